Source: an optimization exercise on an open RTL-to-GDS flow (aim: small area, a short achievable clock period and few clock cycles per item). Production flows keep margins and buffers that such runs may drop. Where RTL was checked, it was by simulation tests only, not by an equivalence proof against the original. Runs are listed by start time; runs that overlapped did not see each other's results, and the first one shown may already differ from the original design. Not every run is shown, and edits may drop behaviour that the tests do not exercise. No functional check of the RTL was part of runs 3 to 8, 12 and 13. Power is estimated from default activity; no workload was simulated.

<file path="flow/design.v">
package tbs_pkg;
  localparam int unsigned ID_W    = 32;
  localparam int unsigned TOKEN_W = 16;
  localparam int unsigned EVENT_W = 3;
  localparam int unsigned LEVEL_W = 5;
  localparam int unsigned ENTRY_W = ID_W + TOKEN_W;
  localparam logic [TOKEN_W-1:0] BUCKET_RESET = 16'd10;
  localparam logic REQ_TICK   = 1'b0;
  localparam logic REQ_PACKET = 1'b1;
  typedef enum logic [EVENT_W-1:0] {
    EV_TOKEN_ADDED   = 3'd0,
    EV_TOKEN_DROPPED = 3'd1,
    EV_TOO_BIG       = 3'd2,
    EV_QUEUED        = 3'd3,
    EV_QUEUE_FULL    = 3'd4,
    EV_PASSED        = 3'd5
  } event_t;
  typedef enum logic [1:0] {
    ST_IDLE = 2'b01,
    ST_EXEC = 2'b10
  } state_t;
endpackage
module tbs_ram #(
  parameter int unsigned WIDTH = 48,
  parameter int unsigned DEPTH = 16
) (
  input  logic                     clk,
  input  logic                     we,
  input  logic [$clog2(DEPTH)-1:0] waddr,
  input  logic [WIDTH-1:0]         wdata,
  input  logic [$clog2(DEPTH)-1:0] raddr,
  output logic [WIDTH-1:0]         rdata
);
  logic [WIDTH-1:0] mem [DEPTH];
  always_ff @(posedge clk) begin
    if (we) begin
      mem[waddr] <= wdata;
    end
    rdata <= mem[raddr];
  end
endmodule
module token_bucket_shaper #(
  parameter int unsigned QUEUE_DEPTH = 16
) (
  input  logic                         clk,
  input  logic                         rst,
  input  logic                         cfg_wen,
  input  logic [tbs_pkg::TOKEN_W-1:0]  cfg_wdata,    
  input  logic                         s_tvalid,
  output logic                         s_tready,
  input  logic [47:0]                  s_tdata,      
  input  logic                         s_tuser,      
  output logic                         m_tvalid,
  input  logic                         m_tready,
  output logic [55:0]                  m_tdata,      
  output logic [3:0]                   m_tuser       
);
  localparam int unsigned PW = $clog2(QUEUE_DEPTH);
  localparam int unsigned CW = $clog2(QUEUE_DEPTH + 1);
  tbs_pkg::state_t state;
  logic [tbs_pkg::TOKEN_W-1:0] bucket_size;
  logic [tbs_pkg::TOKEN_W-1:0] token_total;
  logic [PW-1:0]      head_ptr;
  logic [PW-1:0]      tail_ptr;
  logic [CW-1:0]      wait_count;
  logic               item_kind;
  logic [tbs_pkg::ID_W-1:0]    item_id;
  logic [tbs_pkg::TOKEN_W-1:0] item_need;
  logic               out_valid;
  tbs_pkg::event_t             out_ev;
  logic               out_rel;
  logic [tbs_pkg::ID_W-1:0]    out_rid;
  logic [tbs_pkg::TOKEN_W-1:0] out_tok;
  logic [tbs_pkg::LEVEL_W-1:0] out_q;
  logic [tbs_pkg::ENTRY_W-1:0] head_entry;
  logic [tbs_pkg::ID_W-1:0]    head_id;
  logic [tbs_pkg::TOKEN_W-1:0] head_need;
  logic               fire;
  logic               push;
  logic               pop;
  logic               q_empty;
  logic               q_full;
  logic [tbs_pkg::TOKEN_W-1:0] tok_inc;
  logic [tbs_pkg::TOKEN_W-1:0] token_total_next;
  tbs_pkg::event_t             ev_next;
  logic               rel_next;
  logic [tbs_pkg::ID_W-1:0]    rid_next;
  logic [CW-1:0]      wait_count_next;
  logic [CW+tbs_pkg::LEVEL_W-1:0] level_ext;
  tbs_ram #(
    .WIDTH (tbs_pkg::ENTRY_W),
    .DEPTH (QUEUE_DEPTH)
  ) u_wait_ram (
    .clk   (clk),
    .we    (push),
    .waddr (tail_ptr),
    .wdata ({item_need, item_id}),
    .raddr (head_ptr),
    .rdata (head_entry)
  );
  assign head_id   = head_entry[tbs_pkg::ID_W-1:0];
  assign head_need = head_entry[tbs_pkg::ENTRY_W-1:tbs_pkg::ID_W];
  assign s_tready = (state == tbs_pkg::ST_IDLE);
  assign fire     = (state == tbs_pkg::ST_EXEC) && (!out_valid || m_tready);
  assign q_empty  = (wait_count == '0);
  assign q_full   = (wait_count >= CW'(QUEUE_DEPTH));
  assign tok_inc  = (token_total < bucket_size) ? token_total + 1'b1 : token_total;
  always_comb begin
    token_total_next = token_total;
    ev_next          = tbs_pkg::EV_TOKEN_ADDED;
    rel_next         = 1'b0;
    rid_next         = '0;
    push             = 1'b0;
    pop              = 1'b0;
    if (item_kind == tbs_pkg::REQ_TICK) begin
      ev_next          = (token_total < bucket_size) ? tbs_pkg::EV_TOKEN_ADDED : tbs_pkg::EV_TOKEN_DROPPED;
      token_total_next = tok_inc;
      if (!q_empty && tok_inc >= head_need) begin
        token_total_next = tok_inc - head_need;
        rel_next         = 1'b1;
        rid_next         = head_id;
        pop              = fire;
      end
    end else begin
      if (item_need > bucket_size) begin
        ev_next = tbs_pkg::EV_TOO_BIG;
      end else if (q_empty && token_total >= item_need) begin
        token_total_next = token_total - item_need;
        ev_next          = tbs_pkg::EV_PASSED;
        rel_next         = 1'b1;
        rid_next         = item_id;
      end else if (q_full) begin
        ev_next = tbs_pkg::EV_QUEUE_FULL;
      end else begin
        ev_next = tbs_pkg::EV_QUEUED;
        push    = fire;
      end
    end
  end
  always_comb begin
    wait_count_next = wait_count;
    if (push) begin
      wait_count_next = wait_count + 1'b1;
    end else if (pop) begin
      wait_count_next = wait_count - 1'b1;
    end
  end
  assign level_ext = {{tbs_pkg::LEVEL_W{1'b0}}, wait_count_next};
  always_ff @(posedge clk) begin
    if (rst) begin
      state       <= tbs_pkg::ST_IDLE;
      bucket_size <= tbs_pkg::BUCKET_RESET;
      token_total <= '0;
      head_ptr    <= '0;
      tail_ptr    <= '0;
      wait_count  <= '0;
      out_valid   <= 1'b0;
    end else begin
      if (cfg_wen) begin
        bucket_size <= cfg_wdata;
      end
      if (fire) begin
        out_valid <= 1'b1;
      end else if (m_tready) begin
        out_valid <= 1'b0;
      end
      case (state)
        tbs_pkg::ST_IDLE: begin
          if (s_tvalid) begin
            state <= tbs_pkg::ST_EXEC;
          end
        end
        tbs_pkg::ST_EXEC: begin
          if (fire) begin
            state       <= tbs_pkg::ST_IDLE;
            token_total <= token_total_next;
            wait_count  <= wait_count_next;
            if (push) begin
              tail_ptr <= (tail_ptr == PW'(QUEUE_DEPTH - 1)) ? '0 : tail_ptr + 1'b1;
            end
            if (pop) begin
              head_ptr <= (head_ptr == PW'(QUEUE_DEPTH - 1)) ? '0 : head_ptr + 1'b1;
            end
          end
        end
        default: begin
          state <= tbs_pkg::ST_IDLE;
        end
      endcase
    end
  end
  always_ff @(posedge clk) begin
    if (s_tvalid && s_tready) begin
      item_kind <= s_tuser;
      item_id   <= s_tdata[tbs_pkg::ID_W-1:0];
      item_need <= s_tdata[tbs_pkg::ENTRY_W-1:tbs_pkg::ID_W];
    end
    if (fire) begin
      out_ev  <= ev_next;
      out_rel <= rel_next;
      out_rid <= rid_next;
      out_tok <= token_total_next;
      out_q   <= level_ext[tbs_pkg::LEVEL_W-1:0];
    end
  end
  assign m_tvalid = out_valid;
  assign m_tdata  = {3'b000, out_q, out_tok, out_rid};
  assign m_tuser  = {out_rel, out_ev};
endmodule
</file>
<file path="flow/run.sh">
#!/bin/bash
# synth_recipe.tcl (not shown) runs the flow's synth.tcl, then flattens the netlist and writes it again
# the make line also repeats each setting of config.mk as NAME=value (left out here)
make -C /OpenROAD-flow-scripts/flow DESIGN_CONFIG=/design/flow/config.mk WORK_HOME=/design/flow/orfs CLKGATE_MAP_FILE= SYNTH_SCRIPT=/design/flow/synth_recipe.tcl finish
</file>
<file path="flow/constraint.sdc">
create_clock -name core_clock -period 5.5 [get_ports {clk}]
set_input_delay 1.1000 -clock core_clock [delete_from_list [all_inputs] [get_ports {clk}]]
set_output_delay 1.1000 -clock core_clock [all_outputs]
set_load 0.01 [all_outputs]
</file>
<file path="flow/config.mk">
export PLATFORM = sky130hd
export DESIGN_NAME = token_bucket_shaper
export DESIGN_NICKNAME = token_bucket_shaper
export VERILOG_FILES = /design/flow/design.v
export SDC_FILE = /design/flow/constraint.sdc
export NUM_CORES = 4
export LEC_CHECK = 0
export CAP_MARGIN = 20
export CORE_MARGIN = 2
export CORE_UTILIZATION = 40
export SLEW_MARGIN = 20
</file>
==> results_tabular.tex, run 1 <==
\begin{tabular}{lr}
\hline
Metric & Value \\
\hline
\multicolumn{2}{l}{\textbf{Clocking}} \\
Postcts setup bufs & 0 \\
CTS resizes & 0 \\
CTS tree & built \\
Clock insertion delay at the later pin of the skew report & 670 ps \\
Hold bufs inserted after CTS & 0 \\
Clock tree sinks & 970 \\
Number of clock buffers inserted by TritonCTS & 99 \\
Count of H-tree levels built during CTS & 3 \\
Clock edge transition at the registers on the reported setup and hold paths & 70 ps \\
Root Driver & sky130\_fd\_sc\_hd\_\_clkbuf\_16 \\
Clock buffer depth & 3 \\
\multicolumn{2}{l}{\textbf{Setup path}} \\
Crit. End Element & register \\
Count of cell instances traversed by the critical path & 16 \\
Type of origin of the critical path & register \\
Top delay family on crit path & compound AO/OA/AOI/OAI gates \\
Worst Reg2Reg Path Length in Cells & 16 \\
Buf/Inv on CP & 0 \\
Setup Crit Path Kind & reg2reg \\
Maximum fanout along the worst path & 21 \\
Slowest library cell on the worst path & sky130\_fd\_sc\_hd\_\_dfxtp\_1 \\
Ordered list of cells on the worst path & ha\_1, a21o\_1, a211oi\_1, o21ai\_0, a21o\_2, o31a\_1, or2\_2, ha\_1, nand2\_1, o21ai\_0, a2111oi\_2, or2\_2, nor3\_2, nand4\_1, a21boi\_0, nor2\_1 \\
Critical path arrival & 5570 ps \\
Worst stage delay on the critical path & 490 ps \\
Required time of the worst setup path & 5920 ps \\
\multicolumn{2}{l}{\textbf{Floorplanning}} \\
Area of the core region & about 95000 um2 \\
Die span in y & 315 um \\
Count of standard-cell rows & 113 \\
Total I/O pin count & 132 \\
Die Span X & 315 um \\
Initial core utilization & 40.5\% \\
Area of the die & 99000 um2 \\
\multicolumn{2}{l}{\textbf{Synth}} \\
Yosys warning total & 2 \\
Commonest cells post-synth & 874 x sky130\_fd\_sc\_hd\_\_edfxtp\_1, 240 x sky130\_fd\_sc\_hd\_\_mux4\_2, 96 x sky130\_fd\_sc\_hd\_\_dfxtp\_1 \\
Count of flip-flops with a built-in enable after synthesis & 874 \\
Fraction of the yosys area taken by sequential cells & 73.0\% \\
Leading cell types by total area after synthesis & sky130\_fd\_sc\_hd\_\_edfxtp\_1 68\%, sky130\_fd\_sc\_hd\_\_mux4\_2 14\%, sky130\_fd\_sc\_hd\_\_dfxtp\_1 5.0\% \\
Fraction of synthesized cell area taken by the top area cell type & 68.0\% \\
Primary flip-flop cell chosen by synthesis mapping & sky130\_fd\_sc\_hd\_\_edfxtp\_1 \\
Most repeated cell in the gate-level netlist after synthesis & sky130\_fd\_sc\_hd\_\_edfxtp\_1 \\
Distinct cell type count after synthesis & 77 \\
Cell Area, Synth & $\sim$39000 um2 \\
Post-synthesis sequential element count & 970 \\
Synthesized area per cell & 19.4 um2 \\
Leading area contributor after synthesis & sky130\_fd\_sc\_hd\_\_edfxtp\_1 \\
Async set or reset register ratio after synthesis & 0\% \\
Post-Synthesis Cells & 1985 \\
\multicolumn{2}{l}{\textbf{Flow run}} \\
Max-capacitance violation count & 0 \\
\multicolumn{2}{l}{\textbf{GRT}} \\
First-pass GRT wire length & 135000 um \\
All-Layer GR Usage & 18.8\% \\
Number of antenna violations at the first check in global routing & 1 \\
Maximum number of pins on one net before global-route repair & 107 \\
Leftover overflow at the end of global routing & 0 \\
Via count of the first global-routing pass & a little over 20000 \\
\multicolumn{2}{l}{\textbf{Timing}} \\
Final Setup Violations & 0 \\
Minimum clock period & 5150 ps \\
Peak Freq & 0.194 GHz \\
Period utilisation layout & 93.7\% \\
Tightest slew margin relative to the limit & 35.1\% \\
Layout Skew & 32.3 ps \\
Max-slew violation count & 0 \\
Actual slew at the worst max-slew pin & 970 ps \\
Summed negative setup slack over all endpoints & 0 ps \\
Setup repair after global routing missed its margin & false \\
Final Hold Viols & 0 \\
\multicolumn{2}{l}{\textbf{Cells and area}} \\
Final design utilization & 47.6\% \\
Final-layout fill cell count & 7953 \\
Nets & around 2300 \\
Fraction of layout instances using a drive strength above 1 & 21.7\% \\
Final antenna diode count & 0 \\
Synth-to-Final Area Change & 17.4\% \\
Total non-filler cell area in the finished layout & approximately 45000 um2 \\
\multicolumn{2}{l}{\textbf{Power}} \\
Overall power of the completed layout & 15.3 mW \\
P\_leak & between 10 and 15 nW \\
P per Cell Area & $\sim$340 nW/um2 \\
Max VDD drop & $\sim$0.24 mV \\
\multicolumn{2}{l}{\textbf{Place}} \\
DP Area & between 40000 and 50000 um2 \\
Placed wire-length estimate after detailed placement & 49100 um \\
Count of input and output buffers & between 100 and 150 \\
Final Wtd Congestion & between 0.9 and 1 \\
\multicolumn{2}{l}{\textbf{Detailed routing}} \\
\# DRC & 0 \\
Remaining antenna violation count after routing & 0 \\
Number of iterations in the first detailed-routing pass & 5 \\
Number of vias per cell & around 5.6 \\
Overall via count from detail\_route & slightly below 20000 \\
Wire length per cell after detailed routing & 26.3 um \\
Routed WL & 92700 um \\
First-iteration detailed-routing DRC count & 1822 \\
\multicolumn{2}{l}{\textbf{Hold path}} \\
Path type of the worst min-delay path & reg2reg \\
Cell count of the worst hold path & 2 \\
\multicolumn{2}{l}{\textbf{Outcome}} \\
Outcome & complete, no violations \\
\hline
\end{tabular}
-- cells by family (layout without fill, tap and decap cells) --
kind of cell             Yosys count  after routing  share of synthesized area (%)
XOR/XNOR                          35             35                          0.794
multiplexers                     274            274                           14.9
other                              1              3                        0.00972
adder cells (fa/ha/maj)           73             73                           2.41
AND/OR/NAND/NOR                  245            245                           3.16
buffers and inverters            162            439                           1.65
flip-flops                       970            970                           73.0
AO/OA/AOI/OAI                    225            225                           4.08
-- worst register-to-register path: stages (launching register included) --
cell and delay, ps:
sky130_fd_sc_hd__dfxtp_1 490, sky130_fd_sc_hd__ha_1 310, sky130_fd_sc_hd__a21o_1 160, sky130_fd_sc_hd__a211oi_1 230, sky130_fd_sc_hd__o21ai_0 150, sky130_fd_sc_hd__a21o_2 350
sky130_fd_sc_hd__o31a_1 340, sky130_fd_sc_hd__or2_2 300, sky130_fd_sc_hd__ha_1 370, sky130_fd_sc_hd__nand2_1 70, sky130_fd_sc_hd__o21ai_0 430, sky130_fd_sc_hd__a2111oi_2 180
sky130_fd_sc_hd__or2_2 470, sky130_fd_sc_hd__nor3_2 440, sky130_fd_sc_hd__nand4_1 210, sky130_fd_sc_hd__a21boi_0 310, sky130_fd_sc_hd__nor2_1 70
-- report_power, final --
group          switching [mW]  internal [mW]  total (mW)  leakage (nW)
Clock                    2.81           4.02        6.82          1.63
Combinational           0.190          0.139       0.329          4.32
Sequential              0.102           8.09        8.19          8.63
-- sequential cells by signal, summed over array words and instances, names as in the netlist, 4 cells and up --
| name | cells |
|---|---|
| bucket_size | 16 |
| head_ptr | 4 |
| item_id | 32 |
| item_need | 16 |
| out_q | 5 |
| out_rid | 32 |
| out_tok | 16 |
| tail_ptr | 4 |
| token_total | 16 |
| u_wait_ram.mem | 768 |
| u_wait_ram.rdata | 48 |
| wait_count | 5 |
-- final timing paths --
| kind | slack (ps) | to | start |
|---|---|---|---|
| worst max-delay path | 350 | out_q[3]$_DFFE_PP_ | token_total[5]$_SDFFE_PP0P_ |
| worst min-delay path | 500 | bucket_size[14]$_SDFFE_PP0P_ | bucket_size[14]$_SDFFE_PP0P_ |
| worst max register to register | 350 | out_q[3]$_DFFE_PP_ | token_total[5]$_SDFFE_PP0P_ |
| worst min register to register | 500 | bucket_size[14]$_SDFFE_PP0P_ | bucket_size[14]$_SDFFE_PP0P_ |
-- layer usage --
metal / global-route usage [%] / part of all wire, %
met3: 2.84 / 6.3
met4: 4.47 / 1.6
met5: 0 / 0
met2: 30.5 / 49
met1: 26.8 / 43
-- through the flow --
stage	hold WS (ps)	setup WS (ps)	instances
after floorplan	460	403	1987
after global placement	482	358	3341
after detailed placement	485	262	3341
after CTS	503	231	3529
after global routing	543	74.0	3529
final	497	347	3529
-- area by class of cell --
cell class | instances | area (um2) | share of cell area, %
repair buffers | 185 | 2030 | 4.49
well taps | 1265 | 1580 | 3.49
multi-input cells | 855 | 9950 | 21.9
flip-flops and latches | 970 | 28200 | 62.2
clock buffers | 123 | 2670 | 5.89
clock inverters | 65 | 658 | 1.45
inverters | 66 | 250 | 0.552
-- layout by cell type, fill, tap and decap left out, drive strengths merged, types with 8 or more instances in the layout --
cell type,Yosys,final
o21ai,31,31
a22o,32,32
a211oi,10,10
dfxtp,96,96
nor2,71,71
xor2,18,18
ha,71,71
nand2b,11,11
mux4,240,240
xnor2,17,17
clkdlybuf4s50,0,128
inv,64,72
nor4,11,11
nor3,17,17
clkbuf,63,123
and3,9,9
nand4,8,8
mux2i,30,30
nand3,20,20
clkinv,2,45
a21oi,70,70
bufinv,0,12
edfxtp,874,874
a21o,9,9
buf,33,57
nand2,56,56
and2,10,10
Testbench counts, summed over its fixed seeds: cycles 32,040, items 16,000.
==> run 2, diff against run 1 <==
==> flow/design.v (replaced) <==
package tbs_pkg;
  localparam int unsigned ID_W    = 32;
  localparam int unsigned TOKEN_W = 16;
  localparam int unsigned EVENT_W = 3;
  localparam int unsigned LEVEL_W = 5;
  localparam int unsigned ENTRY_W = ID_W + TOKEN_W;
  localparam logic [TOKEN_W-1:0] BUCKET_RESET = 16'd10;
  localparam logic REQ_TICK   = 1'b0;
  localparam logic REQ_PACKET = 1'b1;
  typedef enum logic [EVENT_W-1:0] {
    EV_TOKEN_ADDED   = 3'd0,
    EV_TOKEN_DROPPED = 3'd1,
    EV_TOO_BIG       = 3'd2,
    EV_QUEUED        = 3'd3,
    EV_QUEUE_FULL    = 3'd4,
    EV_PASSED        = 3'd5
  } event_t;
  typedef enum logic [1:0] {
    ST_IDLE = 2'b01,
    ST_EXEC = 2'b10
  } state_t;
endpackage
module tbs_ram #(
  parameter int unsigned WIDTH = 48,
  parameter int unsigned DEPTH = 16
) (
  input  logic                     clk,
  input  logic                     we,
  input  logic [$clog2(DEPTH)-1:0] waddr,
  input  logic [WIDTH-1:0]         wdata,
  input  logic [$clog2(DEPTH)-1:0] raddr,
  output logic [WIDTH-1:0]         rdata
);
  logic [WIDTH-1:0] mem [DEPTH];
  always_ff @(posedge clk) begin
    if (we) begin
      mem[waddr] <= wdata;
    end
    rdata <= mem[raddr];
  end
endmodule
module token_bucket_shaper #(
  parameter int unsigned QUEUE_DEPTH = 16
) (
  input  logic                         clk,
  input  logic                         rst,
  input  logic                         cfg_wen,
  input  logic [tbs_pkg::TOKEN_W-1:0]  cfg_wdata,    
  input  logic                         s_tvalid,
  output logic                         s_tready,
  input  logic [47:0]                  s_tdata,      
  input  logic                         s_tuser,      
  output logic                         m_tvalid,
  input  logic                         m_tready,
  output logic [55:0]                  m_tdata,      
  output logic [3:0]                   m_tuser       
);
  localparam int unsigned IW = tbs_pkg::ID_W;
  localparam int unsigned TW = tbs_pkg::TOKEN_W;
  localparam int unsigned PW = $clog2(QUEUE_DEPTH);
  localparam int unsigned CW = $clog2(QUEUE_DEPTH + 1);
  logic               sk_v;
  logic               sk_kind;
  logic [IW-1:0]      sk_id;
  logic [TW-1:0]      sk_need;
  logic               in_v;
  logic               in_kind;
  logic [IW-1:0]      in_id;
  logic [TW-1:0]      in_need;
  logic               out_v;
  tbs_pkg::event_t    out_ev;
  logic               out_rel;
  logic [IW-1:0]      out_rid;
  logic [TW-1:0]      bucket_size;
  logic [TW-1:0]      tokens;
  logic [CW-1:0]      count;
  logic [PW-1:0]      head;
  logic [PW-1:0]      head1;
  logic [PW-1:0]      tail;
  logic [TW-1:0]      head_need;
  logic [IW-1:0]      mem_id   [QUEUE_DEPTH];
  logic [TW-1:0]      mem_need [QUEUE_DEPTH];
  logic               accept;
  logic               fire;
  logic               in_load;
  logic               q_empty;
  logic               q_full;
  logic               lt;
  logic [TW-1:0]      inc;
  logic               tick_rel;
  logic               big;
  logic               pass;
  logic               push;
  logic               pop;
  logic [TW-1:0]      tokens_next;
  tbs_pkg::event_t    ev_next;
  logic               rel_next;
  logic [IW-1:0]      rid_next;
  assign s_tready = !sk_v;
  assign accept   = s_tvalid && !sk_v;
  assign fire     = in_v && (!out_v || m_tready);
  assign in_load  = !in_v || fire;
  assign q_empty  = (count == '0);
  assign q_full   = count[CW-1];
  assign lt       = tokens < bucket_size;
  assign inc      = tokens + TW'(lt);
  assign tick_rel = !q_empty && (inc >= head_need);
  assign big      = in_need > bucket_size;
  assign pass     = !big && q_empty && (tokens >= in_need);
  always_comb begin
    tokens_next = tokens;
    ev_next     = tbs_pkg::EV_TOKEN_ADDED;
    rel_next    = 1'b0;
    rid_next    = '0;
    push        = 1'b0;
    pop         = 1'b0;
    if (in_kind == tbs_pkg::REQ_TICK) begin
      ev_next     = lt ? tbs_pkg::EV_TOKEN_ADDED : tbs_pkg::EV_TOKEN_DROPPED;
      tokens_next = tick_rel ? inc - head_need : inc;
      rel_next    = tick_rel;
      rid_next    = tick_rel ? mem_id[head] : '0;
      pop         = tick_rel;
    end else begin
      if (big) begin
        ev_next = tbs_pkg::EV_TOO_BIG;
      end else if (pass) begin
        ev_next     = tbs_pkg::EV_PASSED;
        tokens_next = tokens - in_need;
        rel_next    = 1'b1;
        rid_next    = in_id;
      end else if (q_full) begin
        ev_next = tbs_pkg::EV_QUEUE_FULL;
      end else begin
        ev_next = tbs_pkg::EV_QUEUED;
        push    = 1'b1;
      end
    end
  end
  always_ff @(posedge clk) begin
    if (rst) begin
      sk_v        <= 1'b0;
      in_v        <= 1'b0;
      out_v       <= 1'b0;
      bucket_size <= tbs_pkg::BUCKET_RESET;
      tokens      <= '0;
      count       <= '0;
      head        <= '0;
      head1       <= PW'(1);
      tail        <= '0;
    end else begin
      if (cfg_wen) begin
        bucket_size <= cfg_wdata;
      end
      if (sk_v) begin
        if (in_load) sk_v <= 1'b0;
      end else begin
        if (accept && !in_load) sk_v <= 1'b1;
      end
      if (in_load) begin
        in_v <= sk_v || accept;
      end
      if (fire) begin
        out_v <= 1'b1;
      end else if (m_tready) begin
        out_v <= 1'b0;
      end
      if (fire) begin
        tokens <= tokens_next;
        if (push) begin
          count <= count + 1'b1;
          tail  <= tail + 1'b1;
        end
        if (pop) begin
          count <= count - 1'b1;
          head  <= head1;
          head1 <= head1 + 1'b1;
        end
      end
    end
  end
  always_ff @(posedge clk) begin
    if (!sk_v) begin
      sk_kind <= s_tuser;
      sk_id   <= s_tdata[IW-1:0];
      sk_need <= s_tdata[tbs_pkg::ENTRY_W-1:IW];
    end
    if (in_load) begin
      if (sk_v) begin
        in_kind <= sk_kind;
        in_id   <= sk_id;
        in_need <= sk_need;
      end else begin
        in_kind <= s_tuser;
        in_id   <= s_tdata[IW-1:0];
        in_need <= s_tdata[tbs_pkg::ENTRY_W-1:IW];
      end
    end
    if (fire) begin
      out_ev  <= ev_next;
      out_rel <= rel_next;
      out_rid <= rid_next;
      if (pop) begin
        head_need <= mem_need[head1];
      end else if (push && q_empty) begin
        head_need <= in_need;
      end
    end
    if (!q_full) begin
      mem_id[tail]   <= in_id;
      mem_need[tail] <= in_need;
    end
  end
  assign m_tvalid = out_v;
  assign m_tdata  = {3'b000, count, tokens, out_rid};
  assign m_tuser  = {out_rel, out_ev};
endmodule
==> results_tabular.tex, run 2 <==
\begin{tabular}{lr}
\hline
Metric & Value \\
\hline
\multicolumn{2}{l}{\textbf{Timing}} \\
Peak Freq & between 0.15 and 0.2 GHz \\
Max-slew violation count & 0 \\
Layout Skew & 47.5 ps \\
Period utilisation layout & 95.6\% \\
Summed negative setup slack over all endpoints & 0 ps \\
Minimum clock period & 5260 ps \\
Final Hold Viols & 0 \\
Tightest slew margin relative to the limit & 25.5\% \\
Final Setup Violations & 0 \\
Actual slew at the worst max-slew pin & 1120 ps \\
\multicolumn{2}{l}{\textbf{GRT}} \\
Number of antenna violations at the first check in global routing & 1 \\
Maximum number of pins on one net before global-route repair & 66 \\
First-pass GRT wire length & roughly 140000 um \\
Leftover overflow at the end of global routing & 0 \\
Via count of the first global-routing pass & 20600 \\
All-Layer GR Usage & roughly a fifth \\
\multicolumn{2}{l}{\textbf{Detailed routing}} \\
Overall via count from detail\_route & 20000 \\
First-iteration detailed-routing DRC count & approximately 1700 \\
Remaining antenna violation count after routing & 1 \\
Routed WL & 93300 um \\
Number of vias per cell & 5.55 \\
Wire length per cell after detailed routing & 25.9 um \\
Number of iterations in the first detailed-routing pass & 5 \\
\# DRC & 0 \\
\multicolumn{2}{l}{\textbf{Outcome}} \\
Layout Check Fails & antenna violations \\
Outcome & finished with violations \\
\multicolumn{2}{l}{\textbf{Power}} \\
P\_leak & between 15 and 20 nW \\
P per Cell Area & 345 nW/um2 \\
Max VDD drop & 0.212 mV \\
\multicolumn{2}{l}{\textbf{Setup path}} \\
Worst reg2reg path endpoint & count[2]\$\_SDFFE\_PP0P\_ \\
Maximum fanout along the worst path & 5 \\
Crit. End Element & register \\
Worst Reg2Reg Path Length in Cells & 24 \\
Reg2reg start & bucket\_size[1]\$\_SDFFE\_PP1P\_ \\
Critical path arrival & 5780 ps \\
Setup Crit Path Kind & reg2reg \\
Required time of the worst setup path & 6020 ps \\
Setup slack, reg-to-reg & 240 ps \\
Type of origin of the critical path & register \\
\multicolumn{2}{l}{\textbf{Synth}} \\
Fraction of the yosys area taken by sequential cells & 72.2\% \\
Post-Synthesis Cells & slightly above 2000 \\
Leading area contributor after synthesis & sky130\_fd\_sc\_hd\_\_edfxtp\_1 \\
Primary flip-flop cell chosen by synthesis mapping & sky130\_fd\_sc\_hd\_\_edfxtp\_1 \\
Most repeated cell in the gate-level netlist after synthesis & sky130\_fd\_sc\_hd\_\_edfxtp\_1 \\
Post-synthesis sequential element count & slightly below 1000 \\
Distinct cell type count after synthesis & 78 \\
Leading cell types by total area after synthesis & sky130\_fd\_sc\_hd\_\_edfxtp\_1 67\%, sky130\_fd\_sc\_hd\_\_mux4\_2 14\%, sky130\_fd\_sc\_hd\_\_dfxtp\_1 5.6\% \\
Async set or reset register ratio after synthesis & 0\% \\
Synthesized area per cell & 19.4 um2 \\
Commonest cells post-synth & 869 x sky130\_fd\_sc\_hd\_\_edfxtp\_1, 240 x sky130\_fd\_sc\_hd\_\_mux4\_2, 109 x sky130\_fd\_sc\_hd\_\_dfxtp\_1 \\
Fraction of synthesized cell area taken by the top area cell type & about two thirds \\
Cell Area, Synth & 39200 um2 \\
Count of flip-flops with a built-in enable after synthesis & 869 \\
Yosys warning total & 1 \\
\multicolumn{2}{l}{\textbf{Floorplanning}} \\
Area of the die & 100000 um2 \\
Area of the core region & between 90000 and 100000 um2 \\
Initial core utilization & 40.4\% \\
Total I/O pin count & 132 \\
Count of standard-cell rows & roughly 110 \\
Die span in y & 317 um \\
Die Span X & 317 um \\
\multicolumn{2}{l}{\textbf{Place}} \\
Placed wire-length estimate after detailed placement & 50300 um \\
Placed insts & $\sim$3400 \\
DP Area & 42400 um2 \\
Final Wtd Congestion & 0.849 \\
Count of input and output buffers & roughly 130 \\
\multicolumn{2}{l}{\textbf{Hold path}} \\
Cell count of the worst hold path & 1 \\
Worst hold path startpoint & sk\_id[3]\$\_DFF\_P\_ \\
Path type of the worst min-delay path & reg2reg \\
End point of the most critical hold path & sk\_id[3]\$\_DFF\_P\_ \\
\multicolumn{2}{l}{\textbf{Clocking}} \\
Clock insertion delay at the later pin of the skew report & 680 ps \\
Count of H-tree levels built during CTS & 3 \\
Clock tree sinks & 978 \\
Clock edge transition at the registers on the reported setup and hold paths & $\sim$60 ps \\
CTS tree & built \\
Root Driver & sky130\_fd\_sc\_hd\_\_clkbuf\_16 \\
Clock buffer depth & 3 \\
Number of clock buffers inserted by TritonCTS & approximately 100 \\
\multicolumn{2}{l}{\textbf{Cells and area}} \\
Commonest non-fill, non-tap cells in the layout & 869 x sky130\_fd\_sc\_hd\_\_edfxtp\_1, 240 x sky130\_fd\_sc\_hd\_\_mux4\_2, 126 x sky130\_fd\_sc\_hd\_\_clkdlybuf4s50\_1 \\
Synth-to-Final Area Change & 17.5\% \\
Total non-filler cell area in the finished layout & 46000 um2 \\
Final design utilization & between 40\% and 50\% \\
Fraction of layout instances using a drive strength above 1 & 25.9\% \\
Number of flip-flops in the largest register & 512 \\
Biggest registers after layout & mem\_id x512, mem\_need x256 \\
Number of standard cells in the final layout excluding fillers & 3609 \\
Register with the most flip-flops & mem\_id \\
Final-layout fill cell count & 7979 \\
Nets & 2384 \\
Most frequent standard cell in the layout excluding fill and tap cells & sky130\_fd\_sc\_hd\_\_edfxtp\_1 \\
\multicolumn{2}{l}{\textbf{Flow run}} \\
Max-capacitance violation count & 0 \\
\hline
\end{tabular}
## run 2: cell count changes in the layout (fill, tap and decap cells not counted), moves of 7 or more
cell,before,now
sky130_fd_sc_hd__buf_4,31,80
sky130_fd_sc_hd__mux2_2,4,53
sky130_fd_sc_hd__a21oi_1,68,35
sky130_fd_sc_hd__buf_12,26,5
sky130_fd_sc_hd__a21o_1,8,21
sky130_fd_sc_hd__o211ai_1,5,17
sky130_fd_sc_hd__o21ai_0,29,41
sky130_fd_sc_hd__mux2i_1,30,20
sky130_fd_sc_hd__nor4_1,10,1
sky130_fd_sc_hd__xnor2_1,17,25
sky130_fd_sc_hd__and2_1,9,2
sky130_fd_sc_hd__dfxtp_1,92,99
## run 2: what timing repair did
| action | CTS | global route |
|---|---|---|
| pin swaps | 4 | 26 |
| gates resized for setup | 4 | 18 |
| hold buffers | 0 | 0 |
| setup buffers | 0 | 3 |
| setup endpoints to repair | 2 | 29 |
## run 2: report_power, final
part	internal [mW]	total [mW]	leakage (nW)	switching [mW]
logic	0.279	0.594	4.54	0.315
clock network	4.08	6.92	1.66	2.83
registers	8.22	8.35	8.92	0.129
total	12.6	15.9	15.1	3.28
## run 2: how the worst max path moves through the flow
stage	from	endpoint	slack [ps]	cells past startpoint
6_report	bucket_size[1]$_SDFFE_PP1P_	count[2]$_SDFFE_PP0P_	240	24
2_1_floorplan	tokens[1]$_SDFFE_PP0P_	count[4]$_SDFFE_PP0P_	20	27
3_5_place_dp	bucket_size[1]$_SDFFE_PP1P_	count[2]$_SDFFE_PP0P_	-200	24
4_1_cts	bucket_size[1]$_SDFFE_PP1P_	count[2]$_SDFFE_PP0P_	40	24
5_1_grt	bucket_size[1]$_SDFFE_PP1P_	count[4]$_SDFFE_PP0P_	-20	26
3_3_place_gp	bucket_size[1]$_SDFFE_PP1P_	count[2]$_SDFFE_PP0P_	-70	24
## run 2: worst max-delay path, stage by stage (launching register included)
cell and delay, ps:
sky130_fd_sc_hd__dfxtp_2 320, sky130_fd_sc_hd__inv_2 40, sky130_fd_sc_hd__ha_4 220, sky130_fd_sc_hd__a21o_1 170, sky130_fd_sc_hd__a21o_1 160, sky130_fd_sc_hd__a211oi_2 170
sky130_fd_sc_hd__o21bai_1 90, sky130_fd_sc_hd__a211o_1 270, sky130_fd_sc_hd__a21oi_2 180, sky130_fd_sc_hd__ha_2 210, sky130_fd_sc_hd__and4_1 210, sky130_fd_sc_hd__nand4_1 220
sky130_fd_sc_hd__nor2_2 220, sky130_fd_sc_hd__xor2_2 210, sky130_fd_sc_hd__ha_4 240, sky130_fd_sc_hd__a21o_1 180, sky130_fd_sc_hd__a21o_1 210, sky130_fd_sc_hd__a2111oi_4 340
sky130_fd_sc_hd__a2bb2oi_2 150, sky130_fd_sc_hd__nand2_2 160, sky130_fd_sc_hd__xnor2_2 90, sky130_fd_sc_hd__ha_2 200, sky130_fd_sc_hd__or3_1 350, sky130_fd_sc_hd__a21oi_1 170
sky130_fd_sc_hd__mux2_1 330
## run 2: layout make-up
class	count	area [um2]	share of cell area, %
inverters	66	250	0.544
clock buffers	130	2770	6.02
clock inverters	61	644	1.40
flip-flops and latches	978	28300	61.5
repair buffers	214	2000	4.35
diodes	5	12.5	0.0272
well taps	1276	1600	3.47
multi-input cells	879	10400	22.7
## run 2: cell families after synthesis
family | count (synthesis) | synth area share (%)
xor gates and xnor gates | 48 | 1.07
DFF | 978 | 72.2
other | 1 | 0.00958
adders and majority gates | 74 | 2.40
and+or+nand+nor | 222 | 2.71
AOI/OAI and AO/OA | 218 | 3.96
muxes | 314 | 15.9
buffers and inverters | 163 | 1.76
## run 2: layer usage
metal / track usage (%) / share of wire (%)
met4: 4.32 / 1.7
met2: 30.8 / 49
met1: 26.8 / 44
met3: 2.59 / 5.6
met5: 0 / 0
## run 2: metrics by stage
stage / power, mW / hold WS [ps] / setup WS (ps)
6_report: 15.9 / 469 / 241
5_1_grt: 16.4 / 488 / -15.7
4_1_cts: 16.0 / 473 / 43.0
3_5_place_dp: 9.09 / 458 / -199
3_3_place_gp: 9.07 / 454 / -65.4
2_1_floorplan: 8.80 / 446 / 24.4
Testbench counts for the RTL of run 2, summed over its fixed seeds: cycles 16,080, items 16,000.
==> run 3, diff against run 2 <==
--- a/flow/design.v
+++ b/flow/design.v
@@ -79,4 +79,6 @@
   logic [PW-1:0]      tail;
   logic [TW-1:0]      head_need;
+  logic [TW-1:0]      head_need_m1;    
+  logic               head_need_z;     
   logic [IW-1:0]      mem_id   [QUEUE_DEPTH];
   logic [TW-1:0]      mem_need [QUEUE_DEPTH];
@@ -87,5 +89,4 @@
   logic               q_full;
   logic               lt;
-  logic [TW-1:0]      inc;
   logic               tick_rel;
   logic               big;
@@ -103,11 +104,25 @@
   assign q_empty  = (count == '0);
   assign q_full   = count[CW-1];
+  logic [TW:0]        dif_h;     
+  logic [TW:0]        dif_h1;    
+  logic [TW:0]        dif_n;     
+  logic [TW-1:0]      tok_p1;
+  logic               ge_h;
+  logic               ge_h1;
+  logic               ge_n;
+  logic               is_tick;
+  assign dif_h   = {1'b0, tokens} - {1'b0, head_need};
+  assign dif_h1  = {1'b0, tokens} - {1'b0, head_need_m1};
+  assign dif_n   = {1'b0, tokens} - {1'b0, in_need};
+  assign tok_p1  = tokens + 1'b1;
+  assign ge_h    = !dif_h[TW];
+  assign ge_h1   = !dif_h1[TW] || head_need_z;
+  assign ge_n    = !dif_n[TW];
+  assign is_tick = (in_kind == tbs_pkg::REQ_TICK);
   assign lt       = tokens < bucket_size;
-  assign inc      = tokens + TW'(lt);
-  assign tick_rel = !q_empty && (inc >= head_need);
+  assign tick_rel = !q_empty && (lt ? ge_h1 : ge_h);
   assign big      = in_need > bucket_size;
-  assign pass     = !big && q_empty && (tokens >= in_need);
+  assign pass     = !big && q_empty && ge_n;
   always_comb begin
-    tokens_next = tokens;
     ev_next     = tbs_pkg::EV_TOKEN_ADDED;
     rel_next    = 1'b0;
@@ -115,7 +130,6 @@
     push        = 1'b0;
     pop         = 1'b0;
-    if (in_kind == tbs_pkg::REQ_TICK) begin
+    if (is_tick) begin
       ev_next     = lt ? tbs_pkg::EV_TOKEN_ADDED : tbs_pkg::EV_TOKEN_DROPPED;
-      tokens_next = tick_rel ? inc - head_need : inc;
       rel_next    = tick_rel;
       rid_next    = tick_rel ? mem_id[head] : '0;
@@ -126,5 +140,4 @@
       end else if (pass) begin
         ev_next     = tbs_pkg::EV_PASSED;
-        tokens_next = tokens - in_need;
         rel_next    = 1'b1;
         rid_next    = in_id;
@@ -137,4 +150,14 @@
     end
   end
+  always_comb begin
+    if (is_tick) begin
+      if (lt) tokens_next = tick_rel ? dif_h1[TW-1:0] : tok_p1;
+      else    tokens_next = tick_rel ? dif_h[TW-1:0]  : tokens;
+    end else begin
+      tokens_next = pass ? dif_n[TW-1:0] : tokens;
+    end
+  end
+  logic [TW-1:0] next_need;
+  assign next_need = mem_need[head1];
   always_ff @(posedge clk) begin
     if (rst) begin
@@ -201,7 +224,11 @@
       out_rid <= rid_next;
       if (pop) begin
-        head_need <= mem_need[head1];
+        head_need    <= next_need;
+        head_need_m1 <= next_need - 1'b1;
+        head_need_z  <= (next_need == '0);
       end else if (push && q_empty) begin
-        head_need <= in_need;
+        head_need    <= in_need;
+        head_need_m1 <= in_need - 1'b1;
+        head_need_z  <= (in_need == '0);
       end
     end
--- a/flow/config.mk
+++ b/flow/config.mk
@@ -9,3 +9,4 @@
 export CORE_MARGIN = 2
 export CORE_UTILIZATION = 40
+export SETUP_SLACK_MARGIN = 3.5
 export SLEW_MARGIN = 20
==> results_tabular.tex, run 3 <==
\begin{tabular}{lr}
\hline
Metric & Value \\
\hline
\multicolumn{2}{l}{\textbf{Outcome}} \\
Outcome & complete, no violations \\
\multicolumn{2}{l}{\textbf{Detailed routing}} \\
First-iteration detailed-routing DRC count & approximately 2600 \\
\# DRC & 0 \\
Overall via count from detail\_route & approximately 23000 \\
Wire length per cell after detailed routing & 28.6 um \\
Number of vias per cell & roughly 5.7 \\
Remaining antenna violation count after routing & 0 \\
Number of iterations in the first detailed-routing pass & 5 \\
Routed WL & 117000 um \\
\multicolumn{2}{l}{\textbf{Power}} \\
P\_leak & 17.6 nW \\
Overall power of the completed layout & 16.4 mW \\
Comb pwr share & approximately 7.1\% \\
Max VDD drop & 0.282 mV \\
Clock share of power & 41.2\% \\
Internal power component & 12.8 mW \\
Switching pwr & approximately 3.7 mW \\
Switch share & 22.3\% \\
Sequential fraction of design power & 51.7\% \\
P per Cell Area & around 320 nW/um2 \\
\multicolumn{2}{l}{\textbf{Place}} \\
Placed insts & around 3700 \\
Placed wire-length estimate after detailed placement & 58300 um \\
Final Wtd Congestion & 0.929 \\
Count of input and output buffers & 128 \\
\multicolumn{2}{l}{\textbf{GRT}} \\
All-Layer GR Usage & 21.8\% \\
First-pass GRT wire length & 167000 um \\
Via count of the first global-routing pass & 23900 \\
Number of antenna violations at the first check in global routing & 4 \\
Leftover overflow at the end of global routing & 0 \\
Maximum number of pins on one net before global-route repair & 108 \\
\multicolumn{2}{l}{\textbf{Cells and area}} \\
Biggest registers after layout & mem\_id x512, mem\_need x256 \\
Number of flip-flops in the largest register & between 500 and 600 \\
Sequential Area & slightly below 30000 um2 \\
Final-layout fill cell count & 8120 \\
Footprint of the multi-input gates & 12800 um2 \\
Nets & approximately 2800 \\
Fraction of layout instances using a drive strength above 1 & 35.4\% \\
Number of standard cells in the final layout excluding fillers & 4111 \\
Commonest non-fill, non-tap cells in the layout & 886 x sky130\_fd\_sc\_hd\_\_edfxtp\_1, 213 x sky130\_fd\_sc\_hd\_\_mux4\_2, 151 x sky130\_fd\_sc\_hd\_\_buf\_4 \\
Most frequent standard cell in the layout excluding fill and tap cells & sky130\_fd\_sc\_hd\_\_edfxtp\_1 \\
Register with the most flip-flops & mem\_id \\
Synth-to-Final Area Change & 25.1\% \\
\multicolumn{2}{l}{\textbf{Clocking}} \\
Clock tree sinks & 995 \\
Clock edge transition at the registers on the reported setup and hold paths & roughly 60 ps \\
Root Driver & sky130\_fd\_sc\_hd\_\_clkbuf\_16 \\
Count of H-tree levels built during CTS & 3 \\
Clock insertion delay at the later pin of the skew report & about 700 ps \\
Number of clock buffers inserted by TritonCTS & between 100 and 150 \\
CTS tree & built \\
Clock buffer depth & 3 \\
\multicolumn{2}{l}{\textbf{Setup path}} \\
Critical path arrival & 3860 ps \\
Required time of the worst setup path & 5880 ps \\
Setup Crit Path Kind & reg2reg \\
Type of origin of the critical path & register \\
Setup slack, reg-to-reg & 2020 ps \\
Crit. End Element & register \\
Maximum fanout along the worst path & 9 \\
\multicolumn{2}{l}{\textbf{Timing}} \\
Period utilisation layout & approximately 63\% \\
Layout Skew & between 40 and 50 ps \\
Summed negative setup slack over all endpoints & 0 ps \\
Tightest slew margin relative to the limit & 31.2\% \\
Final Setup Violations & 0 \\
Peak Freq & 0.287 GHz \\
Final Hold Viols & 0 \\
Setup repair after global routing missed its margin & true \\
Max-slew violation count & 0 \\
Minimum clock period & 3480 ps \\
Actual slew at the worst max-slew pin & 1030 ps \\
\multicolumn{2}{l}{\textbf{Floorplanning}} \\
Total I/O pin count & 132 \\
Area of the die & 105000 um2 \\
Initial core utilization & 40.3\% \\
Count of standard-cell rows & 117 \\
Area of the core region & 102000 um2 \\
Die Span X & 324 um \\
Die span in y & 324 um \\
\multicolumn{2}{l}{\textbf{Flow run}} \\
Max-capacitance violation count & 0 \\
\multicolumn{2}{l}{\textbf{Synth}} \\
Async set or reset register ratio after synthesis & 0\% \\
Fraction of synthesized cell area taken by the top area cell type & 64.8\% \\
Count of flip-flops with a built-in enable after synthesis & between 800 and 900 \\
Primary flip-flop cell chosen by synthesis mapping & sky130\_fd\_sc\_hd\_\_edfxtp\_1 \\
Leading cell types by total area after synthesis & sky130\_fd\_sc\_hd\_\_edfxtp\_1 65\%, sky130\_fd\_sc\_hd\_\_mux4\_2 12\%, sky130\_fd\_sc\_hd\_\_dfxtp\_1 5.3\% \\
Cell Area, Synth & 41000 um2 \\
Distinct cell type count after synthesis & 74 \\
Yosys warning total & 1 \\
Post-Synthesis Cells & between 2000 and 2500 \\
Leading area contributor after synthesis & sky130\_fd\_sc\_hd\_\_edfxtp\_1 \\
Synthesized area per cell & 18.4 um2 \\
Post-synthesis sequential element count & 995 \\
Commonest cells post-synth & 886 x sky130\_fd\_sc\_hd\_\_edfxtp\_1, 210 x sky130\_fd\_sc\_hd\_\_mux4\_2, 109 x sky130\_fd\_sc\_hd\_\_dfxtp\_1 \\
Most repeated cell in the gate-level netlist after synthesis & sky130\_fd\_sc\_hd\_\_edfxtp\_1 \\
Fraction of the yosys area taken by sequential cells & 70.1\% \\
\multicolumn{2}{l}{\textbf{Hold path}} \\
Path type of the worst min-delay path & reg2reg \\
\hline
\end{tabular}
==> run 3: cell count changes after synthesis, moves of 17 or more <==
cell                       before  now
sky130_fd_sc_hd__edfxtp_1     869  886
sky130_fd_sc_hd__mux4_1         0   25
sky130_fd_sc_hd__inv_1         65   88
sky130_fd_sc_hd__mux4_2       240  210
sky130_fd_sc_hd__xnor2_1       27   45
sky130_fd_sc_hd__a21oi_1       37   61
sky130_fd_sc_hd__ha_1          72   89
sky130_fd_sc_hd__and2_1         2   19
==> run 3: worst paths after layout <==
| kind | cells after the start | to | start |
|---|---|---|---|
| worst max-delay path | 13 | head_need_m1[13]$_DFFE_PP_ | head_need[0]$_DFFE_PP_ |
| worst min-delay path | 1 | sk_need[13]$_DFF_P_ | sk_need[13]$_DFF_P_ |
| worst max register to register | 13 | head_need_m1[13]$_DFFE_PP_ | head_need[0]$_DFFE_PP_ |
| worst min register to register | 1 | sk_need[13]$_DFF_P_ | sk_need[13]$_DFF_P_ |
==> run 3: timing repair <==
action | in CTS | in global routing
resized for setup | 482 | 115
setup buffers | 170 | 45
setup endpoints to repair | 985 | 293
hold buffers | 0 | 0
gates cloned | 22 | 7
pin swaps | 49 | 46
==> run 3: cell type report <==
| type | count | share of cell area [%] |
|---|---|---|
| timing repair inverter | 3 | 0.0804 |
| clock buffer | 143 | 5.47 |
| clock inverter | 47 | 0.943 |
| sequential | 995 | 56.2 |
| tap | 1368 | 3.33 |
| timing repair buffer | 399 | 8.38 |
| multi-input combinational | 1066 | 24.8 |
| antenna | 1 | 0.00487 |
| inverter | 89 | 0.718 |
==> run 3: stage by stage <==
stage / utilization (%) / area (um2) / hold slack [ps] / worst slack (ps)
detailed placement: 43.8 / 44500 / 460 / 1040
floorplan: - / 41800 / 446 / 1950
global route: 50.5 / 51400 / 483 / 1980
global placement: 43.7 / 44500 / 453 / 995
finish: 50.5 / 51400 / 470 / 2020
CTS: 49.6 / 50500 / 474 / 2010
==> run 3: cell families (layout without fill, tap and decap cells) <==
kind of cell	count (synthesis)	after routing	share of synthesized area (%)
and+or+nand+nor	296	305	3.53
muxes	322	323	15.4
AOI/OAI and AO/OA	272	273	4.58
DFF	995	995	70.1
xor gates and xnor gates	69	69	1.47
other	1	4	0.00914
adders and majority gates	93	93	2.91
buffers and inverters	184	681	1.97
==> run 3: worst max-delay path, cell delays in order, from the launching register on <==
cell                        delay (ps)
sky130_fd_sc_hd__edfxtp_1          430
sky130_fd_sc_hd__ha_4              190
sky130_fd_sc_hd__fa_2              370
sky130_fd_sc_hd__nor2b_4           170
sky130_fd_sc_hd__o31ai_4            70
sky130_fd_sc_hd__a21oi_2           240
sky130_fd_sc_hd__nand3_1           110
sky130_fd_sc_hd__a21o_2            230
sky130_fd_sc_hd__a2bb2oi_4         210
sky130_fd_sc_hd__buf_6             140
sky130_fd_sc_hd__buf_12            140
sky130_fd_sc_hd__o32ai_4           330
sky130_fd_sc_hd__nand4_1           290
sky130_fd_sc_hd__xnor2_2           250
==> run 3: power by group through the flow <==
stage	clock, mW	sequential, mW	combinational (mW)
finish	6.77	8.49	1.17
global route	7.16	8.51	1.25
CTS	6.89	8.49	1.07
detailed placement	0	8.69	0.849
global placement	0	8.68	0.833
floorplan	0	8.63	0.546
==> run 3: metal layers <==
layer | vias to the layer above | share of wire (%) | GRT usage, % | wire [um]
li1 | 9896 | - | - | -
met1 | 12400 | 42 | 30.7 | 49500
met2 | 1005 | 48 | 34.8 | 56000
met3 | 187 | 7.4 | 3.77 | 8700
met4 | 0 | 2.7 | 6.16 | 3150
met5 | - | 0 | 0 | 0
==> run 4, diff against run 3 <==
--- a/flow/config.mk
+++ b/flow/config.mk
@@ -8,5 +8,5 @@
 export CAP_MARGIN = 20
 export CORE_MARGIN = 2
-export CORE_UTILIZATION = 40
+export CORE_UTILIZATION = 60
 export SETUP_SLACK_MARGIN = 3.5
 export SLEW_MARGIN = 20
==> results_tabular.tex, run 4 <==
\begin{tabular}{lr}
\hline
Metric & Value \\
\hline
\multicolumn{2}{l}{\textbf{Outcome}} \\
Outcome & complete, no violations \\
\multicolumn{2}{l}{\textbf{Cells and area}} \\
Biggest registers after layout & mem\_id x512, mem\_need x256 \\
Commonest non-fill, non-tap cells in the layout & 886 x sky130\_fd\_sc\_hd\_\_edfxtp\_1, 211 x sky130\_fd\_sc\_hd\_\_mux4\_2, 167 x sky130\_fd\_sc\_hd\_\_buf\_4 \\
Number of flip-flops in the largest register & 512 \\
Register with the most flip-flops & mem\_id \\
Synth-to-Final Area Change & 25.3\% \\
Footprint of the multi-input gates & 12900 um2 \\
Fraction of layout instances using a drive strength above 1 & between 30\% and 40\% \\
Most frequent standard cell in the layout excluding fill and tap cells & sky130\_fd\_sc\_hd\_\_edfxtp\_1 \\
Nets & 2856 \\
Final-layout fill cell count & approximately 3800 \\
Sequential Area & a little under 30000 um2 \\
Final antenna diode count & 0 \\
\multicolumn{2}{l}{\textbf{Setup path}} \\
Worst reg2reg path endpoint & head\_need[11]\$\_DFFE\_PP\_ \\
Type of origin of the critical path & register \\
Worst Reg2Reg Path Length in Cells & 11 \\
Setup Crit Path Kind & reg2reg \\
Setup slack, reg-to-reg & 2150 ps \\
Worst stage delay on the critical path & 520 ps \\
Ordered list of cells on the worst path & ha\_1, a21o\_1, a21o\_1, a221o\_1, a221o\_1, o22ai\_4, or4b\_4, buf\_6, o22ai\_4, buf\_6, buf\_16 \\
Reg2reg start & in\_need[9]\$\_DFFE\_PN\_ \\
Crit. End Element & register \\
Slowest library cell on the worst path & sky130\_fd\_sc\_hd\_\_or4b\_4 \\
Required time of the worst setup path & 5880 ps \\
Critical path arrival & 3730 ps \\
Maximum fanout along the worst path & 6 \\
\multicolumn{2}{l}{\textbf{Flow run}} \\
Max-capacitance violation count & 0 \\
\multicolumn{2}{l}{\textbf{Detailed routing}} \\
Number of vias per cell & 6.51 \\
\# DRC & 0 \\
Number of iterations in the first detailed-routing pass & 5 \\
First-iteration detailed-routing DRC count & between 2000 and 3000 \\
Wire length per cell after detailed routing & 30.7 um \\
Routed WL & 112000 um \\
Overall via count from detail\_route & between 20000 and 25000 \\
Remaining antenna violation count after routing & 0 \\
\multicolumn{2}{l}{\textbf{Synth}} \\
Yosys warning total & 1 \\
Distinct cell type count after synthesis & 74 \\
Post-Synthesis Cells & 2232 \\
Post-synthesis sequential element count & slightly below 1000 \\
Commonest cells post-synth & 886 x sky130\_fd\_sc\_hd\_\_edfxtp\_1, 210 x sky130\_fd\_sc\_hd\_\_mux4\_2, 109 x sky130\_fd\_sc\_hd\_\_dfxtp\_1 \\
Leading area contributor after synthesis & sky130\_fd\_sc\_hd\_\_edfxtp\_1 \\
Primary flip-flop cell chosen by synthesis mapping & sky130\_fd\_sc\_hd\_\_edfxtp\_1 \\
Synthesized area per cell & 18.4 um2 \\
Async set or reset register ratio after synthesis & 0\% \\
Fraction of the yosys area taken by sequential cells & 70.1\% \\
Count of flip-flops with a built-in enable after synthesis & 886 \\
Leading cell types by total area after synthesis & sky130\_fd\_sc\_hd\_\_edfxtp\_1 65\%, sky130\_fd\_sc\_hd\_\_mux4\_2 12\%, sky130\_fd\_sc\_hd\_\_dfxtp\_1 5.3\% \\
Most repeated cell in the gate-level netlist after synthesis & sky130\_fd\_sc\_hd\_\_edfxtp\_1 \\
Cell Area, Synth & $\sim$41000 um2 \\
Fraction of synthesized cell area taken by the top area cell type & approximately two thirds \\
\multicolumn{2}{l}{\textbf{Clocking}} \\
Clock buffer depth & 3 \\
Number of clock buffers inserted by TritonCTS & a little under 100 \\
Count of H-tree levels built during CTS & 3 \\
Clock tree sinks & a little under 1000 \\
Clock edge transition at the registers on the reported setup and hold paths & $\sim$60 ps \\
Clock insertion delay at the later pin of the skew report & 660 ps \\
CTS tree & built \\
Root Driver & sky130\_fd\_sc\_hd\_\_clkbuf\_16 \\
\multicolumn{2}{l}{\textbf{Timing}} \\
Summed negative setup slack over all endpoints & 0 ps \\
Post-route worst setup slack & 2150 ps \\
Layout Skew & roughly 23 ps \\
Final Hold Viols & 0 \\
Period utilisation layout & 60.9\% \\
Actual slew at the worst max-slew pin & 1010 ps \\
Tightest slew margin relative to the limit & approximately a third \\
Max-slew violation count & 0 \\
Final Setup Violations & 0 \\
Peak Freq & 0.298 GHz \\
Minimum clock period & 3350 ps \\
Setup repair after global routing missed its margin & true \\
\multicolumn{2}{l}{\textbf{Power}} \\
P per Cell Area & 322 nW/um2 \\
P\_leak & 17.9 nW \\
Max VDD drop & 0.271 mV \\
\multicolumn{2}{l}{\textbf{Place}} \\
Placed wire-length estimate after detailed placement & 54800 um \\
Worst setup slack after placement & 1230 ps \\
Final Wtd Congestion & 0.950 \\
Count of input and output buffers & between 100 and 150 \\
\multicolumn{2}{l}{\textbf{GRT}} \\
All-Layer GR Usage & 31.4\% \\
Leftover overflow at the end of global routing & 0 \\
Maximum number of pins on one net before global-route repair & about 130 \\
First-pass GRT wire length & 159000 um \\
Number of antenna violations at the first check in global routing & 0 \\
Via count of the first global-routing pass & 23600 \\
\multicolumn{2}{l}{\textbf{Floorplanning}} \\
Die span in y & 266 um \\
Initial core utilization & 60.9\% \\
Die Span X & 266 um \\
Total I/O pin count & between 100 and 150 \\
Area of the die & slightly above 70000 um2 \\
Area of the core region & 67400 um2 \\
Count of standard-cell rows & between 90 and 100 \\
\multicolumn{2}{l}{\textbf{Hold path}} \\
Worst hold path startpoint & sk\_id[4]\$\_DFF\_P\_ \\
Cell count of the worst hold path & 1 \\
Path type of the worst min-delay path & reg2reg \\
End point of the most critical hold path & sk\_id[4]\$\_DFF\_P\_ \\
\hline
\end{tabular}
==> run 4: changes by cell type in the layout (fill, tap and decap cells not counted), sizes merged, moves of 2 or more <==
cell      previous run  this run
buf                320       357
inv                 89        91
bufinv               7        12
clkinv              42        29
clkinvlp             1         4
and2                26        23
==> run 4: what timing repair did <==
| action | CTS | global route |
|---|---|---|
| setup buffers | 182 | 65 |
| pin swaps | 72 | 59 |
| gates cloned | 23 | 10 |
| setup endpoints to repair | 905 | 369 |
| hold buffers | 0 | 0 |
| gates resized for setup | 507 | 134 |
==> run 4: kinds of logic (layout without fill, tap and decap cells) <==
kind of cell               count (synthesis)  after routing  synth area share (%)
DFF                                      995            995                  70.1
and+or+nand+nor                          296            304                  3.53
buffers and inverters                    184            717                  1.97
xor gates and xnor gates                  69             69                  1.47
other                                      1              3               0.00914
adders and majority gates                 93             93                  2.91
AOI/OAI and AO/OA                        272            274                  4.58
muxes                                    322            322                  15.4
==> run 4: cell type report <==
| class | count | area share [%] |
|---|---|---|
| Timing Repair Buffer | 439 | 9.28 |
| Tap cell | 873 | 2.12 |
| Multi-Input combinational cell | 1065 | 25.1 |
| Inverter | 89 | 0.705 |
| Clock inverter | 42 | 1.17 |
| Sequential cell | 995 | 56.1 |
| Clock buffer | 142 | 5.31 |
| Timing Repair inverter | 5 | 0.146 |
==> run 4: worst max path at each step <==
stage | slack, ps | start | end
global placement | 1350 | in_need[4]$_DFFE_PN_ | head_need[13]$_DFFE_PP_
global route | 2070 | head_need_m1[2]$_DFFE_PP_ | count[4]$_SDFFE_PP0P_
floorplan | 1950 | in_need[9]$_DFFE_PN_ | head_need[0]$_DFFE_PP_
CTS | 2210 | in_need[9]$_DFFE_PN_ | head_need[4]$_DFFE_PP_
detailed placement | 1230 | in_need[9]$_DFFE_PN_ | head_need[12]$_DFFE_PP_
finish | 2150 | in_need[9]$_DFFE_PN_ | head_need[11]$_DFFE_PP_
==> run 4: critical path: cells and delay by family, from the launching register on <==
kind,cells,cell delay (ps)
adder cells (fa/ha/maj),1,350
buffers and inverters,3,420
AND/OR/NAND/NOR,1,520
flip-flops,1,430
AO/OA/AOI/OAI,6,1360
==> run 4: through the flow <==
stage	power, mW	util (%)	cells	hold WS [ps]	instance area (um2)
4_1_cts	16.5	74.3	3575	473	50100
6_report	16.6	76.3	3650	469	51500
3_5_place_dp	9.52	65.2	3186	459	43900
5_1_grt	17.0	76.3	3650	491	51500
2_1_floorplan	9.18	-	2234	446	41800
3_3_place_gp	9.49	65.2	3186	452	43900
==> run 4: metal layers <==
layer / GRT usage (%) / vias up / share of wire, %
met3: 4.93 / 202 / 9.0
met2: 50.8 / 1198 / 49
met4: 9.56 / 0 / 3.0
met1: 44.8 / 12400 / 39
li1: - / 9955 / -
met5: 0 / - / 0
==> run 4: power by group <==
part | total (mW) | switching (mW) | internal [mW]
combinational | 1.20 | 0.627 | 0.578
sequential | 8.49 | 0.125 | 8.36
clock | 6.87 | 2.83 | 4.03
total | 16.6 | 3.58 | 13.0
==> run 5, diff against run 4 <==
--- a/flow/design.v
+++ b/flow/design.v
@@ -64,8 +64,10 @@
   logic [IW-1:0]      sk_id;
   logic [TW-1:0]      sk_need;
+  logic               sk_big;
   logic               in_v;
   logic               in_kind;
   logic [IW-1:0]      in_id;
   logic [TW-1:0]      in_need;
+  logic               in_big;      
   logic               out_v;
   tbs_pkg::event_t    out_ev;
@@ -122,5 +124,7 @@
   assign lt       = tokens < bucket_size;
   assign tick_rel = !q_empty && (lt ? ge_h1 : ge_h);
-  assign big      = in_need > bucket_size;
+  logic s_big;
+  assign s_big    = s_tdata[tbs_pkg::ENTRY_W-1:IW] > bucket_size;
+  assign big      = in_big;
   assign pass     = !big && q_empty && ge_n;
   always_comb begin
@@ -133,5 +137,5 @@
       ev_next     = lt ? tbs_pkg::EV_TOKEN_ADDED : tbs_pkg::EV_TOKEN_DROPPED;
       rel_next    = tick_rel;
-      rid_next    = tick_rel ? mem_id[head] : '0;
+      rid_next    = tick_rel ? head_id : '0;
       pop         = tick_rel;
     end else begin
@@ -159,5 +163,13 @@
   end
   logic [TW-1:0] next_need;
-  assign next_need = mem_need[head1];
+  logic [IW-1:0] head_id;
+  always_comb begin
+    next_need = '0;
+    head_id   = '0;
+    for (int i = 0; i < QUEUE_DEPTH; i++) begin
+      next_need = next_need | (mem_need[i] & {TW{head1 == PW'(i)}});
+      head_id   = head_id   | (mem_id[i]   & {IW{head  == PW'(i)}});
+    end
+  end
   always_ff @(posedge clk) begin
     if (rst) begin
@@ -207,4 +219,5 @@
       sk_id   <= s_tdata[IW-1:0];
       sk_need <= s_tdata[tbs_pkg::ENTRY_W-1:IW];
+      sk_big  <= s_big;
     end
     if (in_load) begin
@@ -213,8 +226,10 @@
         in_id   <= sk_id;
         in_need <= sk_need;
+        in_big  <= sk_big;
       end else begin
         in_kind <= s_tuser;
         in_id   <= s_tdata[IW-1:0];
         in_need <= s_tdata[tbs_pkg::ENTRY_W-1:IW];
+        in_big  <= s_big;
       end
     end
@@ -227,5 +242,5 @@
         head_need_m1 <= next_need - 1'b1;
         head_need_z  <= (next_need == '0);
-      end else if (push && q_empty) begin
+      end else if (q_empty) begin
         head_need    <= in_need;
         head_need_m1 <= in_need - 1'b1;
==> results_tabular.tex, run 5 <==
\begin{tabular}{lr}
\hline
Metric & Value \\
\hline
\multicolumn{2}{l}{\textbf{Outcome}} \\
Outcome & complete, no violations \\
\multicolumn{2}{l}{\textbf{Floorplanning}} \\
Initial core utilization & between 60 and 70\% \\
Area of the die & 68500 um2 \\
Die span in y & 262 um \\
Area of the core region & $\sim$66000 um2 \\
Total I/O pin count & 132 \\
Die Span X & 262 um \\
Count of standard-cell rows & 94 \\
\multicolumn{2}{l}{\textbf{GRT}} \\
Number of antenna violations at the first check in global routing & 2 \\
Via count of the first global-routing pass & 25400 \\
Leftover overflow at the end of global routing & 0 \\
All-Layer GR Usage & a little over a third \\
First-pass GRT wire length & 173000 um \\
Maximum number of pins on one net before global-route repair & 48 \\
\multicolumn{2}{l}{\textbf{Setup path}} \\
Worst stage delay on the critical path & about 460 ps \\
Most Frequent Cell on Critical Path & sky130\_fd\_sc\_hd\_\_buf\_6 \\
Type of origin of the critical path & register \\
Top delay family on crit path & compound AO/OA/AOI/OAI gates \\
Crit. End Element & register \\
Ordered list of cells on the worst path & inv\_2, ha\_4, nor2b\_2, o31a\_1, o41a\_1, a211oi\_4, a21oi\_4, nand3\_4, clkinv\_8, buf\_6, buf\_6, buf\_12, buf\_12, buf\_16, mux2i\_4, buf\_6, xnor2\_1 \\
Slowest library cell on the worst path & sky130\_fd\_sc\_hd\_\_edfxtp\_1 \\
Buf/Inv on CP & 8 \\
Setup Crit Path Kind & reg2reg \\
Critical path arrival & 3990 ps \\
Maximum fanout along the worst path & 8 \\
Required time of the worst setup path & 5900 ps \\
\multicolumn{2}{l}{\textbf{Detailed routing}} \\
\# DRC & 0 \\
Overall via count from detail\_route & approximately 27000 \\
Number of vias per cell & 6.83 \\
Routed WL & about 120000 um \\
Wire length per cell after detailed routing & roughly 32 um \\
Remaining antenna violation count after routing & 0 \\
Number of iterations in the first detailed-routing pass & 6 \\
First-iteration detailed-routing DRC count & 3705 \\
\multicolumn{2}{l}{\textbf{Synth}} \\
Async set or reset register ratio after synthesis & 0\% \\
Fraction of synthesized cell area taken by the top area cell type & 66.8\% \\
Most repeated cell in the gate-level netlist after synthesis & sky130\_fd\_sc\_hd\_\_edfxtp\_1 \\
Leading area contributor after synthesis & sky130\_fd\_sc\_hd\_\_edfxtp\_1 \\
Cell Area, Synth & around 40000 um2 \\
Synthesized area per cell & about 16 um2 \\
Leading cell types by total area after synthesis & sky130\_fd\_sc\_hd\_\_edfxtp\_1 67\%, sky130\_fd\_sc\_hd\_\_dfxtp\_1 5.1\%, sky130\_fd\_sc\_hd\_\_a22o\_1 3.7\% \\
Fraction of the yosys area taken by sequential cells & 71.9\% \\
Post-synthesis sequential element count & between 900 and 1000 \\
Primary flip-flop cell chosen by synthesis mapping & sky130\_fd\_sc\_hd\_\_edfxtp\_1 \\
Count of flip-flops with a built-in enable after synthesis & 887 \\
Post-Synthesis Cells & 2566 \\
Commonest cells post-synth & 887 x sky130\_fd\_sc\_hd\_\_edfxtp\_1, 168 x sky130\_fd\_sc\_hd\_\_a22o\_1, 138 x sky130\_fd\_sc\_hd\_\_a221oi\_1 \\
Yosys warning total & 1 \\
Distinct cell type count after synthesis & 76 \\
\multicolumn{2}{l}{\textbf{Clocking}} \\
Number of clock buffers inserted by TritonCTS & 97 \\
Clock tree sinks & $\sim$1000 \\
CTS tree & built \\
Root Driver & sky130\_fd\_sc\_hd\_\_clkbuf\_16 \\
Clock insertion delay at the later pin of the skew report & 660 ps \\
Count of H-tree levels built during CTS & 3 \\
Clock buffer depth & 3 \\
Hold bufs inserted after CTS & 0 \\
Clock edge transition at the registers on the reported setup and hold paths & approximately 70 ps \\
\multicolumn{2}{l}{\textbf{Timing}} \\
Final Hold Viols & 0 \\
Peak Freq & 0.278 GHz \\
Layout Skew & 32.2 ps \\
Period utilisation layout & 65.4\% \\
Actual slew at the worst max-slew pin & approximately 1000 ps \\
Final Setup Violations & 0 \\
Max-slew violation count & 0 \\
Minimum clock period & approximately 3600 ps \\
Tightest slew margin relative to the limit & 32.0\% \\
Summed negative setup slack over all endpoints & 0 ps \\
Setup repair after global routing missed its margin & true \\
\multicolumn{2}{l}{\textbf{Power}} \\
P\_leak & 17.3 nW \\
Internal power component & between 10 and 15 mW \\
Max VDD drop & 0.339 mV \\
Switching pwr & roughly 3.7 mW \\
Clock share of power & 40.5\% \\
Switch share & 22.4\% \\
P per Cell Area & 336 nW/um2 \\
Sequential fraction of design power & 51.1\% \\
Comb pwr share & 8.4\% \\
\multicolumn{2}{l}{\textbf{Cells and area}} \\
Fraction of layout instances using a drive strength above 1 & approximately 26\% \\
Nets & 3132 \\
Number of standard cells in the final layout excluding fillers & 3914 \\
Most frequent standard cell in the layout excluding fill and tap cells & sky130\_fd\_sc\_hd\_\_edfxtp\_1 \\
Number of flip-flops in the largest register & slightly above 500 \\
Commonest non-fill, non-tap cells in the layout & 887 x sky130\_fd\_sc\_hd\_\_edfxtp\_1, 182 x sky130\_fd\_sc\_hd\_\_buf\_4, 168 x sky130\_fd\_sc\_hd\_\_a22o\_1 \\
Biggest registers after layout & mem\_id x512, mem\_need x256 \\
Synth-to-Final Area Change & 23.6\% \\
Register with the most flip-flops & mem\_id \\
\multicolumn{2}{l}{\textbf{Place}} \\
Count of input and output buffers & 128 \\
Placed insts & 3483 \\
Placed wire-length estimate after detailed placement & just over 60000 um \\
Final Wtd Congestion & 0.955 \\
\multicolumn{2}{l}{\textbf{Flow run}} \\
Max-capacitance violation count & 0 \\
\multicolumn{2}{l}{\textbf{Hold path}} \\
Path type of the worst min-delay path & reg2reg \\
\hline
\end{tabular}
## run 5: cell types whose count changed after synthesis, sizes merged, moves of 26 or more
| cell | previous run | this run |
|---|---|---|
| mux4 | 235 | 5 |
| a22o | 32 | 168 |
| a221oi | 7 | 138 |
| clkbuf | 52 | 93 |
| nand4 | 11 | 47 |
| a22oi | 14 | 47 |
| a222oi | 0 | 26 |
## run 5: kinds of logic after synthesis
family | share of synthesized area, %
other | 0.00941
flip-flops | 71.9
XOR/XNOR | 1.56
adder cells (fa/ha/maj) | 3.09
buffers and inverters | 2.20
AO/OA/AOI/OAI | 13.0
AND/OR/NAND/NOR | 5.44
multiplexers | 2.76
## run 5: final timing paths
path,slack [ps],depth (start not counted),from,endpoint
hold reg to reg,460,2,sk_big$_DFF_P_,sk_big$_DFF_P_
hold / removal,460,2,sk_big$_DFF_P_,sk_big$_DFF_P_
setup / recovery,1900,17,head_need_m1[2]$_DFFE_PP_,head_need_m1[11]$_DFFE_PP_
setup reg to reg,1900,17,head_need_m1[2]$_DFFE_PP_,head_need_m1[11]$_DFFE_PP_
## run 5: tightest hold or removal path, cell delays in order, from the launching register on
cell	delay, ps
sky130_fd_sc_hd__dfxtp_1	320
sky130_fd_sc_hd__nand2_1	50
sky130_fd_sc_hd__nand2_1	60
## run 5: repair_timing
item | 4_1_cts | 5_1_grt
resized for setup | 487 | 138
setup endpoints to repair | 807 | 276
setup buffers | 155 | 66
cloned | 21 | 6
pin swaps | 64 | 55
## run 5: cell type report
| type | instances | area [um2] |
|---|---|---|
| Antenna cell | 2 | 5.00 |
| Clock buffer | 139 | 2760 |
| Clock inverter | 42 | 472 |
| Fill cell | 3930 | 16500 |
| Inverter | 86 | 352 |
| Multi-Input combinational cell | 1375 | 11600 |
| Sequential cell | 989 | 28800 |
| Tap cell | 864 | 1080 |
| Timing Repair Buffer | 415 | 4160 |
| Timing Repair inverter | 2 | 22.5 |
## run 5: routing by layer
| metal | vias up | track usage, % | part of all wire [%] |
|---|---|---|---|
| met3 | 301 | 7.54 | 11 |
| met5 | - | 0 | 0.018 |
| met2 | 1770 | 56.3 | 47 |
| met1 | 13500 | 49.8 | 38 |
| met4 | 4 | 11.7 | 3.7 |
| li1 | 11200 | - | - |
## run 5: stage by stage
step | setup WS (ps) | area, um2 | hold WS, ps | utilization, % | power [mW]
final | 1900 | 49300 | 464 | 74.9 | 16.6
after global routing | 1770 | 49300 | 482 | 74.9 | 17.0
after CTS | 1980 | 48100 | 474 | 73.1 | 16.4
after detailed placement | 1250 | 42600 | 438 | 64.7 | 9.64
after global placement | 1360 | 42600 | 438 | 64.7 | 9.61
after floorplan | 1870 | 40300 | 418 | - | 9.25
## run 5: power groups by stage
stage          sequential [mW]  clock [mW]  combinational, mW
2_1_floorplan             8.62           0              0.628
3_3_place_gp              8.67           0              0.941
3_5_place_dp              8.68           0              0.952
4_1_cts                   8.48        6.73               1.21
5_1_grt                   8.49        7.02               1.47
6_report                  8.48        6.71               1.39
==> run 6, diff against run 5 <==
--- a/flow/config.mk
+++ b/flow/config.mk
@@ -9,4 +9,5 @@
 export CORE_MARGIN = 2
 export CORE_UTILIZATION = 60
+export CTS_BUF_LIST = sky130_fd_sc_hd__clkbuf_4 sky130_fd_sc_hd__clkbuf_8
 export SETUP_SLACK_MARGIN = 3.5
 export SLEW_MARGIN = 20
==> results_tabular.tex, run 6 <==
\begin{tabular}{lr}
\hline
Metric & Value \\
\hline
\multicolumn{2}{l}{\textbf{Synth}} \\
Post-synthesis sequential element count & 989 \\
Distinct cell type count after synthesis & 76 \\
Cell Area, Synth & 39900 um2 \\
Count of flip-flops with a built-in enable after synthesis & between 800 and 900 \\
Fraction of synthesized cell area taken by the top area cell type & approximately two thirds \\
Async set or reset register ratio after synthesis & 0\% \\
Commonest cells post-synth & 887 x sky130\_fd\_sc\_hd\_\_edfxtp\_1, 168 x sky130\_fd\_sc\_hd\_\_a22o\_1, 138 x sky130\_fd\_sc\_hd\_\_a221oi\_1 \\
Synthesized area per cell & 15.5 um2 \\
Fraction of the yosys area taken by sequential cells & 71.9\% \\
Leading area contributor after synthesis & sky130\_fd\_sc\_hd\_\_edfxtp\_1 \\
Primary flip-flop cell chosen by synthesis mapping & sky130\_fd\_sc\_hd\_\_edfxtp\_1 \\
Post-Synthesis Cells & 2566 \\
Most repeated cell in the gate-level netlist after synthesis & sky130\_fd\_sc\_hd\_\_edfxtp\_1 \\
Leading cell types by total area after synthesis & sky130\_fd\_sc\_hd\_\_edfxtp\_1 67\%, sky130\_fd\_sc\_hd\_\_dfxtp\_1 5.1\%, sky130\_fd\_sc\_hd\_\_a22o\_1 3.7\% \\
Yosys warning total & 1 \\
\multicolumn{2}{l}{\textbf{Place}} \\
Final Wtd Congestion & 0.955 \\
Count of input and output buffers & 128 \\
Placed wire-length estimate after detailed placement & 60900 um \\
Placed insts & 3483 \\
\multicolumn{2}{l}{\textbf{Clocking}} \\
Hold bufs inserted after CTS & 0 \\
Root Driver & sky130\_fd\_sc\_hd\_\_clkbuf\_8 \\
Clock insertion delay at the later pin of the skew report & 840 ps \\
Clock tree sinks & 989 \\
CTS tree & built \\
Clock buffer depth & 3 \\
Count of H-tree levels built during CTS & 4 \\
Clock edge transition at the registers on the reported setup and hold paths & roughly 70 ps \\
Number of clock buffers inserted by TritonCTS & around 160 \\
\multicolumn{2}{l}{\textbf{Detailed routing}} \\
\# DRC & 0 \\
Overall via count from detail\_route & 27000 \\
First-iteration detailed-routing DRC count & 3594 \\
Wire length per cell after detailed routing & 30.7 um \\
Number of vias per cell & 6.73 \\
Remaining antenna violation count after routing & 0 \\
Routed WL & $\sim$120000 um \\
Number of iterations in the first detailed-routing pass & 7 \\
\multicolumn{2}{l}{\textbf{Setup path}} \\
Ordered list of cells on the worst path & inv\_2, ha\_4, a21o\_1, or3\_4, o211ai\_1, o211ai\_1, buf\_4, buf\_6, buf\_6, buf\_6, buf\_6, buf\_6, a211oi\_4, buf\_6, o21ai\_4, and3\_4, mux2i\_1, a311oi\_1 \\
Critical path arrival & 4420 ps \\
Buf/Inv on CP & 8 \\
Required time of the worst setup path & 6220 ps \\
Slowest library cell on the worst path & sky130\_fd\_sc\_hd\_\_edfxtp\_1 \\
Maximum fanout along the worst path & 6 \\
Top delay family on crit path & compound AO/OA/AOI/OAI gates \\
Worst stage delay on the critical path & about 400 ps \\
Type of origin of the critical path & register \\
Setup Crit Path Kind & reg2reg \\
Crit. End Element & register \\
Most Frequent Cell on Critical Path & sky130\_fd\_sc\_hd\_\_buf\_6 \\
\multicolumn{2}{l}{\textbf{Power}} \\
Switching pwr & 3.86 mW \\
Comb pwr share & between 8 and 9\% \\
Clock share of power & 39.4\% \\
Sequential fraction of design power & 52.1\% \\
Switch share & 23.7\% \\
Internal power component & approximately 12 mW \\
P\_leak & 17.4 nW \\
P per Cell Area & 331 nW/um2 \\
Max VDD drop & between 0.2 and 0.3 mV \\
\multicolumn{2}{l}{\textbf{GRT}} \\
Maximum number of pins on one net before global-route repair & 48 \\
Leftover overflow at the end of global routing & 0 \\
First-pass GRT wire length & 174000 um \\
All-Layer GR Usage & between 30\% and 40\% \\
Via count of the first global-routing pass & 26100 \\
Number of antenna violations at the first check in global routing & 6 \\
\multicolumn{2}{l}{\textbf{Timing}} \\
Period utilisation layout & 67.1\% \\
Final Hold Viols & 0 \\
Final Setup Violations & 0 \\
Setup repair after global routing missed its margin & true \\
Actual slew at the worst max-slew pin & 1040 ps \\
Layout Skew & 49.2 ps \\
Summed negative setup slack over all endpoints & 0 ps \\
Peak Freq & 0.271 GHz \\
Max-slew violation count & 0 \\
Tightest slew margin relative to the limit & a little under a third \\
Minimum clock period & 3690 ps \\
\multicolumn{2}{l}{\textbf{Cells and area}} \\
Commonest non-fill, non-tap cells in the layout & 887 x sky130\_fd\_sc\_hd\_\_edfxtp\_1, 182 x sky130\_fd\_sc\_hd\_\_buf\_4, 168 x sky130\_fd\_sc\_hd\_\_a22o\_1 \\
Register with the most flip-flops & mem\_id \\
Synth-to-Final Area Change & 23.5\% \\
Most frequent standard cell in the layout excluding fill and tap cells & sky130\_fd\_sc\_hd\_\_edfxtp\_1 \\
Sequential Area & 28800 um2 \\
Biggest registers after layout & mem\_id x512, mem\_need x256 \\
Number of flip-flops in the largest register & 512 \\
Final-layout fill cell count & roughly 4000 \\
Number of standard cells in the final layout excluding fillers & 4018 \\
Footprint of the multi-input gates & between 10000 and 15000 um2 \\
Fraction of layout instances using a drive strength above 1 & 29.0\% \\
Nets & around 3200 \\
\multicolumn{2}{l}{\textbf{Floorplanning}} \\
Die Span X & 262 um \\
Count of standard-cell rows & 94 \\
Total I/O pin count & 132 \\
Initial core utilization & 60.6\% \\
Die span in y & about 260 um \\
Area of the core region & roughly 66000 um2 \\
Area of the die & 68500 um2 \\
\multicolumn{2}{l}{\textbf{Hold path}} \\
Path type of the worst min-delay path & reg2reg \\
\multicolumn{2}{l}{\textbf{Flow run}} \\
Max-capacitance violation count & 0 \\
\multicolumn{2}{l}{\textbf{Outcome}} \\
Outcome & complete, no violations \\
\hline
\end{tabular}
[run 6: worst paths after layout]
| kind | start | end | depth (start not counted) | slack, ps |
|---|---|---|---|---|
| worst min register to register | sk_big$_DFF_P_ | sk_big$_DFF_P_ | 2 | 450 |
| worst min-delay path | sk_big$_DFF_P_ | sk_big$_DFF_P_ | 2 | 450 |
| worst max-delay path | head_need[7]$_DFFE_PP_ | tokens[7]$_SDFFE_PP0P_ | 18 | 1810 |
| worst max register to register | head_need[7]$_DFFE_PP_ | tokens[7]$_SDFFE_PP0P_ | 18 | 1810 |
[run 6: layout make-up]
| cell class | count | share of cell area [%] |
|---|---|---|
| timing repair inverter | 2 | 0.0458 |
| clock buffer | 246 | 5.87 |
| sequential | 989 | 58.4 |
| tap | 864 | 2.20 |
| timing repair buffer | 414 | 8.46 |
| inverter | 86 | 0.714 |
| antenna | 3 | 0.0153 |
| multi-input combinational | 1373 | 23.5 |
| clock inverter | 41 | 0.737 |
[run 6: stage by stage]
step / instance area, um2 / power, mW / setup slack [ps] / util [%] / hold slack [ps]
floorplan: 40300 / 9.25 / 1870 / - / 418
global placement: 42600 / 9.61 / 1360 / 64.7 / 438
detailed placement: 42600 / 9.64 / 1250 / 64.7 / 438
CTS: 48300 / 16.2 / 2010 / 73.4 / 446
global route: 49200 / 16.8 / 1660 / 74.9 / 481
finish: 49200 / 16.3 / 1810 / 74.9 / 451
[run 6: routing by layer]
layer  track usage (%)  routed length, um  share of wire [%]  up-vias
li1                  -                  -                  -    11300
met1              50.6              47600                 39    13600
met2              56.2              57600                 47     1804
met3              7.68              14200                 12      284
met4              12.1               4060                3.3        2
met5                 0                 13              0.011        -
[run 6: power groups by stage]
| stage | logic, mW | registers, mW | clock network (mW) |
|---|---|---|---|
| global placement | 0.941 | 8.67 | 0 |
| global route | 1.47 | 8.50 | 6.79 |
| CTS | 1.24 | 8.48 | 6.48 |
| finish | 1.39 | 8.48 | 6.43 |
| detailed placement | 0.952 | 8.68 | 0 |
| floorplan | 0.628 | 8.62 | 0 |
[run 6: what timing repair did]
action,in CTS,in global routing
setup buffers,159,62
cloned,23,1
gates resized for setup,507,115
pin swaps,102,53
setup endpoints to repair,788,259
[run 6: worst register-to-register path, stage by stage, from the launching register on]
cell	delay [ps]
sky130_fd_sc_hd__edfxtp_1	400
sky130_fd_sc_hd__inv_2	90
sky130_fd_sc_hd__ha_4	210
sky130_fd_sc_hd__a21o_1	190
sky130_fd_sc_hd__or3_4	330
sky130_fd_sc_hd__o211ai_1	280
sky130_fd_sc_hd__o211ai_1	200
sky130_fd_sc_hd__buf_4	170
sky130_fd_sc_hd__buf_6	100
sky130_fd_sc_hd__buf_6	100
sky130_fd_sc_hd__buf_6	100
sky130_fd_sc_hd__buf_6	100
sky130_fd_sc_hd__buf_6	110
sky130_fd_sc_hd__a211oi_4	290
sky130_fd_sc_hd__buf_6	160
sky130_fd_sc_hd__o21ai_4	70
sky130_fd_sc_hd__and3_4	270
sky130_fd_sc_hd__mux2i_1	140
sky130_fd_sc_hd__a311oi_1	300
[run 6: logic make-up after synthesis]
kind of cell	share of synthesized area, %
fa+ha+maj	3.09
xor+xnor	1.56
buf+inv	2.20
flops	71.9
simple gates	5.44
compound gates	13.0
other cells	0.00941
mux	2.76
==> run 7, diff against run 6 <==
--- a/flow/design.v
+++ b/flow/design.v
@@ -60,4 +60,44 @@
   localparam int unsigned PW = $clog2(QUEUE_DEPTH);
   localparam int unsigned CW = $clog2(QUEUE_DEPTH + 1);
+  function automatic logic [TW:0] sub_ks(input logic [TW-1:0] a, input logic [TW-1:0] b);
+    logic [TW-1:0] g;
+    logic [TW-1:0] p;
+    logic [TW-1:0] x;
+    x = a ^ ~b;
+    g = a & ~b;
+    p = x;
+    g[0] = g[0] | p[0];
+    for (int k = 1; k < TW; k = k * 2) begin
+      for (int i = TW - 1; i >= k; i--) begin
+        g[i] = g[i] | (p[i] & g[i-k]);
+        p[i] = p[i] & p[i-k];
+      end
+    end
+    sub_ks = {g[TW-1], x ^ {g[TW-2:0], 1'b1}};
+  endfunction
+  function automatic logic [TW-1:0] inc_t(input logic [TW-1:0] a);
+    logic [TW-1:0] c;
+    c[0] = 1'b1;
+    for (int i = 1; i < TW; i++) c[i] = c[i-1] & a[i-1];
+    inc_t = a ^ c;
+  endfunction
+  function automatic logic [CW-1:0] inc_c(input logic [CW-1:0] a);
+    logic [CW-1:0] c;
+    c[0] = 1'b1;
+    for (int i = 1; i < CW; i++) c[i] = c[i-1] & a[i-1];
+    inc_c = a ^ c;
+  endfunction
+  function automatic logic [CW-1:0] dec_c(input logic [CW-1:0] a);
+    logic [CW-1:0] c;
+    c[0] = 1'b1;
+    for (int i = 1; i < CW; i++) c[i] = c[i-1] & !a[i-1];
+    dec_c = a ^ c;
+  endfunction
+  function automatic logic [PW-1:0] inc_p(input logic [PW-1:0] a);
+    logic [PW-1:0] c;
+    c[0] = 1'b1;
+    for (int i = 1; i < PW; i++) c[i] = c[i-1] & a[i-1];
+    inc_p = a ^ c;
+  endfunction
   logic               sk_v;
   logic               sk_kind;
@@ -78,9 +118,7 @@
   logic [CW-1:0]      count;
   logic [PW-1:0]      head;
-  logic [PW-1:0]      head1;
+  logic [PW-1:0]      head1;       
   logic [PW-1:0]      tail;
   logic [TW-1:0]      head_need;
-  logic [TW-1:0]      head_need_m1;    
-  logic               head_need_z;     
   logic [IW-1:0]      mem_id   [QUEUE_DEPTH];
   logic [TW-1:0]      mem_need [QUEUE_DEPTH];
@@ -90,7 +128,15 @@
   logic               q_empty;
   logic               q_full;
+  logic [TW-1:0]      s_need;
+  logic               s_big;
+  logic [TW:0]        s_cmp;
+  logic               is_tick;
+  logic [TW-1:0]      tok_p1;
+  logic [TW:0]        dif_h;       
+  logic [TW:0]        dif_h1;      
+  logic [TW:0]        dif_n;       
+  logic [TW:0]        dif_b;       
   logic               lt;
   logic               tick_rel;
-  logic               big;
   logic               pass;
   logic               push;
@@ -100,4 +146,6 @@
   logic               rel_next;
   logic [IW-1:0]      rid_next;
+  logic [TW-1:0]      next_need;
+  logic [IW-1:0]      head_id;
   assign s_tready = !sk_v;
   assign accept   = s_tvalid && !sk_v;
@@ -106,50 +154,30 @@
   assign q_empty  = (count == '0);
   assign q_full   = count[CW-1];
-  logic [TW:0]        dif_h;     
-  logic [TW:0]        dif_h1;    
-  logic [TW:0]        dif_n;     
-  logic [TW-1:0]      tok_p1;
-  logic               ge_h;
-  logic               ge_h1;
-  logic               ge_n;
-  logic               is_tick;
-  assign dif_h   = {1'b0, tokens} - {1'b0, head_need};
-  assign dif_h1  = {1'b0, tokens} - {1'b0, head_need_m1};
-  assign dif_n   = {1'b0, tokens} - {1'b0, in_need};
-  assign tok_p1  = tokens + 1'b1;
-  assign ge_h    = !dif_h[TW];
-  assign ge_h1   = !dif_h1[TW] || head_need_z;
-  assign ge_n    = !dif_n[TW];
-  assign is_tick = (in_kind == tbs_pkg::REQ_TICK);
-  assign lt       = tokens < bucket_size;
-  assign tick_rel = !q_empty && (lt ? ge_h1 : ge_h);
-  logic s_big;
-  assign s_big    = s_tdata[tbs_pkg::ENTRY_W-1:IW] > bucket_size;
-  assign big      = in_big;
-  assign pass     = !big && q_empty && ge_n;
+  assign s_need   = s_tdata[tbs_pkg::ENTRY_W-1:IW];
+  assign s_cmp    = sub_ks(bucket_size, s_need);
+  assign s_big    = !s_cmp[TW];
+  assign is_tick  = (in_kind == tbs_pkg::REQ_TICK);
+  assign tok_p1   = inc_t(tokens);
+  assign dif_h    = sub_ks(tokens, head_need);
+  assign dif_h1   = sub_ks(tok_p1, head_need);
+  assign dif_n    = sub_ks(tokens, in_need);
+  assign dif_b    = sub_ks(tokens, bucket_size);
+  assign lt       = !dif_b[TW];
+  assign tick_rel = !q_empty && (lt ? dif_h1[TW] : dif_h[TW]);
+  assign pass     = !in_big && q_empty && dif_n[TW];
+  assign pop      = is_tick && tick_rel;
+  assign push     = !is_tick && !in_big && !pass && !q_full;
   always_comb begin
-    ev_next     = tbs_pkg::EV_TOKEN_ADDED;
-    rel_next    = 1'b0;
-    rid_next    = '0;
-    push        = 1'b0;
-    pop         = 1'b0;
     if (is_tick) begin
-      ev_next     = lt ? tbs_pkg::EV_TOKEN_ADDED : tbs_pkg::EV_TOKEN_DROPPED;
-      rel_next    = tick_rel;
-      rid_next    = tick_rel ? head_id : '0;
-      pop         = tick_rel;
+      ev_next  = lt ? tbs_pkg::EV_TOKEN_ADDED : tbs_pkg::EV_TOKEN_DROPPED;
+      rel_next = tick_rel;
+      rid_next = tick_rel ? head_id : '0;
     end else begin
-      if (big) begin
-        ev_next = tbs_pkg::EV_TOO_BIG;
-      end else if (pass) begin
-        ev_next     = tbs_pkg::EV_PASSED;
-        rel_next    = 1'b1;
-        rid_next    = in_id;
-      end else if (q_full) begin
-        ev_next = tbs_pkg::EV_QUEUE_FULL;
-      end else begin
-        ev_next = tbs_pkg::EV_QUEUED;
-        push    = 1'b1;
-      end
+      rel_next = pass;
+      rid_next = pass ? in_id : '0;
+      if (in_big)      ev_next = tbs_pkg::EV_TOO_BIG;
+      else if (pass)   ev_next = tbs_pkg::EV_PASSED;
+      else if (q_full) ev_next = tbs_pkg::EV_QUEUE_FULL;
+      else             ev_next = tbs_pkg::EV_QUEUED;
     end
   end
@@ -162,6 +190,4 @@
     end
   end
-  logic [TW-1:0] next_need;
-  logic [IW-1:0] head_id;
   always_comb begin
     next_need = '0;
@@ -203,11 +229,11 @@
         tokens <= tokens_next;
         if (push) begin
-          count <= count + 1'b1;
-          tail  <= tail + 1'b1;
+          count <= inc_c(count);
+          tail  <= inc_p(tail);
         end
         if (pop) begin
-          count <= count - 1'b1;
+          count <= dec_c(count);
           head  <= head1;
-          head1 <= head1 + 1'b1;
+          head1 <= inc_p(head1);
         end
       end
@@ -218,5 +244,5 @@
       sk_kind <= s_tuser;
       sk_id   <= s_tdata[IW-1:0];
-      sk_need <= s_tdata[tbs_pkg::ENTRY_W-1:IW];
+      sk_need <= s_need;
       sk_big  <= s_big;
     end
@@ -230,5 +256,5 @@
         in_kind <= s_tuser;
         in_id   <= s_tdata[IW-1:0];
-        in_need <= s_tdata[tbs_pkg::ENTRY_W-1:IW];
+        in_need <= s_need;
         in_big  <= s_big;
       end
@@ -239,11 +265,7 @@
       out_rid <= rid_next;
       if (pop) begin
-        head_need    <= next_need;
-        head_need_m1 <= next_need - 1'b1;
-        head_need_z  <= (next_need == '0);
+        head_need <= next_need;
       end else if (q_empty) begin
-        head_need    <= in_need;
-        head_need_m1 <= in_need - 1'b1;
-        head_need_z  <= (in_need == '0);
+        head_need <= in_need;
       end
     end
--- a/flow/config.mk
+++ b/flow/config.mk
@@ -9,5 +9,5 @@
 export CORE_MARGIN = 2
 export CORE_UTILIZATION = 60
-export CTS_BUF_LIST = sky130_fd_sc_hd__clkbuf_4 sky130_fd_sc_hd__clkbuf_8
 export SETUP_SLACK_MARGIN = 3.5
 export SLEW_MARGIN = 20
+export TNS_END_PERCENT = 10
==> results_tabular.tex, run 7 <==
\begin{tabular}{lr}
\hline
Metric & Value \\
\hline
\multicolumn{2}{l}{\textbf{GRT}} \\
All-Layer GR Usage & 33.5\% \\
Maximum number of pins on one net before global-route repair & 69 \\
Via count of the first global-routing pass & $\sim$24000 \\
Leftover overflow at the end of global routing & 0 \\
First-pass GRT wire length & 161000 um \\
Number of antenna violations at the first check in global routing & 1 \\
\multicolumn{2}{l}{\textbf{Timing}} \\
Setup repair after global routing missed its margin & true \\
Post-route worst setup slack & approximately 720 ps \\
WHS & 470 ps \\
Layout Skew & 34.1 ps \\
Peak Freq & 0.209 GHz \\
Summed negative setup slack over all endpoints & 0 ps \\
Tightest slew margin relative to the limit & between 20\% and 30\% \\
Actual slew at the worst max-slew pin & approximately 1200 ps \\
Final Setup Violations & 0 \\
Max-slew violation count & 0 \\
Period utilisation layout & 86.9\% \\
Final Hold Viols & 0 \\
Minimum clock period & 4780 ps \\
\multicolumn{2}{l}{\textbf{Detailed routing}} \\
Number of vias per cell & 6.74 \\
Wire length per cell after detailed routing & $\sim$31 um \\
Overall via count from detail\_route & 24500 \\
First-iteration detailed-routing DRC count & $\sim$3200 \\
\# DRC & 0 \\
Number of iterations in the first detailed-routing pass & 5 \\
Routed WL & between 100000 and 150000 um \\
Remaining antenna violation count after routing & 0 \\
\multicolumn{2}{l}{\textbf{Floorplanning}} \\
Area of the core region & about 63000 um2 \\
Initial core utilization & approximately three fifths \\
Die span in y & 257 um \\
Count of standard-cell rows & between 90 and 100 \\
Total I/O pin count & 132 \\
Die Span X & between 200 and 300 um \\
Area of the die & around 66000 um2 \\
\multicolumn{2}{l}{\textbf{Setup path}} \\
Type of origin of the critical path & register \\
Crit. End Element & register \\
Worst stage delay on the critical path & 450 ps \\
Maximum fanout along the worst path & 8 \\
Ordered list of cells on the worst path & ha\_4, ha\_4, ha\_4, ha\_4, ha\_4, ha\_4, ha\_4, ha\_4, ha\_4, ha\_4, ha\_4, ha\_4, ha\_4, ha\_4, xor2\_1, ha\_1, buf\_4, a221o\_2, mux2\_4, buf\_12, a31oi\_4, a21oi\_1, mux2\_2 \\
Top delay family on crit path & adder cells \\
Worst Reg2Reg Path Length in Cells & 23 \\
Count of cell instances traversed by the critical path & 23 \\
Required time of the worst setup path & 6040 ps \\
Buf/Inv on CP & 2 \\
Most Frequent Cell on Critical Path & sky130\_fd\_sc\_hd\_\_ha\_4 \\
Setup Crit Path Kind & reg2reg \\
Slowest library cell on the worst path & sky130\_fd\_sc\_hd\_\_a221o\_2 \\
Critical path arrival & approximately 5300 ps \\
\multicolumn{2}{l}{\textbf{Place}} \\
Worst setup slack after placement & 373 ps \\
Placed wire-length estimate after detailed placement & 60000 um \\
Final Wtd Congestion & 0.920 \\
Count of input and output buffers & 128 \\
\multicolumn{2}{l}{\textbf{Cells and area}} \\
Biggest registers after layout & mem\_id x512, mem\_need x256 \\
Number of flip-flops in the largest register & 512 \\
Synth-to-Final Area Change & 19.5\% \\
Footprint of the multi-input gates & 10600 um2 \\
Final antenna diode count & 0 \\
Commonest non-fill, non-tap cells in the layout & 870 x sky130\_fd\_sc\_hd\_\_edfxtp\_1, 185 x sky130\_fd\_sc\_hd\_\_a22oi\_1, 115 x sky130\_fd\_sc\_hd\_\_clkdlybuf4s50\_1 \\
Sequential Area & 28200 um2 \\
Register with the most flip-flops & mem\_id \\
Fraction of layout instances using a drive strength above 1 & 18.5\% \\
Nets & 2886 \\
Final-layout fill cell count & 3910 \\
Most frequent standard cell in the layout excluding fill and tap cells & sky130\_fd\_sc\_hd\_\_edfxtp\_1 \\
\multicolumn{2}{l}{\textbf{Power}} \\
Comb pwr share & approximately 6.0\% \\
P\_leak & approximately 16 nW \\
Internal power component & 12.3 mW \\
P per Cell Area & 342 nW/um2 \\
Overall power of the completed layout & 15.7 mW \\
Clock share of power & roughly two fifths \\
Switching pwr & 3.42 mW \\
Max VDD drop & $\sim$0.33 mV \\
Sequential fraction of design power & 52.6\% \\
Switch share & 21.8\% \\
\multicolumn{2}{l}{\textbf{Synth}} \\
Fraction of synthesized cell area taken by the top area cell type & 67.9\% \\
Leading area contributor after synthesis & sky130\_fd\_sc\_hd\_\_edfxtp\_1 \\
Yosys warning total & 1 \\
Distinct cell type count after synthesis & 68 \\
Async set or reset register ratio after synthesis & 0\% \\
Count of flip-flops with a built-in enable after synthesis & 870 \\
Commonest cells post-synth & 870 x sky130\_fd\_sc\_hd\_\_edfxtp\_1, 185 x sky130\_fd\_sc\_hd\_\_a22oi\_1, 114 x sky130\_fd\_sc\_hd\_\_nor2\_1 \\
Fraction of the yosys area taken by sequential cells & around three quarters \\
Post-synthesis sequential element count & 972 \\
Most repeated cell in the gate-level netlist after synthesis & sky130\_fd\_sc\_hd\_\_edfxtp\_1 \\
Synthesized area per cell & 15.5 um2 \\
Leading cell types by total area after synthesis & sky130\_fd\_sc\_hd\_\_edfxtp\_1 68\%, sky130\_fd\_sc\_hd\_\_dfxtp\_1 5.3\%, sky130\_fd\_sc\_hd\_\_a22oi\_1 3.6\% \\
Primary flip-flop cell chosen by synthesis mapping & sky130\_fd\_sc\_hd\_\_edfxtp\_1 \\
Cell Area, Synth & 38500 um2 \\
Post-Synthesis Cells & 2474 \\
\multicolumn{2}{l}{\textbf{Clocking}} \\
Count of H-tree levels built during CTS & 3 \\
Hold bufs inserted after CTS & 0 \\
CTS tree & built \\
Clock edge transition at the registers on the reported setup and hold paths & about 60 ps \\
Clock insertion delay at the later pin of the skew report & 660 ps \\
Root Driver & sky130\_fd\_sc\_hd\_\_clkbuf\_16 \\
Clock buffer depth & 3 \\
Clock tree sinks & slightly below 1000 \\
Number of clock buffers inserted by TritonCTS & 95 \\
\multicolumn{2}{l}{\textbf{Outcome}} \\
Outcome & complete, no violations \\
\multicolumn{2}{l}{\textbf{Flow run}} \\
Max-capacitance violation count & 0 \\
\multicolumn{2}{l}{\textbf{Hold path}} \\
Cell count of the worst hold path & 1 \\
Path type of the worst min-delay path & reg2reg \\
\hline
\end{tabular}
==> run 7: cell count changes in the layout (fill, tap and decap cells not counted), moves of 25 or more <==
cell / change
sky130_fd_sc_hd__a221oi_1: -34
sky130_fd_sc_hd__a222oi_1: -26
sky130_fd_sc_hd__a22o_1: -67
sky130_fd_sc_hd__a22oi_1: +138
sky130_fd_sc_hd__buf_2: -36
sky130_fd_sc_hd__buf_4: -80
sky130_fd_sc_hd__buf_6: -45
sky130_fd_sc_hd__clkbuf_16: +96
sky130_fd_sc_hd__clkbuf_4: -79
sky130_fd_sc_hd__clkbuf_8: -160
sky130_fd_sc_hd__clkdlybuf4s50_1: +56
sky130_fd_sc_hd__xnor2_1: -25
==> run 7: cells by family (layout without fill, tap and decap cells) <==
logic type	count (synthesis)	after routing	synth area share, %
flops	972	972	73.3
compound gates	670	670	13.1
simple gates	419	421	5.40
buf+inv	208	520	2.13
fa+ha+maj	105	105	3.48
mux	61	61	1.75
xor+xnor	38	38	0.866
other cells	1	3	0.00975
==> run 7: worst paths after layout <==
kind                                from               endpoint  slack [ps]
setup / recovery  tokens[1]$_SDFFE_PP0P_  count[3]$_SDFFE_PP0P_         720
hold / removal          sk_id[2]$_DFF_P_       sk_id[2]$_DFF_P_         470
setup reg to reg  tokens[1]$_SDFFE_PP0P_  count[3]$_SDFFE_PP0P_         720
hold reg to reg         sk_id[2]$_DFF_P_       sk_id[2]$_DFF_P_         470
==> run 7: layout make-up <==
type,count,share of cell area [%]
Timing Repair Buffer,268,5.90
Inverter,76,0.626
Sequential cell,972,61.4
Multi-Input combinational cell,1298,23.0
Clock inverter,56,1.16
Clock buffer,120,5.62
Tap cell,846,2.30
==> run 7: layer usage <==
layer | wire length (um) | track usage (%)
met5 | 0 | 0
met4 | 2540 | 8.37
met3 | 12900 | 6.26
met2 | 52100 | 51.7
met1 | 45000 | 49.8
==> run 7: power by group through the flow <==
| stage | registers [mW] | clock network, mW | logic [mW] |
|---|---|---|---|
| floorplan | 8.41 | 0 | 0.475 |
| finish | 8.27 | 6.49 | 0.950 |
| global route | 8.28 | 6.84 | 1.02 |
| global placement | 8.44 | 0 | 0.748 |
| detailed placement | 8.45 | 0 | 0.759 |
| CTS | 8.27 | 6.53 | 0.864 |
==> run 7: timing repair <==
| item | CTS | global route |
|---|---|---|
| setup buffers | 51 | 23 |
| gates resized for setup | 88 | 116 |
| pin swaps | 39 | 46 |
| setup endpoints to repair | 959 | 1001 |
| cloned | 7 | 0 |
==> run 7: per-stage QoR <==
step                      utilization (%)  instance area, um2  cells
after CTS                            71.6               45300   3613
after detailed placement             65.2               41200   3379
final                                72.7               45900   3636
after global routing                 72.7               45900   3636
after floorplan                         -               38800   2476
after global placement               65.2               41200   3379
==> run 8, diff against run 7 <==
--- a/flow/config.mk
+++ b/flow/config.mk
@@ -11,3 +11,2 @@
 export SETUP_SLACK_MARGIN = 3.5
 export SLEW_MARGIN = 20
-export TNS_END_PERCENT = 10
==> results_tabular.tex, run 8 <==
\begin{tabular}{lr}
\hline
Metric & Value \\
\hline
\multicolumn{2}{l}{\textbf{GRT}} \\
Global-route track usage on met1 & 49.2\% \\
Via count of the first global-routing pass & 24100 \\
Number of antenna violations at the first check in global routing & 2 \\
First-pass GRT wire length & 164000 um \\
Global routing's busiest layer & met2 \\
Met3 routing resource usage after global routing & roughly a tenth \\
Maximum number of pins on one net before global-route repair & between 60 and 70 \\
Met2 global-route usage & 53.3\% \\
All-Layer GR Usage & 34.7\% \\
Leftover overflow at the end of global routing & 0 \\
\multicolumn{2}{l}{\textbf{Cells and area}} \\
Synth-to-Final Area Change & 20.8\% \\
Fraction of layout instances using a drive strength above 1 & 22.8\% \\
Final antenna diode count & 0 \\
Sequential Area & 28300 um2 \\
Footprint of the multi-input gates & roughly 11000 um2 \\
Commonest non-fill, non-tap cells in the layout & 870 x sky130\_fd\_sc\_hd\_\_edfxtp\_1, 185 x sky130\_fd\_sc\_hd\_\_a22oi\_1, 123 x sky130\_fd\_sc\_hd\_\_buf\_4 \\
Number of flip-flops in the largest register & a little over 500 \\
Register with the most flip-flops & mem\_id \\
Nets & 2932 \\
Biggest registers after layout & mem\_id x512, mem\_need x256 \\
Final-layout fill cell count & 3950 \\
Most frequent standard cell in the layout excluding fill and tap cells & sky130\_fd\_sc\_hd\_\_edfxtp\_1 \\
\multicolumn{2}{l}{\textbf{Synth}} \\
Most repeated cell in the gate-level netlist after synthesis & sky130\_fd\_sc\_hd\_\_edfxtp\_1 \\
Fraction of synthesized cell area taken by the top area cell type & 67.9\% \\
Post-Synthesis Cells & 2474 \\
Distinct cell type count after synthesis & 68 \\
Synthesized area per cell & 15.5 um2 \\
Fraction of the yosys area taken by sequential cells & between 70 and 80\% \\
Leading cell types by total area after synthesis & sky130\_fd\_sc\_hd\_\_edfxtp\_1 68\%, sky130\_fd\_sc\_hd\_\_dfxtp\_1 5.3\%, sky130\_fd\_sc\_hd\_\_a22oi\_1 3.6\% \\
Leading area contributor after synthesis & sky130\_fd\_sc\_hd\_\_edfxtp\_1 \\
Commonest cells post-synth & 870 x sky130\_fd\_sc\_hd\_\_edfxtp\_1, 185 x sky130\_fd\_sc\_hd\_\_a22oi\_1, 114 x sky130\_fd\_sc\_hd\_\_nor2\_1 \\
Cell Area, Synth & 38500 um2 \\
Async set or reset register ratio after synthesis & 0\% \\
Primary flip-flop cell chosen by synthesis mapping & sky130\_fd\_sc\_hd\_\_edfxtp\_1 \\
Count of flip-flops with a built-in enable after synthesis & 870 \\
Yosys warning total & 1 \\
Post-synthesis sequential element count & 972 \\
\multicolumn{2}{l}{\textbf{Timing}} \\
Actual slew at the worst max-slew pin & 1210 ps \\
Peak Freq & roughly 0.21 GHz \\
Final Hold Viols & 0 \\
Summed negative setup slack over all endpoints & 0 ps \\
Max-slew violation count & 0 \\
Layout Skew & 29.4 ps \\
Setup repair after global routing missed its margin & true \\
Period utilisation layout & 88.3\% \\
Final Setup Violations & 0 \\
Minimum clock period & 4860 ps \\
Tightest slew margin relative to the limit & 19.0\% \\
\multicolumn{2}{l}{\textbf{Power}} \\
P per Cell Area & 343 nW/um2 \\
P\_leak & around 16 nW \\
Max VDD drop & 0.288 mV \\
Overall power of the completed layout & 15.9 mW \\
\multicolumn{2}{l}{\textbf{Floorplanning}} \\
Die Span X & around 260 um \\
Total I/O pin count & between 100 and 150 \\
Area of the core region & 63200 um2 \\
Initial core utilization & 60.8\% \\
Die span in y & 257 um \\
Count of standard-cell rows & 92 \\
Area of the die & 66100 um2 \\
\multicolumn{2}{l}{\textbf{Detailed routing}} \\
Routed WL & roughly 120000 um \\
Number of iterations in the first detailed-routing pass & 8 \\
Overall via count from detail\_route & between 20000 and 25000 \\
Remaining antenna violation count after routing & 0 \\
First-iteration detailed-routing DRC count & 3097 \\
Number of vias per cell & 6.77 \\
\# DRC & 0 \\
Wire length per cell after detailed routing & 31.4 um \\
\multicolumn{2}{l}{\textbf{Clocking}} \\
Clock insertion delay at the later pin of the skew report & $\sim$670 ps \\
Count of H-tree levels built during CTS & 3 \\
Clock edge transition at the registers on the reported setup and hold paths & 60 ps \\
Number of clock buffers inserted by TritonCTS & between 90 and 100 \\
Hold bufs inserted after CTS & 0 \\
Root Driver & sky130\_fd\_sc\_hd\_\_clkbuf\_16 \\
Clock buffer depth & 3 \\
Clock tree sinks & around 970 \\
CTS tree & built \\
\multicolumn{2}{l}{\textbf{Setup path}} \\
Type of origin of the critical path & register \\
Critical path arrival & between 5000 and 6000 ps \\
Setup slack, reg-to-reg & $\sim$640 ps \\
Crit. End Element & register \\
Worst Reg2Reg Path Length in Cells & 23 \\
Maximum fanout along the worst path & 8 \\
Reg2reg start & tokens[0]\$\_SDFFE\_PP0P\_ \\
Worst reg2reg path endpoint & out\_rid[0]\$\_DFFE\_PP\_ \\
Setup Crit Path Kind & reg2reg \\
Required time of the worst setup path & 5900 ps \\
\multicolumn{2}{l}{\textbf{Hold path}} \\
Path type of the worst min-delay path & reg2reg \\
Cell count of the worst hold path & 2 \\
End point of the most critical hold path & sk\_need[12]\$\_DFF\_P\_ \\
Worst hold path startpoint & sk\_need[12]\$\_DFF\_P\_ \\
\multicolumn{2}{l}{\textbf{Outcome}} \\
Outcome & complete, no violations \\
\multicolumn{2}{l}{\textbf{Place}} \\
Placed wire-length estimate after detailed placement & around 60000 um \\
Count of input and output buffers & around 130 \\
Final Wtd Congestion & 0.915 \\
\multicolumn{2}{l}{\textbf{Flow run}} \\
Max-capacitance violation count & 0 \\
\hline
\end{tabular}
[run 8: cell count changes in the layout (fill, tap and decap cells not counted), sizes merged, moves of 2 or more]
| cell | delta |
|---|---|
| clkbuf | +4 |
| clkdlybuf4s50 | -53 |
| buf | +96 |
| and2 | +3 |
| clkinvlp | +6 |
| inv | -2 |
| dlygate4sd2 | +2 |
| and3 | +3 |
| clkinv | -2 |
| dlymetal6s2s | -9 |
[run 8: layout make-up]
cell class / count / share of cell area [%]
clock inverters: 58 / 1.21
repair buffers: 308 / 6.39
flip-flops and latches: 972 / 60.8
well taps: 846 / 2.28
inverters: 76 / 0.655
clock buffers: 121 / 5.75
multi-input cells: 1304 / 22.9
[run 8: metal layers]
layer	vias up	part of all wire, %
met5	-	0.058
met4	2	3.1
met3	270	13
met2	1701	45
met1	12500	39
li1	10500	-
[run 8: worst max path at each step]
stage,from,to,cells past startpoint
finish,tokens[0]$_SDFFE_PP0P_,out_rid[0]$_DFFE_PP_,23
global route,tokens[0]$_SDFFE_PP0P_,count[2]$_SDFFE_PP0P_,24
CTS,tokens[0]$_SDFFE_PP0P_,tokens[0]$_SDFFE_PP0P_,23
detailed placement,tokens[1]$_SDFFE_PP0P_,count[4]$_SDFFE_PP0P_,22
global placement,tokens[1]$_SDFFE_PP0P_,count[4]$_SDFFE_PP0P_,22
floorplan,tokens[1]$_SDFFE_PP0P_,count[1]$_SDFFE_PP0P_,23
[run 8: worst max-delay path, stage by stage (launching register included)]
cell and delay (ps):
sky130_fd_sc_hd__dfxtp_4 360, sky130_fd_sc_hd__ha_4 160, sky130_fd_sc_hd__ha_4 160, sky130_fd_sc_hd__ha_4 160, sky130_fd_sc_hd__ha_4 150, sky130_fd_sc_hd__ha_4 150, sky130_fd_sc_hd__ha_4 150, sky130_fd_sc_hd__ha_4 150
sky130_fd_sc_hd__ha_4 150, sky130_fd_sc_hd__ha_4 160, sky130_fd_sc_hd__ha_4 150, sky130_fd_sc_hd__ha_4 150, sky130_fd_sc_hd__ha_4 160, sky130_fd_sc_hd__ha_4 150, sky130_fd_sc_hd__ha_4 160, sky130_fd_sc_hd__xor2_1 150
sky130_fd_sc_hd__ha_1 330, sky130_fd_sc_hd__and4_1 200, sky130_fd_sc_hd__a221o_2 410, sky130_fd_sc_hd__mux2_4 330, sky130_fd_sc_hd__buf_12 140, sky130_fd_sc_hd__nand2_8 150, sky130_fd_sc_hd__clkbuf_16 230, sky130_fd_sc_hd__o21ai_1 80
[run 8: report_power, final]
group | switching, mW | internal, mW | leakage [nW]
combinational | 0.549 | 0.457 | 5.59
clock | 2.81 | 3.83 | 1.58
sequential | 0.120 | 8.15 | 8.86
total | 3.48 | 12.4 | 16.0
[run 8: repair_timing]
item,CTS,global route
setup buffers,86,24
pin swaps,47,43
cloned,13,2
setup endpoints to repair,927,269
resized for setup,437,85
[run 8: per-stage QoR]
stage / hold slack, ps / cell area (um2) / std cells / worst slack, ps / utilization, %
3_5_place_dp: 454 / 41300 / 3381 / 308 / 65.4
5_1_grt: 481 / 46400 / 3685 / 566 / 73.5
3_3_place_gp: 444 / 41300 / 3381 / 346 / 65.4
2_1_floorplan: 431 / 39000 / 2476 / 877 / -
4_1_cts: 471 / 45900 / 3659 / 697 / 72.6
6_report: 468 / 46400 / 3685 / 642 / 73.5
[run 8: kinds of logic after synthesis]
| family | after synthesis | share of synthesized area [%] |
|---|---|---|
| flops | 972 | 73.3 |
| fa+ha+maj | 105 | 3.48 |
| simple gates | 419 | 5.40 |
| compound gates | 670 | 13.1 |
| buf+inv | 208 | 2.13 |
| mux | 61 | 1.75 |
| xor+xnor | 38 | 0.866 |
| other cells | 1 | 0.00975 |
==> run 9, diff against run 8 <==
--- a/flow/design.v
+++ b/flow/design.v
@@ -76,8 +76,30 @@
     sub_ks = {g[TW-1], x ^ {g[TW-2:0], 1'b1}};
   endfunction
+  function automatic logic [2*TW+1:0] sub_cs(input logic [TW-1:0] a, input logic [TW-1:0] b);
+    logic [TW-1:0] g;
+    logic [TW-1:0] p;
+    logic [TW-1:0] x;
+    x = a ^ ~b;
+    g = a & ~b;
+    p = x;
+    for (int k = 1; k < TW; k = k * 2) begin
+      for (int i = TW - 1; i >= k; i--) begin
+        g[i] = g[i] | (p[i] & g[i-k]);
+        p[i] = p[i] & p[i-k];
+      end
+    end
+    sub_cs = {g[TW-1], x ^ {g[TW-2:0], 1'b0},
+              g[TW-1] | p[TW-1], x ^ ({g[TW-2:0], 1'b0} | {p[TW-2:0], 1'b1})};
+  endfunction
+  function automatic logic [TW-1:0] dec_t(input logic [TW-1:0] a);
+    logic [TW-1:0] c;
+    c[0] = 1'b1;
+    for (int i = 1; i < TW; i++) c[i] = ~|(a & ((TW'(1) << i) - 1'b1));
+    dec_t = a ^ c;
+  endfunction
   function automatic logic [TW-1:0] inc_t(input logic [TW-1:0] a);
     logic [TW-1:0] c;
     c[0] = 1'b1;
-    for (int i = 1; i < TW; i++) c[i] = c[i-1] & a[i-1];
+    for (int i = 1; i < TW; i++) c[i] = &(a | ~((TW'(1) << i) - 1'b1));
     inc_t = a ^ c;
   endfunction
@@ -85,5 +107,5 @@
     logic [CW-1:0] c;
     c[0] = 1'b1;
-    for (int i = 1; i < CW; i++) c[i] = c[i-1] & a[i-1];
+    for (int i = 1; i < CW; i++) c[i] = &(a | ~((CW'(1) << i) - 1'b1));
     inc_c = a ^ c;
   endfunction
@@ -91,5 +113,5 @@
     logic [CW-1:0] c;
     c[0] = 1'b1;
-    for (int i = 1; i < CW; i++) c[i] = c[i-1] & !a[i-1];
+    for (int i = 1; i < CW; i++) c[i] = ~|(a & ((CW'(1) << i) - 1'b1));
     dec_c = a ^ c;
   endfunction
@@ -97,5 +119,5 @@
     logic [PW-1:0] c;
     c[0] = 1'b1;
-    for (int i = 1; i < PW; i++) c[i] = c[i-1] & a[i-1];
+    for (int i = 1; i < PW; i++) c[i] = &(a | ~((PW'(1) << i) - 1'b1));
     inc_p = a ^ c;
   endfunction
@@ -120,5 +142,6 @@
   logic [PW-1:0]      head1;       
   logic [PW-1:0]      tail;
-  logic [TW-1:0]      head_need;
+  logic [TW-1:0]      head_need_m1;    
+  logic               head_need_z;     
   logic [IW-1:0]      mem_id   [QUEUE_DEPTH];
   logic [TW-1:0]      mem_need [QUEUE_DEPTH];
@@ -133,6 +156,7 @@
   logic               is_tick;
   logic [TW-1:0]      tok_p1;
-  logic [TW:0]        dif_h;       
-  logic [TW:0]        dif_h1;      
+  logic [2*TW+1:0]    dif_hh;      
+  logic               ge_h;
+  logic               ge_h1;
   logic [TW:0]        dif_n;       
   logic [TW:0]        dif_b;       
@@ -159,10 +183,11 @@
   assign is_tick  = (in_kind == tbs_pkg::REQ_TICK);
   assign tok_p1   = inc_t(tokens);
-  assign dif_h    = sub_ks(tokens, head_need);
-  assign dif_h1   = sub_ks(tok_p1, head_need);
+  assign dif_hh   = sub_cs(tokens, head_need_m1);
+  assign ge_h     = dif_hh[2*TW+1] || head_need_z;
+  assign ge_h1    = dif_hh[TW] || head_need_z;
   assign dif_n    = sub_ks(tokens, in_need);
   assign dif_b    = sub_ks(tokens, bucket_size);
   assign lt       = !dif_b[TW];
-  assign tick_rel = !q_empty && (lt ? dif_h1[TW] : dif_h[TW]);
+  assign tick_rel = !q_empty && (lt ? ge_h1 : ge_h);
   assign pass     = !in_big && q_empty && dif_n[TW];
   assign pop      = is_tick && tick_rel;
@@ -184,6 +209,6 @@
   always_comb begin
     if (is_tick) begin
-      if (lt) tokens_next = tick_rel ? dif_h1[TW-1:0] : tok_p1;
-      else    tokens_next = tick_rel ? dif_h[TW-1:0]  : tokens;
+      if (lt) tokens_next = tick_rel ? dif_hh[TW-1:0]      : tok_p1;
+      else    tokens_next = tick_rel ? dif_hh[2*TW:TW+1]   : tokens;
     end else begin
       tokens_next = pass ? dif_n[TW-1:0] : tokens;
@@ -265,7 +290,9 @@
       out_rid <= rid_next;
       if (pop) begin
-        head_need <= next_need;
+        head_need_m1 <= dec_t(next_need);
+        head_need_z  <= (next_need == '0);
       end else if (q_empty) begin
-        head_need <= in_need;
+        head_need_m1 <= dec_t(in_need);
+        head_need_z  <= (in_need == '0);
       end
     end
--- a/flow/config.mk
+++ b/flow/config.mk
@@ -11,2 +11,3 @@
 export SETUP_SLACK_MARGIN = 3.5
 export SLEW_MARGIN = 20
+export TNS_END_PERCENT = 10
==> results_tabular.tex, run 9 <==
\begin{tabular}{lr}
\hline
Metric & Value \\
\hline
\multicolumn{2}{l}{\textbf{Outcome}} \\
Outcome & complete, no violations \\
\multicolumn{2}{l}{\textbf{Timing}} \\
Minimum clock period & 3160 ps \\
Final Hold Viols & 0 \\
Tightest slew margin relative to the limit & 28.5\% \\
Max-slew violation count & 0 \\
Post-route worst setup slack & $\sim$2300 ps \\
Period utilisation layout & between 50\% and 60\% \\
Actual slew at the worst max-slew pin & 1070 ps \\
Layout Skew & 26.4 ps \\
Peak Freq & 0.316 GHz \\
Final Setup Violations & 0 \\
Setup repair after global routing missed its margin & true \\
Summed negative setup slack over all endpoints & 0 ps \\
\multicolumn{2}{l}{\textbf{Floorplanning}} \\
Total I/O pin count & 132 \\
Count of standard-cell rows & 93 \\
Die Span X & about 260 um \\
Initial core utilization & 60.7\% \\
Die span in y & 260 um \\
Area of the die & 67400 um2 \\
Area of the core region & 64600 um2 \\
\multicolumn{2}{l}{\textbf{Power}} \\
Max VDD drop & 0.306 mV \\
P per Cell Area & 331 nW/um2 \\
P\_leak & 16.6 nW \\
\multicolumn{2}{l}{\textbf{GRT}} \\
Leftover overflow at the end of global routing & 0 \\
First-pass GRT wire length & around 170000 um \\
All-Layer GR Usage & between 30 and 40\% \\
Maximum number of pins on one net before global-route repair & 66 \\
Number of antenna violations at the first check in global routing & 1 \\
Via count of the first global-routing pass & 24800 \\
\multicolumn{2}{l}{\textbf{Place}} \\
Final Wtd Congestion & 0.908 \\
Count of input and output buffers & approximately 130 \\
Worst setup slack after placement & 1540 ps \\
Placed insts & 3433 \\
Placed wire-length estimate after detailed placement & 61100 um \\
\multicolumn{2}{l}{\textbf{Setup path}} \\
Maximum fanout along the worst path & 16 \\
Crit. End Element & register \\
Setup Crit Path Kind & reg2reg \\
Type of origin of the critical path & register \\
Critical path arrival & approximately 3600 ps \\
Required time of the worst setup path & 5910 ps \\
\multicolumn{2}{l}{\textbf{Cells and area}} \\
Nets & approximately 3000 \\
Footprint of the multi-input gates & about 12000 um2 \\
Synth-to-Final Area Change & 22.3\% \\
Register with the most flip-flops & mem\_id \\
Commonest non-fill, non-tap cells in the layout & 871 x sky130\_fd\_sc\_hd\_\_edfxtp\_1, 165 x sky130\_fd\_sc\_hd\_\_a22o\_1, 158 x sky130\_fd\_sc\_hd\_\_buf\_4 \\
Final antenna diode count & 0 \\
Number of standard cells in the final layout excluding fillers & 3793 \\
Fraction of layout instances using a drive strength above 1 & a little under a quarter \\
Number of flip-flops in the largest register & 512 \\
Sequential Area & about 28000 um2 \\
Biggest registers after layout & mem\_id x512, mem\_need x256 \\
Final-layout fill cell count & 3888 \\
Most frequent standard cell in the layout excluding fill and tap cells & sky130\_fd\_sc\_hd\_\_edfxtp\_1 \\
\multicolumn{2}{l}{\textbf{Synth}} \\
Distinct cell type count after synthesis & 94 \\
Yosys warning total & 1 \\
Primary flip-flop cell chosen by synthesis mapping & sky130\_fd\_sc\_hd\_\_edfxtp\_1 \\
Count of flip-flops with a built-in enable after synthesis & 871 \\
Commonest cells post-synth & 871 x sky130\_fd\_sc\_hd\_\_edfxtp\_1, 169 x sky130\_fd\_sc\_hd\_\_a22o\_1, 151 x sky130\_fd\_sc\_hd\_\_a221oi\_1 \\
Fraction of synthesized cell area taken by the top area cell type & between 60\% and 70\% \\
Post-Synthesis Cells & 2534 \\
Cell Area, Synth & between 30000 and 40000 um2 \\
Fraction of the yosys area taken by sequential cells & between 70 and 80\% \\
Post-synthesis sequential element count & 973 \\
Synthesized area per cell & 15.5 um2 \\
Async set or reset register ratio after synthesis & 0\% \\
Leading area contributor after synthesis & sky130\_fd\_sc\_hd\_\_edfxtp\_1 \\
Leading cell types by total area after synthesis & sky130\_fd\_sc\_hd\_\_edfxtp\_1 67\%, sky130\_fd\_sc\_hd\_\_dfxtp\_1 5.2\%, sky130\_fd\_sc\_hd\_\_a22o\_1 3.8\% \\
Most repeated cell in the gate-level netlist after synthesis & sky130\_fd\_sc\_hd\_\_edfxtp\_1 \\
\multicolumn{2}{l}{\textbf{Detailed routing}} \\
Routed length on met3 & between 10000 and 15000 um \\
Number of vias per cell & 6.77 \\
Routed WL & 117000 um \\
First-iteration detailed-routing DRC count & 3500 \\
Wire length on met1 & 46200 um \\
\# DRC & 0 \\
Wire length per cell after detailed routing & slightly above 30 um \\
Remaining antenna violation count after routing & 0 \\
Highest metal layer with signal wires & met5 \\
Number of iterations in the first detailed-routing pass & 8 \\
Routed wl met2 & 53800 um \\
Overall via count from detail\_route & roughly 26000 \\
\multicolumn{2}{l}{\textbf{Clocking}} \\
Clock buffer depth & 3 \\
Clock edge transition at the registers on the reported setup and hold paths & 60 ps \\
CTS tree & built \\
Clock insertion delay at the later pin of the skew report & 660 ps \\
Hold bufs inserted after CTS & 0 \\
Number of clock buffers inserted by TritonCTS & 95 \\
Root Driver & sky130\_fd\_sc\_hd\_\_clkbuf\_16 \\
Clock tree sinks & 973 \\
Count of H-tree levels built during CTS & 3 \\
\multicolumn{2}{l}{\textbf{Flow run}} \\
Max-capacitance violation count & 0 \\
\multicolumn{2}{l}{\textbf{Hold path}} \\
Path type of the worst min-delay path & reg2reg \\
\hline
\end{tabular}
-- run 9: cell types whose count changed in the layout (fill, tap and decap cells not counted), moves of 17 or more --
cell / before / now
sky130_fd_sc_hd__a22oi_1: 185 / 32
sky130_fd_sc_hd__a22o_1: 101 / 165
sky130_fd_sc_hd__clkdlybuf4s50_1: 62 / 113
sky130_fd_sc_hd__a221oi_1: 104 / 143
sky130_fd_sc_hd__buf_4: 123 / 158
sky130_fd_sc_hd__buf_2: 34 / 1
sky130_fd_sc_hd__nand2_1: 65 / 94
sky130_fd_sc_hd__ha_1: 72 / 50
sky130_fd_sc_hd__mux2i_1: 22 / 44
sky130_fd_sc_hd__a222oi_1: 0 / 19
sky130_fd_sc_hd__nor2_1: 101 / 83
sky130_fd_sc_hd__a32o_1: 17 / 0
sky130_fd_sc_hd__nand3_1: 49 / 32
-- run 9: timing repair --
item | in CTS | in global routing
resized for setup | 208 | 145
gates cloned | 10 | 2
endpoints found under the setup margin | 1032 | 925
pin swaps | 64 | 79
setup buffers | 121 | 49
-- run 9: routing by layer --
metal | vias up | track usage (%)
li1 | 10900 | -
met1 | 13000 | 50.2
met2 | 1575 | 53.2
met3 | 237 | 6.67
met4 | 2 | 10.5
met5 | - | 0
-- run 9: kinds of logic (layout without fill, tap and decap cells) --
logic type	Yosys count	in the layout	synth area share, %
AO/OA/AOI/OAI	659	661	13.2
other	1	3	0.00956
buffers and inverters	231	629	2.50
XOR/XNOR	58	58	1.30
adder cells (fa/ha/maj)	87	87	2.81
flip-flops	973	973	71.9
AND/OR/NAND/NOR	430	432	5.59
multiplexers	95	95	2.73
-- run 9: through the flow --
stage | hold slack (ps) | instance area [um2] | power, mW | util, %
after floorplan | 431 | 39700 | 8.92 | -
after global placement | 441 | 41800 | 9.21 | 64.7
after detailed placement | 456 | 41800 | 9.23 | 64.7
after CTS | 472 | 47100 | 15.8 | 72.9
after global routing | 486 | 48000 | 16.3 | 74.3
final | 470 | 48000 | 15.9 | 74.3
-- run 9: critical path: stages (launching register included) --
cell and delay [ps]:
sky130_fd_sc_hd__dfxtp_4 410, sky130_fd_sc_hd__inv_6 60, sky130_fd_sc_hd__ha_4 180, sky130_fd_sc_hd__buf_12 150, sky130_fd_sc_hd__buf_16 160, sky130_fd_sc_hd__a222oi_1 310, sky130_fd_sc_hd__nand2_1 100, sky130_fd_sc_hd__and3_4 180
sky130_fd_sc_hd__a2111o_1 400, sky130_fd_sc_hd__nor4_4 320, sky130_fd_sc_hd__buf_6 160, sky130_fd_sc_hd__and2_4 150, sky130_fd_sc_hd__ha_4 120, sky130_fd_sc_hd__xor2_1 60, sky130_fd_sc_hd__nand2_1 80, sky130_fd_sc_hd__o21ai_1 60
-- run 9: cell type report --
class                           count  area share (%)
Multi-Input combinational cell   1336            24.0
Tap cell                          855            2.23
Clock inverter                     59            1.18
Sequential cell                   973            59.0
Inverter                           93           0.769
Clock buffer                      119            5.29
Timing Repair Buffer              358            7.53
-- run 9: path summary, 6_finish.rpt --
check,startpoint,end,slack (ps),cells after the start
max,head1[1]$_SDFFE_PP0P_,head_need_m1[9]$_DFFE_PP_,2340,15
max reg2reg,head1[1]$_SDFFE_PP0P_,head_need_m1[9]$_DFFE_PP_,2340,15
min reg2reg,sk_id[19]$_DFF_P_,sk_id[19]$_DFF_P_,470,1
min,sk_id[19]$_DFF_P_,sk_id[19]$_DFF_P_,470,1
-- run 9: report_power, final --
group	internal, mW	switching [mW]	total [mW]
combinational	0.503	0.581	1.08
sequential	8.17	0.132	8.30
clock	3.71	2.78	6.49
Testbench counts for the RTL of run 9, summed over its fixed seeds: cycles 16,080, items 16,000.
==> run 10, diff against run 9 <==
--- a/flow/config.mk
+++ b/flow/config.mk
@@ -6,4 +6,5 @@
 export NUM_CORES = 4
 export LEC_CHECK = 0
+export ABC_AREA = 1
 export CAP_MARGIN = 20
 export CORE_MARGIN = 2
==> results_tabular.tex, run 10 <==
\begin{tabular}{lr}
\hline
Metric & Value \\
\hline
\multicolumn{2}{l}{\textbf{Clocking}} \\
Clock buffer depth & 3 \\
Clock tree sinks & around 970 \\
Number of clock buffers inserted by TritonCTS & 95 \\
CTS tree & built \\
Root Driver & sky130\_fd\_sc\_hd\_\_clkbuf\_16 \\
Clock edge transition at the registers on the reported setup and hold paths & 70 ps \\
Count of H-tree levels built during CTS & 3 \\
Clock insertion delay at the later pin of the skew report & 670 ps \\
\multicolumn{2}{l}{\textbf{Floorplanning}} \\
Die Span X & 262 um \\
Die span in y & 262 um \\
Initial core utilization & 60.7\% \\
Total I/O pin count & about 130 \\
Area of the die & approximately 69000 um2 \\
Count of standard-cell rows & between 90 and 100 \\
Area of the core region & 65900 um2 \\
\multicolumn{2}{l}{\textbf{Power}} \\
P\_leak & 18.5 nW \\
Max VDD drop & 0.320 mV \\
Overall power of the completed layout & 16.0 mW \\
P per Cell Area & 330 nW/um2 \\
\multicolumn{2}{l}{\textbf{Synth}} \\
Commonest cells post-synth & 934 x sky130\_fd\_sc\_hd\_\_nand2\_1, 871 x sky130\_fd\_sc\_hd\_\_edfxtp\_1, 257 x sky130\_fd\_sc\_hd\_\_inv\_1 \\
Post-synthesis sequential element count & 973 \\
Post-Synthesis Cells & 3316 \\
Fraction of the yosys area taken by sequential cells & 70.6\% \\
Most repeated cell in the gate-level netlist after synthesis & sky130\_fd\_sc\_hd\_\_nand2\_1 \\
Async set or reset register ratio after synthesis & 0\% \\
Leading area contributor after synthesis & sky130\_fd\_sc\_hd\_\_edfxtp\_1 \\
Fraction of synthesized cell area taken by the top area cell type & 65.5\% \\
Distinct cell type count after synthesis & 55 \\
Yosys warning total & 1 \\
Leading cell types by total area after synthesis & sky130\_fd\_sc\_hd\_\_edfxtp\_1 65\%, sky130\_fd\_sc\_hd\_\_nand2\_1 8.8\%, sky130\_fd\_sc\_hd\_\_dfxtp\_1 5.1\% \\
Primary flip-flop cell chosen by synthesis mapping & sky130\_fd\_sc\_hd\_\_edfxtp\_1 \\
Synthesized area per cell & 12.0 um2 \\
Count of flip-flops with a built-in enable after synthesis & slightly below 900 \\
Cell Area, Synth & 40000 um2 \\
\multicolumn{2}{l}{\textbf{Hold path}} \\
Path type of the worst min-delay path & reg2reg \\
\multicolumn{2}{l}{\textbf{Setup path}} \\
Maximum fanout along the worst path & 6 \\
Worst reg2reg path endpoint & head\_need\_m1[10]\$\_DFFE\_PP\_ \\
Setup slack, reg-to-reg & 2660 ps \\
CP Capture Point & head\_need\_m1[10]\$\_DFFE\_PP\_ \\
Critical Path Source & head1[1]\$\_SDFFE\_PP0P\_ \\
Type of origin of the critical path & register \\
Setup Crit Path Kind & reg2reg \\
Critical path arrival & about 3300 ps \\
Crit. End Element & register \\
Reg2reg start & head1[1]\$\_SDFFE\_PP0P\_ \\
Required time of the worst setup path & approximately 5900 ps \\
Worst Reg2Reg Path Length in Cells & 16 \\
\multicolumn{2}{l}{\textbf{Detailed routing}} \\
Wire length per cell after detailed routing & 26.8 um \\
Routed WL & approximately 120000 um \\
\# DRC & 0 \\
Number of iterations in the first detailed-routing pass & 5 \\
First-iteration detailed-routing DRC count & between 3000 and 4000 \\
Remaining antenna violation count after routing & 0 \\
Overall via count from detail\_route & 28200 \\
Number of vias per cell & 6.15 \\
\multicolumn{2}{l}{\textbf{Timing}} \\
Final Setup Violations & 0 \\
WHS & 444 ps \\
Peak Freq & 0.352 GHz \\
Actual slew at the worst max-slew pin & 1140 ps \\
Minimum clock period & $\sim$2800 ps \\
Tightest slew margin relative to the limit & roughly 24\% \\
Summed negative setup slack over all endpoints & 0 ps \\
Period utilisation layout & 51.7\% \\
Setup repair after global routing missed its margin & true \\
Max-slew violation count & 0 \\
Final Hold Viols & 0 \\
Layout Skew & 45.3 ps \\
\multicolumn{2}{l}{\textbf{Place}} \\
Final Wtd Congestion & 0.917 \\
Placed wire-length estimate after detailed placement & 66000 um \\
Count of input and output buffers & 128 \\
\multicolumn{2}{l}{\textbf{GRT}} \\
All-Layer GR Usage & roughly 36\% \\
Leftover overflow at the end of global routing & 0 \\
Number of antenna violations at the first check in global routing & 3 \\
Maximum number of pins on one net before global-route repair & 68 \\
First-pass GRT wire length & between 150000 and 200000 um \\
Via count of the first global-routing pass & 27400 \\
\multicolumn{2}{l}{\textbf{Cells and area}} \\
Biggest registers after layout & mem\_id x512, mem\_need x256 \\
Commonest non-fill, non-tap cells in the layout & 872 x sky130\_fd\_sc\_hd\_\_nand2\_1, 871 x sky130\_fd\_sc\_hd\_\_edfxtp\_1, 237 x sky130\_fd\_sc\_hd\_\_inv\_1 \\
Most frequent standard cell in the layout excluding fill and tap cells & sky130\_fd\_sc\_hd\_\_nand2\_1 \\
Fraction of layout instances using a drive strength above 1 & approximately 17\% \\
Nets & 3793 \\
Register with the most flip-flops & mem\_id \\
Synth-to-Final Area Change & 21.8\% \\
Number of flip-flops in the largest register & roughly 510 \\
\multicolumn{2}{l}{\textbf{Outcome}} \\
Outcome & complete, no violations \\
\multicolumn{2}{l}{\textbf{Flow run}} \\
Max-capacitance violation count & 0 \\
\hline
\end{tabular}
-- run 10: worst max-delay path, cell delays in order (launching register included) --
cell and delay (ps):
sky130_fd_sc_hd__dfxtp_4 380, sky130_fd_sc_hd__ha_4 200, sky130_fd_sc_hd__buf_4 150, sky130_fd_sc_hd__nand3_4 110, sky130_fd_sc_hd__inv_8 40, sky130_fd_sc_hd__buf_12 130
sky130_fd_sc_hd__a221oi_2 260, sky130_fd_sc_hd__nor3b_4 330, sky130_fd_sc_hd__ha_4 210, sky130_fd_sc_hd__nand3_4 90, sky130_fd_sc_hd__nor2_4 210, sky130_fd_sc_hd__buf_6 140
sky130_fd_sc_hd__nand2_1 50, sky130_fd_sc_hd__nand2_1 50, sky130_fd_sc_hd__nand2_1 60, sky130_fd_sc_hd__nand2_1 80, sky130_fd_sc_hd__nand2_2 80
-- run 10: kinds of logic (layout without fill, tap and decap cells) --
logic type      after synthesis  count (layout)  synth area share, %
other cells                   1               4              0.00939
mux                           4               4                0.100
fa+ha+maj                    87              87                 2.76
buf+inv                     391             783                 4.13
xor+xnor                     42              42                0.921
flops                       973             973                 70.6
compound gates              435             435                 7.08
simple gates               1383            1392                 14.4
-- run 10: final cells by class --
cell class | count | area, um2
sequential | 973 | 28300
fill | 4250 | 17200
clock inverter | 57 | 661
antenna | 1 | 2.50
tap | 864 | 1080
clock buffer | 123 | 2550
timing repair buffer | 312 | 3240
inverter | 285 | 1240
timing repair inverter | 6 | 78.8
multi-input combinational | 1963 | 11600
-- run 10: repair_timing --
action / in CTS / in global routing
setup buffers: 108 / 29
endpoints found under the setup margin: 927 / 941
gates cloned: 22 / 2
gates resized for setup: 359 / 116
hold buffers: 0 / 0
pin swaps: 87 / 45
-- run 10: worst min path at each step --
| stage | from | end | slack (ps) | depth (start not counted) |
|---|---|---|---|---|
| floorplan | sk_id[30]$_DFF_P_ | sk_id[30]$_DFF_P_ | 410 | 2 |
| global placement | sk_id[30]$_DFF_P_ | sk_id[30]$_DFF_P_ | 430 | 2 |
| detailed placement | sk_id[30]$_DFF_P_ | sk_id[30]$_DFF_P_ | 430 | 2 |
| CTS | sk_id[30]$_DFF_P_ | sk_id[30]$_DFF_P_ | 450 | 2 |
| global route | sk_id[30]$_DFF_P_ | sk_id[30]$_DFF_P_ | 470 | 2 |
| finish | sk_id[30]$_DFF_P_ | sk_id[30]$_DFF_P_ | 440 | 2 |
-- run 10: power by group --
part	leakage, nW	internal, mW	switching (mW)
Clock	1.55	3.83	2.82
Sequential	8.87	8.21	0.134
Combinational	8.05	0.393	0.651
-- run 10: metrics by stage --
step	cell area (um2)	util, %	instances	worst slack, ps
after floorplan	40100	-	3318	2850
after global placement	42300	64.2	4242	2060
after detailed placement	42300	64.2	4242	1880
after CTS	48000	72.9	4552	2770
after global routing	48700	73.9	4583	2550
final	48700	73.9	4584	2660
-- run 10: layer usage --
metal	up-vias	track usage (%)	routed length, um
met5	-	0	27
met4	4	11.9	4080
li1	12300	-	-
met2	1824	56.7	56800
met1	13700	50.8	48000
met3	313	6.67	14100
==> run 11, diff against run 10 <==
--- a/flow/design.v
+++ b/flow/design.v
@@ -145,5 +145,6 @@
   logic               head_need_z;     
   logic [IW-1:0]      mem_id   [QUEUE_DEPTH];
-  logic [TW-1:0]      mem_need [QUEUE_DEPTH];
+  logic [TW-1:0]      mem_need_m1 [QUEUE_DEPTH];    
+  logic               mem_need_z  [QUEUE_DEPTH];    
   logic               accept;
   logic               fire;
@@ -170,5 +171,8 @@
   logic               rel_next;
   logic [IW-1:0]      rid_next;
-  logic [TW-1:0]      next_need;
+  logic [TW-1:0]      next_need_m1;
+  logic               next_need_z;
+  logic [TW-1:0]      in_need_m1;
+  logic               in_need_z;
   logic [IW-1:0]      head_id;
   assign s_tready = !sk_v;
@@ -215,9 +219,13 @@
     end
   end
+  assign in_need_m1 = dec_t(in_need);
+  assign in_need_z  = (in_need == '0);
   always_comb begin
-    next_need = '0;
+    next_need_m1 = '0;
+    next_need_z  = 1'b0;
     head_id   = '0;
     for (int i = 0; i < QUEUE_DEPTH; i++) begin
-      next_need = next_need | (mem_need[i] & {TW{head1 == PW'(i)}});
+      next_need_m1 = next_need_m1 | (mem_need_m1[i] & {TW{head1 == PW'(i)}});
+      next_need_z  = next_need_z  | (mem_need_z[i]  & (head1 == PW'(i)));
       head_id   = head_id   | (mem_id[i]   & {IW{head  == PW'(i)}});
     end
@@ -290,14 +298,15 @@
       out_rid <= rid_next;
       if (pop) begin
-        head_need_m1 <= dec_t(next_need);
-        head_need_z  <= (next_need == '0);
+        head_need_m1 <= next_need_m1;
+        head_need_z  <= next_need_z;
       end else if (q_empty) begin
-        head_need_m1 <= dec_t(in_need);
-        head_need_z  <= (in_need == '0);
+        head_need_m1 <= in_need_m1;
+        head_need_z  <= in_need_z;
       end
     end
     if (!q_full) begin
       mem_id[tail]   <= in_id;
-      mem_need[tail] <= in_need;
+      mem_need_m1[tail] <= in_need_m1;
+      mem_need_z[tail]  <= in_need_z;
     end
   end
--- a/flow/config.mk
+++ b/flow/config.mk
@@ -10,5 +10,6 @@
 export CORE_MARGIN = 2
 export CORE_UTILIZATION = 60
+export CTS_CLUSTER_DIAMETER = 100
+export CTS_CLUSTER_SIZE = 30
 export SETUP_SLACK_MARGIN = 3.5
 export SLEW_MARGIN = 20
-export TNS_END_PERCENT = 10
==> results_tabular.tex, run 11 <==
\begin{tabular}{lr}
\hline
Metric & Value \\
\hline
\multicolumn{2}{l}{\textbf{Detailed routing}} \\
Number of vias per cell & 6.29 \\
Overall via count from detail\_route & 27600 \\
Remaining antenna violation count after routing & 0 \\
Wire length on met1 & 47600 um \\
Number of iterations in the first detailed-routing pass & 7 \\
Highest metal layer with signal wires & met4 \\
Routed WL & 123000 um \\
Routed length on met3 & 13900 um \\
Routed wl met2 & around 57000 um \\
First-iteration detailed-routing DRC count & 3803 \\
Wire length per cell after detailed routing & 28.1 um \\
\# DRC & 0 \\
\multicolumn{2}{l}{\textbf{Cells and area}} \\
Nets & $\sim$3600 \\
Fraction of layout instances using a drive strength above 1 & 21.9\% \\
Synth-to-Final Area Change & 20.7\% \\
Register with the most flip-flops & mem\_id \\
Commonest non-fill, non-tap cells in the layout & 887 x sky130\_fd\_sc\_hd\_\_edfxtp\_1, 673 x sky130\_fd\_sc\_hd\_\_nand2\_1, 217 x sky130\_fd\_sc\_hd\_\_inv\_1 \\
Number of flip-flops in the largest register & just over 500 \\
Total non-filler cell area in the finished layout & 48000 um2 \\
Number of standard cells in the final layout excluding fillers & 4390 \\
Final design utilization & 73.0\% \\
Most frequent standard cell in the layout excluding fill and tap cells & sky130\_fd\_sc\_hd\_\_edfxtp\_1 \\
Final antenna diode count & 0 \\
Biggest registers after layout & mem\_id x512, mem\_need\_m1 x256 \\
\multicolumn{2}{l}{\textbf{GRT}} \\
Number of antenna violations at the first check in global routing & 1 \\
Via count of the first global-routing pass & 25600 \\
All-Layer GR Usage & 35.3\% \\
First-pass GRT wire length & 172000 um \\
Leftover overflow at the end of global routing & 0 \\
Maximum number of pins on one net before global-route repair & 69 \\
\multicolumn{2}{l}{\textbf{Synth}} \\
Most repeated cell in the gate-level netlist after synthesis & sky130\_fd\_sc\_hd\_\_edfxtp\_1 \\
Distinct cell type count after synthesis & between 50 and 60 \\
Yosys warning total & 1 \\
Cell Area, Synth & 39800 um2 \\
Leading area contributor after synthesis & sky130\_fd\_sc\_hd\_\_edfxtp\_1 \\
Synthesized area per cell & 12.6 um2 \\
Post-synthesis sequential element count & 989 \\
Commonest cells post-synth & 887 x sky130\_fd\_sc\_hd\_\_edfxtp\_1, 774 x sky130\_fd\_sc\_hd\_\_nand2\_1, 277 x sky130\_fd\_sc\_hd\_\_inv\_1 \\
Fraction of synthesized cell area taken by the top area cell type & between 60\% and 70\% \\
Leading cell types by total area after synthesis & sky130\_fd\_sc\_hd\_\_edfxtp\_1 67\%, sky130\_fd\_sc\_hd\_\_nand2\_1 7.3\%, sky130\_fd\_sc\_hd\_\_dfxtp\_1 5.1\% \\
Count of flip-flops with a built-in enable after synthesis & 887 \\
Post-Synthesis Cells & 3167 \\
Fraction of the yosys area taken by sequential cells & 72.1\% \\
Async set or reset register ratio after synthesis & 0\% \\
Primary flip-flop cell chosen by synthesis mapping & sky130\_fd\_sc\_hd\_\_edfxtp\_1 \\
\multicolumn{2}{l}{\textbf{Hold path}} \\
End point of the most critical hold path & sk\_id[19]\$\_DFF\_P\_ \\
Cell count of the worst hold path & 2 \\
Worst hold path startpoint & sk\_id[19]\$\_DFF\_P\_ \\
Path type of the worst min-delay path & reg2reg \\
\multicolumn{2}{l}{\textbf{Setup path}} \\
Reg2reg start & head\_need\_m1[1]\$\_DFFE\_PP\_ \\
Critical path arrival & 3180 ps \\
Required time of the worst setup path & 5920 ps \\
Setup Crit Path Kind & reg2reg \\
Slowest library cell on the worst path & sky130\_fd\_sc\_hd\_\_edfxtp\_1 \\
Crit. End Element & register \\
Most Frequent Cell on Critical Path & sky130\_fd\_sc\_hd\_\_nand2\_2 \\
Setup slack, reg-to-reg & 2740 ps \\
Type of origin of the critical path & register \\
Worst reg2reg path endpoint & head\_need\_m1[11]\$\_DFFE\_PP\_ \\
Worst Reg2Reg Path Length in Cells & 14 \\
Maximum fanout along the worst path & 6 \\
Critical Path Source & head\_need\_m1[1]\$\_DFFE\_PP\_ \\
Ordered list of cells on the worst path & buf\_6, fa\_2, o21ai\_4, nand2\_2, nand2\_2, nand2\_2, nand2\_2, nor2\_4, nand2\_4, nand3\_4, buf\_12, buf\_16, buf\_4, a31oi\_4 \\
Worst stage delay on the critical path & roughly 500 ps \\
\multicolumn{2}{l}{\textbf{Floorplanning}} \\
Total I/O pin count & 132 \\
Die Span X & 261 um \\
Initial core utilization & 60.5\% \\
Die span in y & 261 um \\
Area of the core region & 65700 um2 \\
Area of the die & roughly 68000 um2 \\
Count of standard-cell rows & 94 \\
\multicolumn{2}{l}{\textbf{Clocking}} \\
Clock edge transition at the registers on the reported setup and hold paths & approximately 120 ps \\
Root Driver & sky130\_fd\_sc\_hd\_\_clkbuf\_16 \\
Clock buffer depth & 3 \\
Clock insertion delay at the later pin of the skew report & roughly 640 ps \\
Hold bufs inserted after CTS & 0 \\
Count of H-tree levels built during CTS & 2 \\
Number of clock buffers inserted by TritonCTS & 39 \\
Clock tree sinks & between 900 and 1000 \\
CTS tree & built \\
\multicolumn{2}{l}{\textbf{Timing}} \\
Period utilisation layout & 50.1\% \\
Tightest slew margin relative to the limit & 36.2\% \\
Max-slew violation count & 0 \\
Final Setup Violations & 0 \\
Setup repair after global routing missed its margin & true \\
Summed negative setup slack over all endpoints & 0 ps \\
Peak Freq & 0.363 GHz \\
Layout Skew & 33.9 ps \\
Actual slew at the worst max-slew pin & between 900 and 1000 ps \\
Minimum clock period & 2760 ps \\
Final Hold Viols & 0 \\
\multicolumn{2}{l}{\textbf{Place}} \\
DP Area & 42400 um2 \\
Placed wire-length estimate after detailed placement & 65500 um \\
Count of input and output buffers & 128 \\
Placed insts & between 4000 and 5000 \\
Final Wtd Congestion & 0.889 \\
\multicolumn{2}{l}{\textbf{Flow run}} \\
Max-capacitance violation count & 0 \\
\multicolumn{2}{l}{\textbf{Power}} \\
Max VDD drop & 0.379 mV \\
Overall power of the completed layout & 13.3 mW \\
P per Cell Area & 278 nW/um2 \\
P\_leak & 17.8 nW \\
\multicolumn{2}{l}{\textbf{Outcome}} \\
Outcome & complete, no violations \\
\hline
\end{tabular}
run 11: cell count changes after synthesis, sizes merged, moves of 7 or more:
cell / previous run / this run
nand2: 943 / 782
nor2: 198 / 144
o21ai: 114 / 139
clkbuf: 56 / 78
buf: 50 / 30
edfxtp: 871 / 887
a221oi: 72 / 87
a22o: 69 / 77
nand4: 79 / 72
run 11: worst max path at each step:
| stage | end | slack, ps | cells after the start |
|---|---|---|---|
| after CTS | head_need_m1[11]$_DFFE_PP_ | 2780 | 16 |
| after floorplan | head_need_m1[0]$_DFFE_PP_ | 2870 | 7 |
| after detailed placement | tokens[2]$_SDFFE_PP0P_ | 1780 | 17 |
| after global routing | head_need_m1[11]$_DFFE_PP_ | 2670 | 14 |
| final | head_need_m1[11]$_DFFE_PP_ | 2740 | 14 |
| after global placement | head_need_m1[14]$_DFFE_PP_ | 1740 | 8 |
run 11: per-stage QoR:
stage	hold slack, ps	setup slack, ps
after floorplan	412	2870
after global placement	428	1740
after detailed placement	435	1780
after CTS	465	2780
after global routing	485	2670
final	467	2740
run 11: worst max-delay path: cells and delay by family (launching register included):
family	cells	cell delay, ps
compound gates	2	400
fa+ha+maj	1	390
simple gates	7	580
flops	1	500
buf+inv	4	630
run 11: layout make-up:
cell class                      count  area, um2
Clock buffer                       67       1100
Inverter                          288       1220
Timing Repair Buffer              363       3740
Tap cell                          864       1080
Fill cell                        4273      17700
Clock inverter                      4       66.3
Timing Repair inverter             10        213
Sequential cell                   989      28800
Multi-Input combinational cell   1805      11800
run 11: cell families after synthesis:
family	count (synthesis)	share of synthesized area, %
multiplexers	1	0.0252
buffers and inverters	396	3.92
AND/OR/NAND/NOR	1159	12.1
XOR/XNOR	35	0.771
other	1	0.00943
flip-flops	989	72.1
adder cells (fa/ha/maj)	83	2.65
AO/OA/AOI/OAI	503	8.40
run 11: where the power goes:
part	internal (mW)	switching [mW]	total, mW
clock network	1.42	2.23	3.65
registers	8.35	0.140	8.49
logic	0.475	0.741	1.22
run 11: what timing repair did:
item | CTS | global route
pin swaps | 63 | 77
setup endpoints to repair | 1245 | 1011
gates cloned | 31 | 7
setup buffers | 123 | 62
resized for setup | 569 | 350
run 11: metal layers:
layer / vias to the layer above / track usage (%)
met1: 13700 / 50.4
met5: - / 0
met2: 1637 / 55.8
met3: 308 / 6.87
li1: 12000 / -
met4: 0 / 10.6
Testbench counts for the RTL of run 11, summed over its fixed seeds: cycles 16,080, items 16,000.
==> run 12, diff against run 11 <==
--- a/flow/design.v
+++ b/flow/design.v
@@ -58,4 +58,5 @@
   localparam int unsigned IW = tbs_pkg::ID_W;
   localparam int unsigned TW = tbs_pkg::TOKEN_W;
+  localparam int unsigned SW = TW + 1;              
   localparam int unsigned PW = $clog2(QUEUE_DEPTH);
   localparam int unsigned CW = $clog2(QUEUE_DEPTH + 1);
@@ -92,4 +93,25 @@
               g[TW-1] | p[TW-1], x ^ ({g[TW-2:0], 1'b0} | {p[TW-2:0], 1'b1})};
   endfunction
+  function automatic logic [SW-1:0] add_s(input logic [SW-1:0] a, input logic [SW-1:0] b);
+    logic [SW-1:0] g;
+    logic [SW-1:0] p;
+    logic [SW-1:0] x;
+    x = a ^ b;
+    g = a & b;
+    p = x;
+    for (int k = 1; k < SW; k = k * 2) begin
+      for (int i = SW - 1; i >= k; i--) begin
+        g[i] = g[i] | (p[i] & g[i-k]);
+        p[i] = p[i] & p[i-k];
+      end
+    end
+    add_s = x ^ {g[SW-2:0], 1'b0};
+  endfunction
+  function automatic logic [TW-1:0] inc_t(input logic [TW-1:0] a);
+    logic [TW-1:0] c;
+    c[0] = 1'b1;
+    for (int i = 1; i < TW; i++) c[i] = &(a | ~((TW'(1) << i) - 1'b1));
+    inc_t = a ^ c;
+  endfunction
   function automatic logic [TW-1:0] dec_t(input logic [TW-1:0] a);
     logic [TW-1:0] c;
@@ -98,9 +120,15 @@
     dec_t = a ^ c;
   endfunction
-  function automatic logic [TW-1:0] inc_t(input logic [TW-1:0] a);
-    logic [TW-1:0] c;
+  function automatic logic [SW-1:0] inc_s(input logic [SW-1:0] a);
+    logic [SW-1:0] c;
     c[0] = 1'b1;
-    for (int i = 1; i < TW; i++) c[i] = &(a | ~((TW'(1) << i) - 1'b1));
-    inc_t = a ^ c;
+    for (int i = 1; i < SW; i++) c[i] = &(a | ~((SW'(1) << i) - 1'b1));
+    inc_s = a ^ c;
+  endfunction
+  function automatic logic [SW-1:0] dec_s(input logic [SW-1:0] a);
+    logic [SW-1:0] c;
+    c[0] = 1'b1;
+    for (int i = 1; i < SW; i++) c[i] = ~|(a & ((SW'(1) << i) - 1'b1));
+    dec_s = a ^ c;
   endfunction
   function automatic logic [CW-1:0] inc_c(input logic [CW-1:0] a);
@@ -138,11 +166,14 @@
   logic [TW-1:0]      bucket_size;
   logic [TW-1:0]      tokens;
+  logic [SW-1:0]      room;        
+  logic [SW-1:0]      ehead;       
+  logic [TW-1:0]      nxt_m1;      
+  logic               nxt_z;       
   logic [CW-1:0]      count;
   logic [PW-1:0]      head;
   logic [PW-1:0]      head1;       
+  logic [PW-1:0]      head2;       
   logic [PW-1:0]      tail;
-  logic [TW-1:0]      head_need_m1;    
-  logic               head_need_z;     
-  logic [IW-1:0]      mem_id   [QUEUE_DEPTH];
+  logic [IW-1:0]      mem_id      [QUEUE_DEPTH];
   logic [TW-1:0]      mem_need_m1 [QUEUE_DEPTH];    
   logic               mem_need_z  [QUEUE_DEPTH];    
@@ -151,4 +182,5 @@
   logic               in_load;
   logic               q_empty;
+  logic               q_one;
   logic               q_full;
   logic [TW-1:0]      s_need;
@@ -156,21 +188,31 @@
   logic [TW:0]        s_cmp;
   logic               is_tick;
-  logic [TW-1:0]      tok_p1;
-  logic [2*TW+1:0]    dif_hh;      
+  logic               lt;
   logic               ge_h;
   logic               ge_h1;
-  logic [TW:0]        dif_n;       
-  logic [TW:0]        dif_b;       
-  logic               lt;
+  logic               e_m1;        
   logic               tick_rel;
   logic               pass;
   logic               push;
   logic               pop;
+  logic [TW-1:0]      tok_p1;
+  logic [SW-1:0]      ehead_p1;
+  logic [TW-1:0]      tok_pop;
+  logic [TW:0]        dif_n;       
+  logic [2*TW+1:0]    dif_en;      
+  logic [2*TW+1:0]    dif_be;      
+  logic [TW:0]        dif_bt;      
+  logic [SW-1:0]      room_pn;     
+  logic [SW-1:0]      room_m1;
+  logic [SW-1:0]      eh_pop0;     
+  logic [SW-1:0]      eh_pop1;     
   logic [TW-1:0]      tokens_next;
+  logic [SW-1:0]      room_next;
+  logic [SW-1:0]      ehead_next;
   tbs_pkg::event_t    ev_next;
   logic               rel_next;
   logic [IW-1:0]      rid_next;
-  logic [TW-1:0]      next_need_m1;
-  logic               next_need_z;
+  logic [TW-1:0]      next2_m1;
+  logic               next2_z;
   logic [TW-1:0]      in_need_m1;
   logic               in_need_z;
@@ -181,4 +223,5 @@
   assign in_load  = !in_v || fire;
   assign q_empty  = (count == '0);
+  assign q_one    = (count == CW'(1));
   assign q_full   = count[CW-1];
   assign s_need   = s_tdata[tbs_pkg::ENTRY_W-1:IW];
@@ -186,15 +229,23 @@
   assign s_big    = !s_cmp[TW];
   assign is_tick  = (in_kind == tbs_pkg::REQ_TICK);
-  assign tok_p1   = inc_t(tokens);
-  assign dif_hh   = sub_cs(tokens, head_need_m1);
-  assign ge_h     = dif_hh[2*TW+1] || head_need_z;
-  assign ge_h1    = dif_hh[TW] || head_need_z;
-  assign dif_n    = sub_ks(tokens, in_need);
-  assign dif_b    = sub_ks(tokens, bucket_size);
-  assign lt       = !dif_b[TW];
+  assign lt       = !room[SW-1] && (room[TW-1:0] != '0);
+  assign ge_h     = !ehead[SW-1];
+  assign ge_h1    = !ehead[SW-1] || e_m1;
   assign tick_rel = !q_empty && (lt ? ge_h1 : ge_h);
+  assign dif_n    = sub_ks(tokens, in_need);
   assign pass     = !in_big && q_empty && dif_n[TW];
   assign pop      = is_tick && tick_rel;
   assign push     = !is_tick && !in_big && !pass && !q_full;
+  assign tok_p1   = inc_t(tokens);
+  assign ehead_p1 = inc_s(ehead);
+  assign tok_pop  = lt ? ehead_p1[TW-1:0] : ehead[TW-1:0];
+  assign dif_en   = sub_cs(ehead[TW-1:0], nxt_m1);
+  assign eh_pop0  = nxt_z ? {1'b0, ehead[TW-1:0]}    : {!dif_en[2*TW+1], dif_en[2*TW:TW+1]};
+  assign e_m1     = &ehead;
+  assign eh_pop1  = nxt_z ? {1'b0, ehead_p1[TW-1:0]} : {!dif_en[TW] || e_m1, dif_en[TW-1:0]};
+  assign dif_be   = sub_cs(bucket_size, ehead[TW-1:0]);
+  assign dif_bt   = sub_ks(bucket_size, tokens);
+  assign room_pn  = add_s(room, {1'b0, in_need});
+  assign room_m1  = dec_s(room);
   always_comb begin
     if (is_tick) begin
@@ -213,8 +264,18 @@
   always_comb begin
     if (is_tick) begin
-      if (lt) tokens_next = tick_rel ? dif_hh[TW-1:0]      : tok_p1;
-      else    tokens_next = tick_rel ? dif_hh[2*TW:TW+1]   : tokens;
+      if (tick_rel) begin
+        tokens_next = tok_pop;
+        if (lt) room_next = e_m1 ? {1'b0, bucket_size} : {!dif_be[2*TW+1], dif_be[2*TW:TW+1]};
+        else    room_next = {!dif_be[TW], dif_be[TW-1:0]};
+        ehead_next  = lt ? eh_pop1 : eh_pop0;
+      end else begin
+        tokens_next = lt ? tok_p1 : tokens;
+        room_next   = lt ? room_m1 : room;
+        ehead_next  = lt ? ehead_p1 : ehead;
+      end
     end else begin
       tokens_next = pass ? dif_n[TW-1:0] : tokens;
+      room_next   = pass ? room_pn : room;
+      ehead_next  = q_empty ? {!dif_n[TW], dif_n[TW-1:0]} : ehead;
     end
   end
@@ -222,11 +283,11 @@
   assign in_need_z  = (in_need == '0);
   always_comb begin
-    next_need_m1 = '0;
-    next_need_z  = 1'b0;
-    head_id   = '0;
+    next2_m1 = '0;
+    next2_z  = 1'b0;
+    head_id  = '0;
     for (int i = 0; i < QUEUE_DEPTH; i++) begin
-      next_need_m1 = next_need_m1 | (mem_need_m1[i] & {TW{head1 == PW'(i)}});
-      next_need_z  = next_need_z  | (mem_need_z[i]  & (head1 == PW'(i)));
-      head_id   = head_id   | (mem_id[i]   & {IW{head  == PW'(i)}});
+      next2_m1 = next2_m1 | (mem_need_m1[i] & {TW{head2 == PW'(i)}});
+      next2_z  = next2_z  | (mem_need_z[i]  & (head2 == PW'(i)));
+      head_id  = head_id  | (mem_id[i]      & {IW{head  == PW'(i)}});
     end
   end
@@ -238,7 +299,9 @@
       bucket_size <= tbs_pkg::BUCKET_RESET;
       tokens      <= '0;
+      room        <= SW'(tbs_pkg::BUCKET_RESET);
       count       <= '0;
       head        <= '0;
       head1       <= PW'(1);
+      head2       <= PW'(2);
       tail        <= '0;
     end else begin
@@ -261,4 +324,5 @@
       if (fire) begin
         tokens <= tokens_next;
+        room   <= room_next;
         if (push) begin
           count <= inc_c(count);
@@ -268,6 +332,9 @@
           count <= dec_c(count);
           head  <= head1;
-          head1 <= inc_p(head1);
+          head1 <= head2;
+          head2 <= inc_p(head2);
         end
+      end else begin
+        room <= {!dif_bt[TW], dif_bt[TW-1:0]};
       end
     end
@@ -297,14 +364,15 @@
       out_rel <= rel_next;
       out_rid <= rid_next;
+      ehead   <= ehead_next;
       if (pop) begin
-        head_need_m1 <= next_need_m1;
-        head_need_z  <= next_need_z;
-      end else if (q_empty) begin
-        head_need_m1 <= in_need_m1;
-        head_need_z  <= in_need_z;
+        nxt_m1 <= next2_m1;
+        nxt_z  <= next2_z;
+      end else if (q_one) begin
+        nxt_m1 <= in_need_m1;
+        nxt_z  <= in_need_z;
       end
     end
     if (!q_full) begin
-      mem_id[tail]   <= in_id;
+      mem_id[tail]      <= in_id;
       mem_need_m1[tail] <= in_need_m1;
       mem_need_z[tail]  <= in_need_z;
--- a/flow/config.mk
+++ b/flow/config.mk
@@ -10,6 +10,6 @@
 export CORE_MARGIN = 2
 export CORE_UTILIZATION = 60
-export CTS_CLUSTER_DIAMETER = 100
-export CTS_CLUSTER_SIZE = 30
+export CTS_CLUSTER_DIAMETER = 80
+export CTS_CLUSTER_SIZE = 22
 export SETUP_SLACK_MARGIN = 3.5
 export SLEW_MARGIN = 20
==> results_tabular.tex, run 12 <==
\begin{tabular}{lr}
\hline
Metric & Value \\
\hline
\multicolumn{2}{l}{\textbf{Clocking}} \\
Clock buffer depth & 3 \\
Clock tree sinks & 1027 \\
Root Driver & sky130\_fd\_sc\_hd\_\_clkbuf\_16 \\
CTS tree & built \\
Number of clock buffers inserted by TritonCTS & 56 \\
Hold bufs inserted after CTS & 0 \\
Count of H-tree levels built during CTS & 2 \\
Clock edge transition at the registers on the reported setup and hold paths & 90 ps \\
Clock insertion delay at the later pin of the skew report & 680 ps \\
\multicolumn{2}{l}{\textbf{Timing}} \\
Minimum clock period & approximately 3400 ps \\
Post-route worst setup slack & 2100 ps \\
Peak Freq & 0.294 GHz \\
Final Hold Viols & 0 \\
Layout Skew & 43.4 ps \\
Max-slew violation count & 0 \\
Actual slew at the worst max-slew pin & about 1100 ps \\
Final Setup Violations & 0 \\
Summed negative setup slack over all endpoints & 0 ps \\
Tightest slew margin relative to the limit & around a quarter \\
Period utilisation layout & between 60\% and 70\% \\
Setup repair after global routing missed its margin & true \\
\multicolumn{2}{l}{\textbf{Synth}} \\
Simple logic cell fraction of the synthesized area & between 10 and 15\% \\
Fraction of the yosys area taken by sequential cells & 66.4\% \\
Post-Synthesis Cells & between 3000 and 4000 \\
Multiplexer share of the synthesized area & 0\% \\
Leading area contributor after synthesis & sky130\_fd\_sc\_hd\_\_edfxtp\_1 \\
Leading cell types by total area after synthesis & sky130\_fd\_sc\_hd\_\_edfxtp\_1 61\%, sky130\_fd\_sc\_hd\_\_nand2\_1 7.9\%, sky130\_fd\_sc\_hd\_\_dfxtp\_1 5.5\% \\
Synthesized-area fraction occupied by ao, oa, aoi and oai cells & 10.7\% \\
Yosys warning total & 1 \\
Async set or reset register ratio after synthesis & 0\% \\
Most repeated cell in the gate-level netlist after synthesis & sky130\_fd\_sc\_hd\_\_nand2\_1 \\
Distinct cell type count after synthesis & 65 \\
Cell Area, Synth & 44600 um2 \\
Count of flip-flops with a built-in enable after synthesis & 904 \\
Primary flip-flop cell chosen by synthesis mapping & sky130\_fd\_sc\_hd\_\_edfxtp\_1 \\
Combinational family with the most area after synthesis & simple AND/OR/NAND/NOR gates \\
Post-synthesis sequential element count & approximately 1000 \\
Adder-cell share of the synthesized area & between 3 and 4\% \\
Parity-gate share of the synthesized area counting xor and xnor cells & $\sim$1.0\% \\
Synthesized area per cell & 11.5 um2 \\
Commonest cells post-synth & 934 x sky130\_fd\_sc\_hd\_\_nand2\_1, 904 x sky130\_fd\_sc\_hd\_\_edfxtp\_1, 296 x sky130\_fd\_sc\_hd\_\_inv\_1 \\
Fraction of synthesized cell area taken by the top area cell type & about 60\% \\
\multicolumn{2}{l}{\textbf{Place}} \\
Final Wtd Congestion & 0.996 \\
Count of input and output buffers & 128 \\
Worst setup slack after placement & between 1000 and 1500 ps \\
Placed wire-length estimate after detailed placement & between 80000 and 90000 um \\
DP Area & 47400 um2 \\
\multicolumn{2}{l}{\textbf{Detailed routing}} \\
\# DRC & 0 \\
Wire length per cell after detailed routing & 28.8 um \\
Overall via count from detail\_route & 34700 \\
Number of vias per cell & 6.55 \\
Number of iterations in the first detailed-routing pass & 6 \\
First-iteration detailed-routing DRC count & 5185 \\
Remaining antenna violation count after routing & 0 \\
Routed WL & 152000 um \\
\multicolumn{2}{l}{\textbf{Power}} \\
Overall power of the completed layout & roughly 15 mW \\
P per Cell Area & 286 nW/um2 \\
P\_leak & 20.4 nW \\
Max VDD drop & 0.334 mV \\
\multicolumn{2}{l}{\textbf{Cells and area}} \\
Synth-to-Final Area Change & 20.8\% \\
Register with the most flip-flops & mem\_id \\
Nets & 4484 \\
Number of flip-flops in the largest register & roughly 510 \\
Total non-filler cell area in the finished layout & roughly 54000 um2 \\
Final antenna diode count & 0 \\
Most frequent standard cell in the layout excluding fill and tap cells & sky130\_fd\_sc\_hd\_\_edfxtp\_1 \\
Final design utilization & 73.5\% \\
Biggest registers after layout & mem\_id x512, mem\_need\_m1 x256 \\
Commonest non-fill, non-tap cells in the layout & 904 x sky130\_fd\_sc\_hd\_\_edfxtp\_1, 868 x sky130\_fd\_sc\_hd\_\_nand2\_1, 248 x sky130\_fd\_sc\_hd\_\_inv\_1 \\
Final-layout fill cell count & $\sim$4700 \\
Fraction of layout instances using a drive strength above 1 & 19.6\% \\
\multicolumn{2}{l}{\textbf{Setup path}} \\
Maximum fanout along the worst path & 2 \\
Setup Crit Path Kind & reg2reg \\
Most Frequent Cell on Critical Path & sky130\_fd\_sc\_hd\_\_buf\_6 \\
Critical path arrival & 3990 ps \\
Type of origin of the critical path & register \\
Crit. End Element & register \\
Worst stage delay on the critical path & around 340 ps \\
Required time of the worst setup path & 6090 ps \\
Slowest library cell on the worst path & sky130\_fd\_sc\_hd\_\_dfxtp\_2 \\
\multicolumn{2}{l}{\textbf{Floorplanning}} \\
Initial core utilization & 60.8\% \\
Die span in y & 277 um \\
Die Span X & 277 um \\
Area of the core region & 73300 um2 \\
Total I/O pin count & 132 \\
Count of standard-cell rows & 99 \\
Area of the die & 76500 um2 \\
\multicolumn{2}{l}{\textbf{Flow run}} \\
Max-capacitance violation count & 0 \\
\multicolumn{2}{l}{\textbf{GRT}} \\
First-pass GRT wire length & 214000 um \\
Via count of the first global-routing pass & between 30000 and 40000 \\
Leftover overflow at the end of global routing & 0 \\
Maximum number of pins on one net before global-route repair & 67 \\
All-Layer GR Usage & a little under two fifths \\
Number of antenna violations at the first check in global routing & 2 \\
\multicolumn{2}{l}{\textbf{Outcome}} \\
Outcome & complete, no violations \\
\multicolumn{2}{l}{\textbf{Hold path}} \\
Path type of the worst min-delay path & reg2reg \\
\hline
\end{tabular}
run 12: cell types whose count changed in the layout (fill, tap and decap cells not counted), sizes merged, moves of 45 or more:
cell	delta
a21oi	+67
buf	+84
ha	+45
nand2	+159
nand3	+84
nor2	+75
o21ai	+52
run 12: final cells by class:
type / instances / area, um2 / area share (%)
Clock buffer: 95 / 1560 / 2.89
Clock inverter: 9 / 145 / 0.269
Inverter: 313 / 1340 / 2.49
Multi-Input combinational cell: 2432 / 15300 / 28.3
Sequential cell: 1027 / 29700 / 55.1
Tap cell: 959 / 1200 / 2.23
Timing Repair Buffer: 447 / 4610 / 8.56
Timing Repair inverter: 6 / 66.3 / 0.123
run 12: per-stage QoR:
step	hold slack [ps]	cells
4_1_cts	459	5212
2_1_floorplan	414	3888
6_report	455	5288
3_5_place_dp	436	4901
3_3_place_gp	426	4901
5_1_grt	477	5288
run 12: logic make-up (layout without fill, tap and decap cells):
kind of cell             Yosys count  count (layout)
flip-flops                      1027            1027
AO/OA/AOI/OAI                    730             730
XOR/XNOR                          53              53
adder cells (fa/ha/maj)          131             131
other                              1               3
buffers and inverters            444             870
AND/OR/NAND/NOR                 1500            1515
run 12: worst paths after layout:
path,start,end,slack [ps],depth (start not counted)
hold / removal,sk_id[22]$_DFF_P_,sk_id[22]$_DFF_P_,450,2
setup / recovery,room[0]$_SDFFE_PP0P_,room[11]$_SDFFE_PP0P_,2100,29
hold reg to reg,sk_id[22]$_DFF_P_,sk_id[22]$_DFF_P_,450,2
setup reg to reg,room[0]$_SDFFE_PP0P_,room[11]$_SDFFE_PP0P_,2100,29
run 12: repair_timing:
| action | in CTS | in global routing |
|---|---|---|
| pin swaps | 96 | 78 |
| endpoints found under the hold margin | 0 | 0 |
| setup buffers | 178 | 72 |
| setup endpoints to repair | 1227 | 923 |
| gates resized for setup | 619 | 258 |
| cloned | 29 | 4 |
run 12: worst max-delay path: cells and delay by family, from the launching register on:
| family | cells | cell delay [ps] |
|---|---|---|
| and+or+nand+nor | 9 | 960 |
| adders and majority gates | 1 | 140 |
| DFF | 1 | 340 |
| buffers and inverters | 19 | 1890 |
run 12: power breakdown:
part,internal (mW),leakage (nW),total (mW),switching (mW)
clock,1.99,0.810,4.52,2.53
combinational,0.752,10.3,2.03,1.28
sequential,8.66,9.35,8.87,0.205
total,11.4,20.4,15.4,4.01
run 12: per-layer routing:
| layer | vias up | track usage (%) | wire [um] |
|---|---|---|---|
| met5 | - | 0.563 | 58 |
| met4 | 2 | 17.1 | 8050 |
| met3 | 513 | 8.89 | 21500 |
| met2 | 2703 | 58.2 | 67200 |
| met1 | 16600 | 53.2 | 55500 |
| li1 | 14800 | - | - |
==> run 13, diff against run 12 <==
--- a/flow/config.mk
+++ b/flow/config.mk
@@ -10,6 +10,4 @@
 export CORE_MARGIN = 2
 export CORE_UTILIZATION = 60
-export CTS_CLUSTER_DIAMETER = 80
-export CTS_CLUSTER_SIZE = 22
 export SETUP_SLACK_MARGIN = 3.5
 export SLEW_MARGIN = 20
==> results_tabular.tex, run 13 <==
\begin{tabular}{lr}
\hline
Metric & Value \\
\hline
\multicolumn{2}{l}{\textbf{Floorplanning}} \\
Die span in y & 277 um \\
Die Span X & between 200 and 300 um \\
Initial core utilization & between 60\% and 70\% \\
Area of the core region & 73300 um2 \\
Total I/O pin count & 132 \\
Count of standard-cell rows & 99 \\
Area of the die & around 77000 um2 \\
\multicolumn{2}{l}{\textbf{Synth}} \\
Distinct cell type count after synthesis & 65 \\
Commonest cells post-synth & 934 x sky130\_fd\_sc\_hd\_\_nand2\_1, 904 x sky130\_fd\_sc\_hd\_\_edfxtp\_1, 296 x sky130\_fd\_sc\_hd\_\_inv\_1 \\
Yosys warning total & 1 \\
Fraction of the yosys area taken by sequential cells & 66.4\% \\
Most repeated cell in the gate-level netlist after synthesis & sky130\_fd\_sc\_hd\_\_nand2\_1 \\
Async set or reset register ratio after synthesis & 0\% \\
Multiplexer share of the synthesized area & 0\% \\
Leading area contributor after synthesis & sky130\_fd\_sc\_hd\_\_edfxtp\_1 \\
Leading cell types by total area after synthesis & sky130\_fd\_sc\_hd\_\_edfxtp\_1 61\%, sky130\_fd\_sc\_hd\_\_nand2\_1 7.9\%, sky130\_fd\_sc\_hd\_\_dfxtp\_1 5.5\% \\
Adder-cell share of the synthesized area & 3.76\% \\
Simple logic cell fraction of the synthesized area & roughly 14\% \\
Parity-gate share of the synthesized area counting xor and xnor cells & under 10\% \\
Post-synthesis sequential element count & 1027 \\
Count of flip-flops with a built-in enable after synthesis & roughly 900 \\
Primary flip-flop cell chosen by synthesis mapping & sky130\_fd\_sc\_hd\_\_edfxtp\_1 \\
Post-Synthesis Cells & 3886 \\
Synthesized area per cell & between 10 and 15 um2 \\
Fraction of synthesized cell area taken by the top area cell type & between 60\% and 70\% \\
Cell Area, Synth & 44600 um2 \\
Synthesized-area fraction occupied by ao, oa, aoi and oai cells & 10.7\% \\
Combinational family with the most area after synthesis & simple AND/OR/NAND/NOR gates \\
\multicolumn{2}{l}{\textbf{Timing}} \\
Peak Freq & between 0.2 and 0.3 GHz \\
Tightest slew margin relative to the limit & 14.6\% \\
Final Setup Violations & 0 \\
Setup repair after global routing missed its margin & true \\
Minimum clock period & 3400 ps \\
Max-slew violation count & 0 \\
Final Hold Viols & 0 \\
Post-route worst setup slack & $\sim$2100 ps \\
Actual slew at the worst max-slew pin & 1280 ps \\
Summed negative setup slack over all endpoints & 0 ps \\
WHS & 452 ps \\
Layout Skew & 62.6 ps \\
Period utilisation layout & 61.8\% \\
\multicolumn{2}{l}{\textbf{Outcome}} \\
Outcome & complete, no violations \\
\multicolumn{2}{l}{\textbf{Clocking}} \\
Clock insertion delay at the later pin of the skew report & 720 ps \\
Number of clock buffers inserted by TritonCTS & 98 \\
CTS tree & built \\
Clock tree sinks & 1027 \\
Clock edge transition at the registers on the reported setup and hold paths & 60 ps \\
Root Driver & sky130\_fd\_sc\_hd\_\_clkbuf\_16 \\
Clock buffer depth & 3 \\
Count of H-tree levels built during CTS & 3 \\
\multicolumn{2}{l}{\textbf{Place}} \\
Final Wtd Congestion & 0.996 \\
Placed insts & slightly below 5000 \\
Count of input and output buffers & 128 \\
Worst setup slack after placement & 1170 ps \\
Placed wire-length estimate after detailed placement & 86900 um \\
DP Area & 47400 um2 \\
\multicolumn{2}{l}{\textbf{GRT}} \\
All-Layer GR Usage & $\sim$39\% \\
First-pass GRT wire length & 219000 um \\
Number of antenna violations at the first check in global routing & 7 \\
Maximum number of pins on one net before global-route repair & 67 \\
Leftover overflow at the end of global routing & 0 \\
Via count of the first global-routing pass & 33700 \\
\multicolumn{2}{l}{\textbf{Detailed routing}} \\
Wire length per cell after detailed routing & 29.1 um \\
Number of vias per cell & 6.56 \\
Remaining antenna violation count after routing & 0 \\
Number of iterations in the first detailed-routing pass & 10 \\
Overall via count from detail\_route & 35300 \\
\# DRC & 0 \\
Routed WL & 157000 um \\
First-iteration detailed-routing DRC count & 5535 \\
\multicolumn{2}{l}{\textbf{Cells and area}} \\
Biggest registers after layout & mem\_id x512, mem\_need\_m1 x256 \\
Number of standard cells in the final layout excluding fillers & 5383 \\
Fraction of layout instances using a drive strength above 1 & 21.9\% \\
Total non-filler cell area in the finished layout & 55700 um2 \\
Commonest non-fill, non-tap cells in the layout & 904 x sky130\_fd\_sc\_hd\_\_edfxtp\_1, 869 x sky130\_fd\_sc\_hd\_\_nand2\_1, 245 x sky130\_fd\_sc\_hd\_\_inv\_1 \\
Nets & 4538 \\
Synth-to-Final Area Change & 24.9\% \\
Most frequent standard cell in the layout excluding fill and tap cells & sky130\_fd\_sc\_hd\_\_edfxtp\_1 \\
Number of flip-flops in the largest register & 512 \\
Final-layout fill cell count & 4346 \\
Register with the most flip-flops & mem\_id \\
Final design utilization & 76.0\% \\
\multicolumn{2}{l}{\textbf{Power}} \\
Internal power component & 13.3 mW \\
Switching pwr & 4.54 mW \\
P per Cell Area & 320 nW/um2 \\
Sequential fraction of design power & 49.8\% \\
Switch share & 25.5\% \\
Comb pwr share & 11.3\% \\
Clock share of power & between 30\% and 40\% \\
P\_leak & 21.3 nW \\
Max VDD drop & 0.409 mV \\
Overall power of the completed layout & 17.8 mW \\
\multicolumn{2}{l}{\textbf{Setup path}} \\
Type of origin of the critical path & register \\
Required time of the worst setup path & 6070 ps \\
Setup Crit Path Kind & reg2reg \\
Crit. End Element & register \\
Critical path arrival & 3970 ps \\
Maximum fanout along the worst path & 8 \\
\multicolumn{2}{l}{\textbf{Hold path}} \\
Path type of the worst min-delay path & reg2reg \\
\multicolumn{2}{l}{\textbf{Flow run}} \\
Max-capacitance violation count & 0 \\
\hline
\end{tabular}
-- run 13: metal layers --
layer	up-vias	share of wire, %	GRT usage [%]
li1	14900	-	-
met1	16900	36	53.5
met2	2889	44	59.7
met3	662	14	9.15
met4	2	5.9	19.3
met5	-	0.0083	0
-- run 13: power groups by stage --
stage               clock (mW)  combinational, mW  sequential (mW)
floorplan                    0               1.00             8.96
global placement             0               1.51             9.04
detailed placement           0               1.52             9.06
CTS                       6.91               1.82             8.87
global route              7.20               2.15             8.90
finish                    6.93               2.02             8.89
-- run 13: cells by family (layout without fill, tap and decap cells) --
kind of cell / after synthesis / after routing
compound gates: 730 / 730
xor+xnor: 53 / 53
fa+ha+maj: 131 / 131
buf+inv: 444 / 962
flops: 1027 / 1027
other cells: 1 / 7
simple gates: 1500 / 1514
-- run 13: timing repair --
| item | 4_1_cts | 5_1_grt |
|---|---|---|
| endpoints found under the setup margin | 1207 | 978 |
| pin swaps | 109 | 75 |
| gates resized for setup | 699 | 251 |
| setup buffers | 189 | 71 |
| gates cloned | 32 | 3 |
| endpoints found under the hold margin | 0 | 0 |
| hold buffers | 0 | 0 |
-- run 13: worst max-delay path, stage by stage, from the launching register on --
cell and delay (ps):
sky130_fd_sc_hd__dfxtp_2 320, sky130_fd_sc_hd__inv_2 70, sky130_fd_sc_hd__ha_4 140, sky130_fd_sc_hd__nor3b_4 190, sky130_fd_sc_hd__nand3b_1 150, sky130_fd_sc_hd__nor2_2 170, sky130_fd_sc_hd__nand4_1 140, sky130_fd_sc_hd__nor3_1 150
sky130_fd_sc_hd__nand3_1 130, sky130_fd_sc_hd__ha_4 220, sky130_fd_sc_hd__nand2_2 60, sky130_fd_sc_hd__a21boi_4 250, sky130_fd_sc_hd__nand2_8 150, sky130_fd_sc_hd__inv_16 100, sky130_fd_sc_hd__nor2_8 40, sky130_fd_sc_hd__inv_4 70
sky130_fd_sc_hd__nor2_2 30, sky130_fd_sc_hd__inv_2 70, sky130_fd_sc_hd__buf_12 110, sky130_fd_sc_hd__nand2_8 80, sky130_fd_sc_hd__nor2_4 210, sky130_fd_sc_hd__buf_6 190, sky130_fd_sc_hd__o21ai_2 60, sky130_fd_sc_hd__a31oi_1 170
-- run 13: cell type report --
type,count,area [um2],area share [%]
Antenna cell,4,10.0,0.0180
Timing Repair Buffer,462,4810,8.64
Clock inverter,61,711,1.28
Tap cell,959,1200,2.15
Inverter,313,1390,2.49
Sequential cell,1027,29700,53.3
Timing Repair inverter,4,42.5,0.0763
Multi-Input combinational cell,2431,15200,27.4
Clock buffer,122,2620,4.71
-- run 13: final timing paths --
path                                           start                endpoint  slack (ps)  depth (start not counted)
worst min-delay path                sk_id[7]$_DFF_P_        sk_id[7]$_DFF_P_         450                          2
worst max register to register  room[0]$_SDFFE_PP0P_  tokens[8]$_SDFFE_PP0P_        2100                         23
worst min register to register      sk_id[7]$_DFF_P_        sk_id[7]$_DFF_P_         450                          2
worst max-delay path            room[0]$_SDFFE_PP0P_  tokens[8]$_SDFFE_PP0P_        2100                         23
==> run 14, diff against run 13 <==
==> flow/design.v: back to that of run 11 <==
==> results_tabular.tex, run 14 <==
\begin{tabular}{lr}
\hline
Metric & Value \\
\hline
\multicolumn{2}{l}{\textbf{Synth}} \\
Post-Synthesis Cells & 3167 \\
Distinct cell type count after synthesis & 54 \\
Yosys warning total & 1 \\
Most repeated cell in the gate-level netlist after synthesis & sky130\_fd\_sc\_hd\_\_edfxtp\_1 \\
Primary flip-flop cell chosen by synthesis mapping & sky130\_fd\_sc\_hd\_\_edfxtp\_1 \\
Leading cell types by total area after synthesis & sky130\_fd\_sc\_hd\_\_edfxtp\_1 67\%, sky130\_fd\_sc\_hd\_\_nand2\_1 7.3\%, sky130\_fd\_sc\_hd\_\_dfxtp\_1 5.1\% \\
Cell Area, Synth & 39800 um2 \\
Fraction of synthesized cell area taken by the top area cell type & between 60\% and 70\% \\
Count of flip-flops with a built-in enable after synthesis & 887 \\
Commonest cells post-synth & 887 x sky130\_fd\_sc\_hd\_\_edfxtp\_1, 774 x sky130\_fd\_sc\_hd\_\_nand2\_1, 277 x sky130\_fd\_sc\_hd\_\_inv\_1 \\
Fraction of the yosys area taken by sequential cells & 72.1\% \\
Async set or reset register ratio after synthesis & 0\% \\
Post-synthesis sequential element count & 989 \\
Synthesized area per cell & 12.6 um2 \\
Leading area contributor after synthesis & sky130\_fd\_sc\_hd\_\_edfxtp\_1 \\
\multicolumn{2}{l}{\textbf{Floorplanning}} \\
Area of the die & 68400 um2 \\
Initial core utilization & 60.5\% \\
Die Span X & $\sim$260 um \\
Die span in y & around 260 um \\
Total I/O pin count & 132 \\
Count of standard-cell rows & 94 \\
Area of the core region & 65700 um2 \\
\multicolumn{2}{l}{\textbf{Cells and area}} \\
Final-layout fill cell count & 4102 \\
Fraction of layout instances using a drive strength above 1 & 21.7\% \\
Register with the most flip-flops & mem\_id \\
Synth-to-Final Area Change & 23.8\% \\
Commonest non-fill, non-tap cells in the layout & 887 x sky130\_fd\_sc\_hd\_\_edfxtp\_1, 712 x sky130\_fd\_sc\_hd\_\_nand2\_1, 221 x sky130\_fd\_sc\_hd\_\_inv\_1 \\
Sequential Area & 28800 um2 \\
Footprint of the multi-input gates & roughly 11000 um2 \\
Most frequent standard cell in the layout excluding fill and tap cells & sky130\_fd\_sc\_hd\_\_edfxtp\_1 \\
Biggest registers after layout & mem\_id x512, mem\_need\_m1 x256 \\
Final antenna diode count & 0 \\
Nets & 3695 \\
Number of flip-flops in the largest register & 512 \\
\multicolumn{2}{l}{\textbf{Outcome}} \\
Outcome & complete, no violations \\
\multicolumn{2}{l}{\textbf{Clocking}} \\
Root Driver & sky130\_fd\_sc\_hd\_\_clkbuf\_16 \\
Hold bufs inserted after CTS & 0 \\
Clock buffer depth & 3 \\
CTS tree & built \\
Clock tree sinks & between 900 and 1000 \\
Clock edge transition at the registers on the reported setup and hold paths & around 60 ps \\
Number of clock buffers inserted by TritonCTS & 96 \\
Clock insertion delay at the later pin of the skew report & 700 ps \\
Count of H-tree levels built during CTS & 3 \\
\multicolumn{2}{l}{\textbf{GRT}} \\
Maximum number of pins on one net before global-route repair & about 70 \\
Number of antenna violations at the first check in global routing & 0 \\
First-pass GRT wire length & 173000 um \\
All-Layer GR Usage & 35.5\% \\
Via count of the first global-routing pass & about 26000 \\
Leftover overflow at the end of global routing & 0 \\
\multicolumn{2}{l}{\textbf{Setup path}} \\
Setup slack, reg-to-reg & $\sim$2800 ps \\
Ordered list of cells on the worst path & inv\_1, ha\_1, a21oi\_1, nand2\_1, nand2\_1, nand2\_1, nand2\_2, nand3\_2, nand2\_4, nand3\_4, buf\_12, buf\_8, nand2\_2, nand2\_2, a21oi\_2, nor2\_1 \\
Reg2reg start & bucket\_size[3]\$\_SDFFE\_PP1P\_ \\
Top delay family on crit path & simple AND/OR/NAND/NOR gates \\
Buf/Inv on CP & 3 \\
Crit. End Element & register \\
Required time of the worst setup path & roughly 6000 ps \\
Slowest library cell on the worst path & sky130\_fd\_sc\_hd\_\_dfxtp\_2 \\
Maximum fanout along the worst path & 7 \\
Worst stage delay on the critical path & 360 ps \\
Type of origin of the critical path & register \\
Setup Crit Path Kind & reg2reg \\
Worst Reg2Reg Path Length in Cells & 16 \\
Worst reg2reg path endpoint & count[3]\$\_SDFFE\_PP0P\_ \\
Critical path arrival & 3200 ps \\
\multicolumn{2}{l}{\textbf{Power}} \\
Max VDD drop & 0.331 mV \\
P per Cell Area & 329 nW/um2 \\
P\_leak & 18.3 nW \\
\multicolumn{2}{l}{\textbf{Timing}} \\
Period utilisation layout & 48.9\% \\
Summed negative setup slack over all endpoints & 0 ps \\
Minimum clock period & 2690 ps \\
Post-route worst setup slack & 2810 ps \\
Tightest slew margin relative to the limit & 33.5\% \\
Final Hold Viols & 0 \\
Max-slew violation count & 0 \\
Final Setup Violations & 0 \\
Layout Skew & 78.0 ps \\
Actual slew at the worst max-slew pin & 996 ps \\
Peak Freq & between 0.3 and 0.4 GHz \\
Setup repair after global routing missed its margin & true \\
\multicolumn{2}{l}{\textbf{Hold path}} \\
Cell count of the worst hold path & 2 \\
End point of the most critical hold path & sk\_id[21]\$\_DFF\_P\_ \\
Path type of the worst min-delay path & reg2reg \\
Worst hold path startpoint & sk\_id[21]\$\_DFF\_P\_ \\
\multicolumn{2}{l}{\textbf{Detailed routing}} \\
\# DRC & 0 \\
Number of vias per cell & 6.25 \\
First-iteration detailed-routing DRC count & 3786 \\
Overall via count from detail\_route & 28100 \\
Wire length per cell after detailed routing & 27.5 um \\
Number of iterations in the first detailed-routing pass & 6 \\
Routed WL & 123000 um \\
Remaining antenna violation count after routing & 0 \\
\multicolumn{2}{l}{\textbf{Flow run}} \\
Max-capacitance violation count & 0 \\
\multicolumn{2}{l}{\textbf{Place}} \\
Count of input and output buffers & 128 \\
Final Wtd Congestion & $\sim$0.89 \\
Placed wire-length estimate after detailed placement & 65500 um \\
Worst setup slack after placement & about 1800 ps \\
\hline
\end{tabular}
## run 14: area by class of cell
class	instances	area share, %
repair buffers	355	7.13
multi-input cells	1805	23.2
repair inverters	7	0.163
flip-flops and latches	989	58.5
well taps	864	2.20
inverters	288	2.48
clock inverters	50	1.04
clock buffers	129	5.30
## run 14: cells by family after synthesis
logic type,after synthesis,share of synthesized area (%)
and+or+nand+nor,1159,12.1
DFF,989,72.1
AOI/OAI and AO/OA,503,8.40
buffers and inverters,396,3.92
adders and majority gates,83,2.65
xor gates and xnor gates,35,0.771
other,1,0.00943
muxes,1,0.0252
## run 14: routing by layer
metal | GRT usage (%) | wire length (um) | up-vias
met2 | 55.5 | 57000 | 1820
met1 | 50.2 | 47000 | 13700
met4 | 12.4 | 4840 | 2
met5 | 0 | 18 | -
met3 | 7.28 | 14500 | 360
li1 | - | - | 12200
## run 14: worst register-to-register path, delay by kind of cell (launching register included)
family                   cells  cell delay, ps
flip-flops                   1             360
adder cells (fa/ha/maj)      1             320
AND/OR/NAND/NOR             10            1010
AO/OA/AOI/OAI                2             350
buffers and inverters        3             500
## run 14: what timing repair did
item,4_1_cts,5_1_grt
hold endpoints to repair,0,0
cloned,25,6
endpoints found under the setup margin,1242,850
resized for setup,594,197
setup buffers,125,56
pin swaps,68,56
## run 14: worst max-delay path by stage
stage / startpoint / endpoint / slack (ps) / cells past startpoint
floorplan: m_tready / head_need_m1[0]$_DFFE_PP_ / 2870 / 7
global placement: head1[0]$_SDFFE_PP1P_ / head_need_m1[14]$_DFFE_PP_ / 1740 / 8
detailed placement: head_need_m1[0]$_DFFE_PP_ / tokens[2]$_SDFFE_PP0P_ / 1780 / 17
CTS: head_need_m1[0]$_DFFE_PP_ / head_need_m1[14]$_DFFE_PP_ / 2840 / 16
global route: head_need_m1[0]$_DFFE_PP_ / count[3]$_SDFFE_PP0P_ / 2700 / 19
finish: bucket_size[3]$_SDFFE_PP1P_ / count[3]$_SDFFE_PP0P_ / 2810 / 16
## run 14: where the power goes
group / internal, mW / switching (mW) / leakage [nW] / total (mW)
registers: 8.36 / 0.141 / 9.05 / 8.50
clock network: 3.65 / 2.85 / 1.52 / 6.50
logic: 0.468 / 0.719 / 7.74 / 1.19
## run 14: metrics by stage
step | power, mW | area, um2 | cells | hold WS, ps | util [%]
after floorplan | 9.13 | 40300 | 3169 | 412 | -
after global placement | 9.49 | 42400 | 4096 | 428 | 64.5
final | 16.2 | 49200 | 4487 | 453 | 74.9
after global routing | 16.6 | 49200 | 4487 | 477 | 74.9
after detailed placement | 9.51 | 42400 | 4096 | 435 | 64.5
after CTS | 16.1 | 47900 | 4425 | 451 | 72.9
Testbench counts for the RTL of run 14, summed over its fixed seeds: cycles 16,080, items 16,000.
==> run 15, diff against run 14 <==
--- a/flow/config.mk
+++ b/flow/config.mk
@@ -9,5 +9,5 @@
 export CAP_MARGIN = 20
 export CORE_MARGIN = 2
-export CORE_UTILIZATION = 60
-export SETUP_SLACK_MARGIN = 3.5
+export CORE_UTILIZATION = 70
+export SETUP_SLACK_MARGIN = 3.0
 export SLEW_MARGIN = 20
==> results_tabular.tex, run 15 <==
\begin{tabular}{lr}
\hline
Metric & Value \\
\hline
\multicolumn{2}{l}{\textbf{Outcome}} \\
Outcome & complete, no violations \\
\multicolumn{2}{l}{\textbf{Synth}} \\
Leading cell types by total area after synthesis & sky130\_fd\_sc\_hd\_\_edfxtp\_1 67\%, sky130\_fd\_sc\_hd\_\_nand2\_1 7.3\%, sky130\_fd\_sc\_hd\_\_dfxtp\_1 5.1\% \\
Post-Synthesis Cells & 3167 \\
Post-synthesis sequential element count & between 900 and 1000 \\
Cell Area, Synth & 39800 um2 \\
Async set or reset register ratio after synthesis & 0\% \\
Yosys warning total & 1 \\
Most repeated cell in the gate-level netlist after synthesis & sky130\_fd\_sc\_hd\_\_edfxtp\_1 \\
Synthesized area per cell & 12.6 um2 \\
Distinct cell type count after synthesis & 54 \\
Primary flip-flop cell chosen by synthesis mapping & sky130\_fd\_sc\_hd\_\_edfxtp\_1 \\
Leading area contributor after synthesis & sky130\_fd\_sc\_hd\_\_edfxtp\_1 \\
Commonest cells post-synth & 887 x sky130\_fd\_sc\_hd\_\_edfxtp\_1, 774 x sky130\_fd\_sc\_hd\_\_nand2\_1, 277 x sky130\_fd\_sc\_hd\_\_inv\_1 \\
Fraction of synthesized cell area taken by the top area cell type & approximately 67\% \\
Count of flip-flops with a built-in enable after synthesis & 887 \\
Fraction of the yosys area taken by sequential cells & 72.1\% \\
\multicolumn{2}{l}{\textbf{Cells and area}} \\
Synth-to-Final Area Change & 21.0\% \\
Most frequent standard cell in the layout excluding fill and tap cells & sky130\_fd\_sc\_hd\_\_edfxtp\_1 \\
Fraction of layout instances using a drive strength above 1 & 17.6\% \\
Biggest registers after layout & mem\_id x512, mem\_need\_m1 x256 \\
Final-layout fill cell count & 2563 \\
Nets & between 3000 and 4000 \\
Register with the most flip-flops & mem\_id \\
Final antenna diode count & 0 \\
Number of flip-flops in the largest register & slightly above 500 \\
Commonest non-fill, non-tap cells in the layout & 887 x sky130\_fd\_sc\_hd\_\_edfxtp\_1, 699 x sky130\_fd\_sc\_hd\_\_nand2\_1, 247 x sky130\_fd\_sc\_hd\_\_inv\_1 \\
\multicolumn{2}{l}{\textbf{Clocking}} \\
Number of clock buffers inserted by TritonCTS & 94 \\
Clock tree sinks & 989 \\
Count of H-tree levels built during CTS & 3 \\
Root Driver & sky130\_fd\_sc\_hd\_\_clkbuf\_16 \\
CTS tree & built \\
Clock insertion delay at the later pin of the skew report & around 660 ps \\
Clock buffer depth & 3 \\
Clock edge transition at the registers on the reported setup and hold paths & 60 ps \\
\multicolumn{2}{l}{\textbf{GRT}} \\
Maximum number of pins on one net before global-route repair & 50 \\
Leftover overflow at the end of global routing & 0 \\
Via count of the first global-routing pass & between 20000 and 30000 \\
Number of antenna violations at the first check in global routing & 1 \\
First-pass GRT wire length & approximately 180000 um \\
All-Layer GR Usage & between 40\% and 50\% \\
\multicolumn{2}{l}{\textbf{Power}} \\
P\_leak & approximately 18 nW \\
Max VDD drop & roughly 0.3 mV \\
P per Cell Area & 331 nW/um2 \\
\multicolumn{2}{l}{\textbf{Setup path}} \\
Slowest library cell on the worst path & sky130\_fd\_sc\_hd\_\_nor2\_4 \\
Worst stage delay on the critical path & 870 ps \\
Setup Crit Path Kind & reg2reg \\
Type of origin of the critical path & register \\
Ordered list of cells on the worst path & inv\_1, nand2\_1, nor2\_4, buf\_4 \\
Top delay family on crit path & simple AND/OR/NAND/NOR gates \\
Buf/Inv on CP & 2 \\
Critical path arrival & 3160 ps \\
Maximum fanout along the worst path & 28 \\
Required time of the worst setup path & 5780 ps \\
Crit. End Element & register \\
\multicolumn{2}{l}{\textbf{Hold path}} \\
Path type of the worst min-delay path & reg2reg \\
\multicolumn{2}{l}{\textbf{Timing}} \\
Setup repair after global routing missed its margin & true \\
Peak Freq & 0.347 GHz \\
Final Setup Violations & 0 \\
Final Hold Viols & 0 \\
Period utilisation layout & 52.4\% \\
Layout Skew & approximately 31 ps \\
Minimum clock period & 2880 ps \\
Summed negative setup slack over all endpoints & 0 ps \\
Tightest slew margin relative to the limit & 23.1\% \\
Max-slew violation count & 0 \\
Post-route worst setup slack & 2620 ps \\
Actual slew at the worst max-slew pin & $\sim$1200 ps \\
\multicolumn{2}{l}{\textbf{Floorplanning}} \\
Initial core utilization & 70.7\% \\
Total I/O pin count & approximately 130 \\
Area of the die & 58700 um2 \\
Die span in y & approximately 240 um \\
Die Span X & $\sim$240 um \\
Count of standard-cell rows & 87 \\
Area of the core region & about 56000 um2 \\
\multicolumn{2}{l}{\textbf{Detailed routing}} \\
Number of vias per cell & 6.77 \\
Overall via count from detail\_route & 29100 \\
First-iteration detailed-routing DRC count & between 3000 and 4000 \\
Wire length per cell after detailed routing & 29.7 um \\
\# DRC & 0 \\
Number of iterations in the first detailed-routing pass & 6 \\
Remaining antenna violation count after routing & 0 \\
Routed WL & $\sim$130000 um \\
\multicolumn{2}{l}{\textbf{Place}} \\
Worst setup slack after placement & 1740 ps \\
Count of input and output buffers & 128 \\
Final Wtd Congestion & 0.919 \\
Placed wire-length estimate after detailed placement & between 60000 and 70000 um \\
\multicolumn{2}{l}{\textbf{Flow run}} \\
Max-capacitance violation count & 0 \\
\hline
\end{tabular}
-- run 15: what timing repair did --
item                       4_1_cts  5_1_grt
hold buffers                     0        0
cloned                          19        6
setup buffers                   79       31
setup endpoints to repair      596      409
pin swaps                       45       68
resized for setup              326      240
-- run 15: cell families after synthesis --
family	after synthesis	synth area share, %
AOI/OAI and AO/OA	503	8.40
muxes	1	0.0252
DFF	989	72.1
xor gates and xnor gates	35	0.771
adders and majority gates	83	2.65
other	1	0.00943
buffers and inverters	396	3.92
and+or+nand+nor	1159	12.1
-- run 15: power by group --
group / leakage (nW) / switching (mW) / internal (mW)
logic: 7.62 / 0.680 / 0.426
registers: 9.05 / 0.147 / 8.36
clock network: 1.44 / 2.83 / 3.49
total: 18.1 / 3.66 / 12.3
-- run 15: worst paths after layout --
path / start / to / slack, ps / cells after the start
worst max-delay path: count[4]$_SDFFE_PP0P_ / mem_need_m1[14][12]$_DFFE_PP_ / 2620 / 4
worst min-delay path: sk_big$_DFF_P_ / sk_big$_DFF_P_ / 450 / 2
worst max register to register: count[4]$_SDFFE_PP0P_ / mem_need_m1[14][12]$_DFFE_PP_ / 2620 / 4
worst min register to register: sk_big$_DFF_P_ / sk_big$_DFF_P_ / 450 / 2
-- run 15: layer usage --
metal	track usage (%)	up-vias	share of wire [%]
li1	-	12000	-
met2	67.7	2715	47
met3	7.53	710	14
met1	51.8	13700	32
met5	0	-	0.012
met4	25.6	2	7.9
-- run 15: through the flow --
| stage | hold slack [ps] | cell area [um2] | total power [mW] | std cells | utilization, % |
|---|---|---|---|---|---|
| 6_report | 455 | 48100 | 15.9 | 4301 | 85.5 |
| 5_1_grt | 470 | 48100 | 16.2 | 4301 | 85.5 |
| 4_1_cts | 456 | 46900 | 15.7 | 4264 | 83.3 |
| 3_5_place_dp | 439 | 42100 | 9.48 | 3994 | 74.9 |
| 3_3_place_gp | 428 | 42100 | 9.45 | 3994 | 74.9 |
| 2_1_floorplan | 414 | 39900 | 9.12 | 3169 | - |
-- run 15: area by class of cell --
type | count | area [um2] | share of cell area (%)
clock buffers | 122 | 2530 | 5.25
clock inverters | 50 | 418 | 0.869
inverters | 288 | 1170 | 2.43
multi-input cells | 1794 | 11100 | 23.0
flip-flops and latches | 989 | 28700 | 59.7
well taps | 756 | 946 | 1.97
repair buffers | 299 | 3180 | 6.61
repair inverters | 3 | 67.6 | 0.140
-- run 15: tightest hold or removal path, delay by kind of cell, from the launching register on --
kind | cells | cell delay [ps]
DFF | 1 | 300
and+or+nand+nor | 2 | 120
==> run 16, diff against run 15 <==
--- a/flow/design.v
+++ b/flow/design.v
@@ -122,9 +122,4 @@
     inc_p = a ^ c;
   endfunction
-  logic               sk_v;
-  logic               sk_kind;
-  logic [IW-1:0]      sk_id;
-  logic [TW-1:0]      sk_need;
-  logic               sk_big;
   logic               in_v;
   logic               in_kind;
@@ -176,6 +171,6 @@
   logic               in_need_z;
   logic [IW-1:0]      head_id;
-  assign s_tready = !sk_v;
-  assign accept   = s_tvalid && !sk_v;
+  assign s_tready = in_load;
+  assign accept   = s_tvalid && in_load;
   assign fire     = in_v && (!out_v || m_tready);
   assign in_load  = !in_v || fire;
@@ -233,5 +228,4 @@
   always_ff @(posedge clk) begin
     if (rst) begin
-      sk_v        <= 1'b0;
       in_v        <= 1'b0;
       out_v       <= 1'b0;
@@ -246,11 +240,6 @@
         bucket_size <= cfg_wdata;
       end
-      if (sk_v) begin
-        if (in_load) sk_v <= 1'b0;
-      end else begin
-        if (accept && !in_load) sk_v <= 1'b1;
-      end
       if (in_load) begin
-        in_v <= sk_v || accept;
+        in_v <= s_tvalid;
       end
       if (fire) begin
@@ -274,22 +263,9 @@
   end
   always_ff @(posedge clk) begin
-    if (!sk_v) begin
-      sk_kind <= s_tuser;
-      sk_id   <= s_tdata[IW-1:0];
-      sk_need <= s_need;
-      sk_big  <= s_big;
-    end
     if (in_load) begin
-      if (sk_v) begin
-        in_kind <= sk_kind;
-        in_id   <= sk_id;
-        in_need <= sk_need;
-        in_big  <= sk_big;
-      end else begin
-        in_kind <= s_tuser;
-        in_id   <= s_tdata[IW-1:0];
-        in_need <= s_need;
-        in_big  <= s_big;
-      end
+      in_kind <= s_tuser;
+      in_id   <= s_tdata[IW-1:0];
+      in_need <= s_need;
+      in_big  <= s_big;
     end
     if (fire) begin
--- a/flow/config.mk
+++ b/flow/config.mk
@@ -9,5 +9,5 @@
 export CAP_MARGIN = 20
 export CORE_MARGIN = 2
-export CORE_UTILIZATION = 70
-export SETUP_SLACK_MARGIN = 3.0
+export CORE_UTILIZATION = 60
+export SETUP_SLACK_MARGIN = 3.5
 export SLEW_MARGIN = 20
==> results_tabular.tex, run 16 <==
\begin{tabular}{lr}
\hline
Metric & Value \\
\hline
\multicolumn{2}{l}{\textbf{Setup path}} \\
Reg2reg start & in\_need[0]\$\_DFFE\_PP\_ \\
Count of cell instances traversed by the critical path & 14 \\
Critical Path Source & in\_need[0]\$\_DFFE\_PP\_ \\
Worst Reg2Reg Path Length in Cells & 14 \\
Worst stage delay on the critical path & 510 ps \\
Maximum fanout along the worst path & 6 \\
Setup slack, reg-to-reg & roughly 2800 ps \\
Type of origin of the critical path & register \\
Slowest library cell on the worst path & sky130\_fd\_sc\_hd\_\_edfxtp\_1 \\
Ordered list of cells on the worst path & buf\_6, inv\_12, ha\_4, nand2\_4, nor2\_4, nand4\_1, nor2\_2, nand3\_2, inv\_2, nand3\_4, nor2\_4, nand4\_1, buf\_6, mux2i\_2 \\
Worst reg2reg path endpoint & head\_need\_z\$\_DFFE\_PP\_ \\
Buf/Inv on CP & 4 \\
CP Capture Point & head\_need\_z\$\_DFFE\_PP\_ \\
Crit. End Element & register \\
Top delay family on crit path & simple AND/OR/NAND/NOR gates \\
Critical path arrival & 3170 ps \\
Setup Crit Path Kind & reg2reg \\
Required time of the worst setup path & between 5000 and 6000 ps \\
\multicolumn{2}{l}{\textbf{Synth}} \\
Primary flip-flop cell chosen by synthesis mapping & sky130\_fd\_sc\_hd\_\_edfxtp\_1 \\
Commonest cells post-synth & 887 x sky130\_fd\_sc\_hd\_\_edfxtp\_1, 648 x sky130\_fd\_sc\_hd\_\_nand2\_1, 276 x sky130\_fd\_sc\_hd\_\_inv\_1 \\
Leading cell types by total area after synthesis & sky130\_fd\_sc\_hd\_\_edfxtp\_1 70\%, sky130\_fd\_sc\_hd\_\_nand2\_1 6.4\%, sky130\_fd\_sc\_hd\_\_inv\_1 2.7\% \\
Simple logic cell fraction of the synthesized area & 11.4\% \\
Combinational family with the most area after synthesis & simple AND/OR/NAND/NOR gates \\
Multiplexer share of the synthesized area & 0.0262\% \\
Yosys warning total & 1 \\
Parity-gate share of the synthesized area counting xor and xnor cells & 0.872\% \\
Most repeated cell in the gate-level netlist after synthesis & sky130\_fd\_sc\_hd\_\_edfxtp\_1 \\
Cell Area, Synth & 38200 um2 \\
Count of flip-flops with a built-in enable after synthesis & 887 \\
Distinct cell type count after synthesis & 55 \\
Leading area contributor after synthesis & sky130\_fd\_sc\_hd\_\_edfxtp\_1 \\
Synthesized-area fraction occupied by ao, oa, aoi and oai cells & 8.49\% \\
Fraction of synthesized cell area taken by the top area cell type & 69.8\% \\
Async set or reset register ratio after synthesis & 0\% \\
Post-synthesis sequential element count & around 940 \\
Fraction of the yosys area taken by sequential cells & 72.5\% \\
Synthesized area per cell & 12.9 um2 \\
Adder-cell share of the synthesized area & 2.76\% \\
Post-Synthesis Cells & 2947 \\
\multicolumn{2}{l}{\textbf{Detailed routing}} \\
\# DRC & 0 \\
Number of vias per cell & 6.29 \\
Number of iterations in the first detailed-routing pass & 5 \\
Wire length on met1 & approximately 46000 um \\
Overall via count from detail\_route & 26800 \\
Highest metal layer with signal wires & met4 \\
Routed wl met2 & 53600 um \\
First-iteration detailed-routing DRC count & 3563 \\
Remaining antenna violation count after routing & 0 \\
Routed WL & 118000 um \\
Wire length per cell after detailed routing & 27.9 um \\
Routed length on met3 & between 10000 and 15000 um \\
\multicolumn{2}{l}{\textbf{Timing}} \\
Tightest slew margin relative to the limit & 41.2\% \\
Max-slew violation count & 0 \\
Layout Skew & roughly 35 ps \\
Actual slew at the worst max-slew pin & 879 ps \\
Summed negative setup slack over all endpoints & 0 ps \\
Final Hold Viols & 0 \\
Peak Freq & 0.372 GHz \\
Minimum clock period & 2690 ps \\
Setup repair after global routing missed its margin & true \\
Period utilisation layout & 48.8\% \\
Post-route worst setup slack & 2810 ps \\
Final Setup Violations & 0 \\
\multicolumn{2}{l}{\textbf{Floorplanning}} \\
Die span in y & 256 um \\
Total I/O pin count & around 130 \\
Die Span X & 256 um \\
Area of the core region & 63000 um2 \\
Area of the die & approximately 66000 um2 \\
Initial core utilization & 60.6\% \\
Count of standard-cell rows & between 90 and 100 \\
\multicolumn{2}{l}{\textbf{Flow run}} \\
Max-capacitance violation count & 0 \\
\multicolumn{2}{l}{\textbf{GRT}} \\
Maximum number of pins on one net before global-route repair & 41 \\
First-pass GRT wire length & about 170000 um \\
Number of antenna violations at the first check in global routing & 2 \\
Leftover overflow at the end of global routing & 0 \\
Via count of the first global-routing pass & 25500 \\
All-Layer GR Usage & a little over a third \\
\multicolumn{2}{l}{\textbf{Cells and area}} \\
Most frequent standard cell in the layout excluding fill and tap cells & sky130\_fd\_sc\_hd\_\_edfxtp\_1 \\
Fraction of layout instances using a drive strength above 1 & 23.2\% \\
Sequential Area & 27700 um2 \\
Register with the most flip-flops & mem\_id \\
Biggest registers after layout & mem\_id x512, mem\_need\_m1 x256 \\
Final-layout fill cell count & 3957 \\
Synth-to-Final Area Change & 24.6\% \\
Nets & 3488 \\
Number of flip-flops in the largest register & 512 \\
Footprint of the multi-input gates & 10900 um2 \\
Commonest non-fill, non-tap cells in the layout & 887 x sky130\_fd\_sc\_hd\_\_edfxtp\_1, 552 x sky130\_fd\_sc\_hd\_\_nand2\_1, 241 x sky130\_fd\_sc\_hd\_\_inv\_1 \\
\multicolumn{2}{l}{\textbf{Clocking}} \\
Root Driver & sky130\_fd\_sc\_hd\_\_clkbuf\_16 \\
Clock tree sinks & 938 \\
Count of H-tree levels built during CTS & 3 \\
Clock edge transition at the registers on the reported setup and hold paths & 60 ps \\
Clock buffer depth & 3 \\
Number of clock buffers inserted by TritonCTS & 94 \\
Clock insertion delay at the later pin of the skew report & 670 ps \\
CTS tree & built \\
\multicolumn{2}{l}{\textbf{Hold path}} \\
Path type of the worst min-delay path & reg2reg \\
\multicolumn{2}{l}{\textbf{Place}} \\
Final Wtd Congestion & 0.885 \\
Placed wire-length estimate after detailed placement & roughly 62000 um \\
Worst setup slack after placement & $\sim$1500 ps \\
Count of input and output buffers & 128 \\
\multicolumn{2}{l}{\textbf{Power}} \\
P per Cell Area & around 320 nW/um2 \\
Max VDD drop & approximately 0.31 mV \\
P\_leak & 17.6 nW \\
\multicolumn{2}{l}{\textbf{Outcome}} \\
Outcome & complete, no violations \\
\hline
\end{tabular}
run 16: final cells by class:
| type | count | share of cell area, % |
|---|---|---|
| timing repair inverter | 13 | 0.460 |
| timing repair buffer | 360 | 7.57 |
| sequential | 938 | 58.3 |
| clock buffer | 118 | 5.25 |
| multi-input combinational | 1647 | 22.9 |
| tap | 846 | 2.23 |
| inverter | 281 | 2.52 |
| clock inverter | 50 | 0.731 |
| antenna | 1 | 0.00526 |
run 16: power by group:
group,internal (mW),switching (mW),total [mW]
combinational,0.422,0.665,1.09
sequential,7.95,0.126,8.08
clock,3.23,2.69,5.92
total,11.6,3.48,15.1
run 16: timing repair:
action / in CTS / in global routing
setup endpoints to repair: 1228 / 445
setup buffers: 135 / 37
hold buffers: 0 / 0
resized for setup: 580 / 211
pin swaps: 54 / 47
gates cloned: 29 / 4
run 16: worst min-delay path by stage:
| stage | from | to | slack, ps | cells past startpoint |
|---|---|---|---|---|
| 2_1_floorplan | bucket_size[15]$_SDFFE_PP0P_ | bucket_size[15]$_SDFFE_PP0P_ | 450 | 2 |
| 3_3_place_gp | bucket_size[6]$_SDFFE_PP0P_ | bucket_size[6]$_SDFFE_PP0P_ | 480 | 2 |
| 3_5_place_dp | bucket_size[6]$_SDFFE_PP0P_ | bucket_size[6]$_SDFFE_PP0P_ | 480 | 2 |
| 4_1_cts | bucket_size[6]$_SDFFE_PP0P_ | bucket_size[6]$_SDFFE_PP0P_ | 490 | 2 |
| 5_1_grt | bucket_size[6]$_SDFFE_PP0P_ | bucket_size[6]$_SDFFE_PP0P_ | 520 | 2 |
| 6_report | bucket_size[6]$_SDFFE_PP0P_ | bucket_size[6]$_SDFFE_PP0P_ | 480 | 2 |
run 16: metrics by stage:
step	instances	power [mW]	cell area (um2)	hold slack (ps)	util, %
after floorplan	2949	8.68	38600	451	-
after global placement	3879	9.01	40900	481	64.9
after detailed placement	3880	9.03	40900	483	65.0
after CTS	4212	15.0	46300	489	73.5
after global routing	4253	15.5	47600	515	75.5
final	4254	15.1	47600	484	75.5
run 16: tightest hold or removal path: cells and delay by family (launching register included):
| family | cells | cell delay (ps) |
|---|---|---|
| DFF | 1 | 310 |
| AOI/OAI and AO/OA | 1 | 60 |
| buffers and inverters | 1 | 70 |
run 16: logic make-up after synthesis:
family / count (synthesis)
simple gates: 1023
flops: 938
compound gates: 483
buf+inv: 380
fa+ha+maj: 83
xor+xnor: 38
other cells: 1
mux: 1
run 16: layer usage:
metal,vias to the layer above,track usage [%]
li1,11500,-
met1,13200,53.4
met2,1754,54.2
met3,278,6.71
met4,0,11.4
met5,-,0
Testbench counts for the RTL of run 16, summed over its fixed seeds: cycles 16,080, items 16,000.
==> run 17, diff against run 16 <==
--- a/flow/config.mk
+++ b/flow/config.mk
@@ -9,5 +9,5 @@
 export CAP_MARGIN = 20
 export CORE_MARGIN = 2
-export CORE_UTILIZATION = 60
+export CORE_UTILIZATION = 70
 export SETUP_SLACK_MARGIN = 3.5
 export SLEW_MARGIN = 20
==> results_tabular.tex, run 17 <==
\begin{tabular}{lr}
\hline
Metric & Value \\
\hline
\multicolumn{2}{l}{\textbf{Clocking}} \\
Clock tree sinks & between 900 and 1000 \\
Hold bufs inserted after CTS & 0 \\
Clock edge transition at the registers on the reported setup and hold paths & 70 ps \\
Clock insertion delay at the later pin of the skew report & 660 ps \\
Count of H-tree levels built during CTS & 3 \\
Clock buffer depth & 3 \\
Root Driver & sky130\_fd\_sc\_hd\_\_clkbuf\_16 \\
Number of clock buffers inserted by TritonCTS & 88 \\
CTS tree & built \\
\multicolumn{2}{l}{\textbf{Timing}} \\
Final Setup Violations & 0 \\
Peak Freq & 0.360 GHz \\
Layout Skew & 24.2 ps \\
Period utilisation layout & 50.5\% \\
Minimum clock period & 2780 ps \\
Post-route worst setup slack & 2720 ps \\
Max-slew violation count & 0 \\
Setup repair after global routing missed its margin & true \\
Tightest slew margin relative to the limit & 29.1\% \\
Summed negative setup slack over all endpoints & 0 ps \\
Final Hold Viols & 0 \\
Actual slew at the worst max-slew pin & 1060 ps \\
\multicolumn{2}{l}{\textbf{Flow run}} \\
Max-capacitance violation count & 0 \\
\multicolumn{2}{l}{\textbf{Place}} \\
Placed wire-length estimate after detailed placement & 58000 um \\
Count of input and output buffers & 128 \\
Placed insts & between 3000 and 4000 \\
Final Wtd Congestion & 0.914 \\
Worst setup slack after placement & 1490 ps \\
\multicolumn{2}{l}{\textbf{Setup path}} \\
Critical path arrival & 3360 ps \\
Worst Reg2Reg Path Length in Cells & 12 \\
Type of origin of the critical path & register \\
Required time of the worst setup path & 6080 ps \\
Maximum fanout along the worst path & 23 \\
CP Capture Point & tokens[4]\$\_SDFFE\_PP0P\_ \\
Most Frequent Cell on Critical Path & sky130\_fd\_sc\_hd\_\_nand2\_4 \\
Worst stage delay on the critical path & around 420 ps \\
Setup slack, reg-to-reg & 2720 ps \\
Reg2reg start & count[0]\$\_SDFFE\_PP0P\_ \\
Worst reg2reg path endpoint & tokens[4]\$\_SDFFE\_PP0P\_ \\
Setup Crit Path Kind & reg2reg \\
Slowest library cell on the worst path & sky130\_fd\_sc\_hd\_\_nor2\_4 \\
Crit. End Element & register \\
Critical Path Source & count[0]\$\_SDFFE\_PP0P\_ \\
Ordered list of cells on the worst path & nor2\_1, nand2\_1, nor2\_1, nand2\_4, nor2\_4, nand2\_4, nand2\_4, buf\_6, nand3\_4, a21oi\_2, nand2\_1, inv\_1 \\
\multicolumn{2}{l}{\textbf{GRT}} \\
Number of antenna violations at the first check in global routing & 2 \\
First-pass GRT wire length & 175000 um \\
Maximum number of pins on one net before global-route repair & 50 \\
All-Layer GR Usage & 43.2\% \\
Leftover overflow at the end of global routing & 0 \\
Via count of the first global-routing pass & 27800 \\
\multicolumn{2}{l}{\textbf{Synth}} \\
Primary flip-flop cell chosen by synthesis mapping & sky130\_fd\_sc\_hd\_\_edfxtp\_1 \\
Count of flip-flops with a built-in enable after synthesis & between 800 and 900 \\
Most repeated cell in the gate-level netlist after synthesis & sky130\_fd\_sc\_hd\_\_edfxtp\_1 \\
Fraction of synthesized cell area taken by the top area cell type & 69.8\% \\
Commonest cells post-synth & 887 x sky130\_fd\_sc\_hd\_\_edfxtp\_1, 648 x sky130\_fd\_sc\_hd\_\_nand2\_1, 276 x sky130\_fd\_sc\_hd\_\_inv\_1 \\
Leading area contributor after synthesis & sky130\_fd\_sc\_hd\_\_edfxtp\_1 \\
Post-Synthesis Cells & around 2900 \\
Synthesized area per cell & 12.9 um2 \\
Yosys warning total & 1 \\
Post-synthesis sequential element count & around 940 \\
Cell Area, Synth & 38200 um2 \\
Fraction of the yosys area taken by sequential cells & 72.5\% \\
Async set or reset register ratio after synthesis & 0\% \\
Leading cell types by total area after synthesis & sky130\_fd\_sc\_hd\_\_edfxtp\_1 70\%, sky130\_fd\_sc\_hd\_\_nand2\_1 6.4\%, sky130\_fd\_sc\_hd\_\_inv\_1 2.7\% \\
Distinct cell type count after synthesis & 55 \\
\multicolumn{2}{l}{\textbf{Cells and area}} \\
Synth-to-Final Area Change & 23.3\% \\
Most frequent standard cell in the layout excluding fill and tap cells & sky130\_fd\_sc\_hd\_\_edfxtp\_1 \\
Final design utilization & between 80\% and 90\% \\
Footprint of the multi-input gates & 10800 um2 \\
Register with the most flip-flops & mem\_id \\
Number of standard cells in the final layout excluding fillers & 4047 \\
Fraction of layout instances using a drive strength above 1 & a little under a quarter \\
Nets & about 3400 \\
Final-layout fill cell count & $\sim$2200 \\
Biggest registers after layout & mem\_id x512, mem\_need\_m1 x256 \\
Sequential Area & 27700 um2 \\
Commonest non-fill, non-tap cells in the layout & 887 x sky130\_fd\_sc\_hd\_\_edfxtp\_1, 580 x sky130\_fd\_sc\_hd\_\_nand2\_1, 232 x sky130\_fd\_sc\_hd\_\_inv\_1 \\
Number of flip-flops in the largest register & 512 \\
\multicolumn{2}{l}{\textbf{Detailed routing}} \\
First-iteration detailed-routing DRC count & 4841 \\
Number of vias per cell & between 7 and 8 \\
Number of iterations in the first detailed-routing pass & 9 \\
Wire length per cell after detailed routing & 31.2 um \\
Overall via count from detail\_route & $\sim$28000 \\
Remaining antenna violation count after routing & 0 \\
\# DRC & 0 \\
Routed WL & 126000 um \\
\multicolumn{2}{l}{\textbf{Power}} \\
P\_leak & 17.2 nW \\
P per Cell Area & 325 nW/um2 \\
Overall power of the completed layout & between 15 and 20 mW \\
Max VDD drop & 0.311 mV \\
\multicolumn{2}{l}{\textbf{Floorplanning}} \\
Total I/O pin count & between 100 and 150 \\
Initial core utilization & 70.9\% \\
Area of the die & between 50000 and 60000 um2 \\
Area of the core region & 53800 um2 \\
Die span in y & 237 um \\
Die Span X & 237 um \\
Count of standard-cell rows & 85 \\
\multicolumn{2}{l}{\textbf{Hold path}} \\
Path type of the worst min-delay path & reg2reg \\
\multicolumn{2}{l}{\textbf{Outcome}} \\
Outcome & complete, no violations \\
\hline
\end{tabular}
[run 17: cell count changes in the layout (fill, tap and decap cells not counted), moves of 7 or more]
cell / before / now
sky130_fd_sc_hd__a21oi_1: 109 / 102
sky130_fd_sc_hd__buf_16: 1 / 9
sky130_fd_sc_hd__buf_4: 149 / 94
sky130_fd_sc_hd__bufinv_16: 0 / 8
sky130_fd_sc_hd__clkbuf_16: 98 / 89
sky130_fd_sc_hd__clkinvlp_4: 25 / 14
sky130_fd_sc_hd__ha_1: 67 / 57
sky130_fd_sc_hd__ha_4: 9 / 19
sky130_fd_sc_hd__inv_1: 241 / 232
sky130_fd_sc_hd__inv_2: 13 / 20
sky130_fd_sc_hd__inv_4: 4 / 12
sky130_fd_sc_hd__nand2_1: 552 / 580
sky130_fd_sc_hd__nand2_4: 51 / 28
[run 17: worst min path at each step]
| stage | startpoint | endpoint | cells past startpoint |
|---|---|---|---|
| 2_1_floorplan | bucket_size[15]$_SDFFE_PP0P_ | bucket_size[15]$_SDFFE_PP0P_ | 2 |
| 3_3_place_gp | bucket_size[10]$_SDFFE_PP0P_ | bucket_size[10]$_SDFFE_PP0P_ | 2 |
| 3_5_place_dp | bucket_size[15]$_SDFFE_PP0P_ | bucket_size[15]$_SDFFE_PP0P_ | 2 |
| 4_1_cts | bucket_size[10]$_SDFFE_PP0P_ | bucket_size[10]$_SDFFE_PP0P_ | 2 |
| 5_1_grt | bucket_size[9]$_SDFFE_PP0P_ | bucket_size[9]$_SDFFE_PP0P_ | 2 |
| 6_report | bucket_size[10]$_SDFFE_PP0P_ | bucket_size[10]$_SDFFE_PP0P_ | 2 |
[run 17: layer usage]
metal	vias to the layer above	share of wire [%]	GRT usage [%]
met3	702	16	12.4
met1	13500	32	57.3
li1	11400	-	-
met2	2854	45	66.7
met4	2	6.4	20.9
met5	-	0.021	0
[run 17: area by class of cell]
| type | instances | share of cell area, % |
|---|---|---|
| Timing Repair inverter | 12 | 0.402 |
| Multi-Input combinational cell | 1640 | 23.0 |
| Inverter | 281 | 2.53 |
| Timing Repair Buffer | 316 | 7.16 |
| Clock inverter | 58 | 1.23 |
| Tap cell | 696 | 1.85 |
| Sequential cell | 938 | 59.0 |
| Antenna cell | 2 | 0.0106 |
| Clock buffer | 104 | 4.81 |
[run 17: worst max-delay path: cells and delay by family, from the launching register on]
| kind | cells | cell delay, ps |
|---|---|---|
| AO/OA/AOI/OAI | 1 | 210 |
| AND/OR/NAND/NOR | 9 | 1870 |
| buffers and inverters | 2 | 240 |
| flip-flops | 1 | 370 |
[run 17: power by group]
part / switching (mW) / internal, mW / total (mW) / leakage [nW]
Clock: 2.73 / 3.35 / 6.08 / 1.39
Combinational: 0.703 / 0.440 / 1.14 / 7.24
Sequential: 0.135 / 7.95 / 8.09 / 8.61
[run 17: kinds of logic (layout without fill, tap and decap cells)]
| group | after synthesis | in the layout | share of synthesized area [%] |
|---|---|---|---|
| xor+xnor | 38 | 38 | 0.872 |
| other cells | 1 | 5 | 0.00983 |
| buf+inv | 380 | 771 | 3.96 |
| simple gates | 1023 | 1032 | 11.4 |
| mux | 1 | 1 | 0.0262 |
| fa+ha+maj | 83 | 83 | 2.76 |
| flops | 938 | 938 | 72.5 |
| compound gates | 483 | 483 | 8.49 |
[run 17: per-stage QoR]
stage / hold slack (ps) / area [um2]
final: 493 / 47000
after floorplan: 451 / 38600
after global placement: 475 / 40600
after global routing: 520 / 47000
after detailed placement: 483 / 40600
after CTS: 495 / 45900
[run 17: repair_timing]
item                       4_1_cts  5_1_grt
setup buffers                  115       28
gates cloned                    24        4
setup endpoints to repair     1181      893
resized for setup              610      212
pin swaps                       72       62
==> run 18, diff against run 17 <==
--- a/flow/config.mk
+++ b/flow/config.mk
@@ -9,5 +9,5 @@
 export CAP_MARGIN = 20
 export CORE_MARGIN = 2
-export CORE_UTILIZATION = 70
-export SETUP_SLACK_MARGIN = 3.5
+export CORE_UTILIZATION = 60
+export SETUP_SLACK_MARGIN = 4.5
 export SLEW_MARGIN = 20
==> results_tabular.tex, run 18 <==
\begin{tabular}{lr}
\hline
Metric & Value \\
\hline
\multicolumn{2}{l}{\textbf{Detailed routing}} \\
Overall via count from detail\_route & between 30000 and 40000 \\
First-iteration detailed-routing DRC count & 5812 \\
Number of iterations in the first detailed-routing pass & 8 \\
Remaining antenna violation count after routing & 0 \\
Routed WL & 176000 um \\
Wire length per cell after detailed routing & roughly 38 um \\
Number of vias per cell & 7.08 \\
\# DRC & 0 \\
\multicolumn{2}{l}{\textbf{Timing}} \\
Actual slew at the worst max-slew pin & 951 ps \\
Minimum clock period & 3080 ps \\
Final Hold Viols & 0 \\
Period utilisation layout & 56.0\% \\
Tightest slew margin relative to the limit & 36.4\% \\
Peak Freq & 0.325 GHz \\
Post-route worst setup slack & 2420 ps \\
Layout Skew & 59.9 ps \\
Summed negative setup slack over all endpoints & 0 ps \\
Setup repair after global routing missed its margin & true \\
Final Setup Violations & 0 \\
Max-slew violation count & 0 \\
\multicolumn{2}{l}{\textbf{Hold path}} \\
Path type of the worst min-delay path & reg2reg \\
\multicolumn{2}{l}{\textbf{Synth}} \\
Distinct cell type count after synthesis & between 50 and 60 \\
Cell Area, Synth & approximately 38000 um2 \\
Most repeated cell in the gate-level netlist after synthesis & sky130\_fd\_sc\_hd\_\_edfxtp\_1 \\
Async set or reset register ratio after synthesis & 0\% \\
Fraction of the yosys area taken by sequential cells & between 70\% and 80\% \\
Primary flip-flop cell chosen by synthesis mapping & sky130\_fd\_sc\_hd\_\_edfxtp\_1 \\
Yosys warning total & 1 \\
Fraction of synthesized cell area taken by the top area cell type & 69.8\% \\
Count of flip-flops with a built-in enable after synthesis & 887 \\
Post-Synthesis Cells & 2947 \\
Post-synthesis sequential element count & 938 \\
Leading cell types by total area after synthesis & sky130\_fd\_sc\_hd\_\_edfxtp\_1 70\%, sky130\_fd\_sc\_hd\_\_nand2\_1 6.4\%, sky130\_fd\_sc\_hd\_\_inv\_1 2.7\% \\
Leading area contributor after synthesis & sky130\_fd\_sc\_hd\_\_edfxtp\_1 \\
Synthesized area per cell & $\sim$13 um2 \\
Commonest cells post-synth & 887 x sky130\_fd\_sc\_hd\_\_edfxtp\_1, 648 x sky130\_fd\_sc\_hd\_\_nand2\_1, 276 x sky130\_fd\_sc\_hd\_\_inv\_1 \\
\multicolumn{2}{l}{\textbf{Cells and area}} \\
Footprint of the multi-input gates & 11800 um2 \\
Total non-filler cell area in the finished layout & 54700 um2 \\
Sequential Area & roughly 28000 um2 \\
Number of standard cells in the final layout excluding fillers & 4568 \\
Register with the most flip-flops & mem\_id \\
Nets & 3795 \\
Commonest non-fill, non-tap cells in the layout & 887 x sky130\_fd\_sc\_hd\_\_edfxtp\_1, 546 x sky130\_fd\_sc\_hd\_\_nand2\_1, 218 x sky130\_fd\_sc\_hd\_\_inv\_1 \\
Synth-to-Final Area Change & 43.3\% \\
Number of flip-flops in the largest register & approximately 500 \\
Final-layout fill cell count & 2520 \\
Biggest registers after layout & mem\_id x512, mem\_need\_m1 x256 \\
Most frequent standard cell in the layout excluding fill and tap cells & sky130\_fd\_sc\_hd\_\_edfxtp\_1 \\
Fraction of layout instances using a drive strength above 1 & 33.1\% \\
\multicolumn{2}{l}{\textbf{Power}} \\
P\_leak & 20.6 nW \\
Internal power component & 12.4 mW \\
Sequential fraction of design power & 48.9\% \\
Clock share of power & 42.0\% \\
P per Cell Area & 302 nW/um2 \\
Max VDD drop & 0.429 mV \\
Comb pwr share & about 9.0\% \\
Switch share & 24.8\% \\
Switching pwr & 4.10 mW \\
\multicolumn{2}{l}{\textbf{Floorplanning}} \\
Die span in y & 256 um \\
Count of standard-cell rows & 92 \\
Area of the die & 65600 um2 \\
Total I/O pin count & 132 \\
Initial core utilization & 60.6\% \\
Die Span X & 256 um \\
Area of the core region & 63000 um2 \\
\multicolumn{2}{l}{\textbf{Clocking}} \\
Count of H-tree levels built during CTS & 3 \\
Root Driver & sky130\_fd\_sc\_hd\_\_clkbuf\_16 \\
CTS tree & built \\
Clock buffer depth & 3 \\
Number of clock buffers inserted by TritonCTS & 93 \\
Clock tree sinks & 938 \\
Clock edge transition at the registers on the reported setup and hold paths & 70 ps \\
Clock insertion delay at the later pin of the skew report & 730 ps \\
\multicolumn{2}{l}{\textbf{Setup path}} \\
Maximum fanout along the worst path & 30 \\
Setup Crit Path Kind & reg2reg \\
Critical path arrival & about 3500 ps \\
Required time of the worst setup path & approximately 5900 ps \\
Type of origin of the critical path & register \\
Crit. End Element & register \\
\multicolumn{2}{l}{\textbf{Place}} \\
Final Wtd Congestion & 0.901 \\
Placed wire-length estimate after detailed placement & around 61000 um \\
DP Area & 41200 um2 \\
Worst setup slack after placement & 1810 ps \\
Count of input and output buffers & 128 \\
Placed insts & between 3000 and 4000 \\
\multicolumn{2}{l}{\textbf{GRT}} \\
Number of antenna violations at the first check in global routing & 6 \\
All-Layer GR Usage & a little under half \\
Leftover overflow at the end of global routing & 0 \\
First-pass GRT wire length & about 220000 um \\
Maximum number of pins on one net before global-route repair & 33 \\
Via count of the first global-routing pass & 30200 \\
\multicolumn{2}{l}{\textbf{Outcome}} \\
Outcome & complete, no violations \\
\multicolumn{2}{l}{\textbf{Flow run}} \\
Max-capacitance violation count & 0 \\
\hline
\end{tabular}
## run 18: power by group through the flow
stage / Sequential [mW] / Clock (mW) / Combinational [mW]
after floorplan: 8.19 / 0 / 0.518
after global placement: 8.22 / 0 / 0.802
after detailed placement: 8.23 / 0 / 0.813
after CTS: 8.07 / 6.61 / 1.19
after global routing: 8.08 / 7.09 / 1.53
final: 8.08 / 6.93 / 1.49
## run 18: cells by family (layout without fill, tap and decap cells)
family                     Yosys count  count (layout)  share of synthesized area [%]
other                                1               9                        0.00983
DFF                                938             938                           72.5
AOI/OAI and AO/OA                  483             483                           8.49
adders and majority gates           83              83                           2.76
and+or+nand+nor                   1023            1045                           11.4
buffers and inverters              380            1125                           3.96
xor gates and xnor gates            38              38                          0.872
muxes                                1               1                         0.0262
## run 18: metal layers
layer	part of all wire [%]	global-route usage, %
met1	29	54.4
met2	42	70.5
met3	17	17.9
met4	12	39.4
met5	0	0
## run 18: what timing repair did
item / CTS / global route
pin swaps: 92 / 105
resized for setup: 945 / 362
hold buffers: 0 / 0
cloned: 118 / 14
endpoints found under the setup margin: 1378 / 1462
setup buffers: 290 / 103
hold endpoints to repair: 0 / 0
## run 18: through the flow
| stage | power (mW) | utilization (%) | hold slack, ps |
|---|---|---|---|
| floorplan | 8.71 | - | 455 |
| global placement | 9.02 | 65.5 | 472 |
| detailed placement | 9.05 | 65.5 | 487 |
| CTS | 15.9 | 82.4 | 494 |
| global route | 16.7 | 86.8 | 504 |
| finish | 16.5 | 86.8 | 492 |
## run 18: critical path: stages (launching register included)
cell,delay (ps)
sky130_fd_sc_hd__dfxtp_1,410
sky130_fd_sc_hd__nand2_2,270
sky130_fd_sc_hd__inv_1,200
sky130_fd_sc_hd__nand2_2,270
sky130_fd_sc_hd__inv_4,300
sky130_fd_sc_hd__a22o_1,320
sky130_fd_sc_hd__a21oi_1,290
sky130_fd_sc_hd__nand4_1,470
sky130_fd_sc_hd__nand2_4,220
sky130_fd_sc_hd__o21ai_2,70
## run 18: final timing paths
path / startpoint / depth (start not counted) / slack [ps] / end
max: head[2]$_SDFFE_PP0P_ / 9 / 2420 / out_rid[10]$_DFFE_PP_
min: bucket_size[8]$_SDFFE_PP0P_ / 2 / 490 / bucket_size[8]$_SDFFE_PP0P_
max reg2reg: head[2]$_SDFFE_PP0P_ / 9 / 2420 / out_rid[10]$_DFFE_PP_
min reg2reg: bucket_size[8]$_SDFFE_PP0P_ / 2 / 490 / bucket_size[8]$_SDFFE_PP0P_
## run 18: layout make-up
cell class              count  area share (%)
diodes                      6          0.0275
well taps                 846            1.94
repair buffers            659            17.1
inverters                 281            2.31
flip-flops and latches    938            50.8
repair inverters           16           0.549
clock inverters            60            1.41
clock buffers             109            4.37
multi-input cells        1653            21.5
==> run 19, diff against run 18 <==
--- a/flow/design.v
+++ b/flow/design.v
@@ -127,4 +127,6 @@
   logic [TW-1:0]      in_need;
   logic               in_big;      
+  logic [TW-1:0]      in_need_m1;  
+  logic               in_need_z;   
   logic               out_v;
   tbs_pkg::event_t    out_ev;
@@ -168,6 +170,4 @@
   logic [TW-1:0]      next_need_m1;
   logic               next_need_z;
-  logic [TW-1:0]      in_need_m1;
-  logic               in_need_z;
   logic [IW-1:0]      head_id;
   assign s_tready = in_load;
@@ -214,6 +214,4 @@
     end
   end
-  assign in_need_m1 = dec_t(in_need);
-  assign in_need_z  = (in_need == '0);
   always_comb begin
     next_need_m1 = '0;
@@ -268,4 +266,6 @@
       in_need <= s_need;
       in_big  <= s_big;
+      in_need_m1 <= dec_t(s_need);
+      in_need_z  <= (s_need == '0);
     end
     if (fire) begin
--- a/flow/config.mk
+++ b/flow/config.mk
@@ -10,4 +10,4 @@
 export CORE_MARGIN = 2
 export CORE_UTILIZATION = 60
-export SETUP_SLACK_MARGIN = 4.5
+export SETUP_SLACK_MARGIN = 3.5
 export SLEW_MARGIN = 20
==> results_tabular.tex, run 19 <==
\begin{tabular}{lr}
\hline
Metric & Value \\
\hline
\multicolumn{2}{l}{\textbf{Timing}} \\
Tightest slew margin relative to the limit & a little under half \\
Summed negative setup slack over all endpoints & 0 ps \\
Post-route worst setup slack & 2750 ps \\
Period utilisation layout & about half \\
Max-slew violation count & 0 \\
Setup repair after global routing missed its margin & true \\
Final Hold Viols & 0 \\
Peak Freq & 0.364 GHz \\
Minimum clock period & roughly 2700 ps \\
Layout Skew & 30.7 ps \\
Final Setup Violations & 0 \\
Actual slew at the worst max-slew pin & 802 ps \\
\multicolumn{2}{l}{\textbf{Setup path}} \\
Required time of the worst setup path & between 4000 and 5000 ps \\
Type of origin of the critical path & primary input \\
Setup Crit Path Kind & in2out \\
Critical path arrival & 1650 ps \\
Maximum fanout along the worst path & 3 \\
Crit. End Element & output pin \\
\multicolumn{2}{l}{\textbf{GRT}} \\
Maximum number of pins on one net before global-route repair & 50 \\
All-Layer GR Usage & 35.2\% \\
Leftover overflow at the end of global routing & 0 \\
Number of antenna violations at the first check in global routing & 0 \\
Via count of the first global-routing pass & $\sim$26000 \\
First-pass GRT wire length & roughly 170000 um \\
\multicolumn{2}{l}{\textbf{Floorplanning}} \\
Count of standard-cell rows & 93 \\
Die span in y & 258 um \\
Initial core utilization & 60.3\% \\
Total I/O pin count & 132 \\
Die Span X & 258 um \\
Area of the core region & 64100 um2 \\
Area of the die & $\sim$66000 um2 \\
\multicolumn{2}{l}{\textbf{Detailed routing}} \\
\# DRC & 0 \\
Number of vias per cell & 6.35 \\
Routed WL & 120000 um \\
Wire length per cell after detailed routing & 28.3 um \\
Number of iterations in the first detailed-routing pass & 6 \\
First-iteration detailed-routing DRC count & 3194 \\
Overall via count from detail\_route & around 27000 \\
Remaining antenna violation count after routing & 0 \\
\multicolumn{2}{l}{\textbf{Clocking}} \\
Clock edge transition at the registers on the reported setup and hold paths & 60 ps \\
CTS tree & built \\
Clock tree sinks & approximately 960 \\
Root Driver & sky130\_fd\_sc\_hd\_\_clkbuf\_16 \\
Number of clock buffers inserted by TritonCTS & 93 \\
Clock insertion delay at the later pin of the skew report & between 600 and 700 ps \\
Clock buffer depth & 3 \\
Count of H-tree levels built during CTS & 3 \\
\multicolumn{2}{l}{\textbf{Synth}} \\
Fraction of synthesized cell area taken by the top area cell type & 70.2\% \\
Distinct cell type count after synthesis & 54 \\
Yosys warning total & 1 \\
Synthesized area per cell & around 13 um2 \\
Leading area contributor after synthesis & sky130\_fd\_sc\_hd\_\_edfxtp\_1 \\
Async set or reset register ratio after synthesis & 0\% \\
Most repeated cell in the gate-level netlist after synthesis & sky130\_fd\_sc\_hd\_\_edfxtp\_1 \\
Commonest cells post-synth & 904 x sky130\_fd\_sc\_hd\_\_edfxtp\_1, 656 x sky130\_fd\_sc\_hd\_\_nand2\_1, 225 x sky130\_fd\_sc\_hd\_\_inv\_1 \\
Cell Area, Synth & a little under 40000 um2 \\
Fraction of the yosys area taken by sequential cells & 72.9\% \\
Primary flip-flop cell chosen by synthesis mapping & sky130\_fd\_sc\_hd\_\_edfxtp\_1 \\
Count of flip-flops with a built-in enable after synthesis & 904 \\
Post-Synthesis Cells & 2949 \\
Post-synthesis sequential element count & 955 \\
Leading cell types by total area after synthesis & sky130\_fd\_sc\_hd\_\_edfxtp\_1 70\%, sky130\_fd\_sc\_hd\_\_nand2\_1 6.4\%, sky130\_fd\_sc\_hd\_\_dfxtp\_1 2.6\% \\
\multicolumn{2}{l}{\textbf{Cells and area}} \\
Synth-to-Final Area Change & 23.4\% \\
Biggest registers after layout & mem\_id x512, mem\_need\_m1 x256 \\
Final design utilization & between 70\% and 80\% \\
Fraction of layout instances using a drive strength above 1 & 22.2\% \\
Number of standard cells in the final layout excluding fillers & 4223 \\
Number of flip-flops in the largest register & 512 \\
Register with the most flip-flops & mem\_id \\
Commonest non-fill, non-tap cells in the layout & 904 x sky130\_fd\_sc\_hd\_\_edfxtp\_1, 554 x sky130\_fd\_sc\_hd\_\_nand2\_1, 199 x sky130\_fd\_sc\_hd\_\_inv\_1 \\
Most frequent standard cell in the layout excluding fill and tap cells & sky130\_fd\_sc\_hd\_\_edfxtp\_1 \\
Final antenna diode count & 0 \\
Nets & 3446 \\
\multicolumn{2}{l}{\textbf{Power}} \\
Max VDD drop & 0.306 mV \\
P\_leak & 17.4 nW \\
P per Cell Area & 326 nW/um2 \\
\multicolumn{2}{l}{\textbf{Place}} \\
Worst setup slack after placement & 1740 ps \\
Final Wtd Congestion & 0.924 \\
Placed insts & 3897 \\
Count of input and output buffers & approximately 130 \\
Placed wire-length estimate after detailed placement & 61900 um \\
\multicolumn{2}{l}{\textbf{Flow run}} \\
Max-capacitance violation count & 0 \\
\multicolumn{2}{l}{\textbf{Outcome}} \\
Outcome & complete, no violations \\
\multicolumn{2}{l}{\textbf{Hold path}} \\
Path type of the worst min-delay path & reg2reg \\
\hline
\end{tabular}
run 19: timing repair:
| item | in CTS | in global routing |
|---|---|---|
| gates resized for setup | 516 | 283 |
| gates cloned | 19 | 13 |
| pin swaps | 40 | 66 |
| endpoints found under the hold margin | 0 | 0 |
| endpoints found under the setup margin | 1049 | 339 |
| setup buffers | 86 | 38 |
| hold buffers | 0 | 0 |
run 19: routing by layer:
metal  share of wire [%]  up-vias  global-route usage [%]  routed length (um)
met5                   0        -                       0                   0
met4                 3.2        0                    11.0                3880
met3                  12      275                    8.16               13800
met2                  46     1685                    53.9               54600
met1                  40    13400                    50.8               47300
li1                    -    11500                       -                   -
run 19: through the flow:
step | area (um2) | power [mW] | hold slack, ps
global placement | 41500 | 9.18 | 486
global route | 47700 | 15.9 | 526
detailed placement | 41500 | 9.20 | 496
floorplan | 39100 | 8.84 | 451
finish | 47700 | 15.5 | 504
CTS | 46100 | 15.4 | 501
run 19: cell type report:
| type | count | area [um2] |
|---|---|---|
| clock buffer | 116 | 2430 |
| timing repair buffer | 330 | 3340 |
| sequential | 955 | 28200 |
| timing repair inverter | 7 | 133 |
| fill | 4082 | 16400 |
| clock inverter | 54 | 541 |
| inverter | 234 | 1010 |
| tap | 855 | 1070 |
| multi-input combinational | 1672 | 10900 |
run 19: path summary, 6_finish.rpt:
kind	from	to	slack [ps]	cells after the start
worst max-delay path	m_tready	s_tready	2750	4
worst min-delay path	bucket_size[15]$_SDFFE_PP0P_	bucket_size[15]$_SDFFE_PP0P_	500	2
worst max register to register	head1[0]$_SDFFE_PP1P_	head_need_m1[0]$_DFFE_PP_	2880	10
worst min register to register	bucket_size[15]$_SDFFE_PP0P_	bucket_size[15]$_SDFFE_PP0P_	500	2
run 19: worst max-delay path, cell delays in order:
cell	delay, ps
sky130_fd_sc_hd__buf_8	110
sky130_fd_sc_hd__inv_12	40
sky130_fd_sc_hd__nand3_4	170
sky130_fd_sc_hd__buf_6	200
run 19: kinds of logic after synthesis:
family,Yosys count,synth area share [%]
flops,955,72.9
other cells,1,0.00970
buf+inv,336,3.46
xor+xnor,37,0.838
simple gates,1078,11.8
fa+ha+maj,83,2.73
compound gates,459,8.28
run 19: where the power goes:
| part | leakage (nW) | internal [mW] | switching [mW] |
|---|---|---|---|
| Combinational | 7.21 | 0.395 | 0.615 |
| Clock | 1.44 | 3.53 | 2.73 |
| Sequential | 8.78 | 8.11 | 0.166 |
| Total | 17.4 | 12.0 | 3.51 |
Testbench counts for the RTL of run 19, summed over its fixed seeds: cycles 16,080, items 16,000.
==> run 20, diff against run 19 <==
--- a/flow/design.v
+++ b/flow/design.v
@@ -127,6 +127,4 @@
   logic [TW-1:0]      in_need;
   logic               in_big;      
-  logic [TW-1:0]      in_need_m1;  
-  logic               in_need_z;   
   logic               out_v;
   tbs_pkg::event_t    out_ev;
@@ -170,4 +168,6 @@
   logic [TW-1:0]      next_need_m1;
   logic               next_need_z;
+  logic [TW-1:0]      in_need_m1;
+  logic               in_need_z;
   logic [IW-1:0]      head_id;
   assign s_tready = in_load;
@@ -214,4 +214,6 @@
     end
   end
+  assign in_need_m1 = dec_t(in_need);
+  assign in_need_z  = (in_need == '0);
   always_comb begin
     next_need_m1 = '0;
@@ -266,6 +268,4 @@
       in_need <= s_need;
       in_big  <= s_big;
-      in_need_m1 <= dec_t(s_need);
-      in_need_z  <= (s_need == '0);
     end
     if (fire) begin
--- a/flow/config.mk
+++ b/flow/config.mk
@@ -10,4 +10,4 @@
 export CORE_MARGIN = 2
 export CORE_UTILIZATION = 60
-export SETUP_SLACK_MARGIN = 3.5
+export SETUP_SLACK_MARGIN = 3.8
 export SLEW_MARGIN = 20
==> results_tabular.tex, run 20 <==
\begin{tabular}{lr}
\hline
Metric & Value \\
\hline
\multicolumn{2}{l}{\textbf{Synth}} \\
Primary flip-flop cell chosen by synthesis mapping & sky130\_fd\_sc\_hd\_\_edfxtp\_1 \\
Simple logic cell fraction of the synthesized area & 11.4\% \\
Multiplexer share of the synthesized area & 0.0262\% \\
Yosys warning total & 1 \\
Leading cell types by total area after synthesis & sky130\_fd\_sc\_hd\_\_edfxtp\_1 70\%, sky130\_fd\_sc\_hd\_\_nand2\_1 6.4\%, sky130\_fd\_sc\_hd\_\_inv\_1 2.7\% \\
Post-synthesis sequential element count & 938 \\
Most repeated cell in the gate-level netlist after synthesis & sky130\_fd\_sc\_hd\_\_edfxtp\_1 \\
Parity-gate share of the synthesized area counting xor and xnor cells & 0.872\% \\
Commonest cells post-synth & 887 x sky130\_fd\_sc\_hd\_\_edfxtp\_1, 648 x sky130\_fd\_sc\_hd\_\_nand2\_1, 276 x sky130\_fd\_sc\_hd\_\_inv\_1 \\
Cell Area, Synth & 38200 um2 \\
Synthesized area per cell & 12.9 um2 \\
Combinational family with the most area after synthesis & simple AND/OR/NAND/NOR gates \\
Post-Synthesis Cells & 2947 \\
Adder-cell share of the synthesized area & 2.76\% \\
Count of flip-flops with a built-in enable after synthesis & about 890 \\
Leading area contributor after synthesis & sky130\_fd\_sc\_hd\_\_edfxtp\_1 \\
Fraction of synthesized cell area taken by the top area cell type & a little over two thirds \\
Distinct cell type count after synthesis & 55 \\
Synthesized-area fraction occupied by ao, oa, aoi and oai cells & 8.49\% \\
Async set or reset register ratio after synthesis & 0\% \\
Fraction of the yosys area taken by sequential cells & 72.5\% \\
\multicolumn{2}{l}{\textbf{Detailed routing}} \\
Routed WL & approximately 120000 um \\
Number of vias per cell & 6.27 \\
Overall via count from detail\_route & 26800 \\
First-iteration detailed-routing DRC count & 2874 \\
Number of iterations in the first detailed-routing pass & 6 \\
\# DRC & 0 \\
Remaining antenna violation count after routing & 0 \\
Wire length per cell after detailed routing & 28.3 um \\
\multicolumn{2}{l}{\textbf{Timing}} \\
Layout Skew & 31.9 ps \\
Post-route worst setup slack & $\sim$2700 ps \\
Setup repair after global routing missed its margin & true \\
Max-slew violation count & 0 \\
Final Setup Violations & 0 \\
Summed negative setup slack over all endpoints & 0 ps \\
Actual slew at the worst max-slew pin & 1150 ps \\
Tightest slew margin relative to the limit & 23.0\% \\
Final Hold Viols & 0 \\
Peak Freq & 0.357 GHz \\
Period utilisation layout & $\sim$51\% \\
Minimum clock period & about 2800 ps \\
\multicolumn{2}{l}{\textbf{GRT}} \\
Number of antenna violations at the first check in global routing & 0 \\
All-Layer GR Usage & 36.2\% \\
Maximum number of pins on one net before global-route repair & 50 \\
Via count of the first global-routing pass & 26200 \\
Leftover overflow at the end of global routing & 0 \\
First-pass GRT wire length & about 170000 um \\
\multicolumn{2}{l}{\textbf{Cells and area}} \\
Fraction of layout instances using a drive strength above 1 & approximately 24\% \\
Final design utilization & between 70\% and 80\% \\
Biggest registers after layout & mem\_id x512, mem\_need\_m1 x256 \\
Most frequent standard cell in the layout excluding fill and tap cells & sky130\_fd\_sc\_hd\_\_edfxtp\_1 \\
Commonest non-fill, non-tap cells in the layout & 887 x sky130\_fd\_sc\_hd\_\_edfxtp\_1, 559 x sky130\_fd\_sc\_hd\_\_nand2\_1, 233 x sky130\_fd\_sc\_hd\_\_inv\_1 \\
Number of flip-flops in the largest register & roughly 500 \\
Final antenna diode count & 0 \\
Synth-to-Final Area Change & 26.9\% \\
Register with the most flip-flops & mem\_id \\
Final-layout fill cell count & 3782 \\
Total non-filler cell area in the finished layout & 48400 um2 \\
Nets & 3500 \\
\multicolumn{2}{l}{\textbf{Setup path}} \\
Setup Crit Path Kind & reg2reg \\
Required time of the worst setup path & roughly 5900 ps \\
Critical path arrival & around 3200 ps \\
Critical Path Source & in\_need[0]\$\_DFFE\_PP\_ \\
Type of origin of the critical path & register \\
Worst reg2reg path endpoint & mem\_need\_m1[8][15]\$\_DFFE\_PP\_ \\
Reg2reg start & in\_need[0]\$\_DFFE\_PP\_ \\
Crit. End Element & register \\
Maximum fanout along the worst path & 8 \\
CP Capture Point & mem\_need\_m1[8][15]\$\_DFFE\_PP\_ \\
Setup slack, reg-to-reg & roughly 2700 ps \\
Worst Reg2Reg Path Length in Cells & 16 \\
\multicolumn{2}{l}{\textbf{Outcome}} \\
Outcome & complete, no violations \\
\multicolumn{2}{l}{\textbf{Clocking}} \\
Hold bufs inserted after CTS & 0 \\
Clock tree sinks & around 940 \\
Root Driver & sky130\_fd\_sc\_hd\_\_clkbuf\_16 \\
Clock buffer depth & 3 \\
Clock edge transition at the registers on the reported setup and hold paths & 70 ps \\
CTS tree & built \\
Count of H-tree levels built during CTS & 3 \\
Clock insertion delay at the later pin of the skew report & 680 ps \\
Number of clock buffers inserted by TritonCTS & 93 \\
\multicolumn{2}{l}{\textbf{Place}} \\
DP Area & 41000 um2 \\
Count of input and output buffers & 128 \\
Placed wire-length estimate after detailed placement & 60400 um \\
Worst setup slack after placement & 1490 ps \\
Final Wtd Congestion & 0.933 \\
\multicolumn{2}{l}{\textbf{Power}} \\
Comb pwr share & under 10\% \\
Internal power component & 12.0 mW \\
Switching pwr & 3.55 mW \\
Switch share & around 23\% \\
Max VDD drop & 0.334 mV \\
Clock share of power & roughly 41\% \\
P per Cell Area & 321 nW/um2 \\
Sequential fraction of design power & 52.0\% \\
P\_leak & approximately 18 nW \\
\multicolumn{2}{l}{\textbf{Floorplanning}} \\
Die Span X & 256 um \\
Area of the core region & 63000 um2 \\
Initial core utilization & between 60\% and 70\% \\
Die span in y & 256 um \\
Total I/O pin count & 132 \\
Count of standard-cell rows & 92 \\
Area of the die & 65600 um2 \\
\multicolumn{2}{l}{\textbf{Flow run}} \\
Max-capacitance violation count & 0 \\
\multicolumn{2}{l}{\textbf{Hold path}} \\
Path type of the worst min-delay path & reg2reg \\
\hline
\end{tabular}
==> run 20: logic make-up (layout without fill, tap and decap cells) <==
| family | count (synthesis) | count (layout) |
|---|---|---|
| mux | 1 | 1 |
| xor+xnor | 38 | 38 |
| other cells | 1 | 3 |
| compound gates | 483 | 483 |
| buf+inv | 380 | 849 |
| flops | 938 | 938 |
| fa+ha+maj | 83 | 83 |
| simple gates | 1023 | 1031 |
==> run 20: final cells by class <==
cell class	count	area (um2)	area share, %
timing repair inverter	13	224	0.463
tap	846	1060	2.19
multi-input combinational	1639	10900	22.5
inverter	281	1220	2.51
clock inverter	59	593	1.23
clock buffer	115	2440	5.04
sequential	938	27800	57.3
timing repair buffer	381	4200	8.68
==> run 20: routing by layer <==
layer  up-vias  wire length, um  track usage (%)
met5         -                0                0
met4         0             7560             19.8
met3       408            10600             5.81
met2      1518            59100             60.2
met1     13300            43900             45.9
li1      11600                -                -
==> run 20: power by group through the flow <==
stage	clock, mW	combinational (mW)	sequential [mW]
global route	6.62	1.23	8.09
finish	6.31	1.15	8.08
floorplan	0	0.501	8.19
global placement	0	0.781	8.22
detailed placement	0	0.791	8.23
CTS	6.34	1.03	8.07
==> run 20: through the flow <==
stage               power [mW]  std cells  hold slack [ps]
finish                    15.5       4272              490
global route              15.9       4272              529
CTS                       15.4       4223              494
detailed placement        9.02       3872              483
global placement          9.00       3872              474
floorplan                 8.69       2949              451
==> run 20: what timing repair did <==
item                                     CTS  global route
hold endpoints to repair                   0             0
gates cloned                              28             5
pin swaps                                 73            44
endpoints found under the setup margin  1233           594
setup buffers                            149            44
gates resized for setup                  711           155
==> run 20: worst min path at each step <==
| stage | from | end | cells past startpoint |
|---|---|---|---|
| floorplan | bucket_size[15]$_SDFFE_PP0P_ | bucket_size[15]$_SDFFE_PP0P_ | 2 |
| global placement | bucket_size[13]$_SDFFE_PP0P_ | bucket_size[13]$_SDFFE_PP0P_ | 2 |
| detailed placement | bucket_size[10]$_SDFFE_PP0P_ | bucket_size[10]$_SDFFE_PP0P_ | 2 |
| CTS | bucket_size[11]$_SDFFE_PP0P_ | bucket_size[11]$_SDFFE_PP0P_ | 2 |
| global route | bucket_size[11]$_SDFFE_PP0P_ | bucket_size[11]$_SDFFE_PP0P_ | 2 |
| finish | bucket_size[3]$_SDFFE_PP1P_ | bucket_size[3]$_SDFFE_PP1P_ | 2 |
==> run 20: critical path: stages (launching register included) <==
cell                       delay [ps]
sky130_fd_sc_hd__edfxtp_1         450
sky130_fd_sc_hd__buf_6            170
sky130_fd_sc_hd__inv_4             50
sky130_fd_sc_hd__ha_4             130
sky130_fd_sc_hd__nand2_4           50
sky130_fd_sc_hd__nor2_4           140
sky130_fd_sc_hd__nand4_1          220
sky130_fd_sc_hd__nor2_4           280
sky130_fd_sc_hd__nand3_4          110
sky130_fd_sc_hd__inv_2             80
sky130_fd_sc_hd__nand3_4           80
sky130_fd_sc_hd__nor2_4           190
sky130_fd_sc_hd__buf_6            130
sky130_fd_sc_hd__nand3_4           90
sky130_fd_sc_hd__nand2_4          120
sky130_fd_sc_hd__nand2_8           90
sky130_fd_sc_hd__buf_12           150
Testbench counts for the RTL of run 20, summed over its fixed seeds: cycles 16,080, items 16,000.

-- what the ideal ports hide --
No port has a modelled driver above. Below, the same layouts with a new extraction and two added sets of constraints. Step 1: set_driving_cell puts a clkbuf_16 on clk and a buf_2 on each other input, an assumption about the parent block. Step 2 adds t to the input delays and takes it off the output delays; t is the mean of the earliest and latest rising clock arrival at the registers after step 1. Input paths then give back, and output paths get back, about the clock's delay inside the block. Slacks: ideal / step 1 / step 2; pairs: ideal / step 1.
run	shift t [ns]	slack for setup (ns)	worst setup path at the end	latest minus earliest clock arrival (ns)
run 1	0.725	0.347 / 0.347 / 0.347	register to register	0.032 / 0.032
run 2	0.716	0.241 / 0.241 / 0.241	register to register	0.048 / 0.048
run 3	0.741	2.021 / 2.021 / 2.021	register to register	0.049 / 0.048
run 4	0.718	2.148 / 2.148 / 2.055	input to register	0.027 / 0.027
run 5	0.713	1.905 / 1.905 / 1.905	register to register	0.032 / 0.032
run 6	0.877	1.808 / 1.808 / 1.808	register to register	0.049 / 0.049
run 7	0.708	0.722 / 0.722 / 0.722	register to register	0.035 / 0.035
run 8	0.720	0.642 / 0.642 / 0.642	register to register	0.033 / 0.033
run 9	0.716	2.337 / 2.337 / 2.169	input to register	0.029 / 0.029
run 10	0.708	2.659 / 2.659 / 2.240	input to register	0.046 / 0.046
run 11	0.689	2.744 / 2.744 / 2.655	input to register	0.034 / 0.034
run 12	0.724	2.102 / 2.102 / 2.102	register to register	0.048 / 0.047
run 13	0.754	2.103 / 2.103 / 2.103	register to register	0.063 / 0.063
run 14	0.727	2.811 / 2.811 / 2.704	input to register	0.079 / 0.078
run 15	0.710	2.619 / 2.619 / 2.252	input to register	0.032 / 0.033
run 16	0.721	2.815 / 2.777 / 2.701	input to register	0.036 / 0.036
run 17	0.716	2.724 / 2.723 / 2.381	input to register	0.026 / 0.026
run 18	0.766	2.421 / 2.421 / 2.392	input to register	0.061 / 0.061
run 19	0.718	2.754 / 2.707 / 2.452	input to register	0.034 / 0.034
run 20	0.724	2.701 / 2.668 / 2.668	input to output	0.032 / 0.031
For run 10, which loses most, drivers alone change the setup slack by 0.000 ns; drivers and shift together by -0.419 ns.
